Context: an optimization exercise on an open-source flow, tuned for small area, a short achievable clock period and few clock cycles per item. The choices shown serve that exercise and are no tape-out recipe. Where RTL was checked, it was by simulation tests only, not by an equivalence proof against the original. The runs stand in the order in which they began. Some may have run side by side, so a run need not build on the results above it, and the first need not be the original design. The series may have gaps, and a smaller design here may also do less where the tests do not look. No functional check of the RTL was part of runs 2 and 4.

<file path="flow/design.v">
`timescale 1ns / 1ps
package uvs_pkg;
    localparam int MAX_STEPS    = 256;
    localparam int MIN_STEPS    = 4;
    localparam int STEP_W       = 9;
    localparam int IDX_W        = 8;
    localparam int CW           = 34;
    localparam int PW           = 2 * CW;
    localparam int CORDIC_ITERS = 16;
    localparam int ITER_W       = 4;
    localparam logic signed [CW-1:0] CORDIC_X0 = 34'sd652032874;
    localparam logic signed [CW-1:0] UNIT_Q30  = 34'sd1073741824;
    localparam logic [8:0]  RESET_STEPS  = 9'd24;
    localparam logic [30:0] RESET_RADIUS = 31'd65536;
    localparam logic [29:0] RESET_ASTEP  = 30'd89478485;
    localparam logic [1:0] REG_STEPS  = 2'd0;
    localparam logic [1:0] REG_RADIUS = 2'd1;
    localparam logic [1:0] REG_ASTEP  = 2'd2;
    localparam logic [2:0] PH_POLES = 3'd0;
    localparam logic [2:0] PH_RING  = 3'd1;
    localparam logic [2:0] PH_NORTH = 3'd2;
    localparam logic [2:0] PH_MID   = 3'd3;
    localparam logic [2:0] PH_SOUTH = 3'd4;
    localparam logic [2:0] PH_IDLE  = 3'd5;
    localparam logic [1:0] KIND_VERTEX = 2'd0;
    localparam logic [1:0] KIND_TRI    = 2'd1;
    localparam logic [1:0] KIND_IDLE   = 2'd2;
    localparam logic [3:0] OP_NONE     = 4'd0;
    localparam logic [3:0] OP_CORDIC_T = 4'd1;
    localparam logic [3:0] OP_CORDIC_P = 4'd2;
    localparam logic [3:0] OP_POLE     = 4'd3;
    localparam logic [3:0] OP_MUL_NX   = 4'd4;
    localparam logic [3:0] OP_MUL_NY   = 4'd5;
    localparam logic [3:0] OP_MUL_PX   = 4'd6;
    localparam logic [3:0] OP_MUL_PY   = 4'd7;
    localparam logic [3:0] OP_MUL_PZ   = 4'd8;
    typedef struct packed {
        logic [3:0]       op;
        logic [IDX_W-1:0] ring;
        logic [IDX_W-1:0] col;
    } dp_cmd_t;
    typedef struct packed {
        logic cordic_busy;
    } dp_status_t;
    typedef struct packed {
        logic        load;
        logic [1:0]  kind;
        logic [15:0] a;
        logic [15:0] b;
        logic [15:0] c;
        logic        last;
    } ctrl_res_t;
    function automatic logic signed [CW-1:0] atan_val(input logic [ITER_W-1:0] k);
        logic signed [CW-1:0] v;
        unique case (k)
            4'd0:    v = 34'sd536870912;
            4'd1:    v = 34'sd316933406;
            4'd2:    v = 34'sd167458907;
            4'd3:    v = 34'sd85004756;
            4'd4:    v = 34'sd42667331;
            4'd5:    v = 34'sd21354465;
            4'd6:    v = 34'sd10679838;
            4'd7:    v = 34'sd5340245;
            4'd8:    v = 34'sd2670163;
            4'd9:    v = 34'sd1335087;
            4'd10:   v = 34'sd667544;
            4'd11:   v = 34'sd333772;
            4'd12:   v = 34'sd166886;
            4'd13:   v = 34'sd83443;
            4'd14:   v = 34'sd41722;
            default: v = 34'sd20861;
        endcase
        atan_val = v;
    endfunction
endpackage
`timescale 1ns / 1ps
module uvs_ctrl (
    input  logic                  clk,
    input  logic                  rst_n,
    input  logic                  item_valid,
    output logic                  item_ready,
    input  logic                  restart,
    input  logic [8:0]            steps,
    input  logic                  out_free,
    output uvs_pkg::dp_cmd_t      cmd,
    input  uvs_pkg::dp_status_t   status,
    output uvs_pkg::ctrl_res_t    res
);
    localparam logic [3:0] ST_IDLE  = 4'd0;
    localparam logic [3:0] ST_DISP  = 4'd1;
    localparam logic [3:0] ST_WT    = 4'd2;
    localparam logic [3:0] ST_WP    = 4'd3;
    localparam logic [3:0] ST_NY    = 4'd4;
    localparam logic [3:0] ST_PX    = 4'd5;
    localparam logic [3:0] ST_PY    = 4'd6;
    localparam logic [3:0] ST_PZ    = 4'd7;
    localparam logic [3:0] ST_DRAIN = 4'd8;
    localparam logic [3:0] ST_EMIT  = 4'd9;
    logic [3:0] state_reg, state_next;
    logic [2:0] phase_reg, phase_next;
    logic [7:0] ring_reg, ring_next;
    logic [7:0] col_reg, col_next;
    logic       half_reg, half_next;
    logic        col_last, ring_last, ring_last2;
    logic [15:0] steps16, ring16, col16;
    logic [31:0] mid_prod, south_prod;
    logic [15:0] shift, ca, cb;
    assign steps16    = {7'd0, steps};
    assign ring16     = {8'd0, ring_reg};
    assign col16      = {8'd0, col_reg};
    assign col_last   = ({1'b0, col_reg} + 9'd1) >= steps;
    assign ring_last  = ({1'b0, ring_reg} + 9'd1) >= steps;
    assign ring_last2 = ({2'd0, ring_reg} + 10'd2) >= {1'b0, steps};
    assign mid_prod   = (ring16 - 16'd1) * steps16;
    assign south_prod = (steps16 - 16'd2) * steps16;
    always_comb
    begin
        unique case (phase_reg)
            uvs_pkg::PH_MID:   shift = 16'd2 + mid_prod[15:0];
            uvs_pkg::PH_SOUTH: shift = 16'd2 + south_prod[15:0];
            default:           shift = 16'd2;
        endcase
        ca = shift + col16;
        cb = col_last ? shift : ca + 16'd1;
    end
    assign item_ready = (state_reg == ST_IDLE);
    always_comb
    begin
        state_next = state_reg;
        phase_next = phase_reg;
        ring_next  = ring_reg;
        col_next   = col_reg;
        half_next  = half_reg;
        cmd.op     = uvs_pkg::OP_NONE;
        cmd.ring   = ring_reg;
        cmd.col    = col_reg;
        res        = '0;
        unique case (state_reg)
            ST_IDLE:
            begin
                if (item_valid)
                begin
                    state_next = ST_DISP;
                    if (restart)
                    begin
                        phase_next = uvs_pkg::PH_POLES;
                        ring_next  = '0;
                        col_next   = '0;
                        half_next  = 1'b0;
                    end
                end
            end
            ST_DISP:
            begin
                unique case (phase_reg)
                    uvs_pkg::PH_RING:
                    begin
                        cmd.op     = uvs_pkg::OP_CORDIC_T;
                        state_next = ST_WT;
                    end
                    uvs_pkg::PH_POLES:
                    begin
                        cmd.op     = uvs_pkg::OP_POLE;
                        state_next = ST_PX;
                    end
                    default: state_next = ST_EMIT;
                endcase
            end
            ST_WT:
            begin
                if (!status.cordic_busy)
                begin
                    cmd.op     = uvs_pkg::OP_CORDIC_P;
                    state_next = ST_WP;
                end
            end
            ST_WP:
            begin
                if (!status.cordic_busy)
                begin
                    cmd.op     = uvs_pkg::OP_MUL_NX;
                    state_next = ST_NY;
                end
            end
            ST_NY:
            begin
                cmd.op     = uvs_pkg::OP_MUL_NY;
                state_next = ST_PX;
            end
            ST_PX:
            begin
                cmd.op     = uvs_pkg::OP_MUL_PX;
                state_next = ST_PY;
            end
            ST_PY:
            begin
                cmd.op     = uvs_pkg::OP_MUL_PY;
                state_next = ST_PZ;
            end
            ST_PZ:
            begin
                cmd.op     = uvs_pkg::OP_MUL_PZ;
                state_next = ST_DRAIN;
            end
            ST_DRAIN: state_next = ST_EMIT;
            ST_EMIT:
            begin
                if (out_free)
                begin
                    res.load   = 1'b1;
                    state_next = ST_IDLE;
                    unique case (phase_reg)
                        uvs_pkg::PH_POLES:
                        begin
                            res.kind = uvs_pkg::KIND_VERTEX;
                            if (col_reg == 8'd0)
                                col_next = 8'd1;
                            else
                            begin
                                phase_next = uvs_pkg::PH_RING;
                                ring_next  = 8'd1;
                                col_next   = '0;
                            end
                        end
                        uvs_pkg::PH_RING:
                        begin
                            res.kind = uvs_pkg::KIND_VERTEX;
                            if (col_last)
                            begin
                                col_next = '0;
                                if (ring_last)
                                begin
                                    phase_next = uvs_pkg::PH_NORTH;
                                    ring_next  = '0;
                                end
                                else
                                    ring_next = ring_reg + 8'd1;
                            end
                            else
                                col_next = col_reg + 8'd1;
                        end
                        uvs_pkg::PH_NORTH:
                        begin
                            res.kind = uvs_pkg::KIND_TRI;
                            res.a    = ca;
                            res.b    = cb;
                            if (col_last)
                            begin
                                phase_next = uvs_pkg::PH_MID;
                                ring_next  = 8'd1;
                                col_next   = '0;
                                half_next  = 1'b0;
                            end
                            else
                                col_next = col_reg + 8'd1;
                        end
                        uvs_pkg::PH_MID:
                        begin
                            res.kind = uvs_pkg::KIND_TRI;
                            if (!half_reg)
                            begin
                                res.a     = ca;
                                res.b     = ca + steps16;
                                res.c     = cb;
                                half_next = 1'b1;
                            end
                            else
                            begin
                                res.a     = cb + steps16;
                                res.b     = cb;
                                res.c     = ca + steps16;
                                half_next = 1'b0;
                                if (col_last)
                                begin
                                    col_next = '0;
                                    if (ring_last2)
                                    begin
                                        phase_next = uvs_pkg::PH_SOUTH;
                                        ring_next  = '0;
                                    end
                                    else
                                        ring_next = ring_reg + 8'd1;
                                end
                                else
                                    col_next = col_reg + 8'd1;
                            end
                        end
                        uvs_pkg::PH_SOUTH:
                        begin
                            res.kind = uvs_pkg::KIND_TRI;
                            res.a    = ca;
                            res.b    = 16'd1;
                            res.c    = cb;
                            res.last = col_last;
                            if (col_last)
                            begin
                                phase_next = uvs_pkg::PH_IDLE;
                                col_next   = '0;
                            end
                            else
                                col_next = col_reg + 8'd1;
                        end
                        default: res.kind = uvs_pkg::KIND_IDLE;
                    endcase
                end
            end
            default: state_next = ST_IDLE;
        endcase
    end
    always_ff @(posedge clk or negedge rst_n)
    begin
        if (!rst_n)
        begin
            state_reg <= ST_IDLE;
            phase_reg <= uvs_pkg::PH_POLES;
            ring_reg  <= '0;
            col_reg   <= '0;
            half_reg  <= 1'b0;
        end
        else
        begin
            state_reg <= state_next;
            phase_reg <= phase_next;
            ring_reg  <= ring_next;
            col_reg   <= col_next;
            half_reg  <= half_next;
        end
    end
endmodule
`timescale 1ns / 1ps
module uvs_dp (
    input  logic                  clk,
    input  logic                  rst_n,
    input  uvs_pkg::dp_cmd_t      cmd,
    input  logic [29:0]           angle_step,
    input  logic [30:0]           radius,
    output uvs_pkg::dp_status_t   status,
    output logic signed [31:0]    pos_x,
    output logic signed [31:0]    pos_y,
    output logic signed [31:0]    pos_z,
    output logic signed [15:0]    norm_x,
    output logic signed [15:0]    norm_y,
    output logic signed [15:0]    norm_z
);
    localparam int CW = uvs_pkg::CW;
    localparam int PW = uvs_pkg::PW;
    localparam logic signed [PW-1:0] POS_LIM = 68'sd2147483647;
    logic                          busy_reg;
    logic [uvs_pkg::ITER_W-1:0]    k_reg;
    logic                          flip_reg, dest_reg;
    logic signed [CW-1:0]          x_reg, y_reg, z_reg;
    logic signed [CW-1:0]          ct_reg, st_reg, cp_reg, sp_reg;
    logic signed [CW-1:0]          nx_reg, ny_reg, nz_reg;
    logic signed [PW-1:0]          prod_reg;
    logic [3:0]                    tag_reg;
    logic signed [31:0]            px_reg, py_reg, pz_reg;
    logic [8:0]            ang_mul;
    logic [38:0]           ang_full;
    logic [31:0]           ang;
    logic signed [CW-1:0]  dx, dy, at, x_nx, y_nx, z_nx, cos_v, sin_v;
    logic signed [CW-1:0]  mul_a, mul_b;
    logic signed [PW-1:0]  rnd30;
    logic signed [31:0]    pos_sat;
    logic                  is_cordic, is_mul;
    function automatic logic signed [15:0] quant_norm(input logic signed [CW-1:0] n);
        logic signed [CW-1:0] t;
        logic signed [15:0]   q;
        t = (n + 34'sd32768) >>> 16;
        if (t > 34'sd16384)
            q = 16'sd16384;
        else if (t < -34'sd16384)
            q = -16'sd16384;
        else
            q = 16'(t);
        quant_norm = q;
    endfunction
    assign is_cordic = (cmd.op == uvs_pkg::OP_CORDIC_T) || (cmd.op == uvs_pkg::OP_CORDIC_P);
    assign is_mul    = (cmd.op == uvs_pkg::OP_MUL_NX) || (cmd.op == uvs_pkg::OP_MUL_NY)
                    || (cmd.op == uvs_pkg::OP_MUL_PX) || (cmd.op == uvs_pkg::OP_MUL_PY)
                    || (cmd.op == uvs_pkg::OP_MUL_PZ);
    assign ang_mul  = (cmd.op == uvs_pkg::OP_CORDIC_T) ? {1'b0, cmd.ring} : {cmd.col, 1'b0};
    assign ang_full = ang_mul * angle_step;
    assign ang      = ang_full[31:0];
    assign dx    = y_reg >>> k_reg;
    assign dy    = x_reg >>> k_reg;
    assign at    = uvs_pkg::atan_val(k_reg);
    assign x_nx  = z_reg[CW-1] ? x_reg + dx : x_reg - dx;
    assign y_nx  = z_reg[CW-1] ? y_reg - dy : y_reg + dy;
    assign z_nx  = z_reg[CW-1] ? z_reg + at : z_reg - at;
    assign cos_v = flip_reg ? -x_nx : x_nx;
    assign sin_v = flip_reg ? -y_nx : y_nx;
    always_comb
    begin
        mul_a = signed'({3'd0, radius});
        mul_b = nz_reg;
        unique case (cmd.op)
            uvs_pkg::OP_MUL_NX:
            begin
                mul_a = st_reg;
                mul_b = cp_reg;
            end
            uvs_pkg::OP_MUL_NY:
            begin
                mul_a = st_reg;
                mul_b = sp_reg;
            end
            uvs_pkg::OP_MUL_PX: mul_b = nx_reg;
            uvs_pkg::OP_MUL_PY: mul_b = ny_reg;
            default:            mul_b = nz_reg;
        endcase
    end
    assign rnd30 = (prod_reg + (68'sd1 <<< 29)) >>> 30;
    always_comb
    begin
        if (rnd30 > POS_LIM)
            pos_sat = 32'sd2147483647;
        else if (rnd30 < -POS_LIM)
            pos_sat = -32'sd2147483647;
        else
            pos_sat = 32'(rnd30);
    end
    always_ff @(posedge clk or negedge rst_n)
    begin
        if (!rst_n)
        begin
            busy_reg <= 1'b0;
            k_reg    <= '0;
            tag_reg  <= uvs_pkg::OP_NONE;
        end
        else
        begin
            if (is_cordic)
            begin
                busy_reg <= 1'b1;
                k_reg    <= '0;
            end
            else if (busy_reg)
            begin
                k_reg <= k_reg + 4'd1;
                if (k_reg == 4'(uvs_pkg::CORDIC_ITERS - 1))
                    busy_reg <= 1'b0;
            end
            tag_reg <= is_mul ? cmd.op : uvs_pkg::OP_NONE;
        end
    end
    always_ff @(posedge clk)
    begin
        if (is_cordic)
        begin
            flip_reg <= ang[31] ^ ang[30];
            dest_reg <= (cmd.op == uvs_pkg::OP_CORDIC_P);
            x_reg    <= uvs_pkg::CORDIC_X0;
            y_reg    <= '0;
            z_reg    <= CW'(signed'({ang[30], ang[30:0]}));
        end
        else if (busy_reg)
        begin
            x_reg <= x_nx;
            y_reg <= y_nx;
            z_reg <= z_nx;
            if (k_reg == 4'(uvs_pkg::CORDIC_ITERS - 1))
            begin
                if (dest_reg)
                begin
                    cp_reg <= cos_v;
                    sp_reg <= sin_v;
                end
                else
                begin
                    ct_reg <= cos_v;
                    st_reg <= sin_v;
                end
            end
        end
        prod_reg <= mul_a * mul_b;
        if (cmd.op == uvs_pkg::OP_POLE)
        begin
            nx_reg <= '0;
            ny_reg <= '0;
            nz_reg <= (cmd.col == 8'd0) ? uvs_pkg::UNIT_Q30 : -uvs_pkg::UNIT_Q30;
        end
        else if (cmd.op == uvs_pkg::OP_MUL_NX)
            nz_reg <= ct_reg;
        unique case (tag_reg)
            uvs_pkg::OP_MUL_NX: nx_reg <= rnd30[CW-1:0];
            uvs_pkg::OP_MUL_NY: ny_reg <= rnd30[CW-1:0];
            uvs_pkg::OP_MUL_PX: px_reg <= pos_sat;
            uvs_pkg::OP_MUL_PY: py_reg <= pos_sat;
            uvs_pkg::OP_MUL_PZ: pz_reg <= pos_sat;
            default: ;
        endcase
    end
    assign status.cordic_busy = busy_reg;
    assign pos_x  = px_reg;
    assign pos_y  = py_reg;
    assign pos_z  = pz_reg;
    assign norm_x = quant_norm(nx_reg);
    assign norm_y = quant_norm(ny_reg);
    assign norm_z = quant_norm(nz_reg);
endmodule
`timescale 1ns / 1ps
module uv_sphere_mesh_generator (
    input  logic               clk,
    input  logic               rst_n,
    input  logic               item_valid,
    output logic               item_ready,
    input  logic               restart,
    output logic               result_valid,
    input  logic               result_ready,
    output logic [1:0]         item_kind,
    output logic signed [31:0] pos_x,
    output logic signed [31:0] pos_y,
    output logic signed [31:0] pos_z,
    output logic signed [15:0] norm_x,
    output logic signed [15:0] norm_y,
    output logic signed [15:0] norm_z,
    output logic [15:0]        corner_a,
    output logic [15:0]        corner_b,
    output logic [15:0]        corner_c,
    output logic               final_item,
    input  logic               cfg_valid,
    output logic               cfg_ready,
    input  logic [1:0]         cfg_index,
    input  logic [30:0]        cfg_data
);
    logic [8:0]  ring_steps_reg;
    logic [30:0] radius_reg;
    logic [29:0] angle_step_reg;
    logic [8:0]  steps;
    uvs_pkg::dp_cmd_t    cmd;
    uvs_pkg::dp_status_t status;
    uvs_pkg::ctrl_res_t  res;
    logic signed [31:0] dp_px, dp_py, dp_pz;
    logic signed [15:0] dp_nx, dp_ny, dp_nz;
    logic               out_free, is_vtx;
    logic               valid_reg;
    logic [1:0]         kind_reg;
    logic signed [31:0] px_reg, py_reg, pz_reg;
    logic signed [15:0] nx_reg, ny_reg, nz_reg;
    logic [15:0]        a_reg, b_reg, c_reg;
    logic               last_reg;
    assign cfg_ready = 1'b1;
    always_ff @(posedge clk or negedge rst_n)
    begin
        if (!rst_n)
        begin
            ring_steps_reg <= uvs_pkg::RESET_STEPS;
            radius_reg     <= uvs_pkg::RESET_RADIUS;
            angle_step_reg <= uvs_pkg::RESET_ASTEP;
        end
        else if (cfg_valid)
        begin
            unique case (cfg_index)
                uvs_pkg::REG_STEPS:  ring_steps_reg <= cfg_data[8:0];
                uvs_pkg::REG_RADIUS: radius_reg     <= cfg_data;
                uvs_pkg::REG_ASTEP:  angle_step_reg <= cfg_data[29:0];
                default: ;
            endcase
        end
    end
    always_comb
    begin
        priority if (ring_steps_reg < 9'(uvs_pkg::MIN_STEPS))
            steps = 9'(uvs_pkg::MIN_STEPS);
        else if (ring_steps_reg > 9'(uvs_pkg::MAX_STEPS))
            steps = 9'(uvs_pkg::MAX_STEPS);
        else
            steps = ring_steps_reg;
    end
    assign out_free = !valid_reg || result_ready;
    uvs_ctrl u_ctrl (
        .clk        (clk),
        .rst_n      (rst_n),
        .item_valid (item_valid),
        .item_ready (item_ready),
        .restart    (restart),
        .steps      (steps),
        .out_free   (out_free),
        .cmd        (cmd),
        .status     (status),
        .res        (res)
    );
    uvs_dp u_dp (
        .clk        (clk),
        .rst_n      (rst_n),
        .cmd        (cmd),
        .angle_step (angle_step_reg),
        .radius     (radius_reg),
        .status     (status),
        .pos_x      (dp_px),
        .pos_y      (dp_py),
        .pos_z      (dp_pz),
        .norm_x     (dp_nx),
        .norm_y     (dp_ny),
        .norm_z     (dp_nz)
    );
    assign is_vtx = (res.kind == uvs_pkg::KIND_VERTEX);
    always_ff @(posedge clk or negedge rst_n)
    begin
        if (!rst_n)
            valid_reg <= 1'b0;
        else if (res.load)
            valid_reg <= 1'b1;
        else if (result_ready)
            valid_reg <= 1'b0;
    end
    always_ff @(posedge clk)
    begin
        if (res.load)
        begin
            kind_reg <= res.kind;
            px_reg   <= is_vtx ? dp_px : '0;
            py_reg   <= is_vtx ? dp_py : '0;
            pz_reg   <= is_vtx ? dp_pz : '0;
            nx_reg   <= is_vtx ? dp_nx : '0;
            ny_reg   <= is_vtx ? dp_ny : '0;
            nz_reg   <= is_vtx ? dp_nz : '0;
            a_reg    <= res.a;
            b_reg    <= res.b;
            c_reg    <= res.c;
            last_reg <= res.last;
        end
    end
    assign result_valid = valid_reg;
    assign item_kind    = kind_reg;
    assign pos_x        = px_reg;
    assign pos_y        = py_reg;
    assign pos_z        = pz_reg;
    assign norm_x       = nx_reg;
    assign norm_y       = ny_reg;
    assign norm_z       = nz_reg;
    assign corner_a     = a_reg;
    assign corner_b     = b_reg;
    assign corner_c     = c_reg;
    assign final_item   = last_reg;
endmodule
</file>
<file path="flow/run.sh">
#!/bin/bash
# synth_recipe.tcl (not shown) runs the flow's synth.tcl, then flattens the netlist and writes it again
# the make line also repeats each setting of config.mk as NAME=value (left out here)
make -C /OpenROAD-flow-scripts/flow DESIGN_CONFIG=/design/flow/config.mk WORK_HOME=/design/flow/orfs CLKGATE_MAP_FILE= SYNTH_SCRIPT=/design/flow/synth_recipe.tcl finish
</file>
<file path="flow/config.mk">
export PLATFORM = sky130hd
export DESIGN_NAME = uv_sphere_mesh_generator
export DESIGN_NICKNAME = uv_sphere_mesh_generator
export VERILOG_FILES = /design/flow/design.v
export SDC_FILE = /design/flow/constraint.sdc
export NUM_CORES = 4
export LEC_CHECK = 0
export CAP_MARGIN = 20
export CORE_MARGIN = 2
export CORE_UTILIZATION = 40
export SLEW_MARGIN = 20
</file>
<file path="flow/constraint.sdc">
create_clock -name core_clock -period 11.0 [get_ports {clk}]
set_input_delay 2.2000 -clock core_clock [delete_from_list [all_inputs] [get_ports {clk}]]
set_output_delay 2.2000 -clock core_clock [all_outputs]
set_load 0.01 [all_outputs]
</file>
==> summary.md, run 1 <==
| Metric | Value |
|---|---|
| Residual DRC count | `0` |
| Share of cells above drive strength 1 | `7.100%` |
| Flip-flop count of the largest register after layout | `39` |
| Nets | `12270` |
| HPWL after detailed placement | `260.8 mm` |
| Grt total ovfl | `0` |
| Clock tree buffer depth | `3` |
| Hold path depth | `2` |
| First-pass GRT wire length | `479.4 mm` |
| Post-synth top area share | `a little under a third` |
| Yosys warns | `3` |
| Initial Util | `about 40%` |
| Clock slew at reported path FFs | `0.07 ns` |
| Reg-to-reg startpoint | `u_ctrl.state_reg[0]$_DFFE_PN0P_` |
| Mapped cell area | `97500 sq um` |
| Post-CTS setup buffers | `0` |
| Synth unique cells | `roughly 100` |
| Max-slew violation count | `0` |
| Max cap viols | `0` |
| Total iterations of the first detailed-routing run | `9` |
| Syn Area/Cell | `9.653 sq um` |
| Cts hold-fix bufs | `0` |
| Tcrit/Tclk final | `95.54%` |
| Cell repeated most along the worst path | `fa_1` |
| Cell count after synthesis | `10100` |
| Reg2reg path depth | `34` |
| CTS tree | `built` |
| Number of global-route vias before repair | `between 70000 and 80000` |
| Initial antenna violation count | `5` |
| Die Height | `approximately 500 microns` |
| I/O Buffers | `around 240` |
| DRT iter0 DRCs | `7041` |
| DR WL/cell | `23.34 microns` |
| Die Width | `497.7 microns` |
| Final setup violation count | `0` |
| Max Freq | `~0.095 GHz` |
| DP Cell Count | `13310` |
| RSZ-0062 raised after global routing | `false` |
| # rows | `181` |
| # fillers | `about 23000` |
| Slew @ Worst Pin | `1.272 ns` |
| Fin crit period | `approximately 11 ns` |
| Setup ws final | `0.4905 ns` |
| Layout Cells excl Fill | `13490` |
| Post-synth EDFFs | `565` |
| Hold Fails Final Rpt | `0` |
| Final ANT Viol Nets | `0` |
| CTS buffer count | `90` |
| Pin count of the biggest net entering global routing | `~100` |
| I/O Pins | `237` |
| Worst setup SP type | `flop` |
| Worst slack at placement | `0.4424 ns` |
| CP max FO | `21` |
| Relative slew slack | `14.94%` |
| Ranking of synthesized cells by area | `fa_1 32%, edfxtp_1 17%, ha_1 6.1%` |
| Via count | `around 74000` |
| Worst path slowest cell | `or4b_2` |
| Vias per cell | `5.477` |
| Post-synthesis register bit count | `776` |
| Critical path type | `reg2reg` |
| Crit path to | `u_dp.prod_reg[67]$_DFF_P_` |
| Footprint of the multi-input gates | `between 60000 and 70000 sq um` |
| Core area | `242800 sq um` |
| Routability cong. | `0.9516` |
| CP startpoint | `u_ctrl.state_reg[0]$_DFFE_PN0P_` |
| Die area | `247700 sq um` |
| H-tree Lvls | `3` |
| CP Capture Type | `flop` |
| CTS Sinks | `about 780` |
| Status | `complete, no violations` |
| Clock Skew | `0.08144 ns` |
| Post-synth top area cell | `fa_1` |
| Asr flop ratio synth | `13.40%` |
| R2r endpoint | `u_dp.prod_reg[67]$_DFF_P_` |
| Worst-Skew Late Latency | `0.77 ns` |
| Layout overhead on the synthesized area | `10.49%` |
| Register area share after synthesis | `22.29%` |
| Reg2Reg Setup Slack | `between 0.4 and 0.5 ns` |
| Hold Path Class | `reg2reg` |
| Overall Global Routing Usage | `25.48%` |
| WL final | `314.7 mm` |
| Setup TNS | `0 ns` |
| Slowest stage delay, CP | `0.74 ns` |
| Ys flop type | `edfxtp_1` |
| WP data required | `11.54 ns` |
| Worst EP arrival | `~11 ns` |
| Root Driver | `clkbuf_16` |
| Register area | `roughly 22000 sq um` |
layout by cell type, fill, tap and decap left out, drive strengths merged, types with 20 or more instances in the layout:
master and instances:
nor4 28, nand2 1456, or2 21, o31ai 37
mux2 138, and2 249, a22oi 23, clkdlybuf4s50 234
a222oi 30, inv 1572, buf 243, a31oi 74
o21a 64, a21oi 307, edfxtp 565, or3 27
a21o 102, nand3 119, and3 63, mux2i 122
dfxtp 107, fa 1548, o21bai 31, xor2 186
dfrtp 87, mux4 72, o21ai 279, nand4 62
clkbuf 107, a211oi 53, xnor2 315, a22o 20
nor2 808, nor3b 20, ha 478, nand2b 88
clkinv 28, nor3 81, nor2b 131
worst max-delay path, delay by kind of cell (launching register included):
| kind | cells | cell delay, ns |
|---|---|---|
| fa+ha+maj | 9 | 4.20 |
| compound gates | 10 | 2.60 |
| simple gates | 8 | 2.13 |
| buf+inv | 6 | 0.78 |
| flops | 1 | 0.48 |
| xor+xnor | 1 | 0.08 |
worst min path at each step:
stage | startpoint | to | slack [ns]
2_1_floorplan | u_dp.y_reg[0]$_SDFFE_PN0P_ | u_dp.y_reg[0]$_SDFFE_PN0P_ | 0.47
3_3_place_gp | u_dp.y_reg[0]$_SDFFE_PN0P_ | u_dp.y_reg[0]$_SDFFE_PN0P_ | 0.48
3_5_place_dp | u_dp.y_reg[0]$_SDFFE_PN0P_ | u_dp.y_reg[0]$_SDFFE_PN0P_ | 0.49
4_1_cts | u_dp.pz_reg[27]$_DFFE_PN_ | pz_reg[27]$_SDFFCE_PP0P_ | 0.49
5_1_grt | u_dp.px_reg[27]$_DFFE_PN_ | px_reg[27]$_SDFFCE_PP0P_ | 0.51
6_report | u_dp.y_reg[0]$_SDFFE_PN0P_ | u_dp.y_reg[0]$_SDFFE_PN0P_ | 0.49
what timing repair did:
item / 4_1_cts / 5_1_grt
endpoints found under the setup margin: 0 / 8
resized for setup: 0 / 2
hold endpoints to repair: 0 / 0
layout make-up:
type | count | share of cell area (%)
Clock buffer | 107 | 2.247
Multi-Input combinational cell | 7303 | 63.77
Antenna cell | 3 | 0.006969
Clock inverter | 61 | 0.7340
Tap cell | 3202 | 3.719
Inverter | 1557 | 5.432
Timing Repair Buffer | 477 | 3.906
Sequential cell | 776 | 20.18
per-layer routing:
| layer | track usage [%] | wire (microns) | part of all wire [%] | vias up |
|---|---|---|---|---|
| li1 | - | - | - | 32600 |
| met4 | 8.854 | 12380 | 3.9 | 2 |
| met2 | 39.27 | 139600 | 44 | 3217 |
| met1 | 35.76 | 134100 | 43 | 37580 |
| met5 | 0 | 13 | 0.0041 | - |
| met3 | 5.029 | 28630 | 9.1 | 459 |
per-stage QoR:
stage	utilization, %	instance area [sq um]	hold slack (ns)
finish	44.37	107700	0.4941
global placement	43.03	104500	0.4803
CTS	44.36	107700	0.4878
floorplan	-	97540	0.4657
detailed placement	43.04	104500	0.4933
global route	44.37	107700	0.5086
logic make-up (layout without fill, tap and decap cells):
| logic type | Yosys count | count (layout) | share of synthesized area, % |
|---|---|---|---|
| other | 2 | 18 | 0.007703 |
| buffers and inverters | 2034 | 2202 | 7.884 |
| AO/OA/AOI/OAI | 1199 | 1199 | 7.977 |
| multiplexers | 332 | 332 | 4.510 |
| flip-flops | 776 | 776 | 22.29 |
| adder cells (fa/ha/maj) | 2026 | 2026 | 37.92 |
| XOR/XNOR | 501 | 501 | 4.501 |
| AND/OR/NAND/NOR | 3230 | 3230 | 14.91 |
cells in the mapped netlist, types with 20 or more instances:
cell type	n
dfxtp_1	107
nand3_1	119
a22o_1	20
nand2b_1	88
o21bai_1	31
a21o_1	101
ha_1	478
a21oi_1	307
nor3_1	81
mux2_2	118
nor2_1	808
edfxtp_1	565
xnor2_1	315
a22oi_1	23
nand2_1	1456
o21a_1	64
and3_1	63
nor2b_1	131
fa_1	1548
clkbuf_1	401
xor2_1	186
nor3b_1	20
o31ai_1	35
a222oi_1	30
mux2i_1	122
inv_1	1552
nand4_1	62
a211oi_1	52
mux4_2	72
a31oi_1	74
nor4_1	27
or3_1	27
mux2_1	20
dfrtp_1	87
o21ai_0	262
and2_1	247
buf_1	58
Testbench counts, summed over its fixed seeds: cycles 253,400, items 15,858.
Power of run 1 is left out: the tool's default activity adds up to more than one toggle a clock period on the data nets, which glitch-free logic cannot reach.
==> run 2: changes to the inputs <==
==> flow/design.v (replaced) <==
`timescale 1ns / 1ps
package uvs_pkg;
    localparam logic signed [31:0] CORDIC_X0 = 32'sd652032874;
    localparam logic [8:0]  RESET_STEPS  = 9'd24;
    localparam logic [30:0] RESET_RADIUS = 31'd65536;
    localparam logic [29:0] RESET_ASTEP  = 30'd89478485;
    localparam logic [2:0] PH_NPOLE = 3'd0;
    localparam logic [2:0] PH_SPOLE = 3'd1;
    localparam logic [2:0] PH_VERT  = 3'd2;
    localparam logic [2:0] PH_NORTH = 3'd3;
    localparam logic [2:0] PH_MID   = 3'd4;
    localparam logic [2:0] PH_SOUTH = 3'd5;
    localparam logic [2:0] PH_IDLE  = 3'd6;
    localparam logic [1:0] KIND_VERTEX = 2'd0;
    localparam logic [1:0] KIND_TRI    = 2'd1;
    localparam logic [1:0] KIND_IDLE   = 2'd2;
    function automatic logic [31:0] atan_val(input logic [3:0] k);
        logic [31:0] v;
        case (k)
            4'd0:    v = 32'd536870912;
            4'd1:    v = 32'd316933406;
            4'd2:    v = 32'd167458907;
            4'd3:    v = 32'd85004756;
            4'd4:    v = 32'd42667331;
            4'd5:    v = 32'd21354465;
            4'd6:    v = 32'd10679838;
            4'd7:    v = 32'd5340245;
            4'd8:    v = 32'd2670163;
            4'd9:    v = 32'd1335087;
            4'd10:   v = 32'd667544;
            4'd11:   v = 32'd333772;
            4'd12:   v = 32'd166886;
            4'd13:   v = 32'd83443;
            4'd14:   v = 32'd41722;
            default: v = 32'd20861;
        endcase
        atan_val = v;
    endfunction
    function automatic logic [15:0] quant_norm(input logic [31:0] n);
        logic [32:0]        s;
        logic signed [16:0] t;
        logic [15:0]        q;
        s = {n[31], n} + 33'd32768;
        t = s[32:16];
        if (t > 17'sd16384)
            q = 16'd16384;
        else if (t < -17'sd16384)
            q = 16'hC000;
        else
            q = t[15:0];
        quant_norm = q;
    endfunction
endpackage
`timescale 1ns / 1ps
module uvs_ctrl (
    input  logic        clk,
    input  logic        rst_n,
    input  logic [8:0]  steps,
    input  logic        restart,      
    input  logic        advance,      
    output logic [2:0]  phase,
    output logic [15:0] ca,
    output logic [15:0] cb,
    output logic [15:0] cc,
    output logic        last
);
    logic [7:0]  ring, col;
    logic        half;
    logic [15:0] base, a_reg;
    logic [15:0] s16, cbv, a1;
    logic        col_last, ring_last, ring_last2;
    assign s16        = {7'd0, steps};
    assign col_last   = ({1'b0, col} + 9'd1) >= steps;
    assign ring_last  = ({1'b0, ring} + 9'd1) >= steps;
    assign ring_last2 = ({1'b0, ring} + 9'd2) >= steps;
    assign a1         = a_reg + 16'd1;
    assign cbv        = col_last ? base : a1;
    always_comb
    begin
        ca   = a_reg;
        cb   = cbv;
        cc   = 16'd0;
        last = 1'b0;
        case (phase)
            uvs_pkg::PH_MID:
            begin
                if (!half)
                begin
                    ca = a_reg;
                    cb = a_reg + s16;
                    cc = cbv;
                end
                else
                begin
                    ca = cbv + s16;
                    cb = cbv;
                    cc = a_reg + s16;
                end
            end
            uvs_pkg::PH_SOUTH:
            begin
                ca   = a_reg;
                cb   = 16'd1;
                cc   = cbv;
                last = col_last;
            end
            default: ;
        endcase
    end
    always_ff @(posedge clk or negedge rst_n)
    begin
        if (!rst_n)
        begin
            phase <= uvs_pkg::PH_NPOLE;
            ring  <= 8'd1;
            col   <= 8'd0;
            half  <= 1'b0;
            base  <= 16'd2;
            a_reg <= 16'd2;
        end
        else if (restart)
        begin
            phase <= uvs_pkg::PH_SPOLE;
            ring  <= 8'd1;
            col   <= 8'd0;
            half  <= 1'b0;
            base  <= 16'd2;
            a_reg <= 16'd2;
        end
        else if (advance)
        begin
            case (phase)
                uvs_pkg::PH_NPOLE: phase <= uvs_pkg::PH_SPOLE;
                uvs_pkg::PH_SPOLE: phase <= uvs_pkg::PH_VERT;
                uvs_pkg::PH_VERT:
                begin
                    if (col_last)
                    begin
                        col <= 8'd0;
                        if (ring_last)
                        begin
                            phase <= uvs_pkg::PH_NORTH;
                            ring  <= 8'd1;
                        end
                        else
                            ring <= ring + 8'd1;
                    end
                    else
                        col <= col + 8'd1;
                end
                uvs_pkg::PH_NORTH:
                begin
                    if (col_last)
                    begin
                        phase <= uvs_pkg::PH_MID;
                        col   <= 8'd0;
                        a_reg <= base;
                        half  <= 1'b0;
                    end
                    else
                    begin
                        col   <= col + 8'd1;
                        a_reg <= a1;
                    end
                end
                uvs_pkg::PH_MID:
                begin
                    if (!half)
                        half <= 1'b1;
                    else
                    begin
                        half <= 1'b0;
                        if (col_last)
                        begin
                            col   <= 8'd0;
                            base  <= base + s16;
                            a_reg <= base + s16;
                            if (ring_last2)
                                phase <= uvs_pkg::PH_SOUTH;
                            else
                                ring <= ring + 8'd1;
                        end
                        else
                        begin
                            col   <= col + 8'd1;
                            a_reg <= a1;
                        end
                    end
                end
                uvs_pkg::PH_SOUTH:
                begin
                    if (col_last)
                    begin
                        phase <= uvs_pkg::PH_IDLE;
                        col   <= 8'd0;
                    end
                    else
                    begin
                        col   <= col + 8'd1;
                        a_reg <= a1;
                    end
                end
                default: ;
            endcase
        end
    end
endmodule
`timescale 1ns / 1ps
module uvs_lane (
    input  logic        clk,
    input  logic        rst_n,
    input  logic        start,
    input  logic        abort,
    input  logic [31:0] ang,
    input  logic        tag_in,
    input  logic        take,
    output logic        busy,
    output logic        fin,
    output logic [31:0] x_out,
    output logic [31:0] y_out,
    output logic        flip,
    output logic        tag
);
    logic [3:0]         k;
    logic signed [31:0] x, y, z;
    logic               run, zneg;
    logic [31:0]        dx, dy, at;
    logic [31:0]        x_nx, y_nx, z_nx;
    assign fin  = busy && (k == 4'd15);
    assign run  = !fin || take;
    assign zneg = z[31];
    assign dx   = run ? 32'(y >>> k) : 32'd0;
    assign dy   = run ? 32'(x >>> k) : 32'd0;
    assign at   = run ? uvs_pkg::atan_val(k) : 32'd0;
    assign x_nx = 32'(({x, 1'b1} + {dx ^ {32{!zneg}}, !zneg}) >> 1);
    assign y_nx = 32'(({y, 1'b1} + {dy ^ {32{zneg}}, zneg}) >> 1);
    assign z_nx = 32'(({z, 1'b1} + {at ^ {32{!zneg}}, !zneg}) >> 1);
    assign x_out = x_nx;
    assign y_out = y_nx;
    always_ff @(posedge clk or negedge rst_n)
    begin
        if (!rst_n)
        begin
            busy <= 1'b0;
            k    <= 4'd0;
        end
        else if (abort)
            busy <= 1'b0;
        else if (start)
        begin
            busy <= 1'b1;
            k    <= 4'd0;
        end
        else if (fin && take)
            busy <= 1'b0;
        else if (busy && run)
            k <= k + 4'd1;
    end
    always_ff @(posedge clk)
    begin
        if (start)
        begin
            x    <= uvs_pkg::CORDIC_X0;
            y    <= 32'sd0;
            z    <= {ang[30], ang[30:0]};
            flip <= ang[31] ^ ang[30];
            tag  <= tag_in;
        end
        else
        begin
            x <= x_nx;
            y <= y_nx;
            z <= z_nx;
        end
    end
endmodule
module uvs_mul (
    input  logic        clk,
    input  logic [31:0] m,
    input  logic [16:0] qw,
    input  logic        fneg,
    input  logic        hi,
    output logic [31:0] res
);
    localparam logic [48:0] K2 = 49'h0AAAAAAAB2000;
    logic [48:0] s_q, c_q;
    logic        c16_q;
    logic [48:0] row [0:10];
    logic [48:0] l1s0, l1c0, l1s1, l1c1, l1s2, l1c2;
    logic [48:0] l2s0, l2c0, l2s1, l2c1;
    logic [48:0] l3s0, l3c0;
    logic [48:0] l4s0, l4c0;
    logic [48:0] l5s0, l5c0;
    logic [16:0] lo_sum;
    logic [47:0] fsum;
    logic [33:0] rnd;
    function automatic logic [97:0] csa(input logic [48:0] a, input logic [48:0] b,
                                        input logic [48:0] c);
        logic [48:0] s, co;
        s  = a ^ b ^ c;
        co = ((a & b) | (a & c) | (b & c)) << 1;
        csa = {s, co};
    endfunction
    always_comb
    begin
        logic       b2, b1, b0, one, two, ng, ngp;
        logic [32:0] bb, tt;
        ngp = 1'b0;
        for (int j = 0; j < 8; j++)
        begin
            b2  = qw[2*j+2];
            b1  = qw[2*j+1];
            b0  = qw[2*j];
            one = b1 ^ b0;
            two = (b2 & ~b1 & ~b0) | (~b2 & b1 & b0);
            ng  = b2 ^ fneg;
            bb  = one ? {m[31], m} : (two ? {m, 1'b0} : 33'd0);
            tt  = ng ? ~bb : bb;
            row[j] = 49'({~tt[32], tt[31:0]}) << (2*j);
            if (j > 0)
                row[j][2*j-2] = ngp;
            ngp = ng;
        end
        row[8]     = hi ? K2 : 49'd0;
        row[8][14] = ngp;
        row[9]     = hi ? {16'd0, s_q[48:16]} : 49'd0;
        row[10]    = hi ? {16'd0, c_q[48:16]} : 49'd0;
    end
    assign {l1s0, l1c0} = csa(row[0], row[1], row[2]);
    assign {l1s1, l1c1} = csa(row[3], row[4], row[5]);
    assign {l1s2, l1c2} = csa(row[6], row[7], row[8]);
    assign {l2s0, l2c0} = csa(l1s0, l1c0, l1s1);
    assign {l2s1, l2c1} = csa(l1c1, l1s2, l1c2);
    assign {l3s0, l3c0} = csa(l2s0, l2c0, l2s1);
    assign {l4s0, l4c0} = csa(l2c1, row[9], row[10]);
    assign {l5s0, l5c0} = csa(l3s0, l3c0, l4s0);
    assign lo_sum = {1'b0, s_q[15:0]} + {1'b0, c_q[15:0]};
    always_ff @(posedge clk)
    begin
        {s_q, c_q} <= csa(l5s0, l5c0, l4c0);
        if (hi)
            c16_q <= lo_sum[16];
    end
    assign fsum = s_q[47:0] + c_q[47:0] + {47'd0, c16_q};
    assign rnd  = fsum[47:14];
    always_comb
    begin
        if (!rnd[33] && (rnd[32:31] != 2'b00))
            res = 32'h7FFFFFFF;
        else if (rnd[33] && ((rnd[32:31] != 2'b11) || (rnd[30:0] == 31'd0)))
            res = 32'h80000001;
        else
            res = rnd[31:0];
    end
endmodule
`timescale 1ns / 1ps
module uv_sphere_mesh_generator (
    input  logic               clk,
    input  logic               rst_n,
    input  logic               item_valid,
    output logic               item_ready,
    input  logic               restart,
    output logic               result_valid,
    input  logic               result_ready,
    output logic [1:0]         item_kind,
    output logic signed [31:0] pos_x,
    output logic signed [31:0] pos_y,
    output logic signed [31:0] pos_z,
    output logic signed [15:0] norm_x,
    output logic signed [15:0] norm_y,
    output logic signed [15:0] norm_z,
    output logic [15:0]        corner_a,
    output logic [15:0]        corner_b,
    output logic [15:0]        corner_c,
    output logic               final_item,
    input  logic               cfg_valid,
    output logic               cfg_ready,
    input  logic [1:0]         cfg_index,
    input  logic [30:0]        cfg_data
);
    logic [8:0]  steps;
    logic [30:0] radius;
    logic [29:0] astep;
    assign cfg_ready = 1'b1;
    always_ff @(posedge clk or negedge rst_n)
    begin
        if (!rst_n)
        begin
            steps  <= uvs_pkg::RESET_STEPS;
            radius <= uvs_pkg::RESET_RADIUS;
            astep  <= uvs_pkg::RESET_ASTEP;
        end
        else if (cfg_valid)
        begin
            case (cfg_index)
                2'd0:
                begin
                    if (cfg_data[8:0] < 9'd4)
                        steps <= 9'd4;
                    else if (cfg_data[8:0] > 9'd256)
                        steps <= 9'd256;
                    else
                        steps <= cfg_data[8:0];
                end
                2'd1: radius <= cfg_data;
                2'd2: astep  <= cfg_data[29:0];
                default: ;
            endcase
        end
    end
    localparam logic [1:0] OS_EMPTY = 2'd0;
    localparam logic [1:0] OS_FILL  = 2'd1;
    localparam logic [1:0] OS_FULL  = 2'd2;
    localparam logic [1:0] OS_PRES  = 2'd3;
    logic [1:0]  out_state, out_state_nx;
    logic [1:0]  pend_cnt, pend_cnt_nx;
    logic [2:0]  pend_rs, pend_rs_nx;
    logic        ready_q;
    logic        push, taken, out_avail, can_serve, serve, serve_rst, serve_adv;
    logic [2:0]  owed_nx;
    logic [2:0]  phase;
    logic [15:0] tri_a, tri_b, tri_c;
    logic        tri_last;
    logic [1:0]         o_kind;
    logic signed [31:0] o_px, o_py, o_pz;
    logic [15:0]        o_nx, o_ny, o_nz;
    logic [15:0]        o_ca, o_cb, o_cc;
    logic               o_last;
    assign push      = item_valid && ready_q;
    assign taken     = (out_state == OS_PRES) && result_ready;
    assign out_avail = (out_state != OS_PRES) || result_ready;
    assign can_serve = (pend_cnt != 2'd0) && out_avail;
    assign serve_rst = can_serve && pend_rs[0];
    assign serve     = can_serve && (pend_rs[0] || (phase != uvs_pkg::PH_VERT)
                                     || (out_state == OS_FULL));
    assign serve_adv = serve && !pend_rs[0];
    uvs_ctrl u_ctrl (
        .clk     (clk),
        .rst_n   (rst_n),
        .steps   (steps),
        .restart (serve_rst),
        .advance (serve_adv),
        .phase   (phase),
        .ca      (tri_a),
        .cb      (tri_b),
        .cc      (tri_c),
        .last    (tri_last)
    );
    always_comb
    begin
        pend_cnt_nx = pend_cnt;
        pend_rs_nx  = pend_rs;
        if (serve)
        begin
            pend_rs_nx  = {1'b0, pend_rs[2:1]};
            pend_cnt_nx = pend_cnt - 2'd1;
        end
        if (push)
        begin
            pend_rs_nx[pend_cnt_nx] = restart;
            pend_cnt_nx = pend_cnt_nx + 2'd1;
        end
    end
    logic        claim;       
    logic        wr_px;       
    logic        wr_py;       
    logic [31:0] mres;
    logic [31:0] nx_q, ny_q, pz_q;
    logic [15:0] nzq_q;
    always_comb
    begin
        out_state_nx = out_state;
        if (serve)
            out_state_nx = OS_PRES;
        else if (taken)
            out_state_nx = OS_EMPTY;
        else if (claim && !abort)
            out_state_nx = OS_FILL;
        else if (wr_py)
            out_state_nx = OS_FULL;
    end
    assign owed_nx = {1'b0, pend_cnt_nx} + ((out_state_nx == OS_PRES) ? 3'd1 : 3'd0);
    always_ff @(posedge clk or negedge rst_n)
    begin
        if (!rst_n)
        begin
            out_state <= OS_EMPTY;
            pend_cnt  <= 2'd0;
            pend_rs   <= 3'd0;
            ready_q   <= 1'b1;
        end
        else
        begin
            out_state <= out_state_nx;
            pend_cnt  <= pend_cnt_nx;
            pend_rs   <= pend_rs_nx;
            ready_q   <= (owed_nx < 3'd3);
        end
    end
    assign item_ready   = ready_q;
    assign result_valid = (out_state == OS_PRES);
    logic        srv_pole, srv_south, srv_tri;
    logic [31:0] rad32;
    assign rad32     = {1'b0, radius};
    assign srv_pole  = serve_rst || (phase == uvs_pkg::PH_NPOLE) || (phase == uvs_pkg::PH_SPOLE);
    assign srv_south = !serve_rst && (phase == uvs_pkg::PH_SPOLE);
    assign srv_tri   = !serve_rst && ((phase == uvs_pkg::PH_NORTH) || (phase == uvs_pkg::PH_MID)
                                      || (phase == uvs_pkg::PH_SOUTH));
    always_ff @(posedge clk)
    begin
        if (serve && (serve_rst || (phase != uvs_pkg::PH_VERT)))
        begin
            o_kind <= srv_pole ? uvs_pkg::KIND_VERTEX
                    : (srv_tri ? uvs_pkg::KIND_TRI : uvs_pkg::KIND_IDLE);
            o_px   <= 32'sd0;
            o_py   <= 32'sd0;
            o_pz   <= srv_pole ? (srv_south ? -rad32 : rad32) : 32'd0;
            o_nx   <= 16'd0;
            o_ny   <= 16'd0;
            o_nz   <= srv_pole ? (srv_south ? 16'hC000 : 16'd16384) : 16'd0;
            o_ca   <= srv_tri ? tri_a : 16'd0;
            o_cb   <= srv_tri ? tri_b : 16'd0;
            o_cc   <= srv_tri ? tri_c : 16'd0;
            o_last <= srv_tri && tri_last;
        end
        else
        begin
            if (wr_px)
            begin
                o_px <= mres;
                o_nx <= uvs_pkg::quant_norm(nx_q);
            end
            if (wr_py)
            begin
                o_kind <= uvs_pkg::KIND_VERTEX;
                o_py   <= mres;
                o_pz   <= pz_q;
                o_ny   <= uvs_pkg::quant_norm(ny_q);
                o_nz   <= nzq_q;
                o_ca   <= 16'd0;
                o_cb   <= 16'd0;
                o_cc   <= 16'd0;
                o_last <= 1'b0;
            end
        end
    end
    assign item_kind  = o_kind;
    assign pos_x      = o_px;
    assign pos_y      = o_py;
    assign pos_z      = o_pz;
    assign norm_x     = o_nx;
    assign norm_y     = o_ny;
    assign norm_z     = o_nz;
    assign corner_a   = o_ca;
    assign corner_b   = o_cb;
    assign corner_c   = o_cc;
    assign final_item = o_last;
    logic        abort;
    logic [7:0]  j_ring, j_col;
    logic        j_th, j_done;
    logic [31:0] th_acc, ph_acc;
    logic        iss_ptr, cmp_ptr;
    logic        issue;
    logic [31:0] j_ang;
    logic        j_col_last, j_ring_last;
    always_ff @(posedge clk or negedge rst_n)
    begin
        if (!rst_n)
            abort <= 1'b0;
        else
            abort <= serve_rst;
    end
    assign j_ang       = j_th ? th_acc : ph_acc;
    assign j_col_last  = ({1'b0, j_col} + 9'd1) >= steps;
    assign j_ring_last = ({1'b0, j_ring} + 9'd1) >= steps;
    logic [1:0]  l_start, l_take, l_busy, l_fin, l_flip, l_tag, l_free;
    logic [31:0] l_x [0:1];
    logic [31:0] l_y [0:1];
    logic        b_valid, b_flip, b_tag;
    logic [31:0] b_x, b_y;
    logic        b_release, b_load;
    assign b_load = l_fin[cmp_ptr] && (!b_valid || b_release) && !abort;
    always_comb
    begin
        l_take        = 2'b00;
        l_take[cmp_ptr] = b_load;
        l_free[0]     = !l_busy[0] || (l_fin[0] && l_take[0]);
        l_free[1]     = !l_busy[1] || (l_fin[1] && l_take[1]);
    end
    assign issue = !j_done && l_free[iss_ptr] && !abort;
    always_comb
    begin
        l_start          = 2'b00;
        l_start[iss_ptr] = issue;
    end
    for (genvar g = 0; g < 2; g++)
    begin : g_lane
        uvs_lane u_lane (
            .clk    (clk),
            .rst_n  (rst_n),
            .start  (l_start[g]),
            .abort  (abort),
            .ang    (j_ang),
            .tag_in (j_th),
            .take   (l_take[g]),
            .busy   (l_busy[g]),
            .fin    (l_fin[g]),
            .x_out  (l_x[g]),
            .y_out  (l_y[g]),
            .flip   (l_flip[g]),
            .tag    (l_tag[g])
        );
    end
    always_ff @(posedge clk or negedge rst_n)
    begin
        if (!rst_n)
        begin
            j_ring  <= 8'd1;
            j_col   <= 8'd0;
            j_th    <= 1'b1;
            j_done  <= 1'b0;
            th_acc  <= {2'd0, uvs_pkg::RESET_ASTEP};
            ph_acc  <= 32'd0;
            iss_ptr <= 1'b0;
            cmp_ptr <= 1'b0;
            b_valid <= 1'b0;
        end
        else if (abort)
        begin
            j_ring  <= 8'd1;
            j_col   <= 8'd0;
            j_th    <= 1'b1;
            j_done  <= 1'b0;
            th_acc  <= {2'd0, astep};
            ph_acc  <= 32'd0;
            iss_ptr <= 1'b0;
            cmp_ptr <= 1'b0;
            b_valid <= 1'b0;
        end
        else
        begin
            if (issue)
            begin
                iss_ptr <= !iss_ptr;
                if (j_th)
                begin
                    j_th   <= 1'b0;
                    th_acc <= th_acc + {2'd0, astep};
                end
                else
                begin
                    if (j_col_last)
                    begin
                        j_col  <= 8'd0;
                        ph_acc <= 32'd0;
                        if (j_ring_last)
                            j_done <= 1'b1;
                        else
                        begin
                            j_ring <= j_ring + 8'd1;
                            j_th   <= 1'b1;
                        end
                    end
                    else
                    begin
                        j_col  <= j_col + 8'd1;
                        ph_acc <= ph_acc + {1'b0, astep, 1'b0};
                    end
                end
            end
            if (b_load)
            begin
                cmp_ptr <= !cmp_ptr;
                b_valid <= 1'b1;
            end
            else if (b_release)
                b_valid <= 1'b0;
        end
    end
    always_ff @(posedge clk)
    begin
        if (b_load)
        begin
            b_x    <= l_x[cmp_ptr];
            b_y    <= l_y[cmp_ptr];
            b_flip <= l_flip[cmp_ptr];
            b_tag  <= l_tag[cmp_ptr];
        end
    end
    localparam logic [2:0] OP_NONE = 3'd0;
    localparam logic [2:0] OP_P0   = 3'd1;    
    localparam logic [2:0] OP_P1   = 3'd2;    
    localparam logic [2:0] OP_P2   = 3'd3;    
    localparam logic [2:0] OP_P3   = 3'd4;    
    localparam logic [2:0] OP_TH   = 3'd5;    
    localparam logic [1:0] NX_ITEM = 2'd0;
    localparam logic [1:0] NX_P1   = 2'd1;
    localparam logic [1:0] NX_P2   = 2'd2;
    localparam logic [1:0] NX_P3   = 2'd3;
    logic [2:0]  mop, fop, mop_nx;
    logic        mhi;
    logic [1:0]  nxt, nxt_nx;
    logic        fneg_q, fneg_nx;
    logic [16:0] qw_q, qw_nx;
    logic [31:0] st_q;
    logic        flip_t;
    logic        free_m;
    logic [31:0] qsrc, ct_v;
    logic [31:0] m_op;
    assign free_m = (mop == OP_NONE) || mhi;
    always_comb
    begin
        mop_nx  = OP_NONE;
        nxt_nx  = nxt;
        fneg_nx = fneg_q;
        claim   = 1'b0;
        if (free_m)
        begin
            case (nxt)
                NX_ITEM:
                begin
                    if (b_valid)
                    begin
                        if (b_tag)
                        begin
                            mop_nx  = OP_TH;
                            fneg_nx = b_flip;
                        end
                        else
                        begin
                            mop_nx  = OP_P0;
                            nxt_nx  = NX_P1;
                            fneg_nx = b_flip ^ flip_t;
                        end
                    end
                end
                NX_P1:
                begin
                    mop_nx = OP_P1;
                    nxt_nx = NX_P2;
                end
                NX_P2:
                begin
                    if ((out_state == OS_EMPTY) && (phase == uvs_pkg::PH_VERT))
                    begin
                        mop_nx  = OP_P2;
                        nxt_nx  = NX_P3;
                        fneg_nx = 1'b0;
                        claim   = 1'b1;
                    end
                end
                default:
                begin
                    mop_nx = OP_P3;
                    nxt_nx = NX_ITEM;
                end
            endcase
        end
        else
            mop_nx = mop;
    end
    always_comb
    begin
        logic [2:0] op;
        op = free_m ? mop_nx : mop;
        case (op)
            OP_P1:   qsrc = b_y;
            OP_P2:   qsrc = nx_q;
            OP_P3:   qsrc = ny_q;
            default: qsrc = b_x;
        endcase
        qw_nx = free_m ? {qsrc[15:0], 1'b0} : qsrc[31:15];
    end
    assign b_release = !mhi && ((mop == OP_P1) || (mop == OP_TH)) && !abort;
    assign m_op      = ((mop == OP_P0) || (mop == OP_P1)) ? st_q : {1'b0, radius};
    assign ct_v      = b_flip ? -b_x : b_x;
    uvs_mul u_mul (
        .clk  (clk),
        .m    (m_op),
        .qw   (qw_q),
        .fneg (fneg_q),
        .hi   (mhi),
        .res  (mres)
    );
    assign wr_px = (fop == OP_P2) && (out_state == OS_FILL);
    assign wr_py = (fop == OP_P3) && (out_state == OS_FILL);
    always_ff @(posedge clk or negedge rst_n)
    begin
        if (!rst_n)
        begin
            mop <= OP_NONE;
            fop <= OP_NONE;
            mhi <= 1'b0;
            nxt <= NX_ITEM;
        end
        else if (abort)
        begin
            mop <= OP_NONE;
            fop <= OP_NONE;
            mhi <= 1'b0;
            nxt <= NX_ITEM;
        end
        else
        begin
            mop <= mop_nx;
            nxt <= nxt_nx;
            mhi <= !free_m;
            fop <= mhi ? mop : OP_NONE;
        end
    end
    always_ff @(posedge clk)
    begin
        qw_q   <= qw_nx;
        fneg_q <= fneg_nx;
        if (fop == OP_P0)
            nx_q <= mres;
        if (fop == OP_P1)
            ny_q <= mres;
        if (fop == OP_TH)
            pz_q <= mres;
        if (!mhi && (mop == OP_TH))
        begin
            st_q   <= b_y;
            flip_t <= b_flip;
            nzq_q  <= uvs_pkg::quant_norm(ct_v);
        end
    end
endmodule
--- a/flow/config.mk
+++ b/flow/config.mk
@@ -7,2 +7,3 @@
 export LEC_CHECK = 0
+export ABC_CLOCK_PERIOD_IN_PS = 3500
 export CAP_MARGIN = 20
@@ -10,2 +11,3 @@
 export CORE_UTILIZATION = 40
+export SETUP_SLACK_MARGIN = 5
 export SLEW_MARGIN = 20
==> run 2 against run 1 <==
  * First-iteration DRC count is 15% lower
  * Via count is 14% lower
  * Core utilization is 0.60 points higher
  * Final area is 22% lower
  * Critical endpoint is now b_y[30]$_DFFE_PN_
  * Final cell count is 20% lower
  * Wire length is 19% lower
==> summary.md, run 2 <==
| Metric | Value |
|---|---|
| Footprint of the multi-input gates | `48820 sq um` |
| Tcrit/Tclk final | `52.82%` |
| Post-synth EDFFs | `316` |
| Setup ws final | `between 5 and 6 ns` |
| Hold Path Class | `reg2reg` |
| Most frequent cells in the layout | `772 x nand2_1, 667 x xnor2_1, 550 x nor2_1, 511 x a21oi_1, 508 x o21ai_0` |
| WP data required | `roughly 11 ns` |
| DP Cell Count | `10600` |
| CTS buffer count | `110` |
| CTS Sinks | `around 950` |
| Max Freq | `0.1721 GHz` |
| Via count | `63150` |
| Most common cell after layout, fill and taps aside | `nand2_1` |
| Worst setup SP type | `flop` |
| Number of global-route vias before repair | `around 60000` |
| Register area share after synthesis | `31.08%` |
| Slowest stage delay, CP | `0.55 ns` |
| HPWL after detailed placement | `189.5 mm` |
| Cell count after synthesis | `8284` |
| Core area | `187400 sq um` |
| Relative slew slack | `20.30%` |
| Clock Skew | `0.07236 ns` |
| Post-synth top area cell | `edfxtp_1` |
| CP max FO | `66` |
| Register area | `about 23000 sq um` |
| RSZ-0062 raised after global routing | `true` |
| Post-synth top area share | `12.60%` |
| Top flop regs | `g_lane.u_lane.x (64), g_lane.u_lane.y (64), g_lane.u_lane.z (64)` |
| Yosys warns | `7` |
| Ys flop type | `dfxtp_1` |
| Commonest cells post-synth | `775 x nand2_1, 667 x xnor2_1, 556 x nor2_1` |
| Final ANT Viol Nets | `0` |
| First-pass GRT wire length | `382.1 mm` |
| Status | `complete, no violations` |
| Final Util | `44.98%` |
| Post-synthesis register bit count | `approximately 950` |
| Reg2Reg Setup Slack | `~5.2 ns` |
| Initial Util | `40.20%` |
| Nets | `roughly 9000` |
| Clock tree buffer depth | `3` |
| Setup TNS | `0 ns` |
| Worst path slowest cell | `dfrtp_4` |
| Initial antenna violation count | `5` |
| H-tree Lvls | `3` |
| Mapped cell area | `75340 sq um` |
| Worst slack at placement | `4.652 ns` |
| Total iterations of the first detailed-routing run | `6` |
| Slew @ Worst Pin | `1.191 ns` |
| Vias per cell | `5.835` |
| Final setup violation count | `0` |
| Ranking of synthesized cells by area | `edfxtp_1 13%, dfxtp_1 11%, ha_1 8.0%` |
| Die area | `191800 sq um` |
| WL final | `254.5 mm` |
| Asr flop ratio synth | `between 20% and 30%` |
| Max-slew violation count | `0` |
| Pin count of the biggest net entering global routing | `144` |
| # rows | `159` |
| Residual DRC count | `0` |
| Worst-Skew Late Latency | `0.79 ns` |
| CP Capture Type | `flop` |
| Synth unique cells | `106` |
| I/O Buffers | `about 240` |
| Fin crit period | `5.811 ns` |
| CTS tree | `built` |
| Root Driver | `clkbuf_16` |
| Die Height | `438.0 microns` |
| Max cap viols | `0` |
| # fillers | `17990` |
| DR WL/cell | `23.51 microns` |
| DRT iter0 DRCs | `5973` |
| Layout Cells excl Fill | `10820` |
| Hold Fails Final Rpt | `0` |
| I/O Pins | `237` |
| Share of cells above drive strength 1 | `8.158%` |
| Routability cong. | `0.9561` |
| Syn Area/Cell | `9.095 sq um` |
| Clock slew at reported path FFs | `0.06 ns` |
| Layout overhead on the synthesized area | `11.87%` |
| Grt total ovfl | `0` |
| Top-count cell post-synth | `nand2_1` |
| Crit path cell chain | `buf_12 -> mux2_2 -> mux2i_1 -> nor2_1 -> a311oi_1 -> a211oi_1 -> xnor2_1 -> ha_1 -> a21o_1 -> a2111o_1 -> o211ai_1 -> a211oi_1 -> nor2_1 -> o31ai_1 -> o41ai_1 -> o21ai_0 -> o41a_1 -> a31oi_1 -> xor2_1 -> o21ai_0` |
| Die Width | `438.0 microns` |
| Critical path type | `reg2reg` |
| Overall Global Routing Usage | `about a quarter` |
| Worst EP arrival | `between 6 and 7 ns` |
-- run 2: worst paths after layout --
check	from	to	cells after the start
worst min register to register	o_nx[12]$_SDFFE_PP0P_	o_nx[12]$_SDFFE_PP0P_	2
max in group asynchronous	rst_n	steps[0]$_DFFE_PN0P_	2
worst max-delay path	g_lane[0].u_lane.k[1]$_DFFE_PN0P_	b_y[30]$_DFFE_PN_	20
worst max register to register	g_lane[0].u_lane.k[1]$_DFFE_PN0P_	b_y[30]$_DFFE_PN_	20
min in group asynchronous	rst_n	g_lane[0].u_lane.busy$_DFFE_PN0P_	1
worst min-delay path	o_nx[12]$_SDFFE_PP0P_	o_nx[12]$_SDFFE_PP0P_	2
-- run 2: kinds of logic (layout without fill, tap and decap cells) --
family	after synthesis	count (layout)	share of synthesized area, %
simple gates	2137	2137	13.08
xor+xnor	903	903	10.51
other cells	1	6	0.004977
compound gates	2209	2209	19.06
mux	392	392	6.542
fa+ha+maj	742	742	14.93
flops	951	951	31.08
buf+inv	949	988	4.793
-- run 2: what timing repair did --
action | CTS | global route
hold buffers | 0 | 0
cloned | 0 | 1
resized for setup | 11 | 37
endpoints found under the setup margin | 27 | 91
hold endpoints to repair | 0 | 0
setup buffers | 0 | 5
pin swaps | 0 | 2
-- run 2: layout make-up --
type | count | area share, %
Timing Repair inverter | 1 | 0.005938
Timing Repair Buffer | 336 | 3.906
Antenna cell | 5 | 0.01484
Clock inverter | 67 | 0.9887
Sequential cell | 951 | 27.84
Inverter | 442 | 1.988
Multi-Input combinational cell | 6384 | 57.93
Clock buffer | 142 | 3.628
Tap cell | 2495 | 3.704
-- run 2: worst max-delay path, delay by kind of cell, from the launching register on --
family,cells,cell delay [ns]
AOI/OAI and AO/OA,12,2.96
xor gates and xnor gates,2,0.38
adders and majority gates,1,0.37
buffers and inverters,1,0.35
DFF,1,0.55
muxes,2,0.59
and+or+nand+nor,2,0.28
-- run 2: stage by stage --
stage | hold WS [ns] | instance area (sq um)
after floorplan | 0.4176 | 75340
after global placement | 0.4435 | 80060
after detailed placement | 0.4470 | 80060
after CTS | 0.4544 | 83990
after global routing | 0.4770 | 84270
final | 0.4526 | 84290
-- run 2: layer usage --
layer  up-vias  wire length [microns]  track usage, %
li1      29360                      -               -
met1     30880                 104500           33.13
met2      2369                 117500           41.96
met3       542                  17330           4.031
met4         4                  15100           13.35
met5         -                     25               0
Power of run 2 is left out for the same reason.
==> run 3: changes to the inputs <==
--- a/flow/design.v
+++ b/flow/design.v
@@ -57,3 +57,4 @@
     input  logic        rst_n,
-    input  logic [8:0]  steps,
+    input  logic [7:0]  sm1,          
+    input  logic [7:0]  sm2,          
     input  logic        restart,      
@@ -69,8 +70,12 @@
     logic [15:0] base, a_reg;
-    logic [15:0] s16, cbv, a1;
+    logic [15:0] cbv, a1;
     logic        col_last, ring_last, ring_last2;
-    assign s16        = {7'd0, steps};
-    assign col_last   = ({1'b0, col} + 9'd1) >= steps;
-    assign ring_last  = ({1'b0, ring} + 9'd1) >= steps;
-    assign ring_last2 = ({1'b0, ring} + 9'd2) >= steps;
+    function automatic logic [15:0] add_s(input logic [15:0] v, input logic [7:0] m1);
+        logic [16:0] t;
+        t = {v, 1'b1} + {8'd0, m1, 1'b1};
+        add_s = t[16:1];
+    endfunction
+    assign col_last   = (col == sm1);
+    assign ring_last  = (ring == sm1);
+    assign ring_last2 = (ring == sm2);
     assign a1         = a_reg + 16'd1;
@@ -89,3 +94,3 @@
                     ca = a_reg;
-                    cb = a_reg + s16;
+                    cb = add_s(a_reg, sm1);
                     cc = cbv;
@@ -94,5 +99,5 @@
                 begin
-                    ca = cbv + s16;
+                    ca = add_s(cbv, sm1);
                     cb = cbv;
-                    cc = a_reg + s16;
+                    cc = add_s(a_reg, sm1);
                 end
@@ -175,4 +180,4 @@
                             col   <= 8'd0;
-                            base  <= base + s16;
-                            a_reg <= base + s16;
+                            base  <= add_s(base, sm1);
+                            a_reg <= add_s(base, sm1);
                             if (ring_last2)
@@ -223,5 +228,8 @@
 );
-    logic [3:0]         k;
-    logic signed [31:0] x, y, z;
-    logic               run, zneg;
+    logic [3:0]         k;           
+    logic [3:0]         kxn, kyx;    
+    logic [3:0]         kx, ky;
+    logic signed [31:0] x, y;
+    logic [31:0]        z;
+    logic               zneg;
     logic [31:0]        dx, dy, at;
@@ -229,7 +237,8 @@
     assign fin  = busy && (k == 4'd15);
-    assign run  = !fin || take;
     assign zneg = z[31];
-    assign dx   = run ? 32'(y >>> k) : 32'd0;
-    assign dy   = run ? 32'(x >>> k) : 32'd0;
-    assign at   = run ? uvs_pkg::atan_val(k) : 32'd0;
+    assign kx   = ~kxn;
+    assign ky   = kyx ^ 4'b0101;
+    assign dx   = 32'(y >>> ky);
+    assign dy   = 32'(x >>> kx);
+    assign at   = uvs_pkg::atan_val(k);
     assign x_nx = 32'(({x, 1'b1} + {dx ^ {32{!zneg}}, !zneg}) >> 1);
@@ -242,6 +251,3 @@
         if (!rst_n)
-        begin
             busy <= 1'b0;
-            k    <= 4'd0;
-        end
         else if (abort)
@@ -249,10 +255,5 @@
         else if (start)
-        begin
             busy <= 1'b1;
-            k    <= 4'd0;
-        end
         else if (fin && take)
             busy <= 1'b0;
-        else if (busy && run)
-            k <= k + 4'd1;
     end
@@ -262,5 +263,8 @@
         begin
+            k    <= 4'd0;
+            kxn  <= 4'hF;
+            kyx  <= 4'b0101;
             x    <= uvs_pkg::CORDIC_X0;
-            y    <= 32'sd0;
-            z    <= {ang[30], ang[30:0]};
+            y    <= 32'd0;
+            z[31] <= ang[30];
             flip <= ang[31] ^ ang[30];
@@ -268,8 +272,15 @@
         end
-        else
+        else if (!fin)
         begin
-            x <= x_nx;
-            y <= y_nx;
-            z <= z_nx;
+            k    <= k + 4'd1;
+            kxn  <= ~(k + 4'd1);
+            kyx  <= (k + 4'd1) ^ 4'b0101;
+            x    <= x_nx;
+            y    <= y_nx;
+            z[31] <= z_nx[31];
         end
+        if (start)
+            z[30:0] <= ang[30:0];
+        else
+            z[30:0] <= z_nx[30:0];
     end
@@ -278,8 +289,22 @@
     input  logic        clk,
-    input  logic [31:0] m,
-    input  logic [16:0] qw,
-    input  logic        fneg,
+    input  logic [31:0] m_nx,
+    input  logic [16:0] qw_nx,
+    input  logic        fneg_nx,
     input  logic        hi,
-    output logic [31:0] res
+    output logic [31:0] res,
+    output logic [31:0] fraw
 );
+    logic [31:0] m;
+    logic [7:0]  d_one, d_two, d_neg;
+    always_ff @(posedge clk)
+    begin
+        m <= m_nx;
+        for (int j = 0; j < 8; j++)
+        begin
+            d_one[j] <= qw_nx[2*j+1] ^ qw_nx[2*j];
+            d_two[j] <= (qw_nx[2*j+2] & ~qw_nx[2*j+1] & ~qw_nx[2*j])
+                      | (~qw_nx[2*j+2] & qw_nx[2*j+1] & qw_nx[2*j]);
+            d_neg[j] <= qw_nx[2*j+2] ^ fneg_nx;
+        end
+    end
     localparam logic [48:0] K2 = 49'h0AAAAAAAB2000;
@@ -295,3 +320,3 @@
     logic [47:0] fsum;
-    logic [33:0] rnd;
+    logic [33:0] rnd, f_q;
     function automatic logic [97:0] csa(input logic [48:0] a, input logic [48:0] b,
@@ -305,3 +330,3 @@
     begin
-        logic       b2, b1, b0, one, two, ng, ngp;
+        logic        ng, ngp;
         logic [32:0] bb, tt;
@@ -310,9 +335,4 @@
         begin
-            b2  = qw[2*j+2];
-            b1  = qw[2*j+1];
-            b0  = qw[2*j];
-            one = b1 ^ b0;
-            two = (b2 & ~b1 & ~b0) | (~b2 & b1 & b0);
-            ng  = b2 ^ fneg;
-            bb  = one ? {m[31], m} : (two ? {m, 1'b0} : 33'd0);
+            ng  = d_neg[j];
+            bb  = d_one[j] ? {m[31], m} : (d_two[j] ? {m, 1'b0} : 33'd0);
             tt  = ng ? ~bb : bb;
@@ -344,3 +364,6 @@
     assign fsum = s_q[47:0] + c_q[47:0] + {47'd0, c16_q};
-    assign rnd  = fsum[47:14];
+    always_ff @(posedge clk)
+        f_q <= fsum[47:14];
+    assign rnd  = f_q;
+    assign fraw = f_q[31:0];
     always_comb
@@ -384,2 +407,16 @@
     assign cfg_ready = 1'b1;
+    logic [7:0] sm1, sm2;
+    always_ff @(posedge clk or negedge rst_n)
+    begin
+        if (!rst_n)
+        begin
+            sm1 <= 8'(uvs_pkg::RESET_STEPS - 9'd1);
+            sm2 <= 8'(uvs_pkg::RESET_STEPS - 9'd2);
+        end
+        else
+        begin
+            sm1 <= 8'(steps - 9'd1);
+            sm2 <= 8'(steps - 9'd2);
+        end
+    end
     always_ff @(posedge clk or negedge rst_n)
@@ -420,2 +457,5 @@
     logic [2:0]  owed_nx;
+    logic        claim;       
+    logic        wr_px;       
+    logic        wr_py;       
     logic [2:0]  phase;
@@ -434,3 +474,3 @@
     assign serve     = can_serve && (pend_rs[0] || (phase != uvs_pkg::PH_VERT)
-                                     || (out_state == OS_FULL));
+                                     || (out_state == OS_FULL) || wr_py);
     assign serve_adv = serve && !pend_rs[0];
@@ -439,3 +479,4 @@
         .rst_n   (rst_n),
-        .steps   (steps),
+        .sm1     (sm1),
+        .sm2     (sm2),
         .restart (serve_rst),
@@ -463,6 +504,3 @@
     end
-    logic        claim;       
-    logic        wr_px;       
-    logic        wr_py;       
-    logic [31:0] mres;
+    logic [31:0] mres, fraw;
     logic [31:0] nx_q, ny_q, pz_q;
@@ -573,4 +611,4 @@
     assign j_ang       = j_th ? th_acc : ph_acc;
-    assign j_col_last  = ({1'b0, j_col} + 9'd1) >= steps;
-    assign j_ring_last = ({1'b0, j_ring} + 9'd1) >= steps;
+    assign j_col_last  = (j_col == sm1);
+    assign j_ring_last = (j_ring == sm1);
     logic [1:0]  l_start, l_take, l_busy, l_fin, l_flip, l_tag, l_free;
@@ -581,3 +619,3 @@
     logic        b_release, b_load;
-    assign b_load = l_fin[cmp_ptr] && (!b_valid || b_release) && !abort;
+    assign b_load = l_fin[cmp_ptr] && (!b_valid || b_release);
     always_comb
@@ -589,3 +627,3 @@
     end
-    assign issue = !j_done && l_free[iss_ptr] && !abort;
+    assign issue = !j_done && l_free[iss_ptr];
     always_comb
@@ -699,3 +737,3 @@
     localparam logic [1:0] NX_P3   = 2'd3;
-    logic [2:0]  mop, fop, mop_nx;
+    logic [2:0]  mop, fop, gop, mop_nx;    
     logic        mhi;
@@ -703,3 +741,3 @@
     logic        fneg_q, fneg_nx;
-    logic [16:0] qw_q, qw_nx;
+    logic [16:0] qw_nx;
     logic [31:0] st_q;
@@ -721,3 +759,3 @@
                 begin
-                    if (b_valid)
+                    if (b_valid && !b_release)
                     begin
@@ -761,5 +799,5 @@
     end
+    logic [2:0]  op;
     always_comb
     begin
-        logic [2:0] op;
         op = free_m ? mop_nx : mop;
@@ -767,4 +805,4 @@
             OP_P1:   qsrc = b_y;
-            OP_P2:   qsrc = nx_q;
-            OP_P3:   qsrc = ny_q;
+            OP_P2:   qsrc = (free_m && (gop == OP_P0)) ? fraw : nx_q;
+            OP_P3:   qsrc = (free_m && (gop == OP_P1)) ? fraw : ny_q;
             default: qsrc = b_x;
@@ -773,4 +811,4 @@
     end
-    assign b_release = !mhi && ((mop == OP_P1) || (mop == OP_TH)) && !abort;
-    assign m_op      = ((mop == OP_P0) || (mop == OP_P1)) ? st_q : {1'b0, radius};
+    assign b_release = (!mhi && (mop == OP_P1)) || (mhi && (mop == OP_TH));
+    assign m_op      = ((op == OP_P0) || (op == OP_P1)) ? st_q : {1'b0, radius};
     assign ct_v      = b_flip ? -b_x : b_x;
@@ -778,10 +816,11 @@
         .clk  (clk),
-        .m    (m_op),
-        .qw   (qw_q),
-        .fneg (fneg_q),
-        .hi   (mhi),
-        .res  (mres)
+        .m_nx    (m_op),
+        .qw_nx   (qw_nx),
+        .fneg_nx (fneg_nx),
+        .hi      (mhi),
+        .res  (mres),
+        .fraw (fraw)
     );
-    assign wr_px = (fop == OP_P2) && (out_state == OS_FILL);
-    assign wr_py = (fop == OP_P3) && (out_state == OS_FILL);
+    assign wr_px = (gop == OP_P2) && (out_state == OS_FILL);
+    assign wr_py = (gop == OP_P3) && (out_state == OS_FILL);
     always_ff @(posedge clk or negedge rst_n)
@@ -792,2 +831,3 @@
             fop <= OP_NONE;
+            gop <= OP_NONE;
             mhi <= 1'b0;
@@ -799,2 +839,3 @@
             fop <= OP_NONE;
+            gop <= OP_NONE;
             mhi <= 1'b0;
@@ -808,2 +849,3 @@
             fop <= mhi ? mop : OP_NONE;
+            gop <= fop;
         end
@@ -812,9 +854,8 @@
     begin
-        qw_q   <= qw_nx;
         fneg_q <= fneg_nx;
-        if (fop == OP_P0)
-            nx_q <= mres;
-        if (fop == OP_P1)
-            ny_q <= mres;
-        if (fop == OP_TH)
+        if (gop == OP_P0)
+            nx_q <= fraw;
+        if (gop == OP_P1)
+            ny_q <= fraw;
+        if (gop == OP_TH)
             pz_q <= mres;
@@ -824,4 +865,5 @@
             flip_t <= b_flip;
-            nzq_q  <= uvs_pkg::quant_norm(ct_v);
         end
+        if (mhi && (mop == OP_TH))
+            nzq_q  <= uvs_pkg::quant_norm(ct_v);
     end
==> run 3 against run 2 <==
  * Still clean on timing, DRC and antenna
  * Register-to-register slack better by 0.23 ns
  * Clock skew is 0.026 ns lower
  * Synthesized cell count grew 7.7%
  * Sequential share of layout area grew 2.4 points
  * Sequential cell count grew 159
  * Critical path depth stayed put
==> summary.md, run 3 <==
| Metric | Value |
|---|---|
| Status | `complete, no violations` |
| CP Capture Type | `flop` |
| Most common cell after layout, fill and taps aside | `nand2_1` |
| WL final | `263.0 mm` |
| Post-synth EDFFs | `317` |
| Cell repeated most along the worst path | `a21oi_1` |
| Hold Fails Final Rpt | `0` |
| DRT iter0 DRCs | `6715` |
| CP startpoint | `g_lane[0].u_lane.kxn[0]$_SDFFE_PP1N_` |
| Routability cong. | `0.9320` |
| Layout overhead on the synthesized area | `11.51%` |
| Root Driver | `clkbuf_16` |
| DR WL/cell | `22.69 microns` |
| Overall Global Routing Usage | `25.22%` |
| Met2 Use GR | `38.58%` |
| Met3 usage | `4.166%` |
| Setup TNS | `0 ns` |
| Max Freq | `0.1793 GHz` |
| Hold Path Class | `reg2reg` |
| Share of cells above drive strength 1 | `under 10%` |
| Clock tree buffer depth | `3` |
| Initial antenna violation count | `6` |
| Pin count of the biggest net entering global routing | `160` |
| Reg2reg path depth | `20` |
| Post-synthesis register bit count | `~1100` |
| Final ANT Viol Nets | `0` |
| Worst EP arrival | `6.07 ns` |
| Vias per cell | `5.745` |
| Top flop regs | `g_lane.u_lane.x (64), g_lane.u_lane.y (64), g_lane.u_lane.z (64)` |
| Asr flop ratio synth | `21.98%` |
| RSZ-0062 raised after global routing | `true` |
| GR peak layer | `met2` |
| Syn Area/Cell | `just under 9 sq um` |
| Critical path type | `reg2reg` |
| Clock Skew | `~0.046 ns` |
| Synth unique cells | `93` |
| Clock slew at reported path FFs | `roughly 0.06 ns` |
| Core area | `between 150000 and 200000 sq um` |
| Slew @ Worst Pin | `1.234 ns` |
| Slowest stage delay, CP | `0.52 ns` |
| H-tree Lvls | `4` |
| I/O Pins | `237` |
| Crit path cell chain | `buf_6 -> inv_1 -> buf_4 -> a21oi_1 -> nand2_1 -> and3_1 -> a21oi_1 -> xnor2_1 -> ha_1 -> a2111oi_0 -> nor2b_1 -> nand2b_1 -> o211ai_1 -> a21oi_1 -> a21oi_1 -> o211a_1 -> o31ai_1 -> o41ai_1 -> xor2_1 -> o21ai_0` |
| Reg2Reg Setup Slack | `5.42 ns` |
| Register area share after synthesis | `33.69%` |
| CP top delay family | `compound AO/OA/AOI/OAI gates` |
| Max-slew violation count | `0` |
| CTS tree | `built` |
| Hold path depth | `2` |
| Worst setup SP type | `flop` |
| HPWL after detailed placement | `193.1 mm` |
| Fin crit period | `5.577 ns` |
| Nets | `9569` |
| Reg-to-reg startpoint | `g_lane[0].u_lane.kxn[0]$_SDFFE_PP1N_` |
| Total iterations of the first detailed-routing run | `7` |
| Die area | `201500 sq um` |
| Commonest cells post-synth | `1059 x nand2_1, 716 x nor2_1, 661 x xnor2_1` |
| # rows | `about 160` |
| M1 GR Usage | `35.31%` |
| Grt total ovfl | `0` |
| Cell count after synthesis | `8918` |
| Relative slew slack | `16.90%` |
| Yosys warns | `7` |
| Post-synth top area cell | `dfxtp_1` |
| I/O Buffers | `235` |
| WP data required | `11.50 ns` |
| Number of global-route vias before repair | `around 64000` |
| Post-synth top area share | `13.88%` |
| CTS Sinks | `roughly 1100` |
| Worst-Skew Late Latency | `0.80 ns` |
| CP Depth | `20` |
| CTS buffer count | `132` |
| Mapped cell area | `79170 sq um` |
| Worst hold start | `o_ny[3]$_SDFFE_PP0P_` |
| Ys flop type | `dfxtp_1` |
| Most frequent cells in the layout | `1056 x nand2_1, 713 x nor2_1, 661 x xnor2_1, 649 x a21oi_1, 592 x o21ai_0` |
| Ranking of synthesized cells by area | `dfxtp_1 14%, edfxtp_1 12%, xnor2_1 7.3%` |
| CP max FO | `68` |
| Die Width | `448.9 microns` |
| Final setup violation count | `0` |
| Top-count cell post-synth | `nand2_1` |
| Max cap viols | `0` |
| Initial Util | `40.19%` |
| Tcrit/Tclk final | `50.70%` |
| First-pass GRT wire length | `395.1 mm` |
| Worst Path Buf+Inv | `3` |
| Via count | `66600` |
| Cts hold-fix bufs | `0` |
| Die Height | `roughly 450 microns` |
| Residual DRC count | `0` |
| Worst path slowest cell | `a2111oi_0` |
## run 3: repair_timing
action,4_1_cts,5_1_grt
resized for setup,2,8
setup endpoints to repair,4,13
setup buffers,0,3
## run 3: layout make-up
type	instances	area, sq um
Clock buffer	182	3805
Sequential cell	1110	26700
Inverter	480	1809
Multi-Input combinational cell	6778	48760
Antenna cell	6	15.01
Clock inverter	60	715.7
Tap cell	2640	3303
Timing Repair Buffer	336	3176
Fill cell	19060	108700
## run 3: worst reg2reg max path: cells and delay by family, from the launching register on
family	cells	cell delay [ns]
compound gates	10	2.34
buf+inv	3	1.17
simple gates	4	0.66
xor+xnor	2	0.52
flops	1	0.32
fa+ha+maj	1	0.29
## run 3: path summary, 6_finish.rpt
path / end
setup reg to reg: b_y[30]$_DFFE_PN_
setup / recovery: b_y[30]$_DFFE_PN_
min in group asynchronous: ph_acc[14]$_DFFE_PN0P_
hold / removal: o_ny[3]$_SDFFE_PP0P_
hold reg to reg: o_ny[3]$_SDFFE_PP0P_
max in group asynchronous: abort$_DFF_PN0_
## run 3: cell families after synthesis
| kind of cell | synth area share, % |
|---|---|
| AO/OA/AOI/OAI | 17.61 |
| flip-flops | 33.69 |
| XOR/XNOR | 9.846 |
| adder cells (fa/ha/maj) | 13.42 |
| other | 0.004737 |
| buffers and inverters | 4.901 |
| multiplexers | 6.445 |
| AND/OR/NAND/NOR | 14.08 |
## run 3: through the flow
stage,instance area (sq um),utilization [%],hold slack [ns],instances,setup WS [ns]
global placement,83630,42.45,0.4409,11340,4.978
CTS,88200,44.77,0.4553,11580,5.152
finish,88290,44.81,0.4566,11590,5.423
global route,88280,44.81,0.4572,11590,4.958
floorplan,79170,-,0.3937,8918,5.322
detailed placement,83670,42.47,0.4445,11340,4.857
## run 3: metal layers
metal,wire (microns),vias to the layer above,share of wire [%]
met4,11030,0,4.2
li1,-,30950,-
met1,116000,32260,44
met5,0,-,0
met3,20740,502,7.9
met2,115200,2886,44
Testbench counts for the RTL of run 3, summed over its fixed seeds: cycles 56,004, items 15,858.
Power of run 3 is left out for the same reason.
==> run 4: changes to the inputs <==
--- a/flow/design.v
+++ b/flow/design.v
@@ -248,7 +248,5 @@
     assign y_out = y_nx;
-    always_ff @(posedge clk or negedge rst_n)
+    always_ff @(posedge clk)
     begin
-        if (!rst_n)
-            busy <= 1'b0;
-        else if (abort)
+        if (abort)
             busy <= 1'b0;
@@ -309,11 +307,11 @@
     end
-    localparam logic [48:0] K2 = 49'h0AAAAAAAB2000;
-    logic [48:0] s_q, c_q;
+    localparam logic [47:0] K2 = 48'hAAAAAAAB2000;
+    logic [47:0] s_q, c_q;
     logic        c16_q;
-    logic [48:0] row [0:10];
-    logic [48:0] l1s0, l1c0, l1s1, l1c1, l1s2, l1c2;
-    logic [48:0] l2s0, l2c0, l2s1, l2c1;
-    logic [48:0] l3s0, l3c0;
-    logic [48:0] l4s0, l4c0;
-    logic [48:0] l5s0, l5c0;
+    logic [47:0] row [0:10];
+    logic [47:0] l1s0, l1c0, l1s1, l1c1, l1s2, l1c2;
+    logic [47:0] l2s0, l2c0, l2s1, l2c1;
+    logic [47:0] l3s0, l3c0;
+    logic [47:0] l4s0, l4c0;
+    logic [47:0] l5s0, l5c0;
     logic [16:0] lo_sum;
@@ -321,5 +319,5 @@
     logic [33:0] rnd, f_q;
-    function automatic logic [97:0] csa(input logic [48:0] a, input logic [48:0] b,
-                                        input logic [48:0] c);
-        logic [48:0] s, co;
+    function automatic logic [95:0] csa(input logic [47:0] a, input logic [47:0] b,
+                                        input logic [47:0] c);
+        logic [47:0] s, co;
         s  = a ^ b ^ c;
@@ -338,3 +336,3 @@
             tt  = ng ? ~bb : bb;
-            row[j] = 49'({~tt[32], tt[31:0]}) << (2*j);
+            row[j] = 48'({~tt[32], tt[31:0]}) << (2*j);
             if (j > 0)
@@ -343,6 +341,6 @@
         end
-        row[8]     = hi ? K2 : 49'd0;
+        row[8]     = hi ? K2 : 48'd0;
         row[8][14] = ngp;
-        row[9]     = hi ? {16'd0, s_q[48:16]} : 49'd0;
-        row[10]    = hi ? {16'd0, c_q[48:16]} : 49'd0;
+        row[9]     = hi ? {16'd0, s_q[47:16]} : 48'd0;
+        row[10]    = hi ? {16'd0, c_q[47:16]} : 48'd0;
     end
@@ -606,3 +604,3 @@
         if (!rst_n)
-            abort <= 1'b0;
+            abort <= 1'b1;
         else
@@ -611,2 +609,4 @@
     assign j_ang       = j_th ? th_acc : ph_acc;
+    logic [31:0] ang_sum;
+    assign ang_sum     = j_ang + (j_th ? {2'd0, astep} : {1'b0, astep, 1'b0});
     assign j_col_last  = (j_col == sm1);
@@ -651,17 +651,5 @@
     end
-    always_ff @(posedge clk or negedge rst_n)
+    always_ff @(posedge clk)
     begin
-        if (!rst_n)
-        begin
-            j_ring  <= 8'd1;
-            j_col   <= 8'd0;
-            j_th    <= 1'b1;
-            j_done  <= 1'b0;
-            th_acc  <= {2'd0, uvs_pkg::RESET_ASTEP};
-            ph_acc  <= 32'd0;
-            iss_ptr <= 1'b0;
-            cmp_ptr <= 1'b0;
-            b_valid <= 1'b0;
-        end
-        else if (abort)
+        if (abort)
         begin
@@ -685,3 +673,3 @@
                     j_th   <= 1'b0;
-                    th_acc <= th_acc + {2'd0, astep};
+                    th_acc <= ang_sum;
                 end
@@ -704,3 +692,3 @@
                         j_col  <= j_col + 8'd1;
-                        ph_acc <= ph_acc + {1'b0, astep, 1'b0};
+                        ph_acc <= ang_sum;
                     end
@@ -825,13 +813,5 @@
     assign wr_py = (gop == OP_P3) && (out_state == OS_FILL);
-    always_ff @(posedge clk or negedge rst_n)
+    always_ff @(posedge clk)
     begin
-        if (!rst_n)
-        begin
-            mop <= OP_NONE;
-            fop <= OP_NONE;
-            gop <= OP_NONE;
-            mhi <= 1'b0;
-            nxt <= NX_ITEM;
-        end
-        else if (abort)
+        if (abort)
         begin
--- a/flow/config.mk
+++ b/flow/config.mk
@@ -7,3 +7,2 @@
 export LEC_CHECK = 0
-export ABC_CLOCK_PERIOD_IN_PS = 3500
 export CAP_MARGIN = 20
@@ -11,2 +10,4 @@
 export CORE_UTILIZATION = 40
+export CTS_BUF_LIST = sky130_fd_sc_hd__clkbuf_8
+export CTS_CLUSTER_SIZE = 30
 export SETUP_SLACK_MARGIN = 5
==> run 4 against run 3 <==
  * Clock-buffer cell count increased by 60
  * Via count shrank 3.9%
  * Non-clock buffer count down 6
  * Hold slack worse by 0.019 ns
  * Critical path depth shrank 3
  * Synthesized cell count is 3.5% lower
  * Core utilization fell by 0.17 points
  * First-iteration DRC count is 7.8% lower
  * Wire length down 3.0%
  * Clock skew up 0.026 ns
  * Sequential cell count is 1 lower
  * Setup slack got worse by 0.0040 ns
  * Critical endpoint unchanged
  * Highest routed layer unchanged
==> summary.md, run 4 <==
| Metric | Value |
|---|---|
| Register area share after synthesis | `33.89%` |
| Tcrit/Tclk final | `50.74%` |
| Initial Util | `about two fifths` |
| Vias per cell | `5.668` |
| Overall Global Routing Usage | `about 25%` |
| Fin crit period | `5.581 ns` |
| Clock slew at reported path FFs | `0.06 ns` |
| Max-slew violation count | `0` |
| Synth unique cells | `91` |
| Status | `complete, no violations` |
| CP Capture Type | `flop` |
| HPWL after detailed placement | `188.7 mm` |
| Commonest cells post-synth | `971 x nand2_1, 649 x nor2_1, 629 x xnor2_1` |
| WL final | `255.2 mm` |
| Clock Skew | `0.07205 ns` |
| Ranking of synthesized cells by area | `dfxtp_1 16%, edfxtp_1 13%, xnor2_1 7.1%` |
| Syn Area/Cell | `9.065 sq um` |
| Share of cells above drive strength 1 | `9.609%` |
| Slew @ Worst Pin | `between 1 and 1.5 ns` |
| Final setup violation count | `0` |
| DR WL/cell | `22.59 microns` |
| Hold Path Class | `reg2reg` |
| I/O Buffers | `235` |
| Routability cong. | `0.9368` |
| Critical path type | `reg2reg` |
| Grt total ovfl | `0` |
| Most frequent cells in the layout | `969 x nand2_1, 646 x nor2_1, 629 x xnor2_1, 602 x a21oi_1, 600 x dfxtp_1` |
| CP max FO | `41` |
| CTS Sinks | `between 1000 and 1500` |
| Layout overhead on the synthesized area | `11.23%` |
| WP data required | `11.66 ns` |
| Worst EP arrival | `between 6 and 7 ns` |
| Worst-Skew Late Latency | `0.97 ns` |
| Post-synthesis register bit count | `1109` |
| Post-synth top area share | `15.81%` |
| Core area | `194400 sq um` |
| Clock tree buffer depth | `3` |
| CTS tree | `built` |
| First-pass GRT wire length | `381.5 mm` |
| Relative slew slack | `21.24%` |
| Ys flop type | `dfxtp_1` |
| Top flop regs | `g_lane.u_lane.x (64), g_lane.u_lane.y (64), g_lane.u_lane.z (64)` |
| Setup TNS | `0 ns` |
| Nets | `9282` |
| Via count | `64020` |
| Number of global-route vias before repair | `61970` |
| Most common cell after layout, fill and taps aside | `nand2_1` |
| Hold Fails Final Rpt | `0` |
| Pin count of the biggest net entering global routing | `93` |
| Root Driver | `clkbuf_8` |
| Total iterations of the first detailed-routing run | `5` |
| Final ANT Viol Nets | `0` |
| Yosys warns | `7` |
| Die area | `198600 sq um` |
| Mapped cell area | `78010 sq um` |
| I/O Pins | `237` |
| DRT iter0 DRCs | `about 6200` |
| Max cap viols | `0` |
| Cell count after synthesis | `8606` |
| Asr flop ratio synth | `13.17%` |
| Max Freq | `0.1792 GHz` |
| Die Width | `~450 microns` |
| Top-count cell post-synth | `nand2_1` |
| H-tree Lvls | `4` |
| Initial antenna violation count | `4` |
| Worst setup SP type | `flop` |
| Post-synth EDFFs | `347` |
| Post-synth top area cell | `dfxtp_1` |
| CTS buffer count | `roughly 190` |
| Residual DRC count | `0` |
| RSZ-0062 raised after global routing | `false` |
| Die Height | `approximately 450 microns` |
| # rows | `between 150 and 200` |
-- run 4: changes by cell type after synthesis, sizes merged, moves of 32 or more --
cell    previous run  this run
nand2           1059       971
dfxtp            549       616
mux2             165       247
xnor2            661       629
dfrtp            200       117
o21ai            609       551
a21oi            651       603
buf               89       132
clkbuf           461       417
nor2             716       649
-- run 4: kinds of logic (layout without fill, tap and decap cells) --
kind of cell	Yosys count	in the layout	synth area share [%]
mux	544	544	8.471
flops	1109	1109	33.89
fa+ha+maj	659	659	13.06
simple gates	2342	2342	13.42
xor+xnor	888	888	9.979
compound gates	2055	2055	16.29
other cells	1	3	0.004807
buf+inv	1008	1154	4.876
-- run 4: cell type report --
| class | instances | area [sq um] |
|---|---|---|
| Timing Repair inverter | 2 | 10.01 |
| Sequential cell | 1109 | 26480 |
| Fill cell | 18700 | 107600 |
| Timing Repair Buffer | 330 | 3112 |
| Inverter | 459 | 1737 |
| Clock inverter | 121 | 1052 |
| Multi-Input combinational cell | 6489 | 47870 |
| Tap cell | 2542 | 3181 |
| Clock buffer | 242 | 3331 |
| Antenna cell | 2 | 5.005 |
-- run 4: final timing paths --
path | depth (start not counted) | to | from | slack (ns)
worst min-delay path | 0 | st_q[0]$_DFFE_PP_ | b_y[0]$_DFFE_PN_ | 0.44
min in group asynchronous | 1 | astep[13]$_DFFE_PN0P_ | rst_n | 1.34
max in group asynchronous | 2 | pend_cnt[1]$_DFF_PN0_ | rst_n | 8.35
worst max-delay path | 17 | b_y[30]$_DFFE_PN_ | g_lane[0].u_lane.kxn[1]$_SDFFE_PP1N_ | 5.42
worst max register to register | 17 | b_y[30]$_DFFE_PN_ | g_lane[0].u_lane.kxn[1]$_SDFFE_PP1N_ | 5.42
worst min register to register | 0 | st_q[0]$_DFFE_PP_ | b_y[0]$_DFFE_PN_ | 0.44
-- run 4: through the flow --
stage / std cells / util (%) / setup WS (ns) / hold WS [ns] / instance area (sq um)
finish: 11300 / 44.64 / 5.419 / 0.4377 / 86780
global route: 11300 / 44.64 / 5.023 / 0.4473 / 86770
CTS: 11290 / 44.60 / 5.021 / 0.4426 / 86690
detailed placement: 10930 / 42.34 / 4.707 / 0.4253 / 82310
global placement: 10930 / 42.34 / 4.719 / 0.4293 / 82310
floorplan: 8606 / - / 5.303 / 0.3892 / 78010
-- run 4: repair_timing --
item / CTS / global route
setup buffers: 0 / 1
hold buffers: 0 / 0
endpoints found under the hold margin: 0 / 0
cloned: 0 / 2
endpoints found under the setup margin: 6 / 24
resized for setup: 2 / 11
-- run 4: critical path: stages (launching register included) --
cell and delay [ns]:
dfxtp_2 0.94, mux2_2 0.43, mux4_2 0.49, nand2_1 0.08, o21ai_0 0.14, xnor2_1 0.18, ha_1 0.33, a21o_1 0.19
a21oi_1 0.30, nor4_1 0.12, o31a_1 0.32, o211ai_1 0.25, a31oi_1 0.17, o41a_1 0.38, a41o_1 0.35, a311oi_1 0.30
xor2_1 0.23, o21ai_0 0.09
-- run 4: per-layer routing --
metal	vias up	global-route usage, %	wire [microns]
li1	30020	-	-
met1	31160	34.05	111800
met2	2388	39.05	114200
met3	455	3.652	17650
met4	0	11.04	11540
met5	-	0	0
Power of run 4 is left out for the same reason.
==> run 5: changes to the inputs <==
--- a/flow/design.v
+++ b/flow/design.v
@@ -235,2 +235,3 @@
     logic [31:0]        dx, dy, at;
+    logic               done;        
     logic [31:0]        x_nx, y_nx, z_nx;
@@ -240,4 +241,4 @@
     assign ky   = kyx ^ 4'b0101;
-    assign dx   = 32'(y >>> ky);
-    assign dy   = 32'(x >>> kx);
+    assign dx   = done ? 32'd0 : 32'(y >>> ky);
+    assign dy   = done ? 32'd0 : 32'(x >>> kx);
     assign at   = uvs_pkg::atan_val(k);
@@ -260,2 +261,6 @@
         if (start)
+            done <= 1'b0;
+        else if (fin)
+            done <= 1'b1;
+        if (start)
         begin
@@ -270,10 +275,13 @@
         end
-        else if (!fin)
+        else
         begin
-            k    <= k + 4'd1;
-            kxn  <= ~(k + 4'd1);
-            kyx  <= (k + 4'd1) ^ 4'b0101;
+            if (!fin)
+            begin
+                k    <= k + 4'd1;
+                kxn  <= ~(k + 4'd1);
+                kyx  <= (k + 4'd1) ^ 4'b0101;
+                z[31] <= z_nx[31];
+            end
             x    <= x_nx;
             y    <= y_nx;
-            z[31] <= z_nx[31];
         end
@@ -318,3 +326,3 @@
     logic [47:0] fsum;
-    logic [33:0] rnd, f_q;
+    logic [33:0] rnd;
     function automatic logic [95:0] csa(input logic [47:0] a, input logic [47:0] b,
@@ -362,6 +370,4 @@
     assign fsum = s_q[47:0] + c_q[47:0] + {47'd0, c16_q};
-    always_ff @(posedge clk)
-        f_q <= fsum[47:14];
-    assign rnd  = f_q;
-    assign fraw = f_q[31:0];
+    assign rnd  = fsum[47:14];
+    assign fraw = rnd[31:0];
     always_comb
@@ -401,3 +407,3 @@
 );
-    logic [8:0]  steps;
+    logic [7:0]  sm1, sm2;
     logic [30:0] radius;
@@ -405,3 +411,2 @@
     assign cfg_ready = 1'b1;
-    logic [7:0] sm1, sm2;
     always_ff @(posedge clk or negedge rst_n)
@@ -409,11 +414,5 @@
         if (!rst_n)
-        begin
-            sm1 <= 8'(uvs_pkg::RESET_STEPS - 9'd1);
             sm2 <= 8'(uvs_pkg::RESET_STEPS - 9'd2);
-        end
         else
-        begin
-            sm1 <= 8'(steps - 9'd1);
-            sm2 <= 8'(steps - 9'd2);
-        end
+            sm2 <= sm1 - 8'd1;
     end
@@ -423,3 +422,3 @@
         begin
-            steps  <= uvs_pkg::RESET_STEPS;
+            sm1    <= 8'(uvs_pkg::RESET_STEPS - 9'd1);
             radius <= uvs_pkg::RESET_RADIUS;
@@ -433,7 +432,7 @@
                     if (cfg_data[8:0] < 9'd4)
-                        steps <= 9'd4;
+                        sm1 <= 8'd3;
                     else if (cfg_data[8:0] > 9'd256)
-                        steps <= 9'd256;
+                        sm1 <= 8'd255;
                     else
-                        steps <= cfg_data[8:0];
+                        sm1 <= 8'(cfg_data[8:0] - 9'd1);
                 end
@@ -464,3 +463,3 @@
     logic [15:0]        o_nx, o_ny, o_nz;
-    logic [15:0]        o_ca, o_cb, o_cc;
+    logic               o_ntri;    
     logic               o_last;
@@ -553,8 +552,7 @@
             o_pz   <= srv_pole ? (srv_south ? -rad32 : rad32) : 32'd0;
-            o_nx   <= 16'd0;
-            o_ny   <= 16'd0;
-            o_nz   <= srv_pole ? (srv_south ? 16'hC000 : 16'd16384) : 16'd0;
-            o_ca   <= srv_tri ? tri_a : 16'd0;
-            o_cb   <= srv_tri ? tri_b : 16'd0;
-            o_cc   <= srv_tri ? tri_c : 16'd0;
+            o_ntri <= !srv_tri;
+            o_nx   <= srv_tri ? tri_a : 16'd0;
+            o_ny   <= srv_tri ? tri_b : 16'd0;
+            o_nz   <= srv_pole ? (srv_south ? 16'hC000 : 16'd16384)
+                    : (srv_tri ? tri_c : 16'd0);
             o_last <= srv_tri && tri_last;
@@ -575,5 +573,3 @@
                 o_nz   <= nzq_q;
-                o_ca   <= 16'd0;
-                o_cb   <= 16'd0;
-                o_cc   <= 16'd0;
+                o_ntri <= 1'b1;
                 o_last <= 1'b0;
@@ -586,8 +582,8 @@
     assign pos_z      = o_pz;
-    assign norm_x     = o_nx;
-    assign norm_y     = o_ny;
-    assign norm_z     = o_nz;
-    assign corner_a   = o_ca;
-    assign corner_b   = o_cb;
-    assign corner_c   = o_cc;
+    assign norm_x     = o_kind[0] ? 16'd0 : o_nx;
+    assign norm_y     = o_kind[0] ? 16'd0 : o_ny;
+    assign norm_z     = o_kind[0] ? 16'd0 : o_nz;
+    assign corner_a   = o_ntri ? 16'd0 : o_nx;
+    assign corner_b   = o_ntri ? 16'd0 : o_ny;
+    assign corner_c   = o_ntri ? 16'd0 : o_nz;
     assign final_item = o_last;
@@ -609,4 +605,11 @@
     assign j_ang       = j_th ? th_acc : ph_acc;
-    logic [31:0] ang_sum;
-    assign ang_sum     = j_ang + (j_th ? {2'd0, astep} : {1'b0, astep, 1'b0});
+    logic [1:0]  u_st;           
+    logic        u_th, u_c;
+    logic [31:0] u_acc, u_add;
+    logic [16:0] u_lo;
+    logic [15:0] u_hi;
+    assign u_acc = u_th ? th_acc : ph_acc;
+    assign u_add = u_th ? {2'd0, astep} : {1'b0, astep, 1'b0};
+    assign u_lo  = {1'b0, u_acc[15:0]} + {1'b0, u_add[15:0]};
+    assign u_hi  = u_acc[31:16] + u_add[31:16] + {15'd0, u_c};
     assign j_col_last  = (j_col == sm1);
@@ -627,3 +630,3 @@
     end
-    assign issue = !j_done && l_free[iss_ptr];
+    assign issue = !j_done && l_free[iss_ptr] && (u_st == 2'd0);
     always_comb
@@ -661,2 +664,3 @@
             ph_acc  <= 32'd0;
+            u_st    <= 2'd0;
             iss_ptr <= 1'b0;
@@ -673,3 +677,4 @@
                     j_th   <= 1'b0;
-                    th_acc <= ang_sum;
+                    u_th   <= 1'b1;
+                    u_st   <= 2'd1;
                 end
@@ -692,3 +697,4 @@
                         j_col  <= j_col + 8'd1;
-                        ph_acc <= ang_sum;
+                        u_th   <= 1'b0;
+                        u_st   <= 2'd1;
                     end
@@ -696,2 +702,19 @@
             end
+            if (u_st == 2'd1)
+            begin
+                u_st <= 2'd2;
+                u_c  <= u_lo[16];
+                if (u_th)
+                    th_acc[15:0] <= u_lo[15:0];
+                else
+                    ph_acc[15:0] <= u_lo[15:0];
+            end
+            else if (u_st == 2'd2)
+            begin
+                u_st <= 2'd0;
+                if (u_th)
+                    th_acc[31:16] <= u_hi;
+                else
+                    ph_acc[31:16] <= u_hi;
+            end
             if (b_load)
@@ -725,3 +748,3 @@
     localparam logic [1:0] NX_P3   = 2'd3;
-    logic [2:0]  mop, fop, gop, mop_nx;    
+    logic [2:0]  mop, fop, mop_nx;    
     logic        mhi;
@@ -793,4 +816,4 @@
             OP_P1:   qsrc = b_y;
-            OP_P2:   qsrc = (free_m && (gop == OP_P0)) ? fraw : nx_q;
-            OP_P3:   qsrc = (free_m && (gop == OP_P1)) ? fraw : ny_q;
+            OP_P2:   qsrc = nx_q;
+            OP_P3:   qsrc = ny_q;
             default: qsrc = b_x;
@@ -799,3 +822,3 @@
     end
-    assign b_release = (!mhi && (mop == OP_P1)) || (mhi && (mop == OP_TH));
+    assign b_release = !mhi && ((mop == OP_P1) || (mop == OP_TH));
     assign m_op      = ((op == OP_P0) || (op == OP_P1)) ? st_q : {1'b0, radius};
@@ -811,4 +834,4 @@
     );
-    assign wr_px = (gop == OP_P2) && (out_state == OS_FILL);
-    assign wr_py = (gop == OP_P3) && (out_state == OS_FILL);
+    assign wr_px = (fop == OP_P2) && (out_state == OS_FILL);
+    assign wr_py = (fop == OP_P3) && (out_state == OS_FILL);
     always_ff @(posedge clk)
@@ -819,3 +842,2 @@
             fop <= OP_NONE;
-            gop <= OP_NONE;
             mhi <= 1'b0;
@@ -829,3 +851,2 @@
             fop <= mhi ? mop : OP_NONE;
-            gop <= fop;
         end
@@ -835,7 +856,7 @@
         fneg_q <= fneg_nx;
-        if (gop == OP_P0)
+        if (fop == OP_P0)
             nx_q <= fraw;
-        if (gop == OP_P1)
+        if (fop == OP_P1)
             ny_q <= fraw;
-        if (gop == OP_TH)
+        if (fop == OP_TH)
             pz_q <= mres;
@@ -845,5 +866,4 @@
             flip_t <= b_flip;
-        end
-        if (mhi && (mop == OP_TH))
             nzq_q  <= uvs_pkg::quant_norm(ct_v);
+        end
     end
==> run 5 against run 4 <==
  * Non-clock buffer count stayed put
  * Critical path depth did not move
  * Register-to-register slack got worse by 0.19 ns
==> summary.md, run 5 <==
| Metric | Value |
|---|---|
| Commonest cells post-synth | `832 x nand2_1, 628 x xnor2_1, 583 x o21ai_0` |
| Initial antenna violation count | `10` |
| Fin Hold WS | `0.4616 ns` |
| H-tree Lvls | `4` |
| HPWL after detailed placement | `196.3 mm` |
| First-pass GRT wire length | `389.5 mm` |
| Cell repeated most along the worst path | `a211oi_1` |
| CTS tree | `built` |
| Root Driver | `clkbuf_8` |
| Tcrit/Tclk final | `52.48%` |
| Post-synth EDFFs | `334` |
| Nets | `9172` |
| Worst slack at placement | `between 4 and 5 ns` |
| Worst-Skew Late Latency | `0.99 ns` |
| Hold Path Class | `reg2reg` |
| Die Width | `441.4 microns` |
| Mapped cell area | `76540 sq um` |
| Top flop regs | `g_lane.u_lane.x (64), g_lane.u_lane.y (64), g_lane.u_lane.z (64)` |
| Pin count of the biggest net entering global routing | `90` |
| Vias per cell | `between 5 and 6` |
| Synth unique cells | `99` |
| DRT iter0 DRCs | `6417` |
| Worst EP arrival | `between 6 and 7 ns` |
| Cell count after synthesis | `8496` |
| Clock Skew | `0.09889 ns` |
| Residual DRC count | `0` |
| Register area share after synthesis | `32.07%` |
| Asr flop ratio synth | `13.49%` |
| Routability cong. | `0.9569` |
| Ys flop type | `dfxtp_1` |
| Final ANT Viol Nets | `0` |
| WL final | `about 260 mm` |
| Post-synth top area cell | `dfxtp_1` |
| Clock slew at reported path FFs | `0.06 ns` |
| Max Freq | `0.1732 GHz` |
| Initial Util | `40.24%` |
| Slew @ Worst Pin | `1.219 ns` |
| Share of cells above drive strength 1 | `between 8 and 9%` |
| I/O Pins | `237` |
| Setup ws final | `5.227 ns` |
| Most common cell after layout, fill and taps aside | `nand2_1` |
| Overall Global Routing Usage | `26.17%` |
| DR WL/cell | `23.48 microns` |
| Post-CTS setup buffers | `0` |
| CP max FO | `44` |
| Status | `complete, no violations` |
| Fin crit period | `5.773 ns` |
| Syn Area/Cell | `9.009 sq um` |
| Number of global-route vias before repair | `between 60000 and 70000` |
| Relative slew slack | `18.16%` |
| Max-slew violation count | `0` |
| Die area | `194900 sq um` |
| Setup TNS | `0 ns` |
| Final Cell Area | `84900 sq um` |
| Via count | `64780` |
| Post-synth top area share | `14.41%` |
| RSZ-0062 raised after global routing | `true` |
| I/O Buffers | `roughly 240` |
| CTS Sinks | `1023` |
| Worst Path Buf+Inv | `1` |
| CTS buffer count | `185` |
| Top-count cell post-synth | `nand2_1` |
| Max cap viols | `0` |
| Hold Fails Final Rpt | `0` |
| Placed cell areas | `80820 sq um` |
| Ranking of synthesized cells by area | `dfxtp_1 14%, edfxtp_1 13%, xnor2_1 7.2%` |
| Post-synthesis register bit count | `1023` |
| Worst setup SP type | `flop` |
| Most frequent cells in the layout | `831 x nand2_1, 628 x xnor2_1, 582 x o21ai_0, 559 x nor2_1, 533 x a21oi_1` |
| # rows | `160` |
| Slowest stage delay, CP | `slightly below 0.6 ns` |
| CP Capture Type | `flop` |
| Grt total ovfl | `0` |
| Core area | `190200 sq um` |
| Die Height | `~440 microns` |
| Total iterations of the first detailed-routing run | `7` |
| Clock tree buffer depth | `3` |
| Yosys warns | `7` |
| WP data required | `around 12 ns` |
| Worst path slowest cell | `mux4_2` |
| Final setup violation count | `0` |
| Layout overhead on the synthesized area | `10.92%` |
| Critical path type | `reg2reg` |
| Crit path cell chain | `buf_8 -> mux4_2 -> mux2i_1 -> o22ai_1 -> xnor2_1 -> ha_1 -> nor2b_1 -> o31ai_1 -> a21oi_1 -> a211oi_1 -> o21ai_0 -> a221o_1 -> a31oi_1 -> a211oi_1 -> a211oi_1 -> xor2_1 -> mux2i_1` |
| CP top delay family | `compound AO/OA/AOI/OAI gates` |
## run 5: routing by layer
metal	up-vias	share of wire, %	GRT usage [%]
met3	494	7.9	4.616
li1	29920	-	-
met2	2708	44	40.91
met4	0	4.6	11.28
met5	-	0	0
met1	31660	43	35.50
## run 5: per-stage QoR
step	instances	util, %
after floorplan	8496	-
after global placement	10790	42.49
after detailed placement	10790	42.50
after CTS	11140	44.60
after global routing	11140	44.64
final	11150	44.64
## run 5: repair_timing
item / 4_1_cts / 5_1_grt
endpoints found under the setup margin: 0 / 13
resized for setup: 0 / 11
hold buffers: 0 / 0
## run 5: path summary, 6_finish.rpt
path	cells after the start	slack, ns	startpoint	to
max in group asynchronous	2	8.32	rst_n	radius[4]$_DFFE_PN0P_
min in group asynchronous	1	1.25	rst_n	astep[21]$_DFFE_PN0P_
worst max register to register	17	5.23	g_lane[1].u_lane.kxn[0]$_SDFFE_PP1N_	b_x[30]$_DFFE_PP_
worst max-delay path	17	5.23	g_lane[1].u_lane.kxn[0]$_SDFFE_PP1N_	b_x[30]$_DFFE_PP_
worst min register to register	0	0.46	b_y[16]$_DFFE_PP_	st_q[16]$_DFFE_PP_
worst min-delay path	0	0.46	b_y[16]$_DFFE_PP_	st_q[16]$_DFFE_PP_
## run 5: cell families after synthesis
family | synth area share [%]
flip-flops | 32.07
other | 0.004900
adder cells (fa/ha/maj) | 13.38
XOR/XNOR | 10.15
multiplexers | 7.311
AO/OA/AOI/OAI | 17.88
buffers and inverters | 4.859
AND/OR/NAND/NOR | 14.34
## run 5: cell type report
class	count	area, sq um
Clock inverter	130	1008
Timing Repair Buffer	330	3109
Multi-Input combinational cell	6490	48400
Clock buffer	217	2987
Fill cell	18500	105300
Inverter	441	1659
Tap cell	2511	3142
Sequential cell	1023	24580
Antenna cell	4	10.01
Testbench counts for the RTL of run 5, summed over its fixed seeds: cycles 55,980, items 15,858.
Power of run 5 is left out for the same reason.
==> run 6: changes to the inputs <==
==> flow/flow/run.sh (new file) <==
#!/bin/bash
# The standard layout, with timing repair asked to reach 6.5 ns of setup slack
# at the design's 11 ns clock (config.mk's SETUP_SLACK_MARGIN stops at 5).
# Everything else is the standard flow, run whole by standard.sh.
set -o pipefail
export SETUP_SLACK_MARGIN=6.5
bash standard.sh > standard.log 2>&1
status=$?
tail -20 standard.log
exit $status
==> flow/standard.sh (new file) <==
#!/bin/bash
# synth_recipe.tcl (not shown) runs the flow's synth.tcl, then flattens the netlist and writes it again
# the make line also repeats each setting of config.mk as NAME=value (left out here)
make -C /OpenROAD-flow-scripts/flow DESIGN_CONFIG=/design/flow/config.mk WORK_HOME=/design/flow/orfs CLKGATE_MAP_FILE= SYNTH_SCRIPT=/design/flow/synth_recipe.tcl "${@:-finish}"
--- a/flow/config.mk
+++ b/flow/config.mk
@@ -12,3 +12,2 @@
 export CTS_CLUSTER_SIZE = 30
-export SETUP_SLACK_MARGIN = 5
 export SLEW_MARGIN = 20
removed: flow/run.sh
==> run 6 against run 5 <==
  * Setup slack better by 1.0 ns
  * Area after synthesis unchanged
  * Synthesized cell count did not move
  * First-iteration DRC count shrank 9.2%
==> summary.md, run 6 <==
| Metric | Value |
|---|---|
| Status | `complete, no violations` |
| Simple-gate share of the synthesized area | `14.34%` |
| Initial Util | `between 40% and 50%` |
| Post-synth top area share | `14.41%` |
| Commonest cells post-synth | `832 x nand2_1, 628 x xnor2_1, 583 x o21ai_0` |
| Die Height | `441.4 microns` |
| Max Freq | `0.2104 GHz` |
| CTS tree | `built` |
| I/O Buffers | `235` |
| Total iterations of the first detailed-routing run | `6` |
| WP data required | `11.69 ns` |
| Fraction of the mapped netlist area in compound gates | `17.88%` |
| Worst setup SP type | `flop` |
| Post-synth EDFFs | `roughly 330` |
| CTS buffer count | `between 150 and 200` |
| Ys flop type | `dfxtp_1` |
| Post-synthesis adder-cell area fraction | `13.38%` |
| Critical path type | `reg2reg` |
| Slew @ Worst Pin | `1.028 ns` |
| Cell repeated most along the worst path | `mux4_2` |
| # rows | `160` |
| Cts hold-fix bufs | `0` |
| Post-synthesis register bit count | `1023` |
| Top-count cell post-synth | `nand2_1` |
| Post-synthesis xor/xnor area fraction | `10.15%` |
| Most frequent cells in the layout | `819 x nand2_1, 599 x xnor2_1, 549 x nor2_1, 542 x o21ai_0, 527 x dfxtp_1` |
| Worst path slowest cell | `mux4_2` |
| Initial antenna violation count | `10` |
| Clock Skew | `0.04843 ns` |
| Hold Path Class | `reg2reg` |
| Die area | `194900 sq um` |
| WL final | `271.0 mm` |
| Share of cells above drive strength 1 | `14.30%` |
| Layout overhead on the synthesized area | `16.36%` |
| Nets | `9355` |
| Routability cong. | `0.9779` |
| Most common cell after layout, fill and taps aside | `nand2_1` |
| Number of global-route vias before repair | `63260` |
| First-pass GRT wire length | `395.8 mm` |
| Residual DRC count | `0` |
| H-tree Lvls | `4` |
| Register area share after synthesis | `32.07%` |
| Final Util | `46.83%` |
| Placed cell areas | `80820 sq um` |
| CP top delay family | `compound AO/OA/AOI/OAI gates` |
| Proportion of synthesized area in mux cells | `7.311%` |
| Top flop regs | `g_lane.u_lane.x (64), g_lane.u_lane.y (64), g_lane.u_lane.z (64)` |
| Vias per cell | `5.834` |
| Relative slew slack | `30.75%` |
| Core area | `roughly 190000 sq um` |
| Slowest stage delay, CP | `0.52 ns` |
| Clock slew at reported path FFs | `0.06 ns` |
| Die Width | `441.4 microns` |
| Final ANT Viol Nets | `0` |
| Pin count of the biggest net entering global routing | `73` |
| RSZ-0062 raised after global routing | `true` |
| Worst Path Buf+Inv | `2` |
| I/O Pins | `237` |
| DR WL/cell | `approximately 24 microns` |
| Tcrit/Tclk final | `43.20%` |
| Worst EP arrival | `5.44 ns` |
| Overall Global Routing Usage | `26.62%` |
| Mapped cell area | `around 77000 sq um` |
| DP Cell Count | `10790` |
| Hold Fails Final Rpt | `0` |
| Max cap viols | `0` |
| Clock tree buffer depth | `3` |
| Fin crit period | `~4.8 ns` |
| Cell count after synthesis | `8496` |
| CTS Sinks | `1023` |
| Layout Cells excl Fill | `11340` |
| Synth unique cells | `99` |
| DRT iter0 DRCs | `5827` |
| Syn Area/Cell | `9.009 sq um` |
| Main combinational cell family by area after synthesis | `compound AO/OA/AOI/OAI gates` |
| Final setup violation count | `0` |
| HPWL after detailed placement | `about 200 mm` |
| Via count | `about 66000` |
| Post-synth top area cell | `dfxtp_1` |
| Setup TNS | `0 ns` |
| Final Cell Area | `approximately 90000 sq um` |
| CP Capture Type | `flop` |
| Root Driver | `clkbuf_8` |
| Asr flop ratio synth | `13.49%` |
| Yosys warns | `7` |
| CP max FO | `6` |
| Crit path cell chain | `buf_12 -> buf_6 -> mux4_2 -> mux4_2 -> and2_4 -> xnor2_2 -> ha_1 -> o21a_1 -> o31ai_4 -> a311oi_2 -> o21ai_2 -> a31oi_2 -> o31a_1 -> o41ai_4 -> o221ai_2 -> o41ai_2 -> xor2_1 -> mux2i_1` |
| Max-slew violation count | `0` |
| Worst-Skew Late Latency | `between 0.9 and 1 ns` |
| Ranking of synthesized cells by area | `dfxtp_1 14%, edfxtp_1 13%, xnor2_1 7.2%` |
| Grt total ovfl | `0` |
==> run 6: cell counts after synthesis <==
No cell type changed its count.
==> run 6: cells by family (layout without fill, tap and decap cells) <==
| kind of cell | Yosys count | after routing |
|---|---|---|
| simple gates | 2326 | 2331 |
| buf+inv | 983 | 1294 |
| fa+ha+maj | 662 | 662 |
| xor+xnor | 887 | 887 |
| other cells | 1 | 13 |
| mux | 448 | 448 |
| flops | 1023 | 1023 |
| compound gates | 2166 | 2166 |
==> run 6: final timing paths <==
check | startpoint | to | slack, ns | depth (start not counted)
max | g_lane[0].u_lane.k[1]$_SDFFE_PP0N_ | b_x[30]$_DFFE_PP_ | 6.25 | 18
min | b_y[18]$_DFFE_PP_ | st_q[18]$_DFFE_PP_ | 0.44 | 0
max reg2reg | g_lane[0].u_lane.k[1]$_SDFFE_PP0N_ | b_x[30]$_DFFE_PP_ | 6.25 | 18
min reg2reg | b_y[18]$_DFFE_PP_ | st_q[18]$_DFFE_PP_ | 0.44 | 0
max in group asynchronous | rst_n | u_ctrl.a_reg[1]$_DFFE_PN1P_ | 8.61 | 3
min in group asynchronous | rst_n | astep[27]$_DFFE_PN0P_ | 1.23 | 1
==> run 6: metrics by stage <==
| stage | hold slack [ns] | worst slack, ns |
|---|---|---|
| floorplan | 0.4261 | 6.319 |
| global placement | 0.4411 | 5.333 |
| detailed placement | 0.4392 | 5.186 |
| CTS | 0.4550 | 6.320 |
| global route | 0.4647 | 6.070 |
| finish | 0.4447 | 6.248 |
==> run 6: per-layer routing <==
layer  global-route usage, %  part of all wire (%)  vias to the layer above
met2                   42.32                    45                     2895
met1                   35.22                    42                    32350
met3                   4.593                   8.0                      556
met4                   12.48                   5.1                        0
met5                       0                     0                        -
li1                        -                     -                    30320
==> run 6: timing repair <==
item | 4_1_cts | 5_1_grt
hold endpoints to repair | 0 | 0
setup buffers | 81 | 83
pin swaps | 65 | 103
resized for setup | 308 | 288
endpoints found under the setup margin | 425 | 342
gates cloned | 17 | 8
==> run 6: cell type report <==
| cell class | count | area [sq um] |
|---|---|---|
| multi-input combinational | 6495 | 50350 |
| timing repair inverter | 2 | 12.51 |
| inverter | 441 | 1699 |
| clock buffer | 235 | 3234 |
| antenna | 12 | 30.03 |
| sequential | 1023 | 24620 |
| tap | 2511 | 3142 |
| fill | 18040 | 101100 |
| clock inverter | 109 | 812.0 |
| timing repair buffer | 507 | 5162 |
==> run 6: worst register-to-register path, cell delays in order, from the launching register on <==
cell	delay, ns
dfxtp_4	0.43
buf_12	0.16
buf_6	0.10
mux4_2	0.52
mux4_2	0.48
and2_4	0.16
xnor2_2	0.12
ha_1	0.30
o21a_1	0.16
o31ai_4	0.08
a311oi_2	0.17
o21ai_2	0.24
a31oi_2	0.12
o31a_1	0.31
o41ai_4	0.30
o221ai_2	0.19
o41ai_2	0.26
xor2_1	0.29
mux2i_1	0.11
Power of run 6 is left out for the same reason.
==> run 7: changes to the inputs <==
--- a/flow/design.v
+++ b/flow/design.v
@@ -70,3 +70,3 @@
     logic [15:0] base, a_reg;
-    logic [15:0] cbv, a1;
+    logic [15:0] cbv, a1, as0, as1;
     logic        col_last, ring_last, ring_last2;
@@ -82,2 +82,4 @@
     assign cbv        = col_last ? base : a1;
+    assign as0        = add_s(a_reg, sm1);
+    assign as1        = col_last ? a1 : as0 + 16'd1;
     always_comb
@@ -94,3 +96,3 @@
                     ca = a_reg;
-                    cb = add_s(a_reg, sm1);
+                    cb = as0;
                     cc = cbv;
@@ -99,5 +101,5 @@
                 begin
-                    ca = add_s(cbv, sm1);
+                    ca = as1;
                     cb = cbv;
-                    cc = add_s(a_reg, sm1);
+                    cc = as0;
                 end
@@ -180,4 +182,4 @@
                             col   <= 8'd0;
-                            base  <= add_s(base, sm1);
-                            a_reg <= add_s(base, sm1);
+                            base  <= a1;
+                            a_reg <= a1;
                             if (ring_last2)
@@ -464,2 +466,3 @@
     logic               o_ntri;    
+    logic               o_nv;      
     logic               o_last;
@@ -553,2 +556,3 @@
             o_ntri <= !srv_tri;
+            o_nv   <= !srv_pole;
             o_nx   <= srv_tri ? tri_a : 16'd0;
@@ -574,2 +578,3 @@
                 o_ntri <= 1'b1;
+                o_nv   <= 1'b0;
                 o_last <= 1'b0;
@@ -582,5 +587,5 @@
     assign pos_z      = o_pz;
-    assign norm_x     = o_kind[0] ? 16'd0 : o_nx;
-    assign norm_y     = o_kind[0] ? 16'd0 : o_ny;
-    assign norm_z     = o_kind[0] ? 16'd0 : o_nz;
+    assign norm_x     = o_nv ? 16'd0 : o_nx;
+    assign norm_y     = o_nv ? 16'd0 : o_ny;
+    assign norm_z     = o_nv ? 16'd0 : o_nz;
     assign corner_a   = o_ntri ? 16'd0 : o_nx;
@@ -677,2 +682,4 @@
                     j_th   <= 1'b0;
+                    j_col  <= 8'd1;
+                    ph_acc <= {1'b0, astep, 1'b0};
                     u_th   <= 1'b1;
@@ -751,2 +758,5 @@
     logic [1:0]  nxt, nxt_nx;
+    localparam logic [31:0] CX0 = 32'd1073741822;
+    localparam logic [31:0] CY0 = 32'hFFFFB636;
+    logic        cpend, cpend_nx, csrc, csrc_nx, csrc_op;
     logic        fneg_q, fneg_nx;
@@ -765,2 +775,4 @@
         claim   = 1'b0;
+        cpend_nx = cpend;
+        csrc_nx  = csrc;
         if (free_m)
@@ -770,3 +782,11 @@
                 begin
-                    if (b_valid && !b_release)
+                    if (cpend)
+                    begin
+                        mop_nx   = OP_P0;
+                        nxt_nx   = NX_P1;
+                        fneg_nx  = flip_t;
+                        cpend_nx = 1'b0;
+                        csrc_nx  = 1'b1;
+                    end
+                    else if (b_valid && !b_release)
                     begin
@@ -774,4 +794,5 @@
                         begin
-                            mop_nx  = OP_TH;
-                            fneg_nx = b_flip;
+                            mop_nx   = OP_TH;
+                            fneg_nx  = b_flip;
+                            cpend_nx = 1'b1;
                         end
@@ -782,2 +803,3 @@
                             fneg_nx = b_flip ^ flip_t;
+                            csrc_nx = 1'b0;
                         end
@@ -813,5 +835,7 @@
     begin
-        op = free_m ? mop_nx : mop;
+        op      = free_m ? mop_nx : mop;
+        csrc_op = free_m ? csrc_nx : csrc;
         case (op)
-            OP_P1:   qsrc = b_y;
+            OP_P0:   qsrc = csrc_op ? CX0 : b_x;
+            OP_P1:   qsrc = csrc_op ? CY0 : b_y;
             OP_P2:   qsrc = nx_q;
@@ -822,3 +846,3 @@
     end
-    assign b_release = !mhi && ((mop == OP_P1) || (mop == OP_TH));
+    assign b_release = !mhi && (((mop == OP_P1) && !csrc) || (mop == OP_TH));
     assign m_op      = ((op == OP_P0) || (op == OP_P1)) ? st_q : {1'b0, radius};
@@ -840,6 +864,8 @@
         begin
-            mop <= OP_NONE;
-            fop <= OP_NONE;
-            mhi <= 1'b0;
-            nxt <= NX_ITEM;
+            mop   <= OP_NONE;
+            fop   <= OP_NONE;
+            mhi   <= 1'b0;
+            nxt   <= NX_ITEM;
+            cpend <= 1'b0;
+            csrc  <= 1'b0;
         end
@@ -847,4 +873,6 @@
         begin
-            mop <= mop_nx;
-            nxt <= nxt_nx;
+            mop   <= mop_nx;
+            nxt   <= nxt_nx;
+            cpend <= cpend_nx;
+            csrc  <= csrc_nx;
             mhi <= !free_m;
==> run 7 against run 6 <==
  * Non-clock buffer count up 66
  * Sequential cell count rose by 3
  * Final cell count shrank 1.1%
  * First-iteration DRC count up 14%
  * Register-to-register slack worse by 0.07 ns
  * Wire length increased by 0.59%
  * Hold slack better by 0.0071 ns
  * Synthesized cell count fell by 2.1%
  * Sequential share of layout area grew 0.29 points
==> summary.md, run 7 <==
| Metric | Value |
|---|---|
| Nets | `9233` |
| Die Width | `438.5 microns` |
| Hold Fails Final Rpt | `0` |
| CP Capture Type | `flop` |
| Post-synth EDFFs | `about 340` |
| Core area | `between 150000 and 200000 sq um` |
| Total iterations of the first detailed-routing run | `6` |
| Crit path cell chain | `buf_12 -> buf_16 -> buf_4 -> mux4_2 -> buf_4 -> nand2_1 -> and3_1 -> a311o_1 -> xnor2_2 -> ha_1 -> a21o_1 -> a21o_1 -> a21o_1 -> a21oi_1 -> o21a_1 -> a31o_2 -> o211ai_1 -> a21oi_2 -> o31ai_4 -> a221o_1 -> xnor2_2 -> buf_6 -> mux2i_1` |
| Hold path depth | `2` |
| Reg-to-reg startpoint | `g_lane[0].u_lane.kyx[1]$_SDFFE_PP0N_` |
| R2r endpoint | `b_x[31]$_DFFE_PN_` |
| # fillers | `17690` |
| DRT iter0 DRCs | `6622` |
| Commonest cells post-synth | `843 x nand2_1, 623 x xnor2_1, 575 x nor2_1` |
| Via count | `65640` |
| Status | `complete, no violations` |
| Min-Delay Endpoint | `o_py[24]$_SDFFE_PP0P_` |
| Post-synthesis register bit count | `1026` |
| Die area | `192300 sq um` |
| First-pass GRT wire length | `401.1 mm` |
| Final setup violation count | `0` |
| Fin crit period | `about 4.8 ns` |
| Slowest stage delay, CP | `roughly 0.38 ns` |
| Worst path slowest cell | `a221o_1` |
| Synth unique cells | `101` |
| H-tree Lvls | `4` |
| Final ANT Viol Nets | `0` |
| Vias per cell | `5.857` |
| Hold Path Class | `reg2reg` |
| Relative slew slack | `24.34%` |
| DR WL/cell | `24.32 microns` |
| WP data required | `11.65 ns` |
| Root Driver | `clkbuf_8` |
| Post-synth top area share | `approximately 15%` |
| Yosys warns | `7` |
| Asr flop ratio synth | `13.45%` |
| Share of cells above drive strength 1 | `15.16%` |
| Most common cell after layout, fill and taps aside | `nand2_1` |
| Worst setup SP type | `flop` |
| Critical path type | `reg2reg` |
| Pin count of the biggest net entering global routing | `75` |
| Ranking of synthesized cells by area | `dfxtp_1 15%, edfxtp_1 13%, xnor2_1 7.2%` |
| Most frequent cells in the layout | `825 x nand2_1, 596 x xnor2_1, 558 x nor2_1, 529 x o21ai_0, 529 x dfxtp_1` |
| Post-synth top area cell | `dfxtp_1` |
| Max-slew violation count | `0` |
| Initial antenna violation count | `10` |
| Top-count cell post-synth | `nand2_1` |
| Clock slew at reported path FFs | `about 0.060 ns` |
| Setup TNS | `0 ns` |
| Cell count after synthesis | `8318` |
| CP max FO | `6` |
| # rows | `159` |
| I/O Buffers | `235` |
| Max Freq | `around 0.21 GHz` |
| Die Height | `approximately 440 microns` |
| Slew @ Worst Pin | `1.135 ns` |
| I/O Pins | `237` |
| Mapped cell area | `75510 sq um` |
| Initial Util | `40.25%` |
| Residual DRC count | `0` |
| CTS tree | `built` |
| Worst EP arrival | `between 5 and 6 ns` |
| Number of global-route vias before repair | `62680` |
| CTS buffer count | `185` |
| Clock tree buffer depth | `3` |
| Cell repeated most along the worst path | `a21o_1` |
| HPWL after detailed placement | `197.0 mm` |
| WL final | `about 270 mm` |
| Register area share after synthesis | `between 30 and 40%` |
| Layout overhead on the synthesized area | `16.95%` |
| Top flop regs | `g_lane.u_lane.x (64), g_lane.u_lane.y (64), g_lane.u_lane.z (64)` |
| Worst-Skew Late Latency | `0.96 ns` |
| CTS Sinks | `between 1000 and 1500` |
| Syn Area/Cell | `9.078 sq um` |
| Overall Global Routing Usage | `27.33%` |
| Ys flop type | `dfxtp_1` |
| RSZ-0062 raised after global routing | `true` |
| Reg2Reg Setup Slack | `6.18 ns` |
| Routability cong. | `0.9786` |
| Worst hold start | `o_py[24]$_SDFFE_PP0P_` |
| Clock Skew | `0.04618 ns` |
| Reg2reg path depth | `23` |
| Grt total ovfl | `0` |
| Max cap viols | `0` |
| Cts hold-fix bufs | `0` |
| Tcrit/Tclk final | `43.82%` |
[run 7: cell types whose count changed after synthesis, moves of 20 or more]
| cell | change |
|---|---|
| a21oi_1 | -87 |
| nor3_1 | +28 |
| a211oi_1 | +26 |
| inv_1 | -26 |
| a221oi_1 | +23 |
| o22ai_1 | -22 |
| and3_1 | -20 |
| nor2b_1 | -20 |
[run 7: area by class of cell]
cell class	count	area (sq um)	share of cell area, %
multi-input combinational	6349	49300	55.82
sequential	1026	24670	27.94
timing repair buffer	573	5562	6.298
clock buffer	230	3166	3.585
tap	2495	3122	3.535
inverter	410	1598	1.809
clock inverter	115	857.1	0.9705
timing repair inverter	4	23.77	0.02692
antenna	5	12.51	0.01417
[run 7: kinds of logic (layout without fill, tap and decap cells)]
kind of cell / after synthesis / in the layout / synth area share [%]
xor gates and xnor gates: 888 / 888 / 10.30
other: 1 / 6 / 0.004966
muxes: 435 / 435 / 7.302
buffers and inverters: 947 / 1332 / 4.734
AOI/OAI and AO/OA: 2042 / 2042 / 17.40
and+or+nand+nor: 2333 / 2337 / 14.38
DFF: 1026 / 1026 / 32.60
adders and majority gates: 646 / 646 / 13.28
[run 7: worst max-delay path by stage]
| stage | startpoint | endpoint | slack [ns] | cells past startpoint |
|---|---|---|---|---|
| after floorplan | g_lane[1].u_lane.kxn[0]$_SDFFE_PN1N_ | b_x[29]$_DFFE_PN_ | 6.51 | 21 |
| after global placement | g_lane[1].u_lane.kxn[0]$_SDFFE_PN1N_ | b_x[30]$_DFFE_PN_ | 4.85 | 21 |
| after detailed placement | g_lane[1].u_lane.kxn[0]$_SDFFE_PN1N_ | b_x[30]$_DFFE_PN_ | 4.78 | 21 |
| after CTS | g_lane[0].u_lane.kyx[0]$_SDFFE_PP1N_ | b_x[30]$_DFFE_PN_ | 6.23 | 21 |
| after global routing | g_lane[0].u_lane.kyx[0]$_SDFFE_PP1N_ | b_x[30]$_DFFE_PN_ | 5.99 | 23 |
| final | g_lane[0].u_lane.kyx[1]$_SDFFE_PP0N_ | b_x[31]$_DFFE_PN_ | 6.18 | 23 |
[run 7: critical path, delay by kind of cell (launching register included)]
family	cells	cell delay, ns
AND/OR/NAND/NOR	2	0.23
flip-flops	1	0.36
XOR/XNOR	2	0.30
buffers and inverters	5	0.71
multiplexers	2	0.34
adder cells (fa/ha/maj)	1	0.31
AO/OA/AOI/OAI	11	2.29
[run 7: timing repair]
action,4_1_cts,5_1_grt
endpoints found under the hold margin,0,0
pin swaps,95,144
gates resized for setup,315,328
setup buffers,120,93
gates cloned,18,3
endpoints found under the setup margin,573,314
[run 7: per-layer routing]
metal  GRT usage (%)  part of all wire (%)  routed length (microns)  vias up
met2           42.26                    44                   120100     3112
met4           14.14                   5.8                    15820        8
met3           4.737                   8.4                    22920      631
met1           36.59                    42                   113700    32030
met5               0                 0.032                       88        -
li1                -                     -                        -    29850
[run 7: stage by stage]
stage / cell area (sq um) / hold WS (ns) / worst slack (ns) / util [%] / std cells
6_report: 88310 / 0.4518 / 6.180 / 47.07 / 11210
5_1_grt: 88310 / 0.4770 / 5.990 / 47.07 / 11210
4_1_cts: 86390 / 0.4550 / 6.228 / 46.05 / 11110
3_5_place_dp: 79980 / 0.4416 / 4.783 / 42.63 / 10620
3_3_place_gp: 79970 / 0.4370 / 4.849 / 42.63 / 10620
2_1_floorplan: 75610 / 0.4208 / 6.507 / - / 8318
Testbench counts for the RTL of run 7, summed over its fixed seeds: cycles 53,994, items 15,858.
Power of run 7 is left out for the same reason.
==> run 8: changes to the inputs <==
==> flow/flow/run.sh (replaced) <==
#!/bin/bash
# The standard layout, with timing repair asked to reach 6.3 ns of setup slack
# at the design's 11 ns clock (config.mk's SETUP_SLACK_MARGIN stops at 5).
# Everything else is the standard flow, run whole by standard.sh.
set -o pipefail
export SETUP_SLACK_MARGIN=6.3
bash standard.sh > standard.log 2>&1
status=$?
tail -20 standard.log
exit $status
==> run 8 against run 7 <==
  * Setup slack improved by 0.045 ns
  * Core utilization decreased by 0.78 points
  * Global-route usage decreased by 0.12 points
  * Critical endpoint unchanged
  * Final area decreased by 1.6%
  * Area after synthesis unchanged
  * First-iteration DRC count decreased by 2.0%
  * Highest routed layer unchanged
  * Clock skew increased by 0.013 ns
  * Wire length decreased by 0.47%
==> summary.md, run 8 <==
| Metric | Value |
|---|---|
| Status | `complete, no violations` |
| First-pass GRT wire length | `approximately 400 mm` |
| Vias per cell | `5.861` |
| Overall Global Routing Usage | `roughly 27%` |
| CP top delay family | `compound AO/OA/AOI/OAI gates` |
| # rows | `159` |
| Share of cells above drive strength 1 | `13.04%` |
| Critical path type | `reg2reg` |
| Simple-gate share of the synthesized area | `14.38%` |
| Clock Skew | `~0.059 ns` |
| Met3 WL post-DR | `22.59 mm` |
| Worst EP arrival | `5.45 ns` |
| Layout overhead on the synthesized area | `15.02%` |
| Hold Fails Final Rpt | `0` |
| WL final | `271.3 mm` |
| Worst path slowest cell | `mux4_2` |
| Relative slew slack | `25.92%` |
| Fin crit period | `~4.8 ns` |
| Most common cell after layout, fill and taps aside | `nand2_1` |
| Max cap viols | `0` |
| Synth unique cells | `101` |
| Post-synthesis xor/xnor area fraction | `10.30%` |
| Syn Area/Cell | `roughly 9.1 sq um` |
| Die Width | `~440 microns` |
| Die area | `192300 sq um` |
| CP Capture Type | `flop` |
| CTS Sinks | `1026` |
| I/O Buffers | `roughly 240` |
| Root Driver | `clkbuf_8` |
| WP data required | `approximately 12 ns` |
| # fillers | `between 15000 and 20000` |
| H-tree Lvls | `4` |
| Final ANT Viol Nets | `0` |
| Most frequent cells in the layout | `835 x nand2_1, 606 x xnor2_1, 559 x nor2_1, 541 x o21ai_0, 534 x dfxtp_1` |
| Register area share after synthesis | `32.60%` |
| Number of global-route vias before repair | `61970` |
| Placed cell areas | `between 80000 and 90000 sq um` |
| Worst setup SP type | `flop` |
| Post-synthesis adder-cell area fraction | `13.28%` |
| Proportion of synthesized area in mux cells | `7.302%` |
| Clock tree buffer depth | `3` |
| Ranking of synthesized cells by area | `dfxtp_1 15%, edfxtp_1 13%, xnor2_1 7.2%` |
| CTS tree | `built` |
| Slowest stage delay, CP | `0.51 ns` |
| Setup TNS | `0 ns` |
| Slew @ Worst Pin | `roughly 1.1 ns` |
| Via count | `around 65000` |
| Worst-Skew Late Latency | `0.98 ns` |
| Main combinational cell family by area after synthesis | `compound AO/OA/AOI/OAI gates` |
| Clock slew at reported path FFs | `0.07 ns` |
| Metal1 wirelength | `around 110 mm` |
| CTS buffer count | `185` |
| Met2 Routed Length | `between 100 and 150 mm` |
| Post-synth top area share | `14.66%` |
| Post-synth top area cell | `dfxtp_1` |
| Max layer used | `met5` |
| Core area | `187600 sq um` |
| RSZ-0062 raised after global routing | `true` |
| Max Freq | `0.2094 GHz` |
| Pin count of the biggest net entering global routing | `between 70 and 80` |
| Grt total ovfl | `0` |
| Ys flop type | `dfxtp_1` |
| HPWL after detailed placement | `197.7 mm` |
| Initial Util | `40.25%` |
| Mapped cell area | `75510 sq um` |
| DR WL/cell | `around 24 microns` |
| Asr flop ratio synth | `approximately 13%` |
| Final Cell Area | `roughly 87000 sq um` |
| I/O Pins | `roughly 240` |
| Die Height | `438.5 microns` |
| Total iterations of the first detailed-routing run | `6` |
| Hold Path Class | `reg2reg` |
| Yosys warns | `7` |
| DP Cell Count | `10630` |
| Fraction of the mapped netlist area in compound gates | `17.40%` |
| Initial antenna violation count | `15` |
| Tcrit/Tclk final | `43.41%` |
| Commonest cells post-synth | `843 x nand2_1, 623 x xnor2_1, 575 x nor2_1` |
| Final Util | `46.30%` |
| Post-synthesis register bit count | `around 1000` |
| Top-count cell post-synth | `nand2_1` |
| Cell count after synthesis | `8318` |
| Crit path cell chain | `buf_16 -> buf_8 -> mux2_4 -> mux4_2 -> nor2_4 -> a211oi_2 -> xnor2_1 -> ha_1 -> nor2b_4 -> or4_4 -> a41oi_4 -> o31ai_4 -> nand2_1 -> o211ai_1 -> a21oi_2 -> o31ai_2 -> a221o_1 -> xnor2_4 -> mux2i_1` |
| Worst Path Buf+Inv | `2` |
| Nets | `9159` |
| Layout Cells excl Fill | `11140` |
| Max-slew violation count | `0` |
| DRT iter0 DRCs | `6492` |
| Cts hold-fix bufs | `0` |
| Routability cong. | `between 0.9 and 1` |
| Final setup violation count | `0` |
| Post-synth EDFFs | `335` |
| Residual DRC count | `0` |
| Top flop regs | `g_lane.u_lane.x (64), g_lane.u_lane.y (64), g_lane.u_lane.z (64)` |
| CP max FO | `6` |
run 8: cell counts after synthesis:
Identical to the previous run, type by type.
run 8: stage by stage:
step | setup WS (ns) | hold WS [ns]
2_1_floorplan | 6.302 | 0.4208
3_3_place_gp | 4.626 | 0.4372
3_5_place_dp | 4.634 | 0.4437
4_1_cts | 6.146 | 0.4409
5_1_grt | 6.059 | 0.4736
6_report | 6.225 | 0.4512
run 8: kinds of logic (layout without fill, tap and decap cells):
family / after synthesis / count (layout)
AOI/OAI and AO/OA: 2042 / 2042
and+or+nand+nor: 2333 / 2335
buffers and inverters: 947 / 1264
xor gates and xnor gates: 888 / 888
other: 1 / 12
adders and majority gates: 646 / 646
muxes: 435 / 435
DFF: 1026 / 1026
run 8: path summary, 6_finish.rpt:
kind / startpoint / end / slack, ns / cells past startpoint
max: g_lane[0].u_lane.kyx[0]$_SDFFE_PP1N_ / b_x[31]$_DFFE_PN_ / 6.23 / 19
min: o_px[19]$_SDFFE_PP0P_ / o_px[19]$_SDFFE_PP0P_ / 0.45 / 2
min reg2reg: o_px[19]$_SDFFE_PP0P_ / o_px[19]$_SDFFE_PP0P_ / 0.45 / 2
min in group asynchronous: rst_n / astep[25]$_DFFE_PN0P_ / 1.25 / 1
max reg2reg: g_lane[0].u_lane.kyx[0]$_SDFFE_PP1N_ / b_x[31]$_DFFE_PN_ / 6.23 / 19
max in group asynchronous: rst_n / u_ctrl.col[3]$_DFFE_PN0P_ / 8.33 / 2
run 8: cell type report:
class	instances	area, sq um	area share (%)
Antenna cell	11	27.53	0.03169
Clock inverter	125	830.8	0.9565
Sequential cell	1026	24670	28.41
Clock buffer	224	3083	3.550
Timing Repair Buffer	501	4930	5.676
Multi-Input combinational cell	6347	48580	55.94
Timing Repair inverter	4	20.02	0.02305
Tap cell	2495	3122	3.594
Inverter	410	1587	1.827
run 8: per-layer routing:
metal  global-route usage, %  vias up
met5                       0        -
met2                   42.54     3118
met3                   4.633      624
met1                   36.60    31870
li1                        -    29690
met4                   12.82        2
run 8: what timing repair did:
action / 4_1_cts / 5_1_grt
pin swaps: 47 / 120
resized for setup: 146 / 187
setup buffers: 67 / 67
setup endpoints to repair: 370 / 247
cloned: 11 / 11
run 8: tightest hold or removal path, delay by kind of cell (launching register included):
family	cells	cell delay, ns
flip-flops	1	0.32
AO/OA/AOI/OAI	1	0.05
AND/OR/NAND/NOR	1	0.04
Power of run 8 is left out for the same reason.
==> run 9: changes to the inputs <==
==> flow/flow/run.sh (replaced) <==
#!/bin/bash
# The standard layout, with timing repair asked to reach 6.5 ns of setup slack
# at the design's 11 ns clock (config.mk's SETUP_SLACK_MARGIN stops at 5).
# Everything else is the standard flow, run whole by standard.sh.
set -o pipefail
export SETUP_SLACK_MARGIN=6.5
bash standard.sh > standard.log 2>&1
status=$?
tail -20 standard.log
exit $status
--- a/flow/config.mk
+++ b/flow/config.mk
@@ -9,3 +9,3 @@
 export CORE_MARGIN = 2
-export CORE_UTILIZATION = 40
+export CORE_UTILIZATION = 50
 export CTS_BUF_LIST = sky130_fd_sc_hd__clkbuf_8
==> run 9 against run 8 <==
  * Final area grew 0.20%
  * Sequential cell count is the same
  * Global-route usage grew 6.9 points
  * Sequential share of layout area is essentially flat
  * Clock-buffer cell count grew 3
  * Area after synthesis is the same
  * First-iteration DRC count grew 6.3%
  * Core utilization grew 12 points
  * Final cell count shrank 4.2%
  * Maximum frequency grew 3.5%
  * Setup slack gained 0.16 ns
  * Non-clock buffer count grew 31
  * Critical endpoint unchanged
  * Largest cell class unchanged
==> summary.md, run 9 <==
| Metric | Value |
|---|---|
| Status | `complete, no violations` |
| Top-count cell post-synth | `nand2_1` |
| Slew @ Worst Pin | `1.181 ns` |
| Hold Path Class | `reg2reg` |
| Most common cell after layout, fill and taps aside | `nand2_1` |
| Post-synth top area cell | `dfxtp_1` |
| Core area | `around 150000 sq um` |
| Clock slew at reported path FFs | `approximately 0.050 ns` |
| Initial Util | `between 50% and 60%` |
| Post-synthesis register bit count | `between 1000 and 1500` |
| Setup TNS | `0 ns` |
| Max-slew violation count | `0` |
| Die area | `154100 sq um` |
| RSZ-0062 raised after global routing | `true` |
| Number of global-route vias before repair | `62460` |
| Synth unique cells | `between 100 and 150` |
| HPWL after detailed placement | `194.6 mm` |
| I/O Pins | `237` |
| CTS buffer count | `180` |
| Grt total ovfl | `0` |
| Hold path depth | `2` |
| # rows | `142` |
| R2r endpoint | `b_x[31]$_DFFE_PN_` |
| Total iterations of the first detailed-routing run | `8` |
| Min-Delay Endpoint | `o_px[19]$_SDFFE_PP0P_` |
| Tcrit/Tclk final | `a little over two fifths` |
| Critical path type | `reg2reg` |
| WP data required | `11.65 ns` |
| Clock Skew | `0.05368 ns` |
| Worst-Skew Late Latency | `0.94 ns` |
| Yosys warns | `7` |
| Mapped cell area | `75510 sq um` |
| Worst hold start | `o_px[19]$_SDFFE_PP0P_` |
| Via count | `between 60000 and 70000` |
| CTS Sinks | `1026` |
| Post-synth top area share | `14.66%` |
| Root Driver | `clkbuf_8` |
| Pin count of the biggest net entering global routing | `78` |
| DR WL/cell | `approximately 25 microns` |
| Post-synth EDFFs | `335` |
| Reg2Reg Setup Slack | `6.39 ns` |
| Clock tree buffer depth | `3` |
| Fin crit period | `around 4.6 ns` |
| WL final | `270.1 mm` |
| CTS tree | `built` |
| Routability cong. | `0.9725` |
| Hold Fails Final Rpt | `0` |
| Relative slew slack | `21.27%` |
| Worst setup SP type | `flop` |
| Reg-to-reg startpoint | `g_lane[0].u_lane.kyx[0]$_SDFFE_PP1N_` |
| Max Freq | `0.2167 GHz` |
| I/O Buffers | `approximately 240` |
| Die Height | `392.6 microns` |
| Initial antenna violation count | `6` |
| Layout overhead on the synthesized area | `15.25%` |
| Reg2reg path depth | `19` |
| Top flop regs | `g_lane.u_lane.x (64), g_lane.u_lane.y (64), g_lane.u_lane.z (64)` |
| Cell count after synthesis | `8318` |
| Nets | `9185` |
| Max cap viols | `0` |
| Die Width | `between 300 and 400 microns` |
| H-tree Lvls | `4` |
| Most frequent cells in the layout | `832 x nand2_1, 608 x xnor2_1, 558 x nor2_1, 531 x dfxtp_1, 530 x o21ai_0` |
| Ys flop type | `dfxtp_1` |
| Ranking of synthesized cells by area | `dfxtp_1 15%, edfxtp_1 13%, xnor2_1 7.2%` |
| Share of cells above drive strength 1 | `between 10% and 20%` |
| CP max FO | `35` |
| Worst EP arrival | `roughly 5.3 ns` |
| Residual DRC count | `0` |
| Final setup violation count | `0` |
| Cts hold-fix bufs | `0` |
| Asr flop ratio synth | `13.45%` |
| Commonest cells post-synth | `843 x nand2_1, 623 x xnor2_1, 575 x nor2_1` |
| Register area share after synthesis | `32.60%` |
| Overall Global Routing Usage | `34.07%` |
| Syn Area/Cell | `9.078 sq um` |
| DRT iter0 DRCs | `6902` |
| CP Capture Type | `flop` |
| Vias per cell | `6.127` |
| Final ANT Viol Nets | `0` |
| First-pass GRT wire length | `397.1 mm` |
==> run 9: changes by cell type in the layout (fill, tap and decap cells not counted), moves of 7 or more <==
cell,change
dlygate4sd2_1,+51
mux2i_1,-14
o21ai_0,-11
mux2i_2,+14
buf_12,+14
clkinv_1,-7
clkinv_2,-7
buf_4,+11
clkdlybuf4s50_1,-96
dlymetal6s2s_1,+45
==> run 9: cell families (layout without fill, tap and decap cells) <==
logic type,after synthesis,after routing,share of synthesized area (%)
compound gates,2042,2042,17.40
flops,1026,1026,32.60
mux,435,435,7.302
fa+ha+maj,646,646,13.28
other cells,1,8,0.004966
xor+xnor,888,888,10.30
simple gates,2333,2337,14.38
buf+inv,947,1278,4.734
==> run 9: layout make-up <==
| type | instances | area (sq um) |
|---|---|---|
| Antenna cell | 7 | 17.52 |
| Clock buffer | 227 | 3124 |
| Clock inverter | 107 | 699.4 |
| Fill cell | 13540 | 62930 |
| Inverter | 410 | 1579 |
| Multi-Input combinational cell | 6349 | 48930 |
| Sequential cell | 1026 | 24680 |
| Tap cell | 2016 | 2522 |
| Timing Repair Buffer | 532 | 5466 |
| Timing Repair inverter | 2 | 12.51 |
==> run 9: how the worst max path moves through the flow <==
stage                                                    start           endpoint  slack, ns  depth (start not counted)
after floorplan           g_lane[1].u_lane.kxn[0]$_SDFFE_PN1N_  b_x[29]$_DFFE_PN_       6.51                         21
after global placement    g_lane[0].u_lane.kyx[0]$_SDFFE_PP1N_  b_x[30]$_DFFE_PN_       5.43                         18
after detailed placement  g_lane[0].u_lane.kyx[0]$_SDFFE_PP1N_  b_y[26]$_DFFE_PN_       5.41                         18
after CTS                 g_lane[1].u_lane.kxn[0]$_SDFFE_PN1N_  b_y[30]$_DFFE_PN_       6.40                         18
after global routing      g_lane[0].u_lane.kyx[0]$_SDFFE_PP1N_  b_x[25]$_DFFE_PN_       6.23                         20
final                     g_lane[0].u_lane.kyx[0]$_SDFFE_PP1N_  b_x[31]$_DFFE_PN_       6.39                         19
==> run 9: per-stage QoR <==
step	instance area [sq um]	std cells	hold slack [ns]	worst slack (ns)	utilization [%]
2_1_floorplan	75610	8318	0.4208	6.507	-
3_3_place_gp	79370	10140	0.4353	5.426	52.93
3_5_place_dp	79370	10140	0.4436	5.412	52.93
4_1_cts	85210	10590	0.4565	6.399	56.83
5_1_grt	87010	10670	0.4801	6.231	58.03
6_report	87030	10680	0.4514	6.386	58.04
==> run 9: per-layer routing <==
| layer | vias up | GRT usage (%) | part of all wire [%] |
|---|---|---|---|
| met5 | - | 0 | 0 |
| met4 | 0 | 15.11 | 5.1 |
| met3 | 599 | 5.786 | 8.7 |
| met2 | 3189 | 53.13 | 44 |
| met1 | 31860 | 46.43 | 42 |
| li1 | 29760 | - | - |
==> run 9: critical path: stages, from the launching register on <==
cell and delay, ns:
dfxtp_4 0.42, bufbuf_16 0.38, mux4_2 0.34, mux2i_1 0.24, a211oi_2 0.13, xnor2_1 0.27, ha_1 0.30, a21oi_1 0.17
nor2b_1 0.09, or4_1 0.42, a41oi_2 0.19, o31ai_1 0.11, buf_4 0.16, nand2_1 0.05, o211ai_1 0.10, a21oi_2 0.25
o31ai_2 0.11, a221o_1 0.36, xnor2_2 0.15, mux2i_1 0.08
==> run 9: timing repair <==
item                                    4_1_cts  5_1_grt
endpoints found under the hold margin         0        0
endpoints found under the setup margin      487      334
gates resized for setup                     271      257
setup buffers                                89       79
pin swaps                                    76      107
cloned                                       19        5
Power of run 9 is left out for the same reason.
==> run 10: changes to the inputs <==
==> flow/flow/run.sh (replaced) <==
#!/bin/bash
# The standard layout, with timing repair asked to reach 6.1 ns of setup slack
# at the design's 11 ns clock (config.mk's SETUP_SLACK_MARGIN stops at 5).
# Everything else is the standard flow, run whole by standard.sh.
set -o pipefail
export SETUP_SLACK_MARGIN=6.1
bash standard.sh > standard.log 2>&1
status=$?
tail -20 standard.log
exit $status
--- a/flow/config.mk
+++ b/flow/config.mk
@@ -9,3 +9,3 @@
 export CORE_MARGIN = 2
-export CORE_UTILIZATION = 50
+export CORE_UTILIZATION = 40
 export CTS_BUF_LIST = sky130_fd_sc_hd__clkbuf_8
==> run 10 against run 9 <==
  * Still clean on timing, DRC and antenna
  * Non-clock buffer count fell by 104
  * Via count decreased by 1.3%
  * Sequential cell count stayed put
  * Clock-buffer cell count fell by 9
==> summary.md, run 10 <==
| Metric | Value |
|---|---|
| Status | `complete, no violations` |
| Tcrit/Tclk final | `43.74%` |
| Clock Skew | `0.04491 ns` |
| Met3 usage | `4.415%` |
| Post-synth top area cell | `dfxtp_1` |
| Hold Path Class | `reg2reg` |
| Relative slew slack | `about a quarter` |
| Worst hold start | `o_px[1]$_SDFFE_PP0P_` |
| Share of cells above drive strength 1 | `11.25%` |
| First-pass GRT wire length | `393.9 mm` |
| Final setup violation count | `0` |
| Top-count cell post-synth | `nand2_1` |
| Top flop regs | `g_lane.u_lane.x (64), g_lane.u_lane.y (64), g_lane.u_lane.z (64)` |
| Cell repeated most along the worst path | `buf_4` |
| Most common cell after layout, fill and taps aside | `nand2_1` |
| Nets | `around 9100` |
| CP max FO | `5` |
| # fillers | `18000` |
| H-tree Lvls | `4` |
| M1 GR Usage | `36.30%` |
| Vias per cell | `5.836` |
| Clock slew at reported path FFs | `0.06 ns` |
| CTS Sinks | `1026` |
| Pin count of the biggest net entering global routing | `76` |
| Critical path type | `reg2reg` |
| Min-Delay Endpoint | `o_px[1]$_SDFFE_PP0P_` |
| CTS tree | `built` |
| Most frequent cells in the layout | `837 x nand2_1, 613 x xnor2_1, 567 x nor2_1, 553 x o21ai_0, 535 x dfxtp_1` |
| CTS buffer count | `187` |
| Syn Area/Cell | `between 9 and 10 sq um` |
| Mapped cell area | `~76000 sq um` |
| Core area | `around 190000 sq um` |
| Max cap viols | `0` |
| I/O Buffers | `235` |
| WL final | `268.1 mm` |
| Crit path cell chain | `buf_16 -> buf_4 -> buf_4 -> buf_4 -> mux4_2 -> mux2i_4 -> a211oi_2 -> xnor2_1 -> ha_1 -> nor2b_1 -> or4_1 -> a41oi_2 -> o31ai_4 -> nand2_1 -> o211ai_1 -> a21oi_2 -> o31ai_4 -> a221o_1 -> xnor2_2 -> mux2i_1` |
| Fin crit period | `4.811 ns` |
| Asr flop ratio synth | `13.45%` |
| Post-synthesis register bit count | `1026` |
| Final ANT Viol Nets | `0` |
| Cell count after synthesis | `8318` |
| Slew @ Worst Pin | `1.101 ns` |
| Initial antenna violation count | `11` |
| Hold Fails Final Rpt | `0` |
| Die area | `192300 sq um` |
| GR peak layer | `met2` |
| DR WL/cell | `24.23 microns` |
| Reg-to-reg startpoint | `g_lane[0].u_lane.kyx[0]$_SDFFE_PP1N_` |
| R2r endpoint | `b_x[31]$_DFFE_PN_` |
| Register area share after synthesis | `32.60%` |
| Post-synth top area share | `14.66%` |
| Grt total ovfl | `0` |
| Register area | `24670 sq um` |
| Final Util | `45.64%` |
| Setup TNS | `0 ns` |
| Layout overhead on the synthesized area | `13.39%` |
| Worst-Skew Late Latency | `0.97 ns` |
| Ranking of synthesized cells by area | `dfxtp_1 15%, edfxtp_1 13%, xnor2_1 7.2%` |
| Yosys warns | `7` |
| Reg2Reg Setup Slack | `6.19 ns` |
| CP Capture Type | `flop` |
| Post-synth EDFFs | `335` |
| Slowest stage delay, CP | `roughly 0.54 ns` |
| Overall Global Routing Usage | `26.85%` |
| Total iterations of the first detailed-routing run | `8` |
| Worst path slowest cell | `mux4_2` |
| HPWL after detailed placement | `between 150 and 200 mm` |
| Worst EP arrival | `5.50 ns` |
| Footprint of the multi-input gates | `48070 sq um` |
| Ys flop type | `dfxtp_1` |
| RSZ-0062 raised after global routing | `true` |
| Worst setup SP type | `flop` |
| Max Freq | `0.2079 GHz` |
| Die Width | `approximately 440 microns` |
| Via count | `64550` |
| Initial Util | `40.25%` |
| Cts hold-fix bufs | `0` |
| Root Driver | `clkbuf_8` |
| Met2 Use GR | `42.24%` |
| Hold path depth | `2` |
| Synth unique cells | `101` |
| Routability cong. | `0.9551` |
| WP data required | `11.69 ns` |
| Commonest cells post-synth | `843 x nand2_1, 623 x xnor2_1, 575 x nor2_1` |
| DRT iter0 DRCs | `6353` |
| Clock tree buffer depth | `3` |
| Max-slew violation count | `0` |
| Number of global-route vias before repair | `61500` |
| Die Height | `438.5 microns` |
| # rows | `~160` |
| I/O Pins | `237` |
| Reg2reg path depth | `20` |
| Residual DRC count | `0` |
[run 10: area by class of cell]
| cell class | count | area share (%) |
|---|---|---|
| diodes | 4 | 0.01169 |
| clock buffers | 218 | 3.504 |
| clock inverters | 133 | 1.160 |
| inverters | 410 | 1.849 |
| multi-input cells | 6346 | 56.14 |
| flip-flops and latches | 1026 | 28.81 |
| well taps | 2495 | 3.646 |
| repair buffers | 428 | 4.868 |
| repair inverters | 2 | 0.01169 |
[run 10: logic make-up (layout without fill, tap and decap cells)]
kind of cell | after synthesis | count (layout) | share of synthesized area (%)
xor+xnor | 888 | 888 | 10.30
simple gates | 2333 | 2334 | 14.38
mux | 435 | 435 | 7.302
compound gates | 2042 | 2042 | 17.40
other cells | 1 | 5 | 0.004966
flops | 1026 | 1026 | 32.60
fa+ha+maj | 646 | 646 | 13.28
buf+inv | 947 | 1191 | 4.734
[run 10: how the worst max path moves through the flow]
| stage | end | slack (ns) | startpoint | cells past startpoint |
|---|---|---|---|---|
| floorplan | b_x[30]$_DFFE_PN_ | 6.14 | g_lane[0].u_lane.kyx[1]$_SDFFE_PP0N_ | 19 |
| global placement | b_x[30]$_DFFE_PN_ | 4.88 | g_lane[1].u_lane.kxn[0]$_SDFFE_PN1N_ | 21 |
| detailed placement | b_x[30]$_DFFE_PN_ | 4.81 | g_lane[1].u_lane.kxn[0]$_SDFFE_PN1N_ | 21 |
| CTS | b_x[30]$_DFFE_PN_ | 6.00 | g_lane[1].u_lane.k[1]$_SDFFE_PN0N_ | 19 |
| global route | b_x[31]$_DFFE_PN_ | 6.04 | g_lane[0].u_lane.kyx[0]$_SDFFE_PP1N_ | 20 |
| finish | b_x[31]$_DFFE_PN_ | 6.19 | g_lane[0].u_lane.kyx[0]$_SDFFE_PP1N_ | 20 |
[run 10: critical path: cells and delay by family (launching register included)]
family,cells,cell delay [ns]
xor gates and xnor gates,2,0.41
buffers and inverters,4,0.52
AOI/OAI and AO/OA,7,1.35
and+or+nand+nor,3,0.66
muxes,3,0.84
adders and majority gates,1,0.37
DFF,1,0.39
[run 10: repair_timing]
item / CTS / global route
gates cloned: 4 / 6
setup buffers: 13 / 60
pin swaps: 8 / 49
hold endpoints to repair: 0 / 0
gates resized for setup: 56 / 138
endpoints found under the setup margin: 222 / 143
[run 10: layer usage]
metal / wire length, microns / up-vias
met5: 0 / -
met4: 12820 / 0
met3: 22240 / 528
met2: 120300 / 2968
met1: 112700 / 31530
li1: - / 29530
[run 10: metrics by stage]
stage / cell area, sq um / cells / hold WS [ns] / setup WS, ns
global route: 85610 / 11060 / 0.4848 / 6.043
detailed placement: 79980 / 10620 / 0.4423 / 4.806
floorplan: 75540 / 8318 / 0.4208 / 6.141
CTS: 84430 / 10990 / 0.4562 / 5.998
finish: 85620 / 11060 / 0.4520 / 6.189
global placement: 79980 / 10620 / 0.4336 / 4.880
Power of run 10 is left out for the same reason.
==> run 11: changes to the inputs <==
==> flow/flow/run.sh (replaced) <==
#!/bin/bash
# The standard layout, with timing repair asked to reach 6.3 ns of setup slack
# at the design's 11 ns clock (config.mk's SETUP_SLACK_MARGIN stops at 5).
# Everything else is the standard flow, run whole by standard.sh.
set -o pipefail
export SETUP_SLACK_MARGIN=6.3
bash standard.sh > standard.log 2>&1
status=$?
tail -20 standard.log
exit $status
--- a/flow/config.mk
+++ b/flow/config.mk
@@ -9,3 +9,3 @@
 export CORE_MARGIN = 2
-export CORE_UTILIZATION = 40
+export CORE_UTILIZATION = 50
 export CTS_BUF_LIST = sky130_fd_sc_hd__clkbuf_8
==> run 11 against run 10 <==
  * Via count up 0.60%
  * Core utilization up 12 points
  * Global-route usage up 6.7 points
  * Final cell count down 4.0%
  * Sequential share of layout area about the same
  * Highest routed layer is now met5
==> summary.md, run 11 <==
| Metric | Value |
|---|---|
| Slew @ Worst Pin | `1.208 ns` |
| Crit path cell chain | `buf_12 -> buf_12 -> buf_16 -> mux4_2 -> mux2i_2 -> a211oi_1 -> xnor2_1 -> ha_1 -> and3_1 -> a221o_1 -> buf_4 -> a21oi_2 -> o221ai_2 -> a31oi_2 -> nor2_2 -> o21a_1 -> a31oi_4 -> o21ai_1 -> xnor2_1 -> buf_4 -> mux2i_1` |
| Final ANT Viol Nets | `0` |
| Cell count after synthesis | `8318` |
| I/O Buffers | `235` |
| Pin count of the biggest net entering global routing | `88` |
| Max cap viols | `0` |
| Number of global-route vias before repair | `61640` |
| Max Freq | `0.2139 GHz` |
| Hold Fails Final Rpt | `0` |
| CTS tree | `built` |
| Die area | `154100 sq um` |
| Core area | `150000 sq um` |
| Vias per cell | `6.118` |
| Syn Area/Cell | `9.078 sq um` |
| Clock tree buffer depth | `3` |
| CTS buffer count | `~180` |
| Root Driver | `clkbuf_8` |
| # rows | `142` |
| Worst-Skew Late Latency | `0.98 ns` |
| Final setup violation count | `0` |
| HPWL after detailed placement | `193.9 mm` |
| CP max FO | `17` |
| First-pass GRT wire length | `391.6 mm` |
| Top flop regs | `g_lane.u_lane.x (64), g_lane.u_lane.y (64), g_lane.u_lane.z (64)` |
| Setup TNS | `0 ns` |
| Post-synth top area share | `14.66%` |
| CP Capture Type | `flop` |
| Footprint of the multi-input gates | `48420 sq um` |
| Critical path type | `reg2reg` |
| Worst path slowest cell | `mux4_2` |
| Clock Skew | `around 0.067 ns` |
| Routability cong. | `0.9576` |
| Layout overhead on the synthesized area | `13.49%` |
| DR WL/cell | `roughly 25 microns` |
| Synth unique cells | `101` |
| Hold Path Class | `reg2reg` |
| Post-synthesis register bit count | `1026` |
| Yosys warns | `7` |
| Asr flop ratio synth | `13.45%` |
| Status | `complete, no violations` |
| Post-synth EDFFs | `about 340` |
| Clock slew at reported path FFs | `~0.060 ns` |
| Slowest stage delay, CP | `between 0.5 and 0.6 ns` |
| Mapped cell area | `75510 sq um` |
| H-tree Lvls | `4` |
| Initial Util | `50.36%` |
| Register area | `roughly 25000 sq um` |
| I/O Pins | `237` |
| Worst setup SP type | `flop` |
| Final Cell Area | `around 86000 sq um` |
| CTS Sinks | `between 1000 and 1500` |
| WP data required | `11.66 ns` |
| Via count | `64940` |
| Die Height | `392.6 microns` |
| Fin crit period | `4.674 ns` |
| Tcrit/Tclk final | `42.49%` |
| Worst EP arrival | `5.34 ns` |
| Relative slew slack | `19.44%` |
| Residual DRC count | `0` |
| RSZ-0062 raised after global routing | `true` |
| Placed cell areas | `between 70000 and 80000 sq um` |
| Initial antenna violation count | `11` |
| Most common cell after layout, fill and taps aside | `nand2_1` |
| Nets | `9124` |
| Commonest cells post-synth | `843 x nand2_1, 623 x xnor2_1, 575 x nor2_1` |
| Worst Path Buf+Inv | `5` |
| Max-slew violation count | `0` |
| DRT iter0 DRCs | `6764` |
| WL final | `267.2 mm` |
| Overall Global Routing Usage | `33.54%` |
| Post-synth top area cell | `dfxtp_1` |
| Most frequent cells in the layout | `836 x nand2_1, 608 x xnor2_1, 564 x nor2_1, 546 x o21ai_0, 532 x dfxtp_1` |
| # fillers | `13600` |
| Share of cells above drive strength 1 | `12.39%` |
| Register area share after synthesis | `32.60%` |
| Total iterations of the first detailed-routing run | `8` |
| CP top delay family | `compound AO/OA/AOI/OAI gates` |
| Ranking of synthesized cells by area | `dfxtp_1 15%, edfxtp_1 13%, xnor2_1 7.2%` |
| Ys flop type | `dfxtp_1` |
| Top-count cell post-synth | `nand2_1` |
| Die Width | `392.6 microns` |
| Grt total ovfl | `0` |
[run 11: worst paths after layout]
check                                                     startpoint                     to  slack, ns  cells after the start
max in group asynchronous                                      rst_n       sm2[6]$_DFF_PN0_       8.37                      2
worst max-delay path            g_lane[0].u_lane.kyx[0]$_SDFFE_PP1N_      b_y[30]$_DFFE_PN_       6.33                     21
worst min-delay path                            o_px[1]$_SDFFE_PP0P_   o_px[1]$_SDFFE_PP0P_       0.45                      2
worst max register to register  g_lane[0].u_lane.kyx[0]$_SDFFE_PP1N_      b_y[30]$_DFFE_PN_       6.33                     21
min in group asynchronous                                      rst_n  astep[11]$_DFFE_PN0P_       1.31                      1
worst min register to register                  o_px[1]$_SDFFE_PP0P_   o_px[1]$_SDFFE_PP0P_       0.45                      2
[run 11: logic make-up after synthesis]
group / synth area share [%]
flops: 32.60
other cells: 0.004966
compound gates: 17.40
buf+inv: 4.734
mux: 7.302
fa+ha+maj: 13.28
xor+xnor: 10.30
simple gates: 14.38
[run 11: tightest hold or removal path, stage by stage (launching register included)]
cell and delay, ns:
dfxtp_1 0.32, nand2_1 0.04, o21ai_0 0.05
[run 11: per-layer routing]
layer	track usage [%]	routed length, microns	up-vias
met5	0	40	-
met4	13.49	11760	6
met3	5.993	23360	582
met2	52.91	120100	3033
met1	45.53	112000	31720
li1	-	-	29610
[run 11: timing repair]
| action | in CTS | in global routing |
|---|---|---|
| pin swaps | 17 | 87 |
| gates cloned | 7 | 13 |
| setup buffers | 33 | 78 |
| hold buffers | 0 | 0 |
| resized for setup | 78 | 206 |
| hold endpoints to repair | 0 | 0 |
| setup endpoints to repair | 366 | 235 |
[run 11: through the flow]
| stage | util, % | setup slack (ns) | cells | hold slack [ns] |
|---|---|---|---|---|
| global route | 57.14 | 6.144 | 10610 | 0.4769 |
| finish | 57.15 | 6.326 | 10620 | 0.4519 |
| detailed placement | 52.92 | 5.166 | 10140 | 0.4406 |
| floorplan | - | 6.302 | 8318 | 0.4208 |
| global placement | 52.92 | 5.244 | 10140 | 0.4349 |
| CTS | 56.07 | 6.206 | 10520 | 0.4542 |
[run 11: cell type report]
class	count	area share (%)
multi-input cells	6348	56.50
flip-flops and latches	1026	28.79
repair buffers	467	5.317
clock buffers	210	3.373
well taps	2016	2.943
inverters	410	1.847
clock inverters	128	1.186
repair inverters	5	0.02920
diodes	5	0.01460
Power of run 11 is left out for the same reason.

==> afterwards: timing with drivers on the ports <==
The flow's constraints put no driver on any port. The routed layouts listed below were extracted and timed again, unchanged, in two steps.
Step 1: set_driving_cell puts a clkbuf_16 on clk and a buf_2 on each other input, an assumption about the parent block.
Step 2, shift: input delay + t, output delay - t, t = (earliest + latest rising clock arrival at the registers) / 2. This alone moves slack from input paths to output paths.
a / b / c = no drivers / after step 1 / after step 2; a / b = the first two.
run | t, ns | slack for setup (ns) | worst setup path after step 2 | pins driven straight from the clock port
run 1 | 0.816 | 0.490 / 0.490 / 0.490 | register to register | 1
run 2 | 0.841 | 5.189 / 5.189 / 5.109 | input to register | 1
run 3 | 0.862 | 5.423 / 5.423 / 5.330 | input to register | 1
run 4 | 1.024 | 5.419 / 5.419 / 5.419 | register to register | 1
run 5 | 1.022 | 5.227 / 5.227 / 5.227 | register to register | 1
run 6 | 1.046 | 6.248 / 6.248 / 5.666 | input to register | 1
run 7 | 1.026 | 6.180 / 6.180 / 5.666 | input to register | 1
run 8 | 1.051 | 6.225 / 6.225 / 5.619 | input to register | 1
run 9 | 0.992 | 6.386 / 6.386 / 5.623 | input to register | 1
run 10 | 1.034 | 6.189 / 6.189 / 5.501 | input to register | 1
run 11 | 1.020 | 6.326 / 6.317 / 5.461 | input to register | 1
After both steps setup and hold are still met in every run listed. For run 11, which loses most, drivers alone change the setup slack by -0.009 ns; drivers and shift together by -0.865 ns.
